Source: an optimization exercise on an open RTL-to-GDS flow (aim: small area, a short achievable clock period and few clock cycles per item). Production flows keep margins and buffers that such runs may drop. Where RTL was checked, it was by simulation tests only, not by an equivalence proof against the original. The runs stand in the order in which they began. Some may have run side by side, so a run need not build on the results above it, and the first need not be the original design. Some runs may be left out. An edit can pass the tests and still lose a function that they never use. No functional check of the RTL was part of run 8.

$ cat design/flow/run.sh
#!/bin/bash
# synth_recipe.tcl (not shown) runs the flow's synth.tcl, then flattens the netlist and writes it again
# the make line also repeats each setting of config.mk as NAME=value (left out here)
make -C /OpenROAD-flow-scripts/flow DESIGN_CONFIG=/design/flow/config.mk WORK_HOME=/design/flow/orfs CLKGATE_MAP_FILE= SYNTH_SCRIPT=/design/flow/synth_recipe.tcl finish
$ cat design/flow/config.mk
export PLATFORM = sky130hd
export DESIGN_NAME = cos_taylor_top
export DESIGN_NICKNAME = cos_taylor_top
export VERILOG_FILES = /design/flow/design.v
export SDC_FILE = /design/flow/constraint.sdc
export NUM_CORES = 4
export LEC_CHECK = 0
export CAP_MARGIN = 20
export CORE_MARGIN = 2
export CORE_UTILIZATION = 40
export PLACE_DENSITY = 0.6
export SLEW_MARGIN = 20
$ cat design/flow/constraint.sdc
create_clock -name core_clock -period 9.5 [get_ports {major_clk}]
set_input_delay 1.9000 -clock core_clock [delete_from_list [all_inputs] [get_ports {major_clk}]]
set_output_delay 1.9000 -clock core_clock [all_outputs]
set_load 0.01 [all_outputs]
$ cat design/flow/design.v
package cos_pkg;
	localparam int angle_width  = 16;             
	localparam int result_width = 16;             
	localparam int power_width  = 18;             
	localparam int coeff_width  = 18;             
	localparam int num_terms  = 8;                
	localparam int num_powers = 2 * (num_terms - 1);   
	localparam int power_shift    = 17;           
	localparam int angle_preshift = 2;            
	localparam logic [num_terms*coeff_width-1:0] coeff_table = {
		18'h2_6c69,                               
		18'h1_1eee,                               
		18'h2_d81b,                               
		18'h1_a01a,                               
		18'h2_93e9,                               
		18'h1_5555,                               
		18'h3_0000,                               
		18'h1_0000                                
	};
	localparam logic [num_terms*5-1:0] term_shift_table = {
		5'd14,
		5'd12,
		5'd11,
		5'd11,
		5'd11,
		5'd12,
		5'd14,
		5'd2
	};
	localparam int power_stages = num_powers - 1;   
	localparam int accum_stages = num_terms - 1;    
endpackage
`timescale 1ns/1ps
import cos_pkg::*;
module cos_input_port (
	input  logic                                    major_clk,
	input  logic                                    rst,
	input  logic                                    in_req,     
	input  logic signed [cos_pkg::angle_width-1:0]  in_angle,
	output logic                                    in_ack,
	input  logic                                    pipe_en,    
	output logic signed [cos_pkg::power_width-1:0]  x1,         
	output logic                                    x1_valid
);
	logic                          capture;    
	logic signed [power_width-1:0] angle_ext;  
	assign capture = in_req && !in_ack && (!x1_valid || pipe_en);
	assign angle_ext = power_width'(in_angle);
	always_ff @(posedge major_clk) begin
		if (rst) begin
			in_ack   <= 1'b0;
			x1_valid <= 1'b0;
		end else begin
			if (capture) begin
				in_ack   <= 1'b1;
				x1_valid <= 1'b1;
			end else begin
				if (pipe_en)
					x1_valid <= 1'b0;   
				if (in_ack && !in_req)
					in_ack <= 1'b0;     
			end
		end
	end
	always_ff @(posedge major_clk) begin
		if (capture)
			x1 <= angle_ext <<< angle_preshift;
	end
endmodule
`timescale 1ns/1ps
import cos_pkg::*;
module power_chain (
	input  logic                                   major_clk,
	input  logic                                   rst,
	input  logic signed [cos_pkg::power_width-1:0] x1,
	input  logic                                   x1_valid,
	input  logic                                   pipe_en,
	output logic [(cos_pkg::num_terms-1)*cos_pkg::power_width-1:0] even_powers,
	output logic                                   powers_valid
);
	logic signed [power_width-1:0]   pwr  [2:num_powers];       
	logic signed [power_width-1:0]   xf   [1:power_stages-1];   
	logic signed [2*power_width-1:0] prod [1:power_stages];     
	logic [power_stages:1]           vld;                       
	always_comb begin
		prod[1] = x1 * x1;
		for (int k = 2; k <= power_stages; k++) begin
			prod[k] = pwr[k] * xf[k-1];
		end
	end
	always_ff @(posedge major_clk) begin
		if (pipe_en) begin
			xf[1] <= x1;
			for (int k = 2; k < power_stages; k++) begin
				xf[k] <= xf[k-1];
			end
			for (int k = 1; k <= power_stages; k++) begin
				if (prod[k] < 0)
					pwr[k+1] <= power_width'(-((-prod[k]) >>> power_shift));
				else
					pwr[k+1] <= power_width'(prod[k] >>> power_shift);   
			end
		end
	end
	always_ff @(posedge major_clk) begin
		if (rst)
			vld <= '0;
		else if (pipe_en)
			vld <= {vld[power_stages-1:1], x1_valid};
	end
	assign powers_valid = vld[power_stages];
	for (genvar j = 1; j < num_terms; j++) begin : g_skew
		localparam int depth = num_powers - 2 * j;
		if (depth == 0) begin : g_direct
			assign even_powers[(j-1)*power_width +: power_width] = pwr[2*j];   
		end else begin : g_delay
			logic signed [power_width-1:0] dly [1:depth];
			always_ff @(posedge major_clk) begin
				if (pipe_en) begin
					dly[1] <= pwr[2*j];
					for (int d = 2; d <= depth; d++) begin
						dly[d] <= dly[d-1];
					end
				end
			end
			assign even_powers[(j-1)*power_width +: power_width] = dly[depth];
		end
	end
endmodule
`timescale 1ns/1ps
import cos_pkg::*;
module term_multiply (
	input  logic                                    major_clk,
	input  logic                                    rst,
	input  logic [(cos_pkg::num_terms-1)*cos_pkg::power_width-1:0] even_powers,   
	input  logic                                    powers_valid,
	input  logic                                    pipe_en,
	output logic [cos_pkg::num_terms*cos_pkg::result_width-1:0] terms,   
	output logic                                    terms_valid
);
	logic signed [coeff_width+power_width-1:0] prod [1:num_terms-1];
	always_comb begin
		for (int j = 1; j < num_terms; j++) begin
			prod[j] = $signed(coeff_table[j*coeff_width +: coeff_width]) * $signed(even_powers[(j-1)*power_width +: power_width]);
		end
	end
	always_ff @(posedge major_clk) begin
		if (pipe_en) begin
			terms[0 +: result_width] <= result_width'($signed(coeff_table[0 +: coeff_width]) >>> term_shift_table[0 +: 5]);
			for (int j = 1; j < num_terms; j++) begin
				terms[j*result_width +: result_width] <= result_width'(prod[j] >>> term_shift_table[j*5 +: 5]);
			end
		end
	end
	always_ff @(posedge major_clk) begin
		if (rst)
			terms_valid <= 1'b0;
		else if (pipe_en)
			terms_valid <= powers_valid;
	end
endmodule
`timescale 1ns/1ps
import cos_pkg::*;
module term_accumulate (
	input  logic                                    major_clk,
	input  logic                                    rst,
	input  logic [cos_pkg::num_terms*cos_pkg::result_width-1:0] terms,   
	input  logic                                    terms_valid,
	input  logic                                    pipe_en,
	output logic signed [cos_pkg::result_width-1:0] sum,
	output logic                                    sum_valid
);
	logic signed [result_width-1:0] sum_q  [1:accum_stages];   
	logic signed [result_width-1:0] addend [1:accum_stages];   
	logic [accum_stages:1]          vld;
	for (genvar m = 1; m <= accum_stages; m++) begin : g_carry
		if (m == 1) begin : g_now
			assign addend[m] = terms[result_width +: result_width];
		end else begin : g_held
			logic signed [result_width-1:0] hold [1:m-1];
			always_ff @(posedge major_clk) begin
				if (pipe_en) begin
					hold[1] <= terms[m*result_width +: result_width];
					for (int d = 2; d < m; d++) begin
						hold[d] <= hold[d-1];
					end
				end
			end
			assign addend[m] = hold[m-1];
		end
	end
	always_ff @(posedge major_clk) begin
		if (pipe_en) begin
			sum_q[1] <= terms[0 +: result_width] + addend[1];
			for (int m = 2; m <= accum_stages; m++) begin
				sum_q[m] <= sum_q[m-1] + addend[m];
			end
		end
	end
	always_ff @(posedge major_clk) begin
		if (rst)
			vld <= '0;
		else if (pipe_en)
			vld <= {vld[accum_stages-1:1], terms_valid};
	end
	assign sum       = sum_q[accum_stages];   
	assign sum_valid = vld[accum_stages];
endmodule
`timescale 1ns/1ps
import cos_pkg::*;
module cos_output_port (
	input  logic                                    major_clk,
	input  logic                                    rst,
	input  logic signed [cos_pkg::result_width-1:0] sum,
	input  logic                                    sum_valid,
	output logic                                    pipe_en,      
	output logic                                    out_req,      
	input  logic                                    out_ack,
	output logic signed [cos_pkg::result_width-1:0] out_result
);
	logic full_q;   
	logic load;     
	assign pipe_en = !(sum_valid && full_q);
	assign load    = sum_valid && !full_q;
	always_ff @(posedge major_clk) begin
		if (rst) begin
			full_q  <= 1'b0;
			out_req <= 1'b0;
		end else begin
			if (load) begin
				full_q  <= 1'b1;
				out_req <= !out_ack;   
			end else if (out_req && out_ack) begin
				out_req <= 1'b0;       
				full_q  <= 1'b0;
			end else if (full_q && !out_req && !out_ack) begin
				out_req <= 1'b1;       
			end
		end
	end
	always_ff @(posedge major_clk) begin
		if (load)
			out_result <= sum;
	end
endmodule
`timescale 1ns/1ps
import cos_pkg::*;
module cos_taylor_top (
	input  logic                                    major_clk,
	input  logic                                    rst,
	input  logic                                    in_req,
	input  logic signed [cos_pkg::angle_width-1:0]  in_angle,
	output logic                                    in_ack,
	output logic                                    out_req,
	input  logic                                    out_ack,
	output logic signed [cos_pkg::result_width-1:0] out_result
);
	logic                           pipe_en;                       
	logic signed [power_width-1:0]  x1;
	logic                           x1_valid;
	logic [(num_terms-1)*power_width-1:0] even_powers;
	logic                           powers_valid;
	logic [num_terms*result_width-1:0] terms;
	logic                           terms_valid;
	logic signed [result_width-1:0] sum;
	logic                           sum_valid;
	cos_input_port u_cos_input_port (
		.major_clk (major_clk),
		.rst       (rst),
		.in_req    (in_req),
		.in_angle  (in_angle),
		.in_ack    (in_ack),
		.pipe_en   (pipe_en),
		.x1        (x1),
		.x1_valid  (x1_valid)
	);
	power_chain u_power_chain (
		.major_clk    (major_clk),
		.rst          (rst),
		.x1           (x1),
		.x1_valid     (x1_valid),
		.pipe_en      (pipe_en),
		.even_powers  (even_powers),
		.powers_valid (powers_valid)
	);
	term_multiply u_term_multiply (
		.major_clk    (major_clk),
		.rst          (rst),
		.even_powers  (even_powers),
		.powers_valid (powers_valid),
		.pipe_en      (pipe_en),
		.terms        (terms),
		.terms_valid  (terms_valid)
	);
	term_accumulate u_term_accumulate (
		.major_clk   (major_clk),
		.rst         (rst),
		.terms       (terms),
		.terms_valid (terms_valid),
		.pipe_en     (pipe_en),
		.sum         (sum),
		.sum_valid   (sum_valid)
	);
	cos_output_port u_cos_output_port (
		.major_clk  (major_clk),
		.rst        (rst),
		.sum        (sum),
		.sum_valid  (sum_valid),
		.pipe_en    (pipe_en),
		.out_req    (out_req),
		.out_ack    (out_ack),
		.out_result (out_result)
	);
endmodule
==> summary.md, run 1 <==
| Metric | Value |
|---|---|
| Clk buf depth | 4 |
| Met3 WL | 24200 um |
| Hold Path Class | flop to flop |
| Worst Setup Start Kind | flop |
| CP endpoint kind | flop |
| Ranking of synthesized cells by area | fa_1, edfxtp_1, ha_1, inv_1, and2_1 |
| IO Count | 38 |
| Root buffer cell | clkbuf_16 |
| Placeable Area | 573000 um^2 |
| Rows | 278 |
| TritonCTS Buffers | 203 |
| Slew HR | 20.6% |
| Starting density of the core | 40.1% |
| Synth Register Bits | 1747 |
| Max incr delay on CP | 0.91 ns |
| Worst path required time | 10.18 ns |
| Total Routing Usage GR | 18.6% |
| Nets | 27900 |
| Syn Area/Cell | 10.5 um^2 |
| Area share of the largest cell type after synthesis | 37.3% |
| DRC | 0 |
| Synthesis Warnings | 23 |
| Routed wire length | 531000 um |
| Critical Path Most Common Cell | fa_1 |
| Wirelength per Cell | 18.0 um |
| Vias in the first global route | 157000 |
| Endpoints failing hold | 0 |
| Syn-to-layout area delta | 7.14% |
| GP Congestion | 0.891 |
| H-tree lvl count | 4 |
| Synth top cells by count | inv_1, fa_1, nand2_1 |
| Critical path's slowest cell | edfxtp_1 |
| Final TNS setup | 0 ns |
| Clock Latency Late Sink | 0.97 ns |
| Post-synth EDFFs | 1722 |
| Total gr overflow | 0 |
| Post-synth top area cell | fa_1 |
| Post-DRT Antenna Nets | 0 |
| Met2 wire len | 261000 um |
| I/O Buffers | 37 |
| Die width | 762 um |
| Outcome | no timing/DRC/antenna violations |
| Share of flip-flops with an asynchronous set or reset | 0% |
| Register area share after synthesis | 22.7% |
| Max Used Layer | met4 |
| Syn Nets | 28000 |
| CP Max Fanout | 19 |
| Fmax | 0.111 GHz |
| Largest net degree at the start of global routing | 187 |
| Final worst-path cycle share | 94.7% |
| CP delay by family, top | adder cells |
| Post-DP HPWL | 426000 um |
| Routed vias | 146000 |
| Die area | 581000 um^2 |
| Setup violators final | 0 |
| Met1 wire length | 230000 um |
| CTS tree | built |
| DRT Pass-1 Iters | 8 |
| Worst R2R Path Depth | 28 |
| Initial antenna violation count | 9 |
| CTS Sinks | 1747 |
| Vias per inst | 4.94 |
| Global-route wire length before repair | 864000 um |
| Final Slew Violations | 0 |
| Mapped cell area | 230000 um^2 |
| Clock transition at the registers of the reported paths | 0.06 ns |
| Worst Tran Pin Value | 1.19 ns |
| DIE HEIGHT | 762 um |
| Fin crit period | 9.00 ns |
| RSZ-0062 raised after global routing | no |
| # Max-Cap Violations | 0 |
| Drt initial violations | 8501 |
| Ys flop type | edfxtp_1 |
| Clk_skew | 0.117 ns |
| Crit. path cell count | 28 |
| Share of layout cells above drive strength 1 | 3.15% |
| Crit path kind | flop to flop |
| Yosys cell types | 106 |
| CP Buf/Inv Count | 3 |
| Gate Count Post-Synth | 21800 |
| Hold Crit Depth | 0 |
| Count leader, synth | inv_1 |
| Critical Path AT | 9.67 ns |
==> final timing paths <==
check | end | from | slack (ns)
hold reg to reg | u_power_chain.g_skew[4].g_delay.dly[2][2] | u_power_chain.g_skew[4].g_delay.dly[1][2] | 0.34
hold / removal | u_power_chain.g_skew[4].g_delay.dly[2][2] | u_power_chain.g_skew[4].g_delay.dly[1][2] | 0.34
setup / recovery | u_power_chain.pwr[5][16] | u_power_chain.xf[3][5] | 0.50
setup reg to reg | u_power_chain.pwr[5][16] | u_power_chain.xf[3][5] | 0.50
==> metal layers <==
metal / vias up / GRT usage, %
li1: 66800 / -
met1: 74700 / 24.9
met2: 3316 / 32.4
met3: 699 / 1.89
met4: 0 / 4.80
met5: - / 0
==> cells by family after synthesis <==
family,count (synthesis),synth area share (%)
DFF,1747,22.7
muxes,49,0.226
buffers and inverters,5873,9.61
and+or+nand+nor,5497,12.0
AOI/OAI and AO/OA,1578,4.56
adders and majority gates,6150,47.5
xor gates and xnor gates,902,3.44
==> registers in the layout, indices dropped and copies added, names as in the netlist <==
signal / cells
u_power_chain.g_skew.g_delay.dly: 708
u_cos_output_port.out_result: 16
u_power_chain.xf: 192
u_term_accumulate.g_carry.g_held.hold: 336
u_cos_output_port.full_q: 1
u_cos_input_port.x1: 16
u_power_chain.vld: 13
u_cos_output_port.out_req: 1
u_term_accumulate.vld: 7
u_power_chain.pwr: 234
u_term_multiply.terms: 110
u_cos_input_port.in_ack: 1
u_term_accumulate.sum_q: 110
u_cos_input_port.x1_valid: 1
u_term_multiply.terms_valid: 1
==> metrics by stage <==
stage               util (%)  std cells  instance area (um^2)  hold WS [ns]  worst slack (ns)
floorplan                  -      21800                230000         0.400              1.17
global placement        41.8      29100                239000         0.400             0.628
detailed placement      41.8      29100                239000         0.405             0.546
CTS                     43.0      29400                246000         0.356             0.501
global route            43.0      29500                246000         0.355           0.00152
finish                  43.0      29500                246000         0.342             0.504
==> cell usage in the layout, fill, tap and decap left out, types with 57 or more instances in the layout <==
master	instances
inv_1	5294
fa_1	4282
nand2_1	2099
ha_1	1868
edfxtp_1	1722
and2_1	1709
xnor2_1	667
nor2_1	633
a21oi_1	435
buf_4	247
o21ai_0	241
xor2_1	232
clkbuf_16	205
a21o_1	195
nor3_1	185
nand2b_1	156
nand3_1	149
nand4_1	88
o21a_1	84
and3_1	80
o21bai_1	72
a211oi_1	71
nor4_1	62
nor2b_1	62
a31oi_1	57
==> cell type report <==
| cell class | count | area, um^2 |
|---|---|---|
| fillers | 54300 | 327000 |
| multi-input cells | 14200 | 156000 |
| flip-flops and latches | 1747 | 52200 |
| inverters | 5297 | 19900 |
| well taps | 7560 | 9460 |
| clock buffers | 230 | 5230 |
| repair buffers | 296 | 2470 |
| clock inverters | 143 | 1410 |
| diodes | 4 | 10.0 |
==> what timing repair did <==
item,in CTS,in global routing
setup buffers,0,15
hold buffers,0,0
endpoints found under the setup margin,0,7
resized for setup,0,2
Testbench counts, summed over its fixed seeds: cycles 4,280, items 2,048.
Power of run 1 is not shown: default switching activity piles up to over one toggle a cycle in this logic, so the estimate is an artifact.
==> run 2: too many edits to list; what changed since run 1 <==
design/flow/design.v: 314 -> 1903 lines; modules unchanged: 0
  cos_input_port: edited, 35 -> 31 lines
  mul_cs: new, 295 lines, shown in part
  sq_cs: new, 223 lines, not shown
  term_c2: new, 235 lines, not shown
  term_c5: new, 149 lines
  term_c3: new, 163 lines
  term_c6: new, 123 lines
  term_c4: new, 125 lines
  term_c7: new, 213 lines, not shown
  term_add: new, 14 lines
  cos_output_port: edited, 35 -> 46 lines
  cos_taylor_top: edited, 67 -> 271 lines, not shown
  removed: power_chain, term_multiply, term_accumulate
  code outside the modules changed too, not shown
==> module cos_input_port as of run 2 <==
module cos_input_port (
	input  logic                   major_clk,
	input  logic                   rst,
	input  logic                   in_req,
	input  logic [angle_width-1:0] in_angle,
	output logic                   in_ack,
	input  logic                   take,       
	output logic [angle_width-1:0] angle,
	output logic                   angle_v
);
	logic hold;      
	logic capture;   
	assign hold    = angle_v && !take;
	assign capture = in_req && !in_ack && !hold;
	always_ff @(posedge major_clk) begin
		if (rst) begin
			in_ack  <= 1'b0;
			angle_v <= 1'b0;
		end else begin
			angle_v <= capture || hold;
			if (capture)
				in_ack <= 1'b1;
			else if (in_ack && !in_req)
				in_ack <= 1'b0;
		end
	end
	always_ff @(posedge major_clk) begin
		if (!hold)
			angle <= in_angle;
	end
endmodule
==> module mul_cs as of run 2, first 19 of 295 lines <==
module mul_cs (
	input  logic [17:0] x,
	input  logic [7:0]  one,
	input  logic [7:0]  two,
	input  logic [7:0]  neg,
	output logic [17:0] r0,
	output logic [17:0] r1,
	output logic        cin
);
	wire b = x[17] ^ neg[7];
	wire m1 = (((one[0] & x[8]) | (two[0] & x[7])) ^ neg[0]) ^ (((one[1] & x[6]) | (two[1] & x[5])) ^ neg[1]);
	wire m2 = (((one[0] & x[8]) | (two[0] & x[7])) ^ neg[0]) & (((one[1] & x[6]) | (two[1] & x[5])) ^ neg[1]);
	wire m3 = (((one[0] & x[9]) | (two[0] & x[8])) ^ neg[0]) ^ (((one[1] & x[7]) | (two[1] & x[6])) ^ neg[1]);
	wire m4 = (((one[0] & x[9]) | (two[0] & x[8])) ^ neg[0]) & (((one[1] & x[7]) | (two[1] & x[6])) ^ neg[1]);
	wire m5 = (((one[0] & x[10]) | (two[0] & x[9])) ^ neg[0]) ^ (((one[1] & x[8]) | (two[1] & x[7])) ^ neg[1]) ^ (((one[2] & x[6]) | (two[2] & x[5])) ^ neg[2]);
	wire m6 = ((((one[0] & x[10]) | (two[0] & x[9])) ^ neg[0]) & (((one[1] & x[8]) | (two[1] & x[7])) ^ neg[1])) | ((((one[0] & x[10]) | (two[0] & x[9])) ^ neg[0]) & (((one[2] & x[6]) | (two[2] & x[5])) ^ neg[2])) | ((((one[1] & x[8]) | (two[1] & x[7])) ^ neg[1]) & (((one[2] & x[6]) | (two[2] & x[5])) ^ neg[2]));
	wire m7 = (((one[3] & x[4]) | (two[3] & x[3])) ^ neg[3]) ^ (((one[4] & x[2]) | (two[4] & x[1])) ^ neg[4]);
	wire m8 = (((one[3] & x[4]) | (two[3] & x[3])) ^ neg[3]) & (((one[4] & x[2]) | (two[4] & x[1])) ^ neg[4]);
	wire m9 = (((one[0] & x[11]) | (two[0] & x[10])) ^ neg[0]) ^ (((one[1] & x[9]) | (two[1] & x[8])) ^ neg[1]) ^ (((one[2] & x[7]) | (two[2] & x[6])) ^ neg[2]);
==> module term_c5 as of run 2 <==
module term_c5 (
	input  logic [17:0] x,
	output logic [15:0] r0,
	output logic [15:0] r1,
	output logic        cin
);
	wire t1 = ~x[16] ^ ~x[14];
	wire t2 = ~x[16] & ~x[14];
	wire t3 = x[17] ^ ~x[15] ^ x[12];
	wire t4 = (x[17] & ~x[15]) | (x[17] & x[12]) | (~x[15] & x[12]);
	wire t5 = ~x[16] ^ x[13];
	wire t6 = ~x[16] & x[13];
	wire t7 = ~x[11] ^ ~x[9];
	wire t8 = ~x[11] & ~x[9];
	wire t9 = ~x[12] ^ ~x[10];
	wire t10 = ~x[12] & ~x[10];
	wire t11 = ~x[13] ^ ~x[11] ^ x[8];
	wire t12 = (~x[13] & ~x[11]) | (~x[13] & x[8]) | (~x[11] & x[8]);
	wire t13 = ~x[2] ^ ~x[0];
	wire t14 = ~x[2] & ~x[0];
	wire t15 = ~x[14] ^ ~x[12] ^ x[9];
	wire t16 = (~x[14] & ~x[12]) | (~x[14] & x[9]) | (~x[12] & x[9]);
	wire t17 = ~x[3] ^ ~x[1];
	wire t18 = ~x[3] & ~x[1];
	wire t19 = ~x[15] ^ ~x[13] ^ x[10];
	wire t20 = (~x[15] & ~x[13]) | (~x[15] & x[10]) | (~x[13] & x[10]);
	wire t21 = ~x[4] ^ ~x[2];
	wire t22 = ~x[4] & ~x[2];
	wire t23 = x[11] ^ ~x[5] ^ ~x[3];
	wire t24 = (x[11] & ~x[5]) | (x[11] & ~x[3]) | (~x[5] & ~x[3]);
	wire t25 = ~x[0] ^ 1'b1 ^ t1;
	wire t26 = (~x[0] & 1'b1) | (~x[0] & t1) | (1'b1 & t1);
	wire t27 = ~x[6] ^ ~x[4] ^ ~x[1];
	wire t28 = (~x[6] & ~x[4]) | (~x[6] & ~x[1]) | (~x[4] & ~x[1]);
	wire t29 = 1'b1 ^ t2 ^ t3;
	wire t30 = (1'b1 & t2) | (1'b1 & t3) | (t2 & t3);
	wire t31 = ~x[7] ^ ~x[5] ^ ~x[2];
	wire t32 = (~x[7] & ~x[5]) | (~x[7] & ~x[2]) | (~x[5] & ~x[2]);
	wire t33 = 1'b1 ^ t4 ^ t5;
	wire t34 = (1'b1 & t4) | (1'b1 & t5) | (t4 & t5);
	wire t35 = x[17] ^ x[14] ^ ~x[8];
	wire t36 = (x[17] & x[14]) | (x[17] & ~x[8]) | (x[14] & ~x[8]);
	wire t37 = ~x[6] ^ ~x[3] ^ t6;
	wire t38 = (~x[6] & ~x[3]) | (~x[6] & t6) | (~x[3] & t6);
	wire t39 = x[15] ^ ~x[9] ^ ~x[7];
	wire t40 = (x[15] & ~x[9]) | (x[15] & ~x[7]) | (~x[9] & ~x[7]);
	wire t41 = ~x[4] ^ 1'b1;
	wire t42 = ~x[4] & 1'b1;
	wire t43 = x[16] ^ ~x[10] ^ ~x[8];
	wire t44 = (x[16] & ~x[10]) | (x[16] & ~x[8]) | (~x[10] & ~x[8]);
	wire t45 = ~x[5] ^ 1'b1;
	wire t46 = ~x[5] & 1'b1;
	wire t47 = ~x[17] ^ ~x[11] ^ ~x[9];
	wire t48 = (~x[17] & ~x[11]) | (~x[17] & ~x[9]) | (~x[11] & ~x[9]);
	wire t49 = ~x[12] ^ ~x[10];
	wire t50 = ~x[12] & ~x[10];
	wire t51 = ~x[13] ^ ~x[11];
	wire t52 = ~x[13] & ~x[11];
	wire t53 = ~x[14] ^ ~x[12];
	wire t54 = ~x[14] & ~x[12];
	wire t55 = ~x[15] ^ ~x[13];
	wire t56 = ~x[15] & ~x[13];
	wire t57 = x[6] ^ ~x[0];
	wire t58 = x[6] & ~x[0];
	wire t59 = x[7] ^ ~x[1] ^ t8;
	wire t60 = (x[7] & ~x[1]) | (x[7] & t8) | (~x[1] & t8);
	wire t61 = 1'b1 ^ t10 ^ t11;
	wire t62 = (1'b1 & t10) | (1'b1 & t11) | (t10 & t11);
	wire t63 = t12 ^ t14 ^ t15;
	wire t64 = (t12 & t14) | (t12 & t15) | (t14 & t15);
	wire t65 = t16 ^ t18 ^ t19;
	wire t66 = (t16 & t18) | (t16 & t19) | (t18 & t19);
	wire t67 = t20 ^ t22 ^ t23;
	wire t68 = (t20 & t22) | (t20 & t23) | (t22 & t23);
	wire t69 = t24 ^ t26 ^ t27;
	wire t70 = (t24 & t26) | (t24 & t27) | (t26 & t27);
	wire t71 = t28 ^ t30 ^ t31;
	wire t72 = (t28 & t30) | (t28 & t31) | (t30 & t31);
	wire t73 = t32 ^ t34 ^ t35;
	wire t74 = (t32 & t34) | (t32 & t35) | (t34 & t35);
	wire t75 = t36 ^ t38 ^ t39;
	wire t76 = (t36 & t38) | (t36 & t39) | (t38 & t39);
	wire t77 = t40 ^ t42 ^ t43;
	wire t78 = (t40 & t42) | (t40 & t43) | (t42 & t43);
	wire t79 = ~x[6] ^ t44 ^ t46;
	wire t80 = (~x[6] & t44) | (~x[6] & t46) | (t44 & t46);
	wire t81 = ~x[7] ^ 1'b1 ^ t48;
	wire t82 = (~x[7] & 1'b1) | (~x[7] & t48) | (1'b1 & t48);
	wire t83 = ~x[8] ^ 1'b1 ^ t50;
	wire t84 = (~x[8] & 1'b1) | (~x[8] & t50) | (1'b1 & t50);
	wire t85 = ~x[9] ^ 1'b1 ^ t52;
	wire t86 = (~x[9] & 1'b1) | (~x[9] & t52) | (1'b1 & t52);
	wire t87 = ~x[10] ^ 1'b1 ^ t54;
	wire t88 = (~x[10] & 1'b1) | (~x[10] & t54) | (1'b1 & t54);
	wire t89 = ~x[2] ^ ~x[0];
	wire t90 = ~x[2] & ~x[0];
	wire t91 = ~x[3] ^ ~x[1];
	wire t92 = ~x[3] & ~x[1];
	wire t93 = ~x[4] ^ ~x[2];
	wire t94 = ~x[4] & ~x[2];
	wire t95 = ~x[5] ^ ~x[3] ^ x[0];
	wire t96 = (~x[5] & ~x[3]) | (~x[5] & x[0]) | (~x[3] & x[0]);
	wire t97 = ~x[6] ^ ~x[4] ^ x[1];
	wire t98 = (~x[6] & ~x[4]) | (~x[6] & x[1]) | (~x[4] & x[1]);
	wire t99 = ~x[7] ^ ~x[5] ^ x[2];
	wire t100 = (~x[7] & ~x[5]) | (~x[7] & x[2]) | (~x[5] & x[2]);
	wire t101 = ~x[8] ^ ~x[6] ^ x[3];
	wire t102 = (~x[8] & ~x[6]) | (~x[8] & x[3]) | (~x[6] & x[3]);
	wire t103 = ~x[9] ^ ~x[7] ^ x[4];
	wire t104 = (~x[9] & ~x[7]) | (~x[9] & x[4]) | (~x[7] & x[4]);
	wire t105 = ~x[10] ^ ~x[8] ^ x[5];
	wire t106 = (~x[10] & ~x[8]) | (~x[10] & x[5]) | (~x[8] & x[5]);
	wire t107 = 1'b1 ^ t7 ^ t57;
	wire t108 = (1'b1 & t7) | (1'b1 & t57) | (t7 & t57);
	wire t109 = t9 ^ t58 ^ t59;
	wire t110 = (t9 & t58) | (t9 & t59) | (t58 & t59);
	wire t111 = t13 ^ t60 ^ t61;
	wire t112 = (t13 & t60) | (t13 & t61) | (t60 & t61);
	wire t113 = t17 ^ t62 ^ t63;
	wire t114 = (t17 & t62) | (t17 & t63) | (t62 & t63);
	wire t115 = t21 ^ t64 ^ t65;
	wire t116 = (t21 & t64) | (t21 & t65) | (t64 & t65);
	wire t117 = t25 ^ t66 ^ t67;
	wire t118 = (t25 & t66) | (t25 & t67) | (t66 & t67);
	wire t119 = t29 ^ t68 ^ t69;
	wire t120 = (t29 & t68) | (t29 & t69) | (t68 & t69);
	wire t121 = t33 ^ t70 ^ t71;
	wire t122 = (t33 & t70) | (t33 & t71) | (t70 & t71);
	wire t123 = t37 ^ t72 ^ t73;
	wire t124 = (t37 & t72) | (t37 & t73) | (t72 & t73);
	wire t125 = t41 ^ t74 ^ t75;
	wire t126 = (t41 & t74) | (t41 & t75) | (t74 & t75);
	wire t127 = t45 ^ t76 ^ t77;
	wire t128 = (t45 & t76) | (t45 & t77) | (t76 & t77);
	wire t129 = t47 ^ t78 ^ t79;
	wire t130 = (t47 & t78) | (t47 & t79) | (t78 & t79);
	wire t131 = t49 ^ t80 ^ t81;
	wire t132 = (t49 & t80) | (t49 & t81) | (t80 & t81);
	wire t133 = t51 ^ t82 ^ t83;
	wire t134 = (t51 & t82) | (t51 & t83) | (t82 & t83);
	wire t135 = t53 ^ t84 ^ t85;
	wire t136 = (t53 & t84) | (t53 & t85) | (t84 & t85);
	wire t137 = t55 ^ t86 ^ t87;
	wire t138 = (t55 & t86) | (t55 & t87) | (t86 & t87);
	wire [12:0] t_lo = 13'({t104, t102, t100, t98, t96, t94, t92, t90, 1'b1, ~x[1], ~x[0], 1'b0}) + 13'({t105, t103, t101, t99, t97, t95, t93, t91, t89, 1'b0, 1'b1, 1'b0});
	assign r0 = {t136, t134, t132, t130, t128, t126, t124, t122, t120, t118, t116, t114, t112, t110, t108, t106};
	assign r1 = {t137, t135, t133, t131, t129, t127, t125, t123, t121, t119, t117, t115, t113, t111, t109, t107};
	assign cin = t_lo[12];
endmodule
==> module term_c3 as of run 2 <==
module term_c3 (
	input  logic [17:0] x,
	output logic [15:0] r0,
	output logic [15:0] r1,
	output logic        cin
);
	wire t1 = ~x[17] ^ x[14];
	wire t2 = ~x[17] & x[14];
	wire t3 = x[15] ^ ~x[13];
	wire t4 = x[15] & ~x[13];
	wire t5 = x[16] ^ ~x[14];
	wire t6 = x[16] & ~x[14];
	wire t7 = ~x[17] ^ ~x[15] ^ x[10];
	wire t8 = (~x[17] & ~x[15]) | (~x[17] & x[10]) | (~x[15] & x[10]);
	wire t9 = ~x[16] ^ x[11];
	wire t10 = ~x[16] & x[11];
	wire t11 = x[12] ^ x[9];
	wire t12 = x[12] & x[9];
	wire t13 = x[13] ^ x[10] ^ ~x[8];
	wire t14 = (x[13] & x[10]) | (x[13] & ~x[8]) | (x[10] & ~x[8]);
	wire t15 = x[14] ^ x[11] ^ ~x[9];
	wire t16 = (x[14] & x[11]) | (x[14] & ~x[9]) | (x[11] & ~x[9]);
	wire t17 = x[15] ^ x[12] ^ ~x[10];
	wire t18 = (x[15] & x[12]) | (x[15] & ~x[10]) | (x[12] & ~x[10]);
	wire t19 = x[5] ^ x[3];
	wire t20 = x[5] & x[3];
	wire t21 = x[16] ^ x[13] ^ ~x[11];
	wire t22 = (x[16] & x[13]) | (x[16] & ~x[11]) | (x[13] & ~x[11]);
	wire t23 = x[6] ^ x[4] ^ x[1];
	wire t24 = (x[6] & x[4]) | (x[6] & x[1]) | (x[4] & x[1]);
	wire t25 = ~x[12] ^ x[7] ^ x[5];
	wire t26 = (~x[12] & x[7]) | (~x[12] & x[5]) | (x[7] & x[5]);
	wire t27 = x[2] ^ ~x[0] ^ t1;
	wire t28 = (x[2] & ~x[0]) | (x[2] & t1) | (~x[0] & t1);
	wire t29 = x[8] ^ x[6] ^ x[3];
	wire t30 = (x[8] & x[6]) | (x[8] & x[3]) | (x[6] & x[3]);
	wire t31 = ~x[1] ^ t2 ^ t3;
	wire t32 = (~x[1] & t2) | (~x[1] & t3) | (t2 & t3);
	wire t33 = x[9] ^ x[7] ^ x[4];
	wire t34 = (x[9] & x[7]) | (x[9] & x[4]) | (x[7] & x[4]);
	wire t35 = ~x[2] ^ t4 ^ t5;
	wire t36 = (~x[2] & t4) | (~x[2] & t5) | (t4 & t5);
	wire t37 = x[8] ^ x[5] ^ ~x[3];
	wire t38 = (x[8] & x[5]) | (x[8] & ~x[3]) | (x[5] & ~x[3]);
	wire t39 = 1'b1 ^ t6 ^ t7;
	wire t40 = (1'b1 & t6) | (1'b1 & t7) | (t6 & t7);
	wire t41 = x[9] ^ x[6] ^ ~x[4];
	wire t42 = (x[9] & x[6]) | (x[9] & ~x[4]) | (x[6] & ~x[4]);
	wire t43 = 1'b1 ^ t8 ^ t9;
	wire t44 = (1'b1 & t8) | (1'b1 & t9) | (t8 & t9);
	wire t45 = x[17] ^ x[12] ^ x[10];
	wire t46 = (x[17] & x[12]) | (x[17] & x[10]) | (x[12] & x[10]);
	wire t47 = x[7] ^ ~x[5] ^ t10;
	wire t48 = (x[7] & ~x[5]) | (x[7] & t10) | (~x[5] & t10);
	wire t49 = x[13] ^ x[11] ^ x[8];
	wire t50 = (x[13] & x[11]) | (x[13] & x[8]) | (x[11] & x[8]);
	wire t51 = ~x[6] ^ 1'b1;
	wire t52 = ~x[6] & 1'b1;
	wire t53 = x[14] ^ x[12] ^ x[9];
	wire t54 = (x[14] & x[12]) | (x[14] & x[9]) | (x[12] & x[9]);
	wire t55 = ~x[7] ^ 1'b1;
	wire t56 = ~x[7] & 1'b1;
	wire t57 = x[15] ^ x[13] ^ x[10];
	wire t58 = (x[15] & x[13]) | (x[15] & x[10]) | (x[13] & x[10]);
	wire t59 = ~x[8] ^ 1'b1;
	wire t60 = ~x[8] & 1'b1;
	wire t61 = x[16] ^ x[14] ^ x[11];
	wire t62 = (x[16] & x[14]) | (x[16] & x[11]) | (x[14] & x[11]);
	wire t63 = ~x[9] ^ 1'b1;
	wire t64 = ~x[9] & 1'b1;
	wire t65 = x[5] ^ x[2];
	wire t66 = x[5] & x[2];
	wire t67 = x[6] ^ x[3];
	wire t68 = x[6] & x[3];
	wire t69 = x[7] ^ x[4];
	wire t70 = x[7] & x[4];
	wire t71 = x[8] ^ x[5];
	wire t72 = x[8] & x[5];
	wire t73 = x[9] ^ x[6];
	wire t74 = x[9] & x[6];
	wire t75 = x[10] ^ x[7] ^ ~x[5];
	wire t76 = (x[10] & x[7]) | (x[10] & ~x[5]) | (x[7] & ~x[5]);
	wire t77 = x[11] ^ x[8] ^ ~x[6];
	wire t78 = (x[11] & x[8]) | (x[11] & ~x[6]) | (x[8] & ~x[6]);
	wire t79 = ~x[7] ^ x[2] ^ x[0];
	wire t80 = (~x[7] & x[2]) | (~x[7] & x[0]) | (x[2] & x[0]);
	wire t81 = x[3] ^ x[1] ^ t12;
	wire t82 = (x[3] & x[1]) | (x[3] & t12) | (x[1] & t12);
	wire t83 = x[4] ^ x[2] ^ t14;
	wire t84 = (x[4] & x[2]) | (x[4] & t14) | (x[2] & t14);
	wire t85 = x[0] ^ t16 ^ t17;
	wire t86 = (x[0] & t16) | (x[0] & t17) | (t16 & t17);
	wire t87 = t18 ^ t20 ^ t21;
	wire t88 = (t18 & t20) | (t18 & t21) | (t20 & t21);
	wire t89 = t22 ^ t24 ^ t25;
	wire t90 = (t22 & t24) | (t22 & t25) | (t24 & t25);
	wire t91 = t26 ^ t28 ^ t29;
	wire t92 = (t26 & t28) | (t26 & t29) | (t28 & t29);
	wire t93 = t30 ^ t32 ^ t33;
	wire t94 = (t30 & t32) | (t30 & t33) | (t32 & t33);
	wire t95 = t34 ^ t36 ^ t37;
	wire t96 = (t34 & t36) | (t34 & t37) | (t36 & t37);
	wire t97 = t38 ^ t40 ^ t41;
	wire t98 = (t38 & t40) | (t38 & t41) | (t40 & t41);
	wire t99 = t42 ^ t44 ^ t45;
	wire t100 = (t42 & t44) | (t42 & t45) | (t44 & t45);
	wire t101 = t46 ^ t48 ^ t49;
	wire t102 = (t46 & t48) | (t46 & t49) | (t48 & t49);
	wire t103 = t50 ^ t52 ^ t53;
	wire t104 = (t50 & t52) | (t50 & t53) | (t52 & t53);
	wire t105 = t54 ^ t56 ^ t57;
	wire t106 = (t54 & t56) | (t54 & t57) | (t56 & t57);
	wire t107 = t58 ^ t60 ^ t61;
	wire t108 = (t58 & t60) | (t58 & t61) | (t60 & t61);
	wire t109 = ~x[0] ^ 1'b1;
	wire t110 = ~x[0] & 1'b1;
	wire t111 = ~x[1] ^ t66 ^ t67;
	wire t112 = (~x[1] & t66) | (~x[1] & t67) | (t66 & t67);
	wire t113 = ~x[2] ^ t68 ^ t69;
	wire t114 = (~x[2] & t68) | (~x[2] & t69) | (t68 & t69);
	wire t115 = ~x[3] ^ t70 ^ t71;
	wire t116 = (~x[3] & t70) | (~x[3] & t71) | (t70 & t71);
	wire t117 = ~x[4] ^ t72 ^ t73;
	wire t118 = (~x[4] & t72) | (~x[4] & t73) | (t72 & t73);
	wire t119 = x[0] ^ t74 ^ t75;
	wire t120 = (x[0] & t74) | (x[0] & t75) | (t74 & t75);
	wire t121 = x[1] ^ t76 ^ t77;
	wire t122 = (x[1] & t76) | (x[1] & t77) | (t76 & t77);
	wire t123 = t11 ^ t78 ^ t79;
	wire t124 = (t11 & t78) | (t11 & t79) | (t78 & t79);
	wire t125 = t13 ^ t80 ^ t81;
	wire t126 = (t13 & t80) | (t13 & t81) | (t80 & t81);
	wire t127 = t15 ^ t82 ^ t83;
	wire t128 = (t15 & t82) | (t15 & t83) | (t82 & t83);
	wire t129 = t19 ^ t84 ^ t85;
	wire t130 = (t19 & t84) | (t19 & t85) | (t84 & t85);
	wire t131 = t23 ^ t86 ^ t87;
	wire t132 = (t23 & t86) | (t23 & t87) | (t86 & t87);
	wire t133 = t27 ^ t88 ^ t89;
	wire t134 = (t27 & t88) | (t27 & t89) | (t88 & t89);
	wire t135 = t31 ^ t90 ^ t91;
	wire t136 = (t31 & t90) | (t31 & t91) | (t90 & t91);
	wire t137 = t35 ^ t92 ^ t93;
	wire t138 = (t35 & t92) | (t35 & t93) | (t92 & t93);
	wire t139 = t39 ^ t94 ^ t95;
	wire t140 = (t39 & t94) | (t39 & t95) | (t94 & t95);
	wire t141 = t43 ^ t96 ^ t97;
	wire t142 = (t43 & t96) | (t43 & t97) | (t96 & t97);
	wire t143 = t47 ^ t98 ^ t99;
	wire t144 = (t47 & t98) | (t47 & t99) | (t98 & t99);
	wire t145 = t51 ^ t100 ^ t101;
	wire t146 = (t51 & t100) | (t51 & t101) | (t100 & t101);
	wire t147 = t55 ^ t102 ^ t103;
	wire t148 = (t55 & t102) | (t55 & t103) | (t102 & t103);
	wire t149 = t59 ^ t104 ^ t105;
	wire t150 = (t59 & t104) | (t59 & t105) | (t104 & t105);
	wire t151 = t63 ^ t106 ^ t107;
	wire t152 = (t63 & t106) | (t63 & t107) | (t106 & t107);
	wire [12:0] t_lo = 13'({t118, t116, t114, t112, t110, t65, x[4], x[3], x[2], x[1], x[0], 1'b0}) + 13'({t119, t117, t115, t113, t111, t109, x[1], x[0], 1'b0, 1'b0, 1'b0, 1'b0});
	assign r0 = {t150, t148, t146, t144, t142, t140, t138, t136, t134, t132, t130, t128, t126, t124, t122, t120};
	assign r1 = {t151, t149, t147, t145, t143, t141, t139, t137, t135, t133, t131, t129, t127, t125, t123, t121};
	assign cin = t_lo[12];
endmodule
==> module term_c6 as of run 2 <==
module term_c6 (
	input  logic [17:0] x,
	output logic [15:0] r0,
	output logic [15:0] r1,
	output logic        cin
);
	wire t1 = ~x[15] ^ ~x[12];
	wire t2 = ~x[15] & ~x[12];
	wire t3 = ~x[16] ^ ~x[13] ^ ~x[9];
	wire t4 = (~x[16] & ~x[13]) | (~x[16] & ~x[9]) | (~x[13] & ~x[9]);
	wire t5 = x[17] ^ ~x[14] ^ ~x[10];
	wire t6 = (x[17] & ~x[14]) | (x[17] & ~x[10]) | (~x[14] & ~x[10]);
	wire t7 = x[5] ^ x[2];
	wire t8 = x[5] & x[2];
	wire t9 = ~x[15] ^ ~x[11] ^ x[6];
	wire t10 = (~x[15] & ~x[11]) | (~x[15] & x[6]) | (~x[11] & x[6]);
	wire t11 = x[3] ^ 1'b1;
	wire t12 = x[3] & 1'b1;
	wire t13 = ~x[16] ^ ~x[12] ^ x[7];
	wire t14 = (~x[16] & ~x[12]) | (~x[16] & x[7]) | (~x[12] & x[7]);
	wire t15 = x[4] ^ 1'b1;
	wire t16 = x[4] & 1'b1;
	wire t17 = x[17] ^ ~x[13] ^ x[8];
	wire t18 = (x[17] & ~x[13]) | (x[17] & x[8]) | (~x[13] & x[8]);
	wire t19 = ~x[14] ^ x[9];
	wire t20 = ~x[14] & x[9];
	wire t21 = ~x[15] ^ x[10];
	wire t22 = ~x[15] & x[10];
	wire t23 = ~x[16] ^ x[11];
	wire t24 = ~x[16] & x[11];
	wire t25 = ~x[7] ^ ~x[4];
	wire t26 = ~x[7] & ~x[4];
	wire t27 = ~x[8] ^ ~x[5];
	wire t28 = ~x[8] & ~x[5];
	wire t29 = ~x[9] ^ ~x[6];
	wire t30 = ~x[9] & ~x[6];
	wire t31 = ~x[10] ^ ~x[7];
	wire t32 = ~x[10] & ~x[7];
	wire t33 = ~x[11] ^ ~x[8];
	wire t34 = ~x[11] & ~x[8];
	wire t35 = ~x[12] ^ ~x[9] ^ ~x[5];
	wire t36 = (~x[12] & ~x[9]) | (~x[12] & ~x[5]) | (~x[9] & ~x[5]);
	wire t37 = ~x[13] ^ ~x[10] ^ ~x[6];
	wire t38 = (~x[13] & ~x[10]) | (~x[13] & ~x[6]) | (~x[10] & ~x[6]);
	wire t39 = ~x[14] ^ ~x[11] ^ ~x[7];
	wire t40 = (~x[14] & ~x[11]) | (~x[14] & ~x[7]) | (~x[11] & ~x[7]);
	wire t41 = ~x[8] ^ x[3] ^ x[0];
	wire t42 = (~x[8] & x[3]) | (~x[8] & x[0]) | (x[3] & x[0]);
	wire t43 = x[4] ^ x[1] ^ t2;
	wire t44 = (x[4] & x[1]) | (x[4] & t2) | (x[1] & t2);
	wire t45 = 1'b1 ^ t4 ^ t5;
	wire t46 = (1'b1 & t4) | (1'b1 & t5) | (t4 & t5);
	wire t47 = t6 ^ t8 ^ t9;
	wire t48 = (t6 & t8) | (t6 & t9) | (t8 & t9);
	wire t49 = t10 ^ t12 ^ t13;
	wire t50 = (t10 & t12) | (t10 & t13) | (t12 & t13);
	wire t51 = x[5] ^ t14 ^ t16;
	wire t52 = (x[5] & t14) | (x[5] & t16) | (t14 & t16);
	wire t53 = x[6] ^ 1'b1 ^ t18;
	wire t54 = (x[6] & 1'b1) | (x[6] & t18) | (1'b1 & t18);
	wire t55 = x[7] ^ 1'b1 ^ t20;
	wire t56 = (x[7] & 1'b1) | (x[7] & t20) | (1'b1 & t20);
	wire t57 = x[8] ^ 1'b1 ^ t22;
	wire t58 = (x[8] & 1'b1) | (x[8] & t22) | (1'b1 & t22);
	wire t59 = x[17] ^ x[12] ^ x[9];
	wire t60 = (x[17] & x[12]) | (x[17] & x[9]) | (x[12] & x[9]);
	wire t61 = x[13] ^ x[10];
	wire t62 = x[13] & x[10];
	wire t63 = x[14] ^ x[11];
	wire t64 = x[14] & x[11];
	wire t65 = ~x[3] ^ ~x[0];
	wire t66 = ~x[3] & ~x[0];
	wire t67 = ~x[4] ^ ~x[1];
	wire t68 = ~x[4] & ~x[1];
	wire t69 = ~x[5] ^ ~x[2];
	wire t70 = ~x[5] & ~x[2];
	wire t71 = ~x[6] ^ ~x[3];
	wire t72 = ~x[6] & ~x[3];
	wire t73 = ~x[0] ^ 1'b1 ^ t25;
	wire t74 = (~x[0] & 1'b1) | (~x[0] & t25) | (1'b1 & t25);
	wire t75 = ~x[1] ^ t26 ^ t27;
	wire t76 = (~x[1] & t26) | (~x[1] & t27) | (t26 & t27);
	wire t77 = ~x[2] ^ t28 ^ t29;
	wire t78 = (~x[2] & t28) | (~x[2] & t29) | (t28 & t29);
	wire t79 = ~x[3] ^ t30 ^ t31;
	wire t80 = (~x[3] & t30) | (~x[3] & t31) | (t30 & t31);
	wire t81 = ~x[4] ^ t32 ^ t33;
	wire t82 = (~x[4] & t32) | (~x[4] & t33) | (t32 & t33);
	wire t83 = x[0] ^ t34 ^ t35;
	wire t84 = (x[0] & t34) | (x[0] & t35) | (t34 & t35);
	wire t85 = x[1] ^ t36 ^ t37;
	wire t86 = (x[1] & t36) | (x[1] & t37) | (t36 & t37);
	wire t87 = x[2] ^ t38 ^ t39;
	wire t88 = (x[2] & t38) | (x[2] & t39) | (t38 & t39);
	wire t89 = t1 ^ t40 ^ t41;
	wire t90 = (t1 & t40) | (t1 & t41) | (t40 & t41);
	wire t91 = t3 ^ t42 ^ t43;
	wire t92 = (t3 & t42) | (t3 & t43) | (t42 & t43);
	wire t93 = t7 ^ t44 ^ t45;
	wire t94 = (t7 & t44) | (t7 & t45) | (t44 & t45);
	wire t95 = t11 ^ t46 ^ t47;
	wire t96 = (t11 & t46) | (t11 & t47) | (t46 & t47);
	wire t97 = t15 ^ t48 ^ t49;
	wire t98 = (t15 & t48) | (t15 & t49) | (t48 & t49);
	wire t99 = t17 ^ t50 ^ t51;
	wire t100 = (t17 & t50) | (t17 & t51) | (t50 & t51);
	wire t101 = t19 ^ t52 ^ t53;
	wire t102 = (t19 & t52) | (t19 & t53) | (t52 & t53);
	wire t103 = t21 ^ t54 ^ t55;
	wire t104 = (t21 & t54) | (t21 & t55) | (t54 & t55);
	wire t105 = t23 ^ t56 ^ t57;
	wire t106 = (t23 & t56) | (t23 & t57) | (t56 & t57);
	wire t107 = t24 ^ t58 ^ t59;
	wire t108 = (t24 & t58) | (t24 & t59) | (t58 & t59);
	wire t109 = 1'b1 ^ t60 ^ t61;
	wire t110 = (1'b1 & t60) | (1'b1 & t61) | (t60 & t61);
	wire t111 = 1'b1 ^ t62 ^ t63;
	wire t112 = (1'b1 & t62) | (1'b1 & t63) | (t62 & t63);
	wire [12:0] t_lo = 13'({t78, t76, t74, t72, t70, t68, t66, 1'b1, ~x[2], ~x[1], ~x[0], 1'b0}) + 13'({t79, t77, t75, t73, t71, t69, t67, t65, 1'b0, 1'b0, 1'b1, 1'b0});
	assign r0 = {t110, t108, t106, t104, t102, t100, t98, t96, t94, t92, t90, t88, t86, t84, t82, t80};
	assign r1 = {t111, t109, t107, t105, t103, t101, t99, t97, t95, t93, t91, t89, t87, t85, t83, t81};
	assign cin = t_lo[12];
endmodule
==> module term_c4 as of run 2 <==
module term_c4 (
	input  logic [17:0] x,
	output logic [15:0] r0,
	output logic [15:0] r1,
	output logic        cin
);
	wire t1 = ~x[17] ^ ~x[15];
	wire t2 = ~x[17] & ~x[15];
	wire t3 = ~x[16] ^ x[14];
	wire t4 = ~x[16] & x[14];
	wire t5 = x[14] ^ ~x[12] ^ x[10];
	wire t6 = (x[14] & ~x[12]) | (x[14] & x[10]) | (~x[12] & x[10]);
	wire t7 = x[15] ^ ~x[13] ^ x[11];
	wire t8 = (x[15] & ~x[13]) | (x[15] & x[11]) | (~x[13] & x[11]);
	wire t9 = x[16] ^ ~x[14] ^ x[12];
	wire t10 = (x[16] & ~x[14]) | (x[16] & x[12]) | (~x[14] & x[12]);
	wire t11 = x[4] ^ ~x[2];
	wire t12 = x[4] & ~x[2];
	wire t13 = x[13] ^ x[5] ^ ~x[3];
	wire t14 = (x[13] & x[5]) | (x[13] & ~x[3]) | (x[5] & ~x[3]);
	wire t15 = x[1] ^ 1'b1 ^ t1;
	wire t16 = (x[1] & 1'b1) | (x[1] & t1) | (1'b1 & t1);
	wire t17 = x[6] ^ ~x[4] ^ x[2];
	wire t18 = (x[6] & ~x[4]) | (x[6] & x[2]) | (~x[4] & x[2]);
	wire t19 = 1'b1 ^ t2 ^ t3;
	wire t20 = (1'b1 & t2) | (1'b1 & t3) | (t2 & t3);
	wire t21 = x[17] ^ x[15] ^ x[7];
	wire t22 = (x[17] & x[15]) | (x[17] & x[7]) | (x[15] & x[7]);
	wire t23 = ~x[5] ^ x[3] ^ t4;
	wire t24 = (~x[5] & x[3]) | (~x[5] & t4) | (x[3] & t4);
	wire t25 = x[16] ^ x[8] ^ ~x[6];
	wire t26 = (x[16] & x[8]) | (x[16] & ~x[6]) | (x[8] & ~x[6]);
	wire t27 = x[4] ^ 1'b1;
	wire t28 = x[4] & 1'b1;
	wire t29 = ~x[17] ^ x[9] ^ ~x[7];
	wire t30 = (~x[17] & x[9]) | (~x[17] & ~x[7]) | (x[9] & ~x[7]);
	wire t31 = x[10] ^ ~x[8];
	wire t32 = x[10] & ~x[8];
	wire t33 = x[11] ^ ~x[9];
	wire t34 = x[11] & ~x[9];
	wire t35 = x[12] ^ ~x[10];
	wire t36 = x[12] & ~x[10];
	wire t37 = x[13] ^ ~x[11];
	wire t38 = x[13] & ~x[11];
	wire t39 = x[12] ^ ~x[10];
	wire t40 = x[12] & ~x[10];
	wire t41 = x[13] ^ ~x[11] ^ x[9];
	wire t42 = (x[13] & ~x[11]) | (x[13] & x[9]) | (~x[11] & x[9]);
	wire t43 = x[2] ^ ~x[0] ^ 1'b1;
	wire t44 = (x[2] & ~x[0]) | (x[2] & 1'b1) | (~x[0] & 1'b1);
	wire t45 = x[3] ^ ~x[1] ^ t6;
	wire t46 = (x[3] & ~x[1]) | (x[3] & t6) | (~x[1] & t6);
	wire t47 = x[0] ^ t8 ^ t9;
	wire t48 = (x[0] & t8) | (x[0] & t9) | (t8 & t9);
	wire t49 = t10 ^ t12 ^ t13;
	wire t50 = (t10 & t12) | (t10 & t13) | (t12 & t13);
	wire t51 = t14 ^ t16 ^ t17;
	wire t52 = (t14 & t16) | (t14 & t17) | (t16 & t17);
	wire t53 = t18 ^ t20 ^ t21;
	wire t54 = (t18 & t20) | (t18 & t21) | (t20 & t21);
	wire t55 = t22 ^ t24 ^ t25;
	wire t56 = (t22 & t24) | (t22 & t25) | (t24 & t25);
	wire t57 = x[5] ^ t26 ^ t28;
	wire t58 = (x[5] & t26) | (x[5] & t28) | (t26 & t28);
	wire t59 = x[6] ^ 1'b1 ^ t30;
	wire t60 = (x[6] & 1'b1) | (x[6] & t30) | (1'b1 & t30);
	wire t61 = x[7] ^ 1'b1 ^ t32;
	wire t62 = (x[7] & 1'b1) | (x[7] & t32) | (1'b1 & t32);
	wire t63 = x[8] ^ 1'b1 ^ t34;
	wire t64 = (x[8] & 1'b1) | (x[8] & t34) | (1'b1 & t34);
	wire t65 = x[9] ^ 1'b1 ^ t36;
	wire t66 = (x[9] & 1'b1) | (x[9] & t36) | (1'b1 & t36);
	wire t67 = x[2] ^ ~x[0];
	wire t68 = x[2] & ~x[0];
	wire t69 = x[3] ^ ~x[1];
	wire t70 = x[3] & ~x[1];
	wire t71 = x[4] ^ ~x[2] ^ x[0];
	wire t72 = (x[4] & ~x[2]) | (x[4] & x[0]) | (~x[2] & x[0]);
	wire t73 = x[5] ^ ~x[3] ^ x[1];
	wire t74 = (x[5] & ~x[3]) | (x[5] & x[1]) | (~x[3] & x[1]);
	wire t75 = x[6] ^ ~x[4] ^ x[2];
	wire t76 = (x[6] & ~x[4]) | (x[6] & x[2]) | (~x[4] & x[2]);
	wire t77 = x[7] ^ ~x[5] ^ x[3];
	wire t78 = (x[7] & ~x[5]) | (x[7] & x[3]) | (~x[5] & x[3]);
	wire t79 = x[8] ^ ~x[6] ^ x[4];
	wire t80 = (x[8] & ~x[6]) | (x[8] & x[4]) | (~x[6] & x[4]);
	wire t81 = x[9] ^ ~x[7] ^ x[5];
	wire t82 = (x[9] & ~x[7]) | (x[9] & x[5]) | (~x[7] & x[5]);
	wire t83 = x[10] ^ ~x[8] ^ x[6];
	wire t84 = (x[10] & ~x[8]) | (x[10] & x[6]) | (~x[8] & x[6]);
	wire t85 = x[11] ^ ~x[9] ^ x[7];
	wire t86 = (x[11] & ~x[9]) | (x[11] & x[7]) | (~x[9] & x[7]);
	wire t87 = x[8] ^ x[0] ^ t39;
	wire t88 = (x[8] & x[0]) | (x[8] & t39) | (x[0] & t39);
	wire t89 = x[1] ^ t40 ^ t41;
	wire t90 = (x[1] & t40) | (x[1] & t41) | (t40 & t41);
	wire t91 = t5 ^ t42 ^ t43;
	wire t92 = (t5 & t42) | (t5 & t43) | (t42 & t43);
	wire t93 = t7 ^ t44 ^ t45;
	wire t94 = (t7 & t44) | (t7 & t45) | (t44 & t45);
	wire t95 = t11 ^ t46 ^ t47;
	wire t96 = (t11 & t46) | (t11 & t47) | (t46 & t47);
	wire t97 = t15 ^ t48 ^ t49;
	wire t98 = (t15 & t48) | (t15 & t49) | (t48 & t49);
	wire t99 = t19 ^ t50 ^ t51;
	wire t100 = (t19 & t50) | (t19 & t51) | (t50 & t51);
	wire t101 = t23 ^ t52 ^ t53;
	wire t102 = (t23 & t52) | (t23 & t53) | (t52 & t53);
	wire t103 = t27 ^ t54 ^ t55;
	wire t104 = (t27 & t54) | (t27 & t55) | (t54 & t55);
	wire t105 = t29 ^ t56 ^ t57;
	wire t106 = (t29 & t56) | (t29 & t57) | (t56 & t57);
	wire t107 = t31 ^ t58 ^ t59;
	wire t108 = (t31 & t58) | (t31 & t59) | (t58 & t59);
	wire t109 = t33 ^ t60 ^ t61;
	wire t110 = (t33 & t60) | (t33 & t61) | (t60 & t61);
	wire t111 = t35 ^ t62 ^ t63;
	wire t112 = (t35 & t62) | (t35 & t63) | (t62 & t63);
	wire t113 = t37 ^ t64 ^ t65;
	wire t114 = (t37 & t64) | (t37 & t65) | (t64 & t65);
	wire [11:0] t_lo = 12'({t80, t78, t76, t74, t72, t70, t68, 1'b1, x[1], x[0], 1'b0}) + 12'({t81, t79, t77, t75, t73, t71, t69, t67, 1'b0, 1'b0, 1'b0});
	assign r0 = {t112, t110, t108, t106, t104, t102, t100, t98, t96, t94, t92, t90, t88, t86, t84, t82};
	assign r1 = {t113, t111, t109, t107, t105, t103, t101, t99, t97, t95, t93, t91, t89, t87, t85, t83};
	assign cin = t_lo[11];
endmodule
==> module term_add as of run 2 <==
module term_add (
	input  logic [result_width-1:0] acc,
	input  logic                    en,     
	input  logic [result_width-1:0] r0,     
	input  logic [result_width-1:0] r1,
	input  logic                    cin,
	output logic [result_width-1:0] sum
);
	logic [result_width:0]   t;
	logic [result_width-1:0] term;
	assign t    = {r0, 1'b1} + {r1, cin};
	assign term = t[result_width:1];
	assign sum  = acc + (en ? term : '0);
endmodule
==> module cos_output_port as of run 2 <==
module cos_output_port (
	input  logic                    major_clk,
	input  logic                    rst,
	input  logic                    res_v,        
	input  logic [result_width-1:0] res,
	output logic                    credit,       
	input  logic                    pend_v,       
	output logic                    out_req,
	input  logic                    out_ack,
	output logic [result_width-1:0] out_result
);
	logic                    skid_v;
	logic [result_width-1:0] skid;
	logic                    full;    
	logic                    load;    
	logic                    src_v;
	logic [result_width-1:0] src;
	assign credit = !((pend_v && skid_v) || (pend_v && full) || (skid_v && full));
	assign src_v = skid_v || res_v;
	assign src   = skid_v ? skid : res;
	assign load  = src_v && !full;
	always_ff @(posedge major_clk) begin
		if (rst) begin
			full    <= 1'b0;
			out_req <= 1'b0;
			skid_v  <= 1'b0;
		end else begin
			skid_v <= (skid_v && full) || (res_v && (skid_v || full));
			if (load) begin
				full    <= 1'b1;
				out_req <= !out_ack;
			end else if (out_req && out_ack) begin
				out_req <= 1'b0;
				full    <= 1'b0;
			end else if (full && !out_req && !out_ack) begin
				out_req <= 1'b1;
			end
		end
	end
	always_ff @(posedge major_clk) begin
		if (load)
			out_result <= src;
		if (res_v && (skid_v || full))
			skid <= res;
	end
endmodule
==> run 2 against run 1 <==
Still clean on timing, DRC and antenna. Synthesized cell count shrank 61%. Hold slack got worse by 0.029 ns. First-iteration DRC count down 51%. Clock skew shrank 0.081 ns. Sequential share of layout area grew 4.6 points. Fmax grew 81%. Critical endpoint is now rb_ci[3]. Largest cell class unchanged.
==> summary.md, run 2 <==
| Metric | Value |
|---|---|
| Die area | 222000 um^2 (-62%) |
| CP endpoint kind | flop |
| Hold_buf cts | 0 (unchanged) |
| Setup WS pre-CTS | 4.54 ns (+3.99 ns) |
| Max incr delay on CP | 0.90 ns (about the same) |
| Worst path required time | 10.17 ns (about the same) |
| Share of flip-flops with an asynchronous set or reset | 0% (unchanged) |
| Post-synth EDFFs | 101 (-94%) |
| Post-DP HPWL | 162000 um (-62%) |
| Critical path's slowest cell | dfxtp_1 |
| DRT Pass-1 Iters | 6 (-2) |
| Commonest non-fill, non-tap cell in the layout | inv_1 |
| Worst reg-to-reg setup slack | 4.52 ns (+4.02 ns) |
| Worst R2R Path Depth | 12 (-57%) |
| Vias in the first global route | 61800 (-61%) |
| IO Count | 38 (unchanged) |
| Count leader, synth | inv_1 |
| Ranking of synthesized cells by area | dfxtp_1, fa_1, ha_1, a22oi_1, xnor2_1 |
| CTS Sinks | 1174 (-33%) |
| Starting density of the core | 40.3% (+0.16 points) |
| Register area share after synthesis | 28.0% (+5.3 points) |
| Critical Path AT | 5.65 ns (-4.02 ns) |
| Root buffer cell | clkbuf_16 |
| DRC | 0 (unchanged) |
| Crit. path cell count | 12 (-57%) |
| Outcome | no timing/DRC/antenna violations |
| Setup violators final | 0 (unchanged) |
| CP delay by family, top | adder cells |
| Post-synth top area cell | dfxtp_1 |
| Critical Path Most Common Cell | inv_1 |
| GP Congestion | 0.858 (-3.7%) |
| Routed wire length | 221000 um (-58%) |
| Fin crit period | 4.98 ns (-4.02 ns) |
| Setup ws final | 4.52 ns (+4.02 ns) |
| CTS tree | built |
| Area share of the largest cell type after synthesis | 24.6% (-13 points) |
| CP Max Fanout | 21 (+2) |
| Final worst-path cycle share | 52.4% (-42 points) |
| Final Slew Violations | 0 (unchanged) |
| Worst Setup Start Kind | flop |
| Global-route wire length before repair | 355000 um (-59%) |
| Largest net degree at the start of global routing | 71 (-62%) |
| Rows | 171 (-38%) |
| Die width | 472 um (-38%) |
| Share of layout cells above drive strength 1 | 5.18% (+2.0 points) |
| Wirelength per Cell | 19.8 um (+10%) |
| Number of post-CTS setup repair buffers | 0 (unchanged) |
| Clk_skew | 0.0361 ns (-0.0808 ns) |
| Hold wc startpoint | ra_acc[5][1] |
| Final TNS setup | 0 ns (unchanged) |
| Synth top cells by count | inv_1, dfxtp_1, fa_1 |
| Syn-to-layout area delta | 8.62% |
| Syn Area/Cell | 10.3 um^2 (-1.9%) |
| Critical R2R Launch | ra_x[3][17] |
| Crit path kind | flop to flop |
| Largest regs | ra_bd: 144 flops, rb_bd: 144 flops |
| Endpoints failing hold | 0 (unchanged) |
| Leading cell types in the layout, fill and taps excluded | inv_1, dfxtp_1, fa_1 |
| Syn Nets | 10200 (-64%) |
| Drt initial violations | 4159 (-51%) |
| Slew HR | 26.5% (+5.9 points) |
| Synth Register Bits | 1174 (-33%) |
| Vias per inst | 5.23 (+5.8%) |
| Gate Count Post-Synth | 8456 (-61%) |
| Clk buf depth | 3 (-1) |
| Ys flop type | dfxtp_1 |
| Clock Latency Late Sink | 0.79 ns (-0.18 ns) |
| Fmax | 0.201 GHz (+81%) |
| Yosys cell types | 68 (-36%) |
| Clock transition at the registers of the reported paths | 0.06 ns (about the same) |
| CP Buf/Inv Count | 4 (+1) |
| Nets | 9930 (-64%) |
| DIE HEIGHT | 472 um (-38%) |
| Hold Path Class | flop to flop |
| Worst Tran Pin Value | 1.10 ns (-0.0897 ns) |
| Total Routing Usage GR | 20.1% (+1.4 points) |
| I/O Buffers | 37 (unchanged) |
| Placeable Area | 217000 um^2 (-62%) |
| Routed vias | 58300 (-60%) |
| H-tree lvl count | 4 (unchanged) |
| Total gr overflow | 0 (unchanged) |
| Hold_ws | 0.313 ns (-0.0291 ns) |
| TritonCTS Buffers | 135 (-33%) |
| Cts repair resizes | 0 (unchanged) |
| Hold Crit Depth | 0 (unchanged) |
| RSZ-0062 raised after global routing | no |
| # Max-Cap Violations | 0 (unchanged) |
| Mapped cell area | 87500 um^2 (-62%) |
| Util after Layout | 43.7% (+0.76 points) |
| Initial antenna violation count | 7 (-2) |
| Post-DRT Antenna Nets | 0 (unchanged) |
| CP cell instances | inv_1 > ha_1 > inv_1 > fa_1 > fa_1 > inv_1 > fa_1 > inv_1 > ha_1 > a2111oi_0 > o21ai_0 > o22a_1 |
| Synthesis Warnings | 39 (+70%) |
| Critical Path Start | ra_x[3][17] |
[run 2: cell count changes after synthesis, moves of 1205 or more]
cell      previous run  this run
inv_1             5295      1284
ha_1              1868       663
edfxtp_1          1722       101
nand2_1           2099       235
fa_1              4282      1065
and2_1            1709       137
[run 2: area by class of cell]
class / instances / area, um^2
multi-input cells: 5437 / 56000
repair buffers: 149 / 1210
well taps: 2854 / 3570
diodes: 5 / 12.5
inverters: 1285 / 4820
fillers: 20300 / 122000
clock buffers: 168 / 3740
clock inverters: 81 / 1090
flip-flops and latches: 1174 / 24500
[run 2: kinds of logic (layout without fill, tap and decap cells)]
| family | Yosys count | after routing | share of synthesized area (%) |
|---|---|---|---|
| xor+xnor | 1174 | 1174 | 11.8 |
| simple gates | 903 | 903 | 5.06 |
| buf+inv | 1845 | 1683 | 7.92 |
| mux | 102 | 102 | 1.24 |
| flops | 1174 | 1174 | 28.0 |
| other cells | 0 | 5 | 0 |
| fa+ha+maj | 1729 | 1729 | 33.9 |
| compound gates | 1529 | 1529 | 12.1 |
[run 2: worst register-to-register path, delay by kind of cell, from the launching register on]
family                   cells  cell delay (ns)
adder cells (fa/ha/maj)      5             2.28
buffers and inverters        4             0.93
flip-flops                   1             0.90
AO/OA/AOI/OAI                3             0.76
[run 2: per-stage QoR]
stage               cell area, um^2  std cells
floorplan                     87500       8456
global placement              90200      10900
detailed placement            90200      10900
CTS                           95000      11100
global route                  95000      11200
finish                        95000      11200
[run 2: routing by layer]
layer | track usage [%] | vias up | wire length, um
li1 | - | 26800 | -
met1 | 27.7 | 29300 | 100000
met2 | 32.5 | 1774 | 103000
met3 | 2.82 | 374 | 11500
met4 | 6.35 | 0 | 6330
met5 | 0 | - | 0
[run 2: path summary, 6_finish.rpt]
kind | end
hold reg to reg | rb_acc[5][1]
setup / recovery | rb_ci[3]
hold / removal | rb_acc[5][1]
setup reg to reg | rb_ci[3]
Testbench counts for the RTL of run 2, summed over its fixed seeds: cycles 4,336, items 2,048.
Power of run 2 is left out for the same reason.
==> run 3, diff against run 2 <==
--- a/design/flow/config.mk
+++ b/design/flow/config.mk
@@ -9,4 +9,5 @@
 export CORE_MARGIN = 2
 export CORE_UTILIZATION = 40
 export PLACE_DENSITY = 0.6
+export SETUP_SLACK_MARGIN = 5
 export SLEW_MARGIN = 20
==> run 3 against run 2 <==
Register-to-register slack better by 0.54 ns. Non-clock buffer count grew 16. Global-route usage grew 0.32 points. Critical endpoint unchanged. Wire length grew 1.2%. First-iteration DRC count is 6.0% higher. Cell count about the same. Highest routed layer is now met5. Flip-flop and latch count unchanged. Hold slack lost 0.0024 ns. Sequential share of layout area is essentially flat. Utilization about the same. Final area about the same.
==> summary.md, run 3 <==
| Metric | Value |
|---|---|
| Outcome | no timing/DRC/antenna violations |
| Starting density of the core | 40.3% (unchanged) |
| Grt met2 use | 33.3% (+0.87 points) |
| Hold_buf cts | 0 (unchanged) |
| Gate Count Post-Synth | 8456 (unchanged) |
| # Max-Cap Violations | 0 (unchanged) |
| Commonest non-fill, non-tap cell in the layout | inv_1 |
| Critical R2R Launch | ra_bd[3][18] |
| Leading cell types in the layout, fill and taps excluded | inv_1, fa_1, dfxtp_1 |
| Worst R2R Path Depth | 11 (-1) |
| Final TNS setup | 0 ns (unchanged) |
| Routed vias | 58400 (+0.26%) |
| Area share of the largest cell type after synthesis | 24.6% (unchanged) |
| TritonCTS Buffers | 131 (-3.0%) |
| Share of flip-flops with an asynchronous set or reset | 0% (unchanged) |
| Synth Register Bits | 1174 (unchanged) |
| Die width | 472 um (unchanged) |
| Yosys cell types | 68 (unchanged) |
| Worst path required time | 10.15 ns (-0.02 ns) |
| Hold Path Class | flop to flop |
| Routed wire length | 224000 um (+1.2%) |
| CP Max Fanout | 20 (-4.8%) |
| Worst Tran Pin Value | 1.20 ns (+0.0960 ns) |
| Fillcell total | 20300 (+0.18%) |
| Rows | 171 (unchanged) |
| Worst reg-to-reg setup slack | 5.07 ns (+0.54 ns) |
| Drt initial violations | 4409 (+6.0%) |
| Post-DP HPWL | 163000 um (+0.91%) |
| Syn Nets | 10200 (unchanged) |
| Register area share after synthesis | 28.0% (unchanged) |
| Slew HR | 20.1% (-6.4 points) |
| RSZ-0062 raised after global routing | yes |
| CTS Sinks | 1174 (unchanged) |
| Root buffer cell | clkbuf_16 |
| Synth top cells by count | inv_1, dfxtp_1, fa_1 |
| Syn-to-layout area delta | 8.70% (about the same) |
| Area occupied by multi-input gates | 56100 um^2 (+0.11%) |
| Crit path kind | flop to flop |
| Initial antenna violation count | 7 (unchanged) |
| R2r endpoint | rb_ci[3] |
| CP endpoint kind | flop |
| GRT Max-Usage Layer | met2 |
| Total gr overflow | 0 (unchanged) |
| Clk buf depth | 3 (unchanged) |
| Placeable Area | 217000 um^2 (unchanged) |
| Die area | 222000 um^2 (unchanged) |
| CTS tree | built |
| Post-synth top area cell | dfxtp_1 |
| Ranking of synthesized cells by area | dfxtp_1, fa_1, ha_1, a22oi_1, xnor2_1 |
| Total Routing Usage GR | 20.4% (+0.32 points) |
| Hold Crit Depth | 0 (unchanged) |
| Final Slew Violations | 0 (unchanged) |
| Wirelength per Cell | 20.1 um (+1.2%) |
| Hold wc startpoint | rb_bd[3][7] |
| Clock transition at the registers of the reported paths | 0.06 ns (about the same) |
| Clk_skew | 0.0341 ns (-0.00204 ns) |
| Clock Latency Late Sink | 0.78 ns (about the same) |
| DRT Pass-1 Iters | 6 (unchanged) |
| Global-route wire length before repair | 359000 um (+1.2%) |
| DRC | 0 (unchanged) |
| Share of layout cells above drive strength 1 | 5.92% (+0.73 points) |
| I/O Buffers | 37 (unchanged) |
| Worst Hold End | ra_bd[4][7] |
| Vias per inst | 5.24 (+0.23%) |
| Nets | 9942 (+0.12%) |
| Synthesis Warnings | 39 (unchanged) |
| Largest net degree at the start of global routing | 70 (-1.4%) |
| Mapped cell area | 87500 um^2 (unchanged) |
| IO Count | 38 (unchanged) |
| Final worst-path cycle share | 46.7% (-5.7 points) |
| Post-synth EDFFs | 101 (unchanged) |
| Largest regs | ra_bd: 144 flops, rb_bd: 144 flops |
| GP Congestion | 0.884 (+3.0%) |
| Syn Area/Cell | 10.3 um^2 (unchanged) |
| Worst Setup Start Kind | flop |
| Ys flop type | dfxtp_1 |
| Setup violators final | 0 (unchanged) |
| Post-DRT Antenna Nets | 0 (unchanged) |
| Met3 Use GR | 3.33% (+0.51 points) |
| Fmax | 0.226 GHz (+12%) |
| Critical Path AT | 5.08 ns (-0.57 ns) |
| H-tree lvl count | 4 (unchanged) |
| Count leader, synth | inv_1 |
| FF+latch area | 24600 um^2 (+0.24%) |
| Vias in the first global route | 63100 (+2.0%) |
| Endpoints failing hold | 0 (unchanged) |
| Fin crit period | 4.43 ns (-0.543 ns) |
| Met1 global-route usage | 27.7% (about the same) |
| DIE HEIGHT | 472 um (unchanged) |
[run 3: cell types whose count changed in the layout (fill, tap and decap cells not counted), moves of 8 or more]
cell	change
dfxtp_1	-44
dfxtp_2	+42
clkbuf_8	+16
buf_4	+14
bufinv_16	-8
inv_6	-8
[run 3: per-layer routing]
metal,share of wire (%),vias up
met4,2.7,2
met1,44,29300
met2,47,1873
met5,0.0058,-
met3,6.1,371
li1,-,26900
[run 3: worst max path at each step]
stage                             from        to  cells after the start
after floorplan           ra_bd[3][17]  rb_ci[3]                     13
after global placement     ra_x[3][17]  rb_ci[3]                     12
after detailed placement   ra_x[3][17]  rb_ci[3]                     12
after CTS                   ra_x[3][9]  rb_ci[3]                     12
after global routing      ra_bd[3][18]  rb_ci[3]                     11
final                     ra_bd[3][18]  rb_ci[3]                     11
[run 3: kinds of logic (layout without fill, tap and decap cells)]
| family | Yosys count | after routing | share of synthesized area, % |
|---|---|---|---|
| simple gates | 903 | 903 | 5.06 |
| flops | 1174 | 1174 | 28.0 |
| buf+inv | 1845 | 1686 | 7.92 |
| fa+ha+maj | 1729 | 1729 | 33.9 |
| compound gates | 1529 | 1529 | 12.1 |
| other cells | 0 | 5 | 0 |
| xor+xnor | 1174 | 1174 | 11.8 |
| mux | 102 | 102 | 1.24 |
[run 3: per-stage QoR]
stage               util [%]  area [um^2]  hold WS [ns]  instances  setup slack (ns)
floorplan                  -        87500         0.310       8456              5.05
global placement        41.5        90200         0.310      10900              4.64
detailed placement      41.5        90200         0.312      10900              4.56
CTS                     43.7        94800         0.301      11100              4.79
global route            43.8        95100         0.313      11200              4.73
finish                  43.8        95100         0.311      11200              5.07
[run 3: layout make-up]
cell class / count / area share [%]
Timing Repair Buffer: 165 / 1.43
Clock inverter: 59 / 0.786
Multi-Input combinational cell: 5437 / 59.0
Tap cell: 2854 / 3.76
Sequential cell: 1174 / 25.9
Clock buffer: 177 / 4.07
Inverter: 1285 / 5.09
Antenna cell: 5 / 0.0132
[run 3: worst max-delay path, stage by stage (launching register included)]
cell and delay, ns:
dfxtp_1 1.02, xnor2_1 0.22, fa_1 0.51, fa_1 0.43, fa_1 0.53, inv_1 0.05, fa_1 0.49, inv_1 0.04
ha_1 0.31, a2111oi_0 0.36, o21ai_0 0.14, o22a_1 0.21
[run 3: repair_timing]
| action | CTS | global route |
|---|---|---|
| resized for setup | 10 | 44 |
| gates cloned | 0 | 0 |
| setup buffers | 1 | 13 |
| pin swaps | 1 | 1 |
| setup endpoints to repair | 5 | 10 |
Power of run 3 is left out for the same reason.
==> run 4, diff against run 3 <==
--- a/design/flow/design.v
+++ b/design/flow/design.v
@@ -42,8 +42,8 @@
 	input  logic [7:0]  one,
 	input  logic [7:0]  two,
 	input  logic [7:0]  neg,
-	output logic [17:0] r0,
-	output logic [17:0] r1,
+	output logic [24:0] r0,
+	output logic [24:0] r1,
 	output logic        cin
 );
 	wire b = x[17] ^ neg[7];
@@ -327,10 +327,11 @@
 	wire m278 = (~(((one[6] | two[6]) & x[17]) ^ neg[6]) & (((one[7] & x[16]) | (two[7] & x[15])) ^ neg[7])) | (~(((one[6] | two[6]) & x[17]) ^ neg[6]) & m216) | ((((one[7] & x[16]) | (two[7] & x[15])) ^ neg[7]) & m216);
 	wire m279 = (((one[7] & x[17]) | (two[7] & x[16])) ^ neg[7]) ^ 1'b1;
 	wire m280 = (((one[7] & x[17]) | (two[7] & x[16])) ^ neg[7]) & 1'b1;
-	wire [15:0] m_lo = 16'({m244, m242, m240, m238, m236, m234, m232, m230, m228, m226, m224, m222, m220, m218, b}) + 16'({m245, m243, m241, m239, m237, m235, m233, m231, m229, m227, m225, m223, m221, m219, m217});
-	assign r0 = {~(((one[7] | two[7]) & x[17]) ^ neg[7]), m278, m276, m274, m272, m270, m268, m266, m264, m262, m260, m258, m256, m254, m252, m250, m248, m246};
-	assign r1 = {m280, m279, m277, m275, m273, m271, m269, m267, m265, m263, m261, m259, m257, m255, m253, m251, m249, m247};
-	assign cin = m_lo[15];
+	wire m_co;
+	carry_pfx #(.W(8)) u_m_co (.a({m230, m228, m226, m224, m222, m220, m218, b}), .b({m231, m229, m227, m225, m223, m221, m219, m217}), .co(m_co));
+	assign r0 = {~(((one[7] | two[7]) & x[17]) ^ neg[7]), m278, m276, m274, m272, m270, m268, m266, m264, m262, m260, m258, m256, m254, m252, m250, m248, m246, m244, m242, m240, m238, m236, m234, m232};
+	assign r1 = {m280, m279, m277, m275, m273, m271, m269, m267, m265, m263, m261, m259, m257, m255, m253, m251, m249, m247, m245, m243, m241, m239, m237, m235, m233};
+	assign cin = m_co;
 endmodule
 module sq_cs (
 	input  logic [15:0] a,
@@ -550,10 +551,11 @@
 	wire s210 = ~(a[13] & a[15]) & s158;
 	wire s211 = ~(a[14] & a[15]) ^ a[15];
 	wire s212 = ~(a[14] & a[15]) & a[15];
-	wire [13:0] s_lo = 14'({s174, s172, s170, s168, s166, s164, s162, s160, a[2], (a[0] & a[2]), (a[0] & a[1]), 1'b0, a[0]}) + 14'({s175, s173, s171, s169, s167, s165, s163, s161, s159, 1'b0, a[1], 1'b0, 1'b0});
+	wire s_co;
+	carry_pfx #(.W(13)) u_s_co (.a({s174, s172, s170, s168, s166, s164, s162, s160, a[2], (a[0] & a[2]), (a[0] & a[1]), 1'b0, a[0]}), .b({s175, s173, s171, s169, s167, s165, s163, s161, s159, 1'b0, a[1], 1'b0, 1'b0}), .co(s_co));
 	assign r0 = {s210, s208, s206, s204, s202, s200, s198, s196, s194, s192, s190, s188, s186, s184, s182, s180, s178, s176};
 	assign r1 = {s211, s209, s207, s205, s203, s201, s199, s197, s195, s193, s191, s189, s187, s185, s183, s181, s179, s177};
-	assign cin = s_lo[13];
+	assign cin = s_co;
 endmodule
 `timescale 1ns/1ps
 module term_c2 (
@@ -786,10 +788,11 @@
 	wire t222 = (t129 & t172) | (t129 & t173) | (t172 & t173);
 	wire t223 = t131 ^ t174 ^ t175;
 	wire t224 = (t131 & t174) | (t131 & t175) | (t174 & t175);
-	wire [12:0] t_lo = 13'({t190, t188, t186, t184, t182, t180, t178, x[0], x[3], x[2], x[1], x[0]}) + 13'({t191, t189, t187, t185, t183, t181, t179, t177, x[1], x[0], 1'b0, 1'b0});
+	wire t_co;
+	carry_pfx #(.W(12)) u_t_co (.a({t190, t188, t186, t184, t182, t180, t178, x[0], x[3], x[2], x[1], x[0]}), .b({t191, t189, t187, t185, t183, t181, t179, t177, x[1], x[0], 1'b0, 1'b0}), .co(t_co));
 	assign r0 = {t222, t220, t218, t216, t214, t212, t210, t208, t206, t204, t202, t200, t198, t196, t194, t192};
 	assign r1 = {t223, t221, t219, t217, t215, t213, t211, t209, t207, t205, t203, t201, t199, t197, t195, t193};
-	assign cin = t_lo[12];
+	assign cin = t_co;
 endmodule
 module term_c5 (
 	input  logic [17:0] x,
@@ -935,10 +938,11 @@
 	wire t136 = (t53 & t84) | (t53 & t85) | (t84 & t85);
 	wire t137 = t55 ^ t86 ^ t87;
 	wire t138 = (t55 & t86) | (t55 & t87) | (t86 & t87);
-	wire [12:0] t_lo = 13'({t104, t102, t100, t98, t96, t94, t92, t90, 1'b1, ~x[1], ~x[0], 1'b0}) + 13'({t105, t103, t101, t99, t97, t95, t93, t91, t89, 1'b0, 1'b1, 1'b0});
+	wire t_co;
+	carry_pfx #(.W(12)) u_t_co (.a({t104, t102, t100, t98, t96, t94, t92, t90, 1'b1, ~x[1], ~x[0], 1'b0}), .b({t105, t103, t101, t99, t97, t95, t93, t91, t89, 1'b0, 1'b1, 1'b0}), .co(t_co));
 	assign r0 = {t136, t134, t132, t130, t128, t126, t124, t122, t120, t118, t116, t114, t112, t110, t108, t106};
 	assign r1 = {t137, t135, t133, t131, t129, t127, t125, t123, t121, t119, t117, t115, t113, t111, t109, t107};
-	assign cin = t_lo[12];
+	assign cin = t_co;
 endmodule
 module term_c3 (
 	input  logic [17:0] x,
@@ -1098,10 +1102,11 @@
 	wire t150 = (t59 & t104) | (t59 & t105) | (t104 & t105);
 	wire t151 = t63 ^ t106 ^ t107;
 	wire t152 = (t63 & t106) | (t63 & t107) | (t106 & t107);
-	wire [12:0] t_lo = 13'({t118, t116, t114, t112, t110, t65, x[4], x[3], x[2], x[1], x[0], 1'b0}) + 13'({t119, t117, t115, t113, t111, t109, x[1], x[0], 1'b0, 1'b0, 1'b0, 1'b0});
+	wire t_co;
+	carry_pfx #(.W(12)) u_t_co (.a({t118, t116, t114, t112, t110, t65, x[4], x[3], x[2], x[1], x[0], 1'b0}), .b({t119, t117, t115, t113, t111, t109, x[1], x[0], 1'b0, 1'b0, 1'b0, 1'b0}), .co(t_co));
 	assign r0 = {t150, t148, t146, t144, t142, t140, t138, t136, t134, t132, t130, t128, t126, t124, t122, t120};
 	assign r1 = {t151, t149, t147, t145, t143, t141, t139, t137, t135, t133, t131, t129, t127, t125, t123, t121};
-	assign cin = t_lo[12];
+	assign cin = t_co;
 endmodule
 module term_c6 (
 	input  logic [17:0] x,
@@ -1221,10 +1226,11 @@
 	wire t110 = (1'b1 & t60) | (1'b1 & t61) | (t60 & t61);
 	wire t111 = 1'b1 ^ t62 ^ t63;
 	wire t112 = (1'b1 & t62) | (1'b1 & t63) | (t62 & t63);
-	wire [12:0] t_lo = 13'({t78, t76, t74, t72, t70, t68, t66, 1'b1, ~x[2], ~x[1], ~x[0], 1'b0}) + 13'({t79, t77, t75, t73, t71, t69, t67, t65, 1'b0, 1'b0, 1'b1, 1'b0});
+	wire t_co;
+	carry_pfx #(.W(12)) u_t_co (.a({t78, t76, t74, t72, t70, t68, t66, 1'b1, ~x[2], ~x[1], ~x[0], 1'b0}), .b({t79, t77, t75, t73, t71, t69, t67, t65, 1'b0, 1'b0, 1'b1, 1'b0}), .co(t_co));
 	assign r0 = {t110, t108, t106, t104, t102, t100, t98, t96, t94, t92, t90, t88, t86, t84, t82, t80};
 	assign r1 = {t111, t109, t107, t105, t103, t101, t99, t97, t95, t93, t91, t89, t87, t85, t83, t81};
-	assign cin = t_lo[12];
+	assign cin = t_co;
 endmodule
 module term_c4 (
 	input  logic [17:0] x,
@@ -1346,10 +1352,11 @@
 	wire t112 = (t35 & t62) | (t35 & t63) | (t62 & t63);
 	wire t113 = t37 ^ t64 ^ t65;
 	wire t114 = (t37 & t64) | (t37 & t65) | (t64 & t65);
-	wire [11:0] t_lo = 12'({t80, t78, t76, t74, t72, t70, t68, 1'b1, x[1], x[0], 1'b0}) + 12'({t81, t79, t77, t75, t73, t71, t69, t67, 1'b0, 1'b0, 1'b0});
+	wire t_co;
+	carry_pfx #(.W(11)) u_t_co (.a({t80, t78, t76, t74, t72, t70, t68, 1'b1, x[1], x[0], 1'b0}), .b({t81, t79, t77, t75, t73, t71, t69, t67, 1'b0, 1'b0, 1'b0}), .co(t_co));
 	assign r0 = {t112, t110, t108, t106, t104, t102, t100, t98, t96, t94, t92, t90, t88, t86, t84, t82};
 	assign r1 = {t113, t111, t109, t107, t105, t103, t101, t99, t97, t95, t93, t91, t89, t87, t85, t83};
-	assign cin = t_lo[11];
+	assign cin = t_co;
 endmodule
 module term_c7 (
 	input  logic [17:0] x,
@@ -1559,13 +1566,42 @@
 	wire t200 = (t101 & t148) | (t101 & t149) | (t148 & t149);
 	wire t201 = t102 ^ t150 ^ t151;
 	wire t202 = (t102 & t150) | (t102 & t151) | (t150 & t151);
-	wire [14:0] t_lo = 15'({t168, t166, t164, t162, t160, t158, t156, t154, t103, x[4], x[3], x[2], x[1], x[0]}) + 15'({t169, t167, t165, t163, t161, t159, t157, t155, t153, x[1], x[0], 1'b0, 1'b0, 1'b0});
+	wire t_co;
+	carry_pfx #(.W(14)) u_t_co (.a({t168, t166, t164, t162, t160, t158, t156, t154, t103, x[4], x[3], x[2], x[1], x[0]}), .b({t169, t167, t165, t163, t161, t159, t157, t155, t153, x[1], x[0], 1'b0, 1'b0, 1'b0}), .co(t_co));
 	assign r0 = {t200, t198, t196, t194, t192, t190, t188, t186, t184, t182, t180, t178, t176, t174, t172, t170};
 	assign r1 = {t201, t199, t197, t195, t193, t191, t189, t187, t185, t183, t181, t179, t177, t175, t173, t171};
-	assign cin = t_lo[14];
+	assign cin = t_co;
 endmodule
 `timescale 1ns/1ps
 import cos_pkg::*;
+module add_pfx #(
+	parameter int W = 16
+) (
+	input  logic [W-1:0] a,
+	input  logic [W-1:0] b,
+	input  logic         cin,
+	output logic [W-1:0] s
+);
+	localparam int L = (W <= 2) ? 1 : (W <= 4) ? 2 : (W <= 8) ? 3 : (W <= 16) ? 4 : (W <= 32) ? 5 : 6;
+	logic [W-1:0] g [0:L];
+	logic [W-1:0] p [0:L];
+	logic [W-1:0] h;
+	assign h    = a ^ b;
+	assign g[0] = (a & b) | ({{(W-1){1'b0}}, cin} & h);
+	assign p[0] = h;
+	for (genvar l = 0; l < L; l++) begin : g_lvl
+		for (genvar i = 0; i < W; i++) begin : g_bit
+			if (i >= (1 << l)) begin : g_op
+				assign g[l+1][i] = g[l][i] | (p[l][i] & g[l][i-(1<<l)]);
+				assign p[l+1][i] = p[l][i] & p[l][i-(1<<l)];
+			end else begin : g_pass
+				assign g[l+1][i] = g[l][i];
+				assign p[l+1][i] = p[l][i];
+			end
+		end
+	end
+	assign s = h ^ {g[L][W-2:0], cin};
+endmodule
 module term_add (
 	input  logic [result_width-1:0] acc,
 	input  logic                    en,     
@@ -1574,11 +1610,42 @@
 	input  logic                    cin,
 	output logic [result_width-1:0] sum
 );
-	logic [result_width:0]   t;
-	logic [result_width-1:0] term;
-	assign t    = {r0, 1'b1} + {r1, cin};
-	assign term = t[result_width:1];
-	assign sum  = acc + (en ? term : '0);
+	logic [result_width-1:0] a, b, x, m;
+	assign a = en ? r0 : '0;
+	assign b = en ? r1 : '0;
+	assign x = acc ^ a ^ b;
+	assign m = (acc & a) | (acc & b) | (a & b);
+	add_pfx #(.W(result_width)) u_add (
+		.a   (x),
+		.b   ({m[result_width-2:0], 1'b0}),
+		.cin (en && cin),
+		.s   (sum)
+	);
+endmodule
+module carry_pfx #(
+	parameter int W = 16
+) (
+	input  logic [W-1:0] a,
+	input  logic [W-1:0] b,
+	output logic         co
+);
+	localparam int L = (W <= 2) ? 1 : (W <= 4) ? 2 : (W <= 8) ? 3 : (W <= 16) ? 4 : (W <= 32) ? 5 : 6;
+	logic [W-1:0] g [0:L];
+	logic [W-1:0] p [0:L];
+	assign g[0] = a & b;
+	assign p[0] = a ^ b;
+	for (genvar l = 0; l < L; l++) begin : g_lvl
+		for (genvar i = 0; i < W; i++) begin : g_bit
+			if (i >= (1 << l)) begin : g_op
+				assign g[l+1][i] = g[l][i] | (p[l][i] & g[l][i-(1<<l)]);
+				assign p[l+1][i] = p[l][i] & p[l][i-(1<<l)];
+			end else begin : g_pass
+				assign g[l+1][i] = g[l][i];
+				assign p[l+1][i] = p[l][i];
+			end
+		end
+	end
+	assign co = g[L][W-1];
 endmodule
 `timescale 1ns/1ps
 import cos_pkg::*;
@@ -1640,7 +1707,9 @@
 	input  logic                                    out_ack,
 	output logic signed [cos_pkg::result_width-1:0] out_result
 );
-	localparam int NM = 6;   
+	localparam int NM = 6;    
+	localparam int LC = 8;    
+	localparam int CW = 33 - LC;
 	function automatic logic [23:0] booth(input logic [15:0] a);
 		logic [16:0] e;
 		logic [7:0]  one, two, neg;
@@ -1690,11 +1759,9 @@
 			q1_a  <= a0_ang;
 		end
 	end
-	logic [18:0] p2_t;
 	logic [17:0] new_x;
 	logic [15:0] new_acc;
-	assign p2_t    = {q1_r0, 1'b1} + {q1_r1, q1_c};
-	assign new_x   = p2_t[18:1];
+	add_pfx #(.W(18)) u_p2 (.a(q1_r0), .b(q1_r1), .cin(q1_c), .s(new_x));
 	assign new_acc = 16'h4000 - {new_x[13:0], 2'b00};
 	logic        ra_v   [1:NM];
 	logic        ra_p2  [1:NM];    
@@ -1705,8 +1772,8 @@
 	logic        rb_v   [1:NM];
 	logic        rb_p2  [1:NM];
 	logic        rb_pk  [1:NM];
-	logic [17:0] rb_s   [1:NM];
-	logic [17:0] rb_c   [1:NM];
+	logic [CW-1:0] rb_s [1:NM];
+	logic [CW-1:0] rb_c [1:NM];
 	logic        rb_ci  [1:NM];
 	logic [23:0] rb_bd  [1:NM];
 	logic [15:0] rb_acc [1:NM];
@@ -1719,8 +1786,8 @@
 	logic [23:0] r0_bd;
 	logic [15:0] r0_acc;
 	for (genvar m = 1; m <= NM; m++) begin : g_stage
-		logic [17:0] s, c;
-		logic        ci;
+		logic [CW-1:0] s, c;
+		logic          ci;
 		mul_cs u_mul (
 			.x   (ra_x[m]),
 			.one (ra_bd[m][7:0]),
@@ -1778,11 +1845,11 @@
 			rb_t1[m]  <= t1;
 			rb_tc[m]  <= tc;
 		end
-		logic [18:0] y_t;
-		logic [17:0] y;
-		logic [15:0] acc_n;
-		assign y_t = {rb_s[m], 1'b1} + {rb_c[m], rb_ci[m]};
-		assign y   = y_t[18:1];
+		logic [CW-1:0] yw;
+		logic [17:0]   y;
+		logic [15:0]   acc_n;
+		add_pfx #(.W(CW)) u_y (.a(rb_s[m]), .b(rb_c[m]), .cin(rb_ci[m]), .s(yw));
+		assign y = yw[CW-1:15-LC];
 		term_add u_add (
 			.acc (rb_acc[m]),
 			.en  (rb_tv[m]),
@@ -1815,7 +1882,7 @@
 			always_ff @(posedge major_clk) begin
 				r0_p2  <= rb_p2[m];
 				r0_pk  <= rb_pk[m];
-				r0_x   <= y;
+				r0_x   <= rb_pk[m] ? rb_bd[m][17:0] : y;   
 				r0_bd  <= rb_bd[m];
 				r0_acc <= acc_n;
 			end
@@ -1829,7 +1896,7 @@
 	assign leave  = r0_v && r0_p2 && credit &&
 	                (r0_pk ? (r0_bd[21:18] == pk_out) : (pk_in == pk_out));
 	assign recirc = r0_v && !leave;
-	assign p14    = r0_pk ? r0_bd[17:0] : r0_x;
+	assign p14    = r0_x;
 	always_ff @(posedge major_clk) begin
 		if (rst) begin
 			pk_in  <= '0;
==> run 4 against run 3 <==
Register-to-register slack better by 0.27 ns. Flip-flop and latch count is 84 higher. Area after synthesis decreased by 0.36%. Hold slack lost 0.010 ns. Worst setup slack better by 0.27 ns. Clock skew rose by 0.0068 ns. Wire length decreased by 4.2%. Utilization decreased by 0.21 points. Via count decreased by 3.6%. Count of clock-buffer cells in the layout down 7.
==> summary.md, run 4 <==
| Metric | Value |
|---|---|
| Yosys cell types | 68 (unchanged) |
| Mapped cell area | 87200 um^2 (-0.36%) |
| Worst path required time | 10.17 ns (+0.02 ns) |
| Total Routing Usage GR | 19.6% (-0.84 points) |
| Compound-Gate Fraction of Synth Area | 11.1% (-0.93 points) |
| Largest regs | rb_c: 150 flops, rb_s: 150 flops |
| Worst Setup Start Kind | flop |
| Critical R2R Launch | ra_x[3][17] |
| Clock Latency Late Sink | 0.80 ns (+0.02 ns) |
| Placeable Area | 217000 um^2 (about the same) |
| Ys flop type | dfxtp_1 |
| Xor-xnor portion of the synthesized cell area | 11.2% (-0.64 points) |
| Leading cell types in the layout, fill and taps excluded | inv_1, dfxtp_1, fa_1 |
| Post-synthesis simple-gate area fraction | 4.66% (-0.41 points) |
| Vias per inst | 5.19 (-0.82%) |
| Worst Tran Pin Value | 1.16 ns (-0.0395 ns) |
| Synthesis Warnings | 63 (+62%) |
| Initial antenna violation count | 4 (-3) |
| Total gr overflow | 0 (unchanged) |
| Area share of the largest cell type after synthesis | 26.6% (+2.0 points) |
| Worst reg-to-reg setup slack | 5.33 ns (+0.27 ns) |
| Critical Path AT | 4.83 ns (-0.25 ns) |
| Gate Count Post-Synth | 8174 (-3.3%) |
| DRT Pass-1 Iters | 6 (unchanged) |
| Share of flip-flops with an asynchronous set or reset | 0% (unchanged) |
| Count leader, synth | inv_1 |
| Global-route wire length before repair | 346000 um (-3.7%) |
| CP Max Fanout | 20 (unchanged) |
| Hold Path Class | flop to flop |
| I/O Buffers | 37 (unchanged) |
| Synth Register Bits | 1258 (+7.2%) |
| Vias in the first global route | 60700 (-3.7%) |
| DRC | 0 (unchanged) |
| Ranking of synthesized cells by area | dfxtp_1, fa_1, ha_1, a22oi_1, xnor2_1 |
| Worst setup endpoint | rb_c[3][6] |
| Routed wire length | 215000 um (-4.2%) |
| Max incr delay on CP | 0.82 ns (-0.20 ns) |
| Largest net degree at the start of global routing | 89 (+27%) |
| Mux cell area share after synthesis | 1.01% (-0.23 points) |
| Drt initial violations | 4574 (+3.7%) |
| Routed vias | 56300 (-3.6%) |
| Outcome | no timing/DRC/antenna violations |
| R2r endpoint | rb_c[3][6] |
| Starting density of the core | 40.2% (-0.11 points) |
| GP Congestion | 0.866 (-2.0%) |
| CP cell instances | inv_1 > ha_1 > inv_1 > ha_1 > inv_1 > fa_1 > fa_1 > inv_1 > fa_1 |
| CP endpoint kind | flop |
| IO Count | 38 (unchanged) |
| Final TNS setup | 0 ns (unchanged) |
| Setup violators final | 0 (unchanged) |
| Final worst-path cycle share | 43.9% (-2.8 points) |
| Critical path's slowest cell | dfxtp_1 |
| Post-DP HPWL | 151000 um (-7.7%) |
| Post-DRT Antenna Nets | 0 (unchanged) |
| Die width | 471 um (-0.18%) |
| Critical Path Start | ra_x[3][17] |
| Die area | 222000 um^2 (-0.36%) |
| Fmax | 0.240 GHz (+6.4%) |
| Final Slew Violations | 0 (unchanged) |
| Rows | 171 (unchanged) |
| CTS tree | built |
| Share of layout cells above drive strength 1 | 4.94% (-0.97 points) |
| Worst R2R Path Depth | 9 (-2) |
| Wirelength per Cell | 19.8 um (-1.5%) |
| Critical Path Most Common Cell | inv_1 |
| Clock transition at the registers of the reported paths | 0.06 ns (about the same) |
| Syn-to-layout area delta | 8.46% |
| Syn Nets | 9912 (-2.9%) |
| Register area share after synthesis | 30.1% (+2.0 points) |
| Clk_skew | 0.0408 ns (+0.00678 ns) |
| TritonCTS Buffers | 138 (+5.3%) |
| Main combinational cell family by area after synthesis | adder cells |
| RSZ-0062 raised after global routing | no |
| Fin crit period | 4.17 ns (-0.265 ns) |
| Post-synth EDFFs | 101 (unchanged) |
| Crit path kind | flop to flop |
| H-tree lvl count | 4 (unchanged) |
| Adder-Cell Fraction of Synth Area | 34.3% (+0.41 points) |
| Root buffer cell | clkbuf_16 |
| # Max-Cap Violations | 0 (unchanged) |
| Util after Layout | 43.6% (-0.21 points) |
| DIE HEIGHT | 471 um (-0.18%) |
| Nets | 9612 (-3.3%) |
| Commonest non-fill, non-tap cell in the layout | inv_1 |
| Endpoints failing hold | 0 (unchanged) |
| Syn Area/Cell | 10.7 um^2 (+3.1%) |
| Synth top cells by count | inv_1, dfxtp_1, fa_1 |
| Clk buf depth | 3 (unchanged) |
| Slew HR | 22.7% (+2.6 points) |
| CTS Sinks | 1258 (+7.2%) |
| Number of post-CTS setup repair buffers | 0 (-1) |
| Post-synth top area cell | dfxtp_1 |
run 4: cell types whose count changed in the layout (fill, tap and decap cells not counted), sizes merged, moves of 22 or more:
cell and change:
a21oi -36, and2 +55, buf -39, dfxtp +84, fa +51, ha -61
inv -63, nand2 -25, nand3 -24, nor2 -28, nor3 -42, or3 -22
xnor2 -36
run 4: repair_timing:
| action | 4_1_cts | 5_1_grt |
|---|---|---|
| resized for setup | 0 | 2 |
| endpoints found under the setup margin | 0 | 21 |
| hold buffers | 0 | 0 |
run 4: final cells by class:
class | instances | area (um^2)
diodes | 1 | 2.50
clock buffers | 170 | 3680
clock inverters | 84 | 1160
fillers | 20400 | 122000
inverters | 1217 | 4570
multi-input cells | 5133 | 54300
flip-flops and latches | 1258 | 26200
well taps | 2854 | 3570
repair buffers | 126 | 1060
run 4: per-stage QoR:
| step | hold WS (ns) | instances | worst slack (ns) | cell area [um^2] |
|---|---|---|---|---|
| 2_1_floorplan | 0.310 | 8174 | 5.83 | 87200 |
| 3_3_place_gp | 0.310 | 10600 | 5.23 | 89600 |
| 3_5_place_dp | 0.312 | 10600 | 5.18 | 89700 |
| 4_1_cts | 0.299 | 10800 | 5.13 | 94500 |
| 5_1_grt | 0.320 | 10800 | 5.01 | 94500 |
| 6_report | 0.300 | 10800 | 5.33 | 94500 |
run 4: cells by family after synthesis:
| logic type | count (synthesis) |
|---|---|
| AOI/OAI and AO/OA | 1405 |
| xor gates and xnor gates | 1113 |
| adders and majority gates | 1718 |
| buffers and inverters | 1783 |
| DFF | 1258 |
| muxes | 82 |
| and+or+nand+nor | 815 |
run 4: per-layer routing:
metal  GRT usage, %  routed length, um  vias to the layer above  part of all wire [%]
li1               -                  -                    25600                     -
met1           27.2              96800                    28500                    45
met2           31.4              99800                     1880                    47
met3           3.11              13000                      364                   6.1
met4           5.73               4900                        0                   2.3
met5              0                  0                        -                     0
run 4: worst max-delay path, delay by kind of cell, from the launching register on:
kind                     cells  cell delay [ns]
flip-flops                   1             0.82
buffers and inverters        4             0.78
adder cells (fa/ha/maj)      5             2.43
run 4: worst min-delay path by stage:
| stage | endpoint | from | cells after the start |
|---|---|---|---|
| after floorplan | r0_acc[0] | rb_acc[6][0] | 0 |
| after global placement | rb_acc[4][0] | ra_acc[4][0] | 0 |
| after detailed placement | ra_p2[5] | rb_p2[4] | 0 |
| after CTS | ra_bd[3][19] | rb_bd[2][19] | 0 |
| after global routing | rb_acc[5][9] | ra_acc[5][9] | 0 |
| final | ra_bd[3][19] | rb_bd[2][19] | 0 |
Testbench counts for the RTL of run 4, summed over its fixed seeds: cycles 4,336, items 2,048.
Power of run 4 is left out for the same reason.
==> run 5, diff against run 4 <==
==> design/flow/flow/run.sh (new file) <==
#!/bin/bash
set -euo pipefail
MARGIN=$(cat flow/margin.txt)
bash standard.sh SETUP_SLACK_MARGIN="$MARGIN" TNS_END_PERCENT=100 finish > standard.log 2>&1
==> design/flow/flow/margin.txt (new file) <==
6.0
==> design/flow/standard.sh (new file) <==
#!/bin/bash
# synth_recipe.tcl (not shown) runs the flow's synth.tcl, then flattens the netlist and writes it again
# the make line also repeats each setting of config.mk as NAME=value (left out here)
make -C /OpenROAD-flow-scripts/flow DESIGN_CONFIG=/design/flow/config.mk WORK_HOME=/design/flow/orfs CLKGATE_MAP_FILE= SYNTH_SCRIPT=/design/flow/synth_recipe.tcl "${@:-finish}"
--- a/design/flow/config.mk
+++ b/design/flow/config.mk
@@ -9,5 +9,4 @@
 export CORE_MARGIN = 2
 export CORE_UTILIZATION = 40
 export PLACE_DENSITY = 0.6
-export SETUP_SLACK_MARGIN = 5
 export SLEW_MARGIN = 20
removed: design/flow/run.sh
==> run 5 against run 4 <==
Highest routed layer unchanged. Non-clock buffer count is 87 higher. Clock skew up 0.0089 ns. Count of clock-buffer cells in the layout grew 19. Flip-flop and latch count is the same. Wire length grew 5.8%. Register-to-register slack improved by 0.71 ns. Via count up 1.7%. Hold slack worse by 0.0033 ns. Cell count up 0.79%. First-iteration DRC count up 3.5%. Critical path depth shrank 2. Die area stayed put.
==> summary.md, run 5 <==
| Metric | Value |
|---|---|
| Share of layout cells above drive strength 1 | 8.40% (+3.5 points) |
| Syn-to-layout area delta | 9.68% |
| Wirelength per Cell | 20.8 um (+5.0%) |
| Yosys cell types | 68 (unchanged) |
| Crit path kind | flop to flop |
| Worst path required time | 10.15 ns (-0.02 ns) |
| Die width | 471 um (unchanged) |
| CTS tree | built |
| Total gr overflow | 0 (unchanged) |
| I/O Buffers | 37 (unchanged) |
| Final worst-path cycle share | 36.4% (-7.5 points) |
| Setup violators final | 0 (unchanged) |
| Vias in the first global route | 61800 (+1.8%) |
| Starting density of the core | 40.2% (unchanged) |
| Post-DP HPWL | 162000 um (+7.4%) |
| Hold Path Class | flop to flop |
| Syn Area/Cell | 10.7 um^2 (unchanged) |
| Largest net degree at the start of global routing | 89 (unchanged) |
| Largest regs | rb_c: 150 flops, rb_s: 150 flops |
| Synthesis Warnings | 63 (unchanged) |
| Gate Count Post-Synth | 8174 (unchanged) |
| Drt initial violations | 4733 (+3.5%) |
| Routed vias | 57300 (+1.7%) |
| IO Count | 38 (unchanged) |
| CP cell instances | a22oi_1 > xor2_1 > fa_1 > fa_1 > fa_1 > inv_1 > fa_1 |
| Register area share after synthesis | 30.1% (unchanged) |
| Fin crit period | 3.46 ns (-0.708 ns) |
| Global-route wire length before repair | 360000 um (+4.2%) |
| Commonest non-fill, non-tap cell in the layout | inv_1 |
| Clock Latency Late Sink | 0.79 ns (about the same) |
| Leading cell types in the layout, fill and taps excluded | inv_1, fa_1, dfxtp_1 |
| Post-synth top area cell | dfxtp_1 |
| CP Buf/Inv Count | 1 (-3) |
| Clock transition at the registers of the reported paths | 0.06 ns (about the same) |
| H-tree lvl count | 4 (unchanged) |
| Syn Nets | 9912 (unchanged) |
| Total Routing Usage GR | 20.7% (+1.1 points) |
| Max incr delay on CP | 0.97 ns (+0.15 ns) |
| Endpoints failing hold | 0 (unchanged) |
| Worst Setup Start Kind | flop |
| Root buffer cell | clkbuf_16 |
| Vias per inst | 5.24 (+0.87%) |
| DIE HEIGHT | 471 um (unchanged) |
| Slew HR | 32.8% (+10 points) |
| DRT Pass-1 Iters | 8 (+2) |
| Mapped cell area | 87200 um^2 (unchanged) |
| Routed wire length | 227000 um (+5.8%) |
| Post-DRT Antenna Nets | 0 (unchanged) |
| RSZ-0062 raised after global routing | yes |
| Post-synth EDFFs | 101 (unchanged) |
| Ranking of synthesized cells by area | dfxtp_1, fa_1, ha_1, a22oi_1, xnor2_1 |
| Ys flop type | dfxtp_1 |
| Worst Tran Pin Value | 1.01 ns (-0.150 ns) |
| Critical Path AT | 4.11 ns (-0.72 ns) |
| Share of flip-flops with an asynchronous set or reset | 0% (unchanged) |
| Area share of the largest cell type after synthesis | 26.6% (unchanged) |
| Outcome | no timing/DRC/antenna violations |
| Clk buf depth | 3 (unchanged) |
| Synth Register Bits | 1258 (unchanged) |
| Critical Path Most Common Cell | fa_1 |
| Clk_skew | 0.0498 ns (+0.00892 ns) |
| Critical path's slowest cell | dfxtp_1 |
| DRC | 0 (unchanged) |
| CP Max Fanout | 19 (-5.0%) |
| Final Slew Violations | 0 (unchanged) |
| GP Congestion | 0.907 (+4.7%) |
| Rows | 171 (unchanged) |
| Die area | 222000 um^2 (unchanged) |
| Fmax | 0.289 GHz (+20%) |
| CP endpoint kind | flop |
| Count leader, synth | inv_1 |
| Initial antenna violation count | 6 (+2) |
| CTS Sinks | 1258 (unchanged) |
| # Max-Cap Violations | 0 (unchanged) |
| Nets | 9700 (+0.92%) |
| Synth top cells by count | inv_1, dfxtp_1, fa_1 |
| Placeable Area | 217000 um^2 (unchanged) |
| CP delay by family, top | adder cells |
| Final TNS setup | 0 ns (unchanged) |
| TritonCTS Buffers | 137 (-0.72%) |
run 5: worst paths after layout:
check | start | endpoint | slack (ns) | cells past startpoint
setup / recovery | ra_bd[6][14] | rb_c[6][8] | 6.04 | 7
hold / removal | rb_bd[3][18] | ra_bd[4][18] | 0.30 | 0
setup reg to reg | ra_bd[6][14] | rb_c[6][8] | 6.04 | 7
hold reg to reg | rb_bd[3][18] | ra_bd[4][18] | 0.30 | 0
run 5: routing by layer:
layer / GRT usage [%] / up-vias / wire (um)
met3: 3.51 / 560 / 14400
met1: 27.5 / 28800 / 97700
li1: - / 25800 / -
met4: 8.17 / 0 / 9500
met2: 33.5 / 2178 / 105000
met5: 0 / - / 0
run 5: metrics by stage:
| stage | setup slack, ns | util, % | std cells | hold WS [ns] | area, um^2 |
|---|---|---|---|---|---|
| floorplan | 6.00 | - | 8174 | 0.310 | 87200 |
| global placement | 5.47 | 41.4 | 10600 | 0.311 | 89800 |
| detailed placement | 5.36 | 41.4 | 10600 | 0.312 | 89800 |
| CTS | 6.00 | 43.7 | 10900 | 0.300 | 94900 |
| global route | 5.87 | 44.1 | 10900 | 0.319 | 95600 |
| finish | 6.04 | 44.1 | 10900 | 0.297 | 95600 |
run 5: area by class of cell:
type | count | area [um^2]
Tap cell | 2854 | 3570
Clock inverter | 58 | 792
Fill cell | 20200 | 121000
Antenna cell | 5 | 12.5
Timing Repair inverter | 2 | 10.0
Multi-Input combinational cell | 5133 | 54600
Sequential cell | 1258 | 26400
Timing Repair Buffer | 213 | 1750
Clock buffer | 189 | 3870
Inverter | 1217 | 4630
run 5: kinds of logic (layout without fill, tap and decap cells):
logic type | count (synthesis) | after routing | synth area share, %
AO/OA/AOI/OAI | 1405 | 1405 | 11.1
XOR/XNOR | 1113 | 1113 | 11.2
adder cells (fa/ha/maj) | 1718 | 1718 | 34.3
buffers and inverters | 1783 | 1679 | 7.68
flip-flops | 1258 | 1258 | 30.1
multiplexers | 82 | 82 | 1.01
other | 0 | 5 | 0
AND/OR/NAND/NOR | 815 | 815 | 4.66
run 5: what timing repair did:
item | in CTS | in global routing
gates resized for setup | 157 | 133
hold endpoints to repair | 0 | 0
hold buffers | 0 | 0
setup endpoints to repair | 320 | 215
pin swaps | 5 | 20
cloned | 0 | 2
setup buffers | 28 | 46
Power of run 5 is left out for the same reason.
==> run 6, diff against run 5 <==
==> design/flow/flow/margin.txt (replaced) <==
6.3
==> run 6 against run 5 <==
Largest cell class unchanged. Hold slack improved by 0.0029 ns. Non-clock buffer count increased by 147. Flip-flop and latch count unchanged. Count of clock-buffer cells in the layout decreased by 14. Die area unchanged. Wire length increased by 2.9%. Final area increased by 3.2%. Clock skew decreased by 0.0076 ns. Utilization increased by 1.4 points. Area after synthesis unchanged. Worst setup slack improved by 0.073 ns. Fmax increased by 2.2%. Highest routed layer is now met5.
==> summary.md, run 6 <==
| Metric | Value |
|---|---|
| Post-synth EDFFs | 101 (unchanged) |
| Largest net degree at the start of global routing | 88 (-1.1%) |
| Leading cell types in the layout, fill and taps excluded | inv_1, fa_1, dfxtp_1 |
| Fillcell total | 20100 (-0.90%) |
| Share of layout cells above drive strength 1 | 12.6% (+4.2 points) |
| Total gr overflow | 0 (unchanged) |
| Global-route wire length before repair | 366000 um (+1.4%) |
| GP Congestion | 0.884 (-2.5%) |
| Root buffer cell | clkbuf_16 |
| Wirelength per Cell | 21.1 um (+1.5%) |
| Fmax | 0.295 GHz (+2.2%) |
| Post-synth top area cell | dfxtp_1 |
| Clock Latency Late Sink | 0.81 ns (+0.02 ns) |
| Nets | 9845 (+1.5%) |
| Syn Nets | 9912 (unchanged) |
| Mapped cell area | 87200 um^2 (unchanged) |
| Vias in the first global route | 62300 (+0.81%) |
| Hold Path Class | flop to flop |
| Worst Tran Pin Value | 1.11 ns (+0.102 ns) |
| Hold Crit Depth | 0 (unchanged) |
| Critical R2R Launch | e1_t1[0] |
| Clock transition at the registers of the reported paths | 0.07 ns (about the same) |
| Total Routing Usage GR | 21.0% (+0.33 points) |
| CTS tree | built |
| Worst reg-to-reg setup slack | 6.13 ns (+0.09 ns) |
| Hold_buf cts | 0 (unchanged) |
| TritonCTS Buffers | 137 (unchanged) |
| # Max-Cap Violations | 0 (unchanged) |
| CP endpoint kind | primary output |
| Vias per inst | 5.23 (-0.16%) |
| CP Buf/Inv Count | 1 (unchanged) |
| Starting density of the core | 40.2% (unchanged) |
| Critical Path AT | 1.49 ns (-2.62 ns) |
| Clk_skew | 0.0421 ns (-0.00764 ns) |
| Register area share after synthesis | 30.1% (unchanged) |
| Ranking of synthesized cells by area | dfxtp_1, fa_1, ha_1, a22oi_1, xnor2_1 |
| Routed wire length | 233000 um (+2.9%) |
| Die area | 222000 um^2 (unchanged) |
| Share of flip-flops with an asynchronous set or reset | 0% (unchanged) |
| Setup ws final | 6.11 ns (+0.0730 ns) |
| DRT Pass-1 Iters | 12 (+4) |
| Worst Setup Start Kind | flop |
| Synthesis Warnings | 63 (unchanged) |
| Final worst-path cycle share | 35.6% (-0.77 points) |
| DIE HEIGHT | 471 um (unchanged) |
| Clk buf depth | 3 (unchanged) |
| Commonest non-fill, non-tap cell in the layout | inv_1 |
| Placeable Area | 217000 um^2 (unchanged) |
| Yosys cell types | 68 (unchanged) |
| Endpoints failing hold | 0 (unchanged) |
| Synth Register Bits | 1258 (unchanged) |
| Setup WS pre-CTS | 5.47 ns (+0.109 ns) |
| Initial antenna violation count | 6 (unchanged) |
| Syn Area/Cell | 10.7 um^2 (unchanged) |
| Max incr delay on CP | 0.49 ns (-0.48 ns) |
| Ys flop type | dfxtp_1 |
| Die width | 471 um (unchanged) |
| DRC | 0 (unchanged) |
| Final Slew Violations | 0 (unchanged) |
| Rows | 171 (unchanged) |
| Worst path required time | 7.60 ns (-2.55 ns) |
| CP delay by family, top | flip-flops |
| Setup violators final | 0 (unchanged) |
| Count leader, synth | inv_1 |
| Gate Count Post-Synth | 8174 (unchanged) |
| Synth top cells by count | inv_1, dfxtp_1, fa_1 |
| CTS Sinks | 1258 (unchanged) |
| Worst Hold End | rb_acc[2][9] |
| Area share of the largest cell type after synthesis | 26.6% (unchanged) |
| Slew HR | 26.0% (-6.8 points) |
| Fin crit period | 3.39 ns (-0.0730 ns) |
| Drt initial violations | 4730 (-0.063%) |
| I/O Buffers | 37 (unchanged) |
| H-tree lvl count | 4 (unchanged) |
| Syn-to-layout area delta | 13.2% |
| CP Max Fanout | 1 (-18) |
| Final TNS setup | 0 ns (unchanged) |
| CP cell instances | buf_2 |
| RSZ-0062 raised after global routing | yes |
| Outcome | no timing/DRC/antenna violations |
| Critical path's slowest cell | edfxtp_1 |
| Post-DRT Antenna Nets | 0 (unchanged) |
| Post-DP HPWL | 160000 um (-1.3%) |
| Area occupied by multi-input gates | 55200 um^2 (+1.2%) |
| R2r endpoint | u_cos_output_port.out_result[14] |
| Hold_ws | 0.300 ns (+0.00287 ns) |
| Routed vias | 58000 (+1.2%) |
| Worst R2R Path Depth | 14 (+7) |
| FF+latch area | 26800 um^2 (+1.4%) |
| Largest regs | rb_c: 150 flops, rb_s: 150 flops |
| IO Count | 38 (unchanged) |
| Crit path kind | flop to primary output |
| Hold wc startpoint | ra_acc[2][9] |
run 6: logic make-up after synthesis:
| logic type | after synthesis | synth area share [%] |
|---|---|---|
| AOI/OAI and AO/OA | 1405 | 11.1 |
| xor gates and xnor gates | 1113 | 11.2 |
| adders and majority gates | 1718 | 34.3 |
| buffers and inverters | 1783 | 7.68 |
| DFF | 1258 | 30.1 |
| muxes | 82 | 1.01 |
| and+or+nand+nor | 815 | 4.66 |
run 6: metal layers:
layer  track usage [%]  part of all wire, %  vias up
met5                 0               0.0056        -
met4              8.62                  4.0        2
li1                  -                    -    26000
met3              3.51                  6.5      489
met2              33.8                   47     2140
met1              28.0                   43    29300
run 6: stage by stage:
step / cells / util, % / area, um^2
after detailed placement: 10600 / 41.4 / 89800
after global routing: 11100 / 45.5 / 98600
final: 11100 / 45.5 / 98600
after CTS: 11000 / 44.6 / 96700
after global placement: 10600 / 41.4 / 89800
after floorplan: 8174 / - / 87600
run 6: worst max-delay path by stage:
stage                                               start                               end  slack (ns)  cells past startpoint
after global placement                       ra_bd[1][20]                        rb_c[1][5]        5.54                      7
after CTS                 u_cos_output_port.out_result[3]                     out_result[3]        6.05                      1
after floorplan                               ra_bd[1][8]                          rb_ci[1]        6.30                     11
final                     u_cos_output_port.out_result[2]                     out_result[2]        6.11                      1
after global routing                             e1_t1[0]  u_cos_output_port.out_result[14]        6.00                     14
after detailed placement                     ra_bd[1][20]                        rb_c[1][9]        5.47                      7
run 6: timing repair:
action	CTS	global route
setup buffers	128	108
resized for setup	397	259
pin swaps	51	99
setup endpoints to repair	360	244
gates cloned	0	1
run 6: area by class of cell:
type | instances | share of cell area (%)
Multi-Input combinational cell | 5133 | 56.0
Sequential cell | 1258 | 27.2
Inverter | 1217 | 4.74
Clock buffer | 175 | 3.93
Tap cell | 2854 | 3.62
Timing Repair Buffer | 360 | 3.42
Clock inverter | 79 | 1.13
Antenna cell | 3 | 0.00761
run 6: worst register-to-register path, cell delays in order, from the launching register on:
cell,delay (ns)
dfxtp_2,0.32
fa_1,0.56
ha_2,0.20
inv_2,0.04
fa_2,0.39
nor2b_2,0.13
o21ai_2,0.09
a21boi_2,0.18
o21ai_2,0.08
a21oi_2,0.22
o2111ai_2,0.16
nand4b_1,0.16
a31oi_2,0.13
xnor2_2,0.18
mux2_4,0.28
Power of run 6 is left out for the same reason.
==> run 7, diff against run 6 <==
--- a/design/flow/design.v
+++ b/design/flow/design.v
@@ -1660,39 +1660,49 @@
 	input  logic                    out_ack,
 	output logic [result_width-1:0] out_result
 );
-	logic                    skid_v;
-	logic [result_width-1:0] skid;
-	logic                    full;    
-	logic                    load;    
-	logic                    src_v;
-	logic [result_width-1:0] src;
-	assign credit = !((pend_v && skid_v) || (pend_v && full) || (skid_v && full));
-	assign src_v = skid_v || res_v;
-	assign src   = skid_v ? skid : res;
-	assign load  = src_v && !full;
+	logic [result_width-1:0] b0, b1;    
+	logic                    b0_v, b1_v;
+	logic                    wr, rd;    
+	logic                    cur_v;
+	logic [result_width-1:0] cur;
+	logic                    pop;
+	assign credit = !((pend_v && b0_v) || (pend_v && b1_v) || (b0_v && b1_v));
+	assign cur_v = rd ? b1_v : b0_v;
+	assign cur   = rd ? b1 : b0;
+	assign pop   = out_req && out_ack;
 	always_ff @(posedge major_clk) begin
 		if (rst) begin
-			full    <= 1'b0;
+			b0_v    <= 1'b0;
+			b1_v    <= 1'b0;
+			wr      <= 1'b0;
+			rd      <= 1'b0;
 			out_req <= 1'b0;
-			skid_v  <= 1'b0;
 		end else begin
-			skid_v <= (skid_v && full) || (res_v && (skid_v || full));
-			if (load) begin
-				full    <= 1'b1;
-				out_req <= !out_ack;
-			end else if (out_req && out_ack) begin
+			if (res_v) begin
+				wr <= !wr;
+				if (wr)
+					b1_v <= 1'b1;
+				else
+					b0_v <= 1'b1;
+			end
+			if (pop) begin
+				rd      <= !rd;
 				out_req <= 1'b0;
-				full    <= 1'b0;
-			end else if (full && !out_req && !out_ack) begin
-				out_req <= 1'b1;
+				if (rd)
+					b1_v <= 1'b0;
+				else
+					b0_v <= 1'b0;
+			end else if (!out_req && cur_v && !out_ack) begin
+				out_req <= 1'b1;    
 			end
 		end
 	end
 	always_ff @(posedge major_clk) begin
-		if (load)
-			out_result <= src;
-		if (res_v && (skid_v || full))
-			skid <= res;
+		if (res_v && !wr)
+			b0 <= res;
+		if (res_v && wr)
+			b1 <= res;
+		out_result <= cur;
 	end
 endmodule
 `timescale 1ns/1ps
@@ -1762,7 +1772,12 @@
 	logic [17:0] new_x;
 	logic [15:0] new_acc;
 	add_pfx #(.W(18)) u_p2 (.a(q1_r0), .b(q1_r1), .cin(q1_c), .s(new_x));
-	assign new_acc = 16'h4000 - {new_x[13:0], 2'b00};
+	logic [15:0] na_a, na_b, na_x, na_m;
+	assign na_a = {~q1_r0[13:0], 2'b00};
+	assign na_b = {~q1_r1[13:0], 2'b00};
+	assign na_x = na_a ^ na_b ^ 16'h4004;
+	assign na_m = (na_a & na_b) | ((na_a | na_b) & 16'h4004);
+	add_pfx #(.W(16)) u_na (.a(na_x), .b({na_m[14:2], ~q1_c, 2'b00}), .cin(1'b0), .s(new_acc));
 	logic        ra_v   [1:NM];
 	logic        ra_p2  [1:NM];    
 	logic        ra_pk  [1:NM];    
==> design/flow/flow/margin.txt (replaced) <==
6.2
==> run 7 against run 6 <==
Final area barely moved. Register-to-register slack improved by 0.11 ns. Count of clock-buffer cells in the layout rose by 24. Hold slack improved by 0.0034 ns. Via count rose by 2.5%. Critical path depth rose by 9. Cell count rose by 3.7%. Fmax rose by 4.0%. Non-clock buffer count fell by 121. Area after synthesis rose by 2.6%. First-iteration DRC count rose by 0.44%. Still clean. Sequential share of layout area rose by 0.22 points.
==> summary.md, run 7 <==
| Metric | Value |
|---|---|
| Outcome | no timing/DRC/antenna violations |
| Register area share after synthesis | 29.7% (-0.36 points) |
| CP endpoint kind | flop |
| Syn-to-layout area delta | 10.2% |
| Ys flop type | dfxtp_1 |
| Die area | 227000 um^2 (+2.6%) |
| Gate Count Post-Synth | 8587 (+5.1%) |
| Setup ws final | 6.24 ns (+0.130 ns) |
| CTS Sinks | 1276 (+1.4%) |
| Vias per inst | 5.18 (-1.1%) |
| Hold wc startpoint | rb_bd[2][20] |
| Worst R2R Path Depth | 10 (-4) |
| Synth top cells by count | inv_1, dfxtp_1, fa_1 |
| Rows | 173 (+1.2%) |
| Fin crit period | 3.26 ns (-0.130 ns) |
| Nets | 10200 (+3.2%) |
| CP Max Fanout | 5 (+4) |
| Synth Register Bits | 1276 (+1.4%) |
| Critical Path AT | 3.78 ns (+2.29 ns) |
| Initial antenna violation count | 3 (-3) |
| GRT Max-Usage Layer | met2 |
| Final Slew Violations | 0 (unchanged) |
| RSZ-0062 raised after global routing | yes |
| Syn Nets | 10400 (+4.4%) |
| Final TNS setup | 0 ns (unchanged) |
| Global-route wire length before repair | 357000 um (-2.3%) |
| Setup violators final | 0 (unchanged) |
| DRC | 0 (unchanged) |
| Total Routing Usage GR | 19.6% (-1.4 points) |
| Routed wire length | 225000 um (-3.7%) |
| Clk_skew | 0.0347 ns (-0.00743 ns) |
| Area share of the largest cell type after synthesis | 26.3% (-0.27 points) |
| Synthesis Warnings | 63 (unchanged) |
| Post-synth EDFFs | 101 (unchanged) |
| Crit path kind | flop to flop |
| Critical R2R Launch | u_cos_input_port.angle[0] |
| Met3 Use GR | 3.47% (-0.042 points) |
| Clock transition at the registers of the reported paths | 0.07 ns (about the same) |
| GP Congestion | 0.908 (+2.7%) |
| Endpoints failing hold | 0 (unchanged) |
| Clk buf depth | 3 (unchanged) |
| Share of layout cells above drive strength 1 | 8.76% (-3.9 points) |
| Hold Path Class | flop to flop |
| Count leader, synth | inv_1 |
| Met1 global-route usage | 27.1% (-0.95 points) |
| Hold_buf cts | 0 (unchanged) |
| Final worst-path cycle share | 34.3% (-1.4 points) |
| Post-DRT Antenna Nets | 0 (unchanged) |
| Clock Latency Late Sink | 0.78 ns (-0.03 ns) |
| Worst Setup Start Kind | flop |
| # Max-Cap Violations | 0 (unchanged) |
| TritonCTS Buffers | 139 (+1.5%) |
| Routed vias | 59400 (+2.5%) |
| Hold Crit Depth | 0 (unchanged) |
| Wirelength per Cell | 19.6 um (-7.1%) |
| Mapped cell area | 89400 um^2 (+2.6%) |
| Syn Area/Cell | 10.4 um^2 (-2.3%) |
| Post-DP HPWL | 156000 um (-2.2%) |
| H-tree lvl count | 4 (unchanged) |
| Vias in the first global route | 63400 (+1.7%) |
| Commonest non-fill, non-tap cell in the layout | inv_1 |
| DRT Pass-1 Iters | 8 (-4) |
| Root buffer cell | clkbuf_16 |
| IO Count | 38 (unchanged) |
| Post-synth top area cell | dfxtp_1 |
| Fmax | 0.307 GHz (+4.0%) |
| Worst Hold End | ra_bd[3][20] |
| Ranking of synthesized cells by area | dfxtp_1, fa_1, ha_1, xnor2_1, a22oi_1 |
| Total gr overflow | 0 (unchanged) |
| Leading cell types in the layout, fill and taps excluded | inv_1, fa_1, dfxtp_1 |
| Placeable Area | 222000 um^2 (+2.5%) |
| Yosys cell types | 70 (+2.9%) |
| Die width | 477 um (+1.3%) |
| Worst reg-to-reg setup slack | 6.24 ns (+0.11 ns) |
| Grt met2 use | 31.3% (-2.4 points) |
| Share of flip-flops with an asynchronous set or reset | 0% (unchanged) |
| R2r endpoint | q1_c |
| Largest net degree at the start of global routing | 74 (-16%) |
| Drt initial violations | 4751 (+0.44%) |
| Slew HR | 27.1% (+1.1 points) |
| DIE HEIGHT | 477 um (+1.3%) |
| Setup WS pre-CTS | 5.58 ns (+0.105 ns) |
| Largest regs | rb_c: 150 flops, rb_s: 150 flops |
| CTS tree | built |
| Worst Tran Pin Value | 1.09 ns (-0.0168 ns) |
| Starting density of the core | 40.2% (+0.052 points) |
| I/O Buffers | 37 (unchanged) |
| Worst path required time | 10.03 ns (+2.43 ns) |
-- run 7: cell types whose count changed after synthesis, moves of 13 or more --
cell,previous run,this run
inv_1,1211,1429
and2_1,192,112
ha_1,602,627
xnor2_1,582,704
a21o_1,44,76
a21oi_1,175,242
nand2_1,210,290
xor2_1,531,419
a31oi_1,12,25
dfxtp_1,1157,1175
-- run 7: metal layers --
| layer | wire length [um] | share of wire (%) |
|---|---|---|
| met1 | 99600 | 44 |
| met2 | 104000 | 46 |
| met3 | 15900 | 7.1 |
| met4 | 5640 | 2.5 |
| met5 | 0 | 0 |
-- run 7: cell families (layout without fill, tap and decap cells) --
group	count (synthesis)	after routing	share of synthesized area, %
AOI/OAI and AO/OA	1549	1549	11.9
xor gates and xnor gates	1123	1123	11.0
adders and majority gates	1745	1745	33.8
buffers and inverters	2009	1930	8.44
DFF	1276	1276	29.7
muxes	77	77	0.935
other	0	2	0
and+or+nand+nor	808	808	4.27
-- run 7: through the flow --
step / utilization [%] / cell area [um^2] / hold WS, ns / instances
finish: 44.3 / 98500 / 0.303 / 11500
global route: 44.3 / 98500 / 0.309 / 11500
CTS: 43.8 / 97500 / 0.308 / 11400
detailed placement: 41.4 / 92100 / 0.312 / 11100
global placement: 41.4 / 92100 / 0.310 / 11100
floorplan: - / 89700 / 0.310 / 8587
-- run 7: worst max-delay path: stages (launching register included) --
cell and delay (ns):
edfxtp_1 0.51, and2_4 0.22, fa_1 0.46, fa_1 0.50, inv_1 0.05, fa_1 0.50, inv_2 0.05, ha_4 0.16
a2111oi_4 0.25, o21ai_1 0.10, a31o_2 0.21
-- run 7: final cells by class --
class,count,area [um^2]
multi-input cells,5302,55500
clock buffers,199,4050
flip-flops and latches,1276,27000
clock inverters,56,592
well taps,2975,3720
inverters,1436,5470
diodes,2,5.00
repair buffers,239,2190
fillers,20800,124000
-- run 7: timing repair --
action / in CTS / in global routing
setup buffers: 43 / 71
pin swaps: 2 / 15
resized for setup: 225 / 127
cloned: 0 / 1
setup endpoints to repair: 324 / 193
-- run 7: worst max-delay path by stage --
stage / start / to / slack (ns) / depth (start not counted)
2_1_floorplan: ra_x[5][5] / rb_c[5][6] / 6.20 / 10
3_3_place_gp: ra_x[5][17] / rb_c[5][7] / 5.65 / 10
3_5_place_dp: rb_tv[1] / ra_acc[2][14] / 5.58 / 14
4_1_cts: rb_tv[1] / ra_acc[2][14] / 6.15 / 14
5_1_grt: rb_tv[3] / ra_acc[4][14] / 6.02 / 13
6_report: u_cos_input_port.angle[0] / q1_c / 6.24 / 10
Testbench counts for the RTL of run 7, summed over its fixed seeds: cycles 4,344, items 2,048.
Power of run 7 is left out for the same reason.
==> run 8, diff against run 7 <==
--- a/design/flow/design.v
+++ b/design/flow/design.v
@@ -42,8 +42,8 @@
 	input  logic [7:0]  one,
 	input  logic [7:0]  two,
 	input  logic [7:0]  neg,
-	output logic [24:0] r0,
-	output logic [24:0] r1,
+	output logic [21:0] r0,
+	output logic [21:0] r1,
 	output logic        cin
 );
 	wire b = x[17] ^ neg[7];
@@ -328,9 +328,9 @@
 	wire m279 = (((one[7] & x[17]) | (two[7] & x[16])) ^ neg[7]) ^ 1'b1;
 	wire m280 = (((one[7] & x[17]) | (two[7] & x[16])) ^ neg[7]) & 1'b1;
 	wire m_co;
-	carry_pfx #(.W(8)) u_m_co (.a({m230, m228, m226, m224, m222, m220, m218, b}), .b({m231, m229, m227, m225, m223, m221, m219, m217}), .co(m_co));
-	assign r0 = {~(((one[7] | two[7]) & x[17]) ^ neg[7]), m278, m276, m274, m272, m270, m268, m266, m264, m262, m260, m258, m256, m254, m252, m250, m248, m246, m244, m242, m240, m238, m236, m234, m232};
-	assign r1 = {m280, m279, m277, m275, m273, m271, m269, m267, m265, m263, m261, m259, m257, m255, m253, m251, m249, m247, m245, m243, m241, m239, m237, m235, m233};
+	carry_pfx #(.W(11)) u_m_co (.a({m236, m234, m232, m230, m228, m226, m224, m222, m220, m218, b}), .b({m237, m235, m233, m231, m229, m227, m225, m223, m221, m219, m217}), .co(m_co));
+	assign r0 = {~(((one[7] | two[7]) & x[17]) ^ neg[7]), m278, m276, m274, m272, m270, m268, m266, m264, m262, m260, m258, m256, m254, m252, m250, m248, m246, m244, m242, m240, m238};
+	assign r1 = {m280, m279, m277, m275, m273, m271, m269, m267, m265, m263, m261, m259, m257, m255, m253, m251, m249, m247, m245, m243, m241, m239};
 	assign cin = m_co;
 endmodule
 module sq_cs (
@@ -1718,7 +1718,7 @@
 	output logic signed [cos_pkg::result_width-1:0] out_result
 );
 	localparam int NM = 6;    
-	localparam int LC = 8;    
+	localparam int LC = 11;   
 	localparam int CW = 33 - LC;
 	function automatic logic [23:0] booth(input logic [15:0] a);
 		logic [16:0] e;
==> run 8 against run 7 <==
Still clean. Via count shrank 0.93%. Flip-flop and latch count shrank 36. Clock skew grew 0.015 ns. Die area shrank 1.4%. Utilization grew 1.1 points. Hold slack lost 0.020 ns. Final area grew 1.3%.
==> summary.md, run 8 <==
| Metric | Value |
|---|---|
| Fin crit period | 3.45 ns (+0.190 ns) |
| IO Count | 38 (unchanged) |
| GP Congestion | 0.879 (-3.1%) |
| DIE HEIGHT | 474 um (-0.69%) |
| Syn-to-layout area delta | 13.2% |
| Max incr delay on CP | 0.49 ns (-0.02 ns) |
| DRT Pass-1 Iters | 6 (-2) |
| CP Buf/Inv Count | 3 (+1) |
| CP cell instances | buf_12 > buf_4 > a22oi_2 > xor2_1 > fa_1 > fa_1 > fa_1 > inv_1 > ha_1 > o21a_1 > o211ai_1 > a21oi_1 > a211o_1 |
| Root buffer cell | clkbuf_16 |
| Syn Nets | 10100 (-2.4%) |
| Post-synth EDFFs | 101 (unchanged) |
| Crit path kind | flop to flop |
| Post-synth top area cell | dfxtp_1 |
| Leading cell types in the layout, fill and taps excluded | inv_1, fa_1, dfxtp_1 |
| Final worst-path cycle share | 36.3% (+2.0 points) |
| CTS Sinks | 1240 (-2.8%) |
| Die area | 224000 um^2 (-1.4%) |
| Hold Crit Depth | 0 (unchanged) |
| Rows | 172 (-0.58%) |
| Total Routing Usage GR | 20.3% (+0.65 points) |
| Die width | 474 um (-0.69%) |
| Synth Register Bits | 1240 (-2.8%) |
| Drt initial violations | 4738 (-0.27%) |
| Outcome | no timing/DRC/antenna violations |
| Hold Path Class | flop to flop |
| Starting density of the core | 40.2% (-0.053 points) |
| Vias in the first global route | 62400 (-1.6%) |
| Endpoints failing hold | 0 (unchanged) |
| Total gr overflow | 0 (unchanged) |
| Synth top cells by count | inv_1, dfxtp_1, fa_1 |
| Post-DRT Antenna Nets | 0 (unchanged) |
| Placeable Area | 220000 um^2 (-1.3%) |
| DRC | 0 (unchanged) |
| Setup WS pre-CTS | 5.31 ns (-0.262 ns) |
| Wirelength per Cell | 20.2 um (+3.1%) |
| Yosys cell types | 74 (+5.7%) |
| Slew HR | 29.2% (+2.1 points) |
| Setup ws final | 6.05 ns (-0.190 ns) |
| Setup violators final | 0 (unchanged) |
| Fmax | 0.290 GHz (-5.5%) |
| Count leader, synth | inv_1 |
| Global-route wire length before repair | 358000 um (+0.32%) |
| Largest regs | ra_bd: 144 flops, rb_bd: 144 flops |
| Largest net degree at the start of global routing | 81 (+9.5%) |
| Worst Setup Start Kind | flop |
| RSZ-0062 raised after global routing | yes |
| Syn Area/Cell | 10.6 um^2 (+1.5%) |
| Synthesis Warnings | 60 (-4.8%) |
| Routed wire length | 228000 um (+1.4%) |
| Final Slew Violations | 0 (unchanged) |
| Clk buf depth | 3 (unchanged) |
| Share of flip-flops with an asynchronous set or reset | 0% (unchanged) |
| Nets | 10100 (-0.85%) |
| CP endpoint kind | flop |
| Post-DP HPWL | 156000 um (-0.27%) |
| Clock transition at the registers of the reported paths | 0.06 ns (about the same) |
| CP Max Fanout | 5 (unchanged) |
| Final TNS setup | 0 ns (unchanged) |
| Register area share after synthesis | 29.3% (-0.40 points) |
| Commonest non-fill, non-tap cell in the layout | inv_1 |
| Clk_skew | 0.0495 ns (+0.0148 ns) |
| CTS tree | built |
| Mapped cell area | 88200 um^2 (-1.4%) |
| Share of layout cells above drive strength 1 | 12.1% (+3.3 points) |
| Worst Tran Pin Value | 1.06 ns (-0.0314 ns) |
| Area share of the largest cell type after synthesis | 25.9% (-0.45 points) |
| H-tree lvl count | 4 (unchanged) |
| Gate Count Post-Synth | 8343 (-2.8%) |
| Hold_buf cts | 0 (unchanged) |
| Initial antenna violation count | 9 (+6) |
| # Max-Cap Violations | 0 (unchanged) |
| Worst path required time | 10.20 ns (+0.17 ns) |
| CP delay by family, top | adder cells |
| Routed vias | 58900 (-0.93%) |
| Vias per inst | 5.21 (+0.72%) |
| Critical Path AT | 4.14 ns (+0.36 ns) |
| Ys flop type | dfxtp_1 |
| Crit. path cell count | 13 (+3) |
| Critical Path Most Common Cell | fa_1 |
| Clock Latency Late Sink | 0.81 ns (+0.03 ns) |
| Worst R2R Path Depth | 13 (+3) |
| TritonCTS Buffers | 138 (-0.72%) |
| Ranking of synthesized cells by area | dfxtp_1, fa_1, ha_1, a22oi_1, xor2_1 |
| I/O Buffers | 37 (unchanged) |
| Critical path's slowest cell | fa_1 |
[run 8: cell count changes in the layout (fill, tap and decap cells not counted), moves of 52 or more]
| cell | previous run | this run |
|---|---|---|
| dfxtp_1 | 987 | 935 |
| dfxtp_2 | 114 | 55 |
| buf_4 | 165 | 280 |
| nand2_1 | 288 | 218 |
| xor2_1 | 419 | 549 |
| a21oi_1 | 240 | 182 |
| xnor2_1 | 703 | 559 |
| inv_1 | 1406 | 1281 |
| dfxtp_4 | 74 | 149 |
| and2_1 | 109 | 185 |
[run 8: final cells by class]
| cell class | instances | area, um^2 |
|---|---|---|
| Multi-Input combinational cell | 5225 | 56000 |
| Fill cell | 20300 | 120000 |
| Tap cell | 2871 | 3590 |
| Sequential cell | 1240 | 26500 |
| Inverter | 1305 | 4970 |
| Timing Repair Buffer | 399 | 3830 |
| Antenna cell | 3 | 7.51 |
| Clock buffer | 173 | 3780 |
| Clock inverter | 81 | 1180 |
[run 8: path summary, 6_finish.rpt]
path | slack (ns) | startpoint | to
worst min-delay path | 0.28 | rb_bd[4][5] | ra_bd[5][5]
worst max-delay path | 6.05 | ra_x[5][2] | rb_ci[5]
worst max register to register | 6.05 | ra_x[5][2] | rb_ci[5]
worst min register to register | 0.28 | rb_bd[4][5] | ra_bd[5][5]
[run 8: repair_timing]
item	CTS	global route
gates resized for setup	386	156
pin swaps	8	42
endpoints found under the setup margin	332	190
setup buffers	161	120
cloned	1	4
[run 8: cells by family after synthesis]
group,share of synthesized area (%)
xor gates and xnor gates,11.2
and+or+nand+nor,4.46
DFF,29.3
muxes,1.05
buffers and inverters,8.00
adders and majority gates,34.3
AOI/OAI and AO/OA,11.8
[run 8: per-layer routing]
metal,GRT usage [%],share of wire [%]
met5,0,0
met4,6.34,2.8
met3,3.36,7.0
met2,31.9,46
met1,28.4,44
[run 8: through the flow]
stage / cells / hold slack (ns) / util, % / cell area (um^2)
final: 11300 / 0.283 / 45.5 / 99800
after global placement: 10800 / 0.310 / 41.4 / 90800
after CTS: 11200 / 0.273 / 44.7 / 98100
after detailed placement: 10800 / 0.312 / 41.4 / 90900
after global routing: 11300 / 0.280 / 45.5 / 99800
after floorplan: 8343 / 0.310 / - / 89100
Power of run 8 is left out for the same reason.
==> run 9, diff against run 8 <==
--- a/design/flow/design.v
+++ b/design/flow/design.v
@@ -42,8 +42,8 @@
 	input  logic [7:0]  one,
 	input  logic [7:0]  two,
 	input  logic [7:0]  neg,
-	output logic [21:0] r0,
-	output logic [21:0] r1,
+	output logic [24:0] r0,
+	output logic [24:0] r1,
 	output logic        cin
 );
 	wire b = x[17] ^ neg[7];
@@ -328,9 +328,9 @@
 	wire m279 = (((one[7] & x[17]) | (two[7] & x[16])) ^ neg[7]) ^ 1'b1;
 	wire m280 = (((one[7] & x[17]) | (two[7] & x[16])) ^ neg[7]) & 1'b1;
 	wire m_co;
-	carry_pfx #(.W(11)) u_m_co (.a({m236, m234, m232, m230, m228, m226, m224, m222, m220, m218, b}), .b({m237, m235, m233, m231, m229, m227, m225, m223, m221, m219, m217}), .co(m_co));
-	assign r0 = {~(((one[7] | two[7]) & x[17]) ^ neg[7]), m278, m276, m274, m272, m270, m268, m266, m264, m262, m260, m258, m256, m254, m252, m250, m248, m246, m244, m242, m240, m238};
-	assign r1 = {m280, m279, m277, m275, m273, m271, m269, m267, m265, m263, m261, m259, m257, m255, m253, m251, m249, m247, m245, m243, m241, m239};
+	carry_pfx #(.W(8)) u_m_co (.a({m230, m228, m226, m224, m222, m220, m218, b}), .b({m231, m229, m227, m225, m223, m221, m219, m217}), .co(m_co));
+	assign r0 = {~(((one[7] | two[7]) & x[17]) ^ neg[7]), m278, m276, m274, m272, m270, m268, m266, m264, m262, m260, m258, m256, m254, m252, m250, m248, m246, m244, m242, m240, m238, m236, m234, m232};
+	assign r1 = {m280, m279, m277, m275, m273, m271, m269, m267, m265, m263, m261, m259, m257, m255, m253, m251, m249, m247, m245, m243, m241, m239, m237, m235, m233};
 	assign cin = m_co;
 endmodule
 module sq_cs (
@@ -1718,7 +1718,7 @@
 	output logic signed [cos_pkg::result_width-1:0] out_result
 );
 	localparam int NM = 6;    
-	localparam int LC = 11;   
+	localparam int LC = 8;    
 	localparam int CW = 33 - LC;
 	function automatic logic [23:0] booth(input logic [15:0] a);
 		logic [16:0] e;
--- a/design/flow/config.mk
+++ b/design/flow/config.mk
@@ -8,5 +8,7 @@
 export CAP_MARGIN = 20
 export CORE_MARGIN = 2
 export CORE_UTILIZATION = 40
+export CTS_CLUSTER_DIAMETER = 70
+export CTS_CLUSTER_SIZE = 24
 export PLACE_DENSITY = 0.6
 export SLEW_MARGIN = 20
==> run 9 against run 8 <==
Clock skew shrank 0.023 ns. Highest routed layer unchanged. Count of clock-buffer cells in the layout shrank 78. Via count grew 0.44%. Register-to-register slack gained 0.18 ns. Utilization shrank 1.8 points. Hold slack gained 0.032 ns. Area after synthesis grew 1.4%. Synthesized cell count grew 2.9%. Still clean on timing, DRC and antenna.
==> summary.md, run 9 <==
| Metric | Value |
|---|---|
| Area share of the largest cell type after synthesis | 26.3% (+0.45 points) |
| Ys flop type | dfxtp_1 |
| I/O Buffers | 37 (unchanged) |
| H-tree lvl count | 3 (-1) |
| Clock transition at the registers of the reported paths | 0.09 ns (+0.03 ns) |
| Worst Setup Start Kind | flop |
| Leading cell types in the layout, fill and taps excluded | inv_1, fa_1, dfxtp_1 |
| Final TNS setup | 0 ns (unchanged) |
| Worst Tran Pin Value | 1.07 ns (+0.00677 ns) |
| Largest net degree at the start of global routing | 74 (-8.6%) |
| Register area share after synthesis | 29.7% (+0.40 points) |
| Max incr delay on CP | 0.51 ns (+0.02 ns) |
| CP Max Fanout | 4 (-1) |
| Ranking of synthesized cells by area | dfxtp_1, fa_1, ha_1, xnor2_1, a22oi_1 |
| GP Congestion | 0.908 (+3.2%) |
| Global-route wire length before repair | 355000 um (-0.89%) |
| Syn-to-layout area delta | 8.57% |
| Post-DP HPWL | 156000 um (+0.27%) |
| Crit path kind | flop to flop |
| Vias in the first global route | 62700 (+0.49%) |
| Commonest non-fill, non-tap cell in the layout | inv_1 |
| Syn Nets | 10400 (+2.4%) |
| Starting density of the core | 40.2% (+0.053 points) |
| IO Count | 38 (unchanged) |
| CTS tree | built |
| Drt initial violations | 5021 (+6.0%) |
| CP endpoint kind | flop |
| Root buffer cell | clkbuf_16 |
| Die width | 477 um (+0.69%) |
| DIE HEIGHT | 477 um (+0.69%) |
| Fin crit period | 3.26 ns (-0.183 ns) |
| CP Buf/Inv Count | 2 (-1) |
| DRC | 0 (unchanged) |
| Die area | 227000 um^2 (+1.4%) |
| Final Slew Violations | 0 (unchanged) |
| Wirelength per Cell | 19.6 um (-2.7%) |
| Routed vias | 59200 (+0.44%) |
| Vias per inst | 5.20 (-0.30%) |
| Rows | 173 (+0.58%) |
| Routed wire length | 223000 um (-1.9%) |
| Initial antenna violation count | 4 (-5) |
| Mapped cell area | 89400 um^2 (+1.4%) |
| Final worst-path cycle share | 34.3% (-1.9 points) |
| Post-synth EDFFs | 101 (unchanged) |
| Hold Path Class | flop to flop |
| Count leader, synth | inv_1 |
| Total Routing Usage GR | 19.5% (-0.79 points) |
| Critical path's slowest cell | edfxtp_1 |
| Total gr overflow | 0 (unchanged) |
| Nets | 10100 (+0.32%) |
| Synth top cells by count | inv_1, dfxtp_1, fa_1 |
| Synthesis Warnings | 63 (+5.0%) |
| # Max-Cap Violations | 0 (unchanged) |
| Yosys cell types | 70 (-5.4%) |
| Critical Path Most Common Cell | fa_1 |
| Placeable Area | 222000 um^2 (+1.3%) |
| Post-synth top area cell | dfxtp_1 |
| Critical Path AT | 3.75 ns (-0.39 ns) |
| Slew HR | 28.8% (-0.45 points) |
| Fillcell total | 20900 (+2.9%) |
| CTS Sinks | 1276 (+2.9%) |
| Gate Count Post-Synth | 8587 (+2.9%) |
| Clk buf depth | 3 (unchanged) |
| Setup violators final | 0 (unchanged) |
| CP cell instances | and2_4 > fa_1 > fa_1 > inv_1 > fa_1 > inv_2 > ha_4 > a2111oi_4 > o21ai_1 > a31o_2 |
| RSZ-0062 raised after global routing | yes |
| Largest regs | rb_c: 150 flops, rb_s: 150 flops |
| Syn Area/Cell | 10.4 um^2 (-1.5%) |
| Synth Register Bits | 1276 (+2.9%) |
| Fmax | 0.307 GHz (+5.6%) |
| Worst path required time | 9.99 ns (-0.21 ns) |
| Outcome | no timing/DRC/antenna violations |
| TritonCTS Buffers | 87 (-37%) |
| Clk_skew | 0.0270 ns (-0.0225 ns) |
| Share of layout cells above drive strength 1 | 8.00% (-4.1 points) |
| Util after Layout | 43.7% (-1.8 points) |
| Post-DRT Antenna Nets | 0 (unchanged) |
| Share of flip-flops with an asynchronous set or reset | 0% (unchanged) |
| Clock Latency Late Sink | 0.74 ns (-0.07 ns) |
| DRT Pass-1 Iters | 9 (+3) |
| CP delay by family, top | adder cells |
| Endpoints failing hold | 0 (unchanged) |
==> run 9: worst reg2reg max path, delay by kind of cell, from the launching register on <==
family                     cells  cell delay (ns)
buffers and inverters          2             0.11
DFF                            1             0.51
and+or+nand+nor                1             0.22
AOI/OAI and AO/OA              3             0.56
adders and majority gates      4             1.62
==> run 9: final timing paths <==
| kind | slack [ns] | endpoint | cells past startpoint | start |
|---|---|---|---|---|
| setup / recovery | 6.24 | q1_c | 10 | u_cos_input_port.angle[0] |
| hold / removal | 0.31 | ra_bd[6][4] | 0 | rb_bd[5][4] |
| setup reg to reg | 6.24 | q1_c | 10 | u_cos_input_port.angle[0] |
| hold reg to reg | 0.31 | ra_bd[6][4] | 0 | rb_bd[5][4] |
==> run 9: cell type report <==
cell class,count,area (um^2),area share [%]
sequential,1276,27000,27.8
timing repair buffer,237,2220,2.29
clock buffer,95,2290,2.36
clock inverter,59,858,0.884
antenna,1,2.50,0.00258
inverter,1436,5460,5.63
multi-input combinational,5302,55600,57.2
tap,2975,3720,3.83
==> run 9: metrics by stage <==
step | hold WS [ns] | setup slack, ns | instance area (um^2) | std cells
6_report | 0.315 | 6.24 | 97100 | 11400
5_1_grt | 0.309 | 6.07 | 97100 | 11400
4_1_cts | 0.312 | 6.15 | 96000 | 11300
3_3_place_gp | 0.310 | 5.65 | 92100 | 11100
2_1_floorplan | 0.310 | 6.20 | 89700 | 8587
3_5_place_dp | 0.312 | 5.58 | 92100 | 11100
==> run 9: layer usage <==
layer | global-route usage [%] | up-vias | part of all wire (%)
li1 | - | 26900 | -
met1 | 27.2 | 29600 | 44
met4 | 5.37 | 0 | 2.7
met3 | 3.01 | 408 | 7.2
met5 | 0 | - | 0
met2 | 31.2 | 2253 | 46
==> run 9: what timing repair did <==
action / CTS / global route
hold buffers: 0 / 0
setup buffers: 42 / 70
cloned: 0 / 1
pin swaps: 2 / 14
setup endpoints to repair: 330 / 206
hold endpoints to repair: 0 / 0
gates resized for setup: 224 / 131
==> run 9: kinds of logic after synthesis <==
logic type,share of synthesized area [%]
AOI/OAI and AO/OA,11.9
xor gates and xnor gates,11.0
adders and majority gates,33.8
buffers and inverters,8.44
DFF,29.7
muxes,0.935
and+or+nand+nor,4.27
Testbench counts for the RTL of run 9, summed over its fixed seeds: cycles 4,344, items 2,048.
Power of run 9 is left out for the same reason.
==> run 10, diff against run 9 <==
--- a/design/flow/config.mk
+++ b/design/flow/config.mk
@@ -7,8 +7,8 @@
 export LEC_CHECK = 0
 export CAP_MARGIN = 20
 export CORE_MARGIN = 2
-export CORE_UTILIZATION = 40
+export CORE_UTILIZATION = 55
 export CTS_CLUSTER_DIAMETER = 70
 export CTS_CLUSTER_SIZE = 24
-export PLACE_DENSITY = 0.6
+export PLACE_DENSITY = 0.7
 export SLEW_MARGIN = 20
==> run 10 against run 9 <==
Non-clock buffer count fell by 6. First-iteration DRC count rose by 14%. Still clean. Count of clock-buffer cells in the layout rose by 11. Clock skew rose by 0.034 ns. Area after synthesis did not move. Fmax fell by 0.20%. Critical endpoint unchanged. Utilization rose by 16 points. Via count rose by 0.90%.
==> summary.md, run 10 <==
| Metric | Value |
|---|---|
| Rows | 147 (-15%) |
| Synth top cells by count | inv_1, dfxtp_1, fa_1 |
| I/O Buffers | 37 (unchanged) |
| Wirelength per Cell | 20.6 um (+4.7%) |
| Inserted Diodes | 0 (-1) |
| Clk buf depth | 3 (unchanged) |
| CP Max Fanout | 4 (unchanged) |
| Total gr overflow | 0 (unchanged) |
| TritonCTS Buffers | 98 (+13%) |
| Root buffer cell | clkbuf_16 |
| CP endpoint kind | flop |
| Fmax | 0.306 GHz (-0.20%) |
| Die area | 166000 um^2 (-27%) |
| Worst Tran Pin Value | 1.04 ns (-0.0261 ns) |
| Leading cell types in the layout, fill and taps excluded | inv_1, fa_1, dfxtp_1 |
| Share of flip-flops with an asynchronous set or reset | 0% (unchanged) |
| Hold Crit Depth | 0 (unchanged) |
| Hold_ws | 0.306 ns (-0.00846 ns) |
| Slew HR | 30.5% (+1.7 points) |
| Ys flop type | dfxtp_1 |
| Critical Path AT | 3.78 ns (+0.03 ns) |
| Register area share after synthesis | 29.7% (unchanged) |
| Routed wire length | 218000 um (-2.6%) |
| Final worst-path cycle share | 34.4% (+0.070 points) |
| Clk_skew | 0.0614 ns (+0.0345 ns) |
| Syn Nets | 10400 (unchanged) |
| Post-synth EDFFs | 101 (unchanged) |
| Placeable Area | 161000 um^2 (-28%) |
| Global-route wire length before repair | 349000 um (-1.8%) |
| CTS tree | built |
| Setup violators final | 0 (unchanged) |
| Drt initial violations | 5708 (+14%) |
| Total Routing Usage GR | 26.2% (+6.8 points) |
| Nets | 10100 (+0.059%) |
| Vias per inst | 5.64 (+8.5%) |
| Yosys cell types | 70 (unchanged) |
| DRC | 0 (unchanged) |
| Worst path required time | 10.01 ns (+0.02 ns) |
| Worst Setup Start Kind | flop |
| Commonest non-fill, non-tap cell in the layout | inv_1 |
| Largest regs | rb_c: 150 flops, rb_s: 150 flops |
| DRT Pass-1 Iters | 8 (-1) |
| Clock transition at the registers of the reported paths | 0.08 ns (about the same) |
| RSZ-0062 raised after global routing | yes |
| Placed cells | 10300 (-7.4%) |
| # Max-Cap Violations | 0 (unchanged) |
| Post-synth top area cell | dfxtp_1 |
| DIE HEIGHT | 407 um (-15%) |
| Routed vias | 59700 (+0.90%) |
| Fin crit period | 3.27 ns (+0.00664 ns) |
| Endpoints failing hold | 0 (unchanged) |
| Post-DRT Antenna Nets | 0 (unchanged) |
| Gate Count Post-Synth | 8587 (unchanged) |
| Initial antenna violation count | 5 (+1) |
| Die width | 407 um (-15%) |
| Final TNS setup | 0 ns (unchanged) |
| Crit path kind | flop to flop |
| Non-Filler Instances | 10600 (-7.0%) |
| Post-DP HPWL | 152000 um (-2.9%) |
| H-tree lvl count | 3 (unchanged) |
| Synth Register Bits | 1276 (unchanged) |
| Hold Path Class | flop to flop |
| Count leader, synth | inv_1 |
| Clock Latency Late Sink | 0.78 ns (+0.04 ns) |
| Area share of the largest cell type after synthesis | 26.3% (unchanged) |
| Share of layout cells above drive strength 1 | 8.45% (+0.45 points) |
| IO Count | 38 (unchanged) |
| GP Congestion | 0.914 (+0.67%) |
| Worst R2R Path Depth | 11 (+1) |
| Mapped cell area | 89400 um^2 (unchanged) |
| Largest net degree at the start of global routing | 74 (unchanged) |
| Outcome | no timing/DRC/antenna violations |
| Syn-to-layout area delta | 8.02% |
| Starting density of the core | 55.6% (+15 points) |
| Syn Area/Cell | 10.4 um^2 (unchanged) |
| Vias in the first global route | 63200 (+0.79%) |
| Fillcell total | 13200 (-37%) |
| Final Slew Violations | 0 (unchanged) |
| CTS Sinks | 1276 (unchanged) |
| Ranking of synthesized cells by area | dfxtp_1, fa_1, ha_1, xnor2_1, a22oi_1 |
| Synthesis Warnings | 63 (unchanged) |
## run 10: cell counts after synthesis
No cell type changed its count.
## run 10: timing repair
| action | in CTS | in global routing |
|---|---|---|
| resized for setup | 240 | 140 |
| hold buffers | 0 | 0 |
| setup buffers | 40 | 79 |
| endpoints found under the setup margin | 324 | 200 |
| cloned | 0 | 1 |
| pin swaps | 7 | 13 |
## run 10: final cells by class
class	instances	area, um^2	share of cell area [%]
repair buffers	231	2120	2.20
flip-flops and latches	1276	27000	27.9
clock buffers	106	2530	2.62
multi-input cells	5303	55600	57.5
well taps	2160	2700	2.80
clock inverters	74	1220	1.27
inverters	1436	5470	5.66
## run 10: per-stage QoR
| stage | setup slack [ns] | util (%) | instance area [um^2] |
|---|---|---|---|
| finish | 6.23 | 60.0 | 96600 |
| global route | 6.08 | 60.0 | 96600 |
| CTS | 6.16 | 59.3 | 95500 |
| detailed placement | 5.46 | 56.6 | 91000 |
| global placement | 5.54 | 56.6 | 91000 |
| floorplan | 6.20 | - | 89700 |
## run 10: cell families (layout without fill, tap and decap cells)
kind of cell             count (synthesis)  in the layout  synth area share [%]
flip-flops                            1276           1276                  29.7
buffers and inverters                 2009           1847                  8.44
XOR/XNOR                              1123           1123                  11.0
multiplexers                            77             77                 0.935
AO/OA/AOI/OAI                         1549           1549                  11.9
adder cells (fa/ha/maj)               1745           1745                  33.8
AND/OR/NAND/NOR                        808            809                  4.27
## run 10: per-layer routing
layer  routed length, um  vias up  global-route usage [%]
li1                    -    26900                       -
met1               91300    29700                    35.8
met2              102000     2531                    42.4
met3               16600      515                    4.26
met4                7700        4                    9.10
met5                  27        -                       0
## run 10: worst paths after layout
path | slack, ns | end | startpoint
hold reg to reg | 0.31 | ra_bd[5][12] | rb_bd[4][12]
setup / recovery | 6.23 | q1_c | u_cos_input_port.angle[9]
hold / removal | 0.31 | ra_bd[5][12] | rb_bd[4][12]
setup reg to reg | 6.23 | q1_c | u_cos_input_port.angle[9]
## run 10: critical path, cell delays in order (launching register included)
cell	delay (ns)
edfxtp_1	0.40
buf_8	0.15
and2_4	0.16
fa_2	0.46
fa_1	0.49
inv_1	0.05
fa_1	0.49
inv_2	0.05
ha_4	0.16
a2111oi_4	0.25
o21ai_1	0.12
a31o_2	0.23
Power of run 10 is left out for the same reason.
==> run 11, diff against run 10 <==
--- a/design/flow/design.v
+++ b/design/flow/design.v
@@ -944,294 +944,6 @@
 	assign r1 = {t137, t135, t133, t131, t129, t127, t125, t123, t121, t119, t117, t115, t113, t111, t109, t107};
 	assign cin = t_co;
 endmodule
-module term_c3 (
-	input  logic [17:0] x,
-	output logic [15:0] r0,
-	output logic [15:0] r1,
-	output logic        cin
-);
-	wire t1 = ~x[17] ^ x[14];
-	wire t2 = ~x[17] & x[14];
-	wire t3 = x[15] ^ ~x[13];
-	wire t4 = x[15] & ~x[13];
-	wire t5 = x[16] ^ ~x[14];
-	wire t6 = x[16] & ~x[14];
-	wire t7 = ~x[17] ^ ~x[15] ^ x[10];
-	wire t8 = (~x[17] & ~x[15]) | (~x[17] & x[10]) | (~x[15] & x[10]);
-	wire t9 = ~x[16] ^ x[11];
-	wire t10 = ~x[16] & x[11];
-	wire t11 = x[12] ^ x[9];
-	wire t12 = x[12] & x[9];
-	wire t13 = x[13] ^ x[10] ^ ~x[8];
-	wire t14 = (x[13] & x[10]) | (x[13] & ~x[8]) | (x[10] & ~x[8]);
-	wire t15 = x[14] ^ x[11] ^ ~x[9];
-	wire t16 = (x[14] & x[11]) | (x[14] & ~x[9]) | (x[11] & ~x[9]);
-	wire t17 = x[15] ^ x[12] ^ ~x[10];
-	wire t18 = (x[15] & x[12]) | (x[15] & ~x[10]) | (x[12] & ~x[10]);
-	wire t19 = x[5] ^ x[3];
-	wire t20 = x[5] & x[3];
-	wire t21 = x[16] ^ x[13] ^ ~x[11];
-	wire t22 = (x[16] & x[13]) | (x[16] & ~x[11]) | (x[13] & ~x[11]);
-	wire t23 = x[6] ^ x[4] ^ x[1];
-	wire t24 = (x[6] & x[4]) | (x[6] & x[1]) | (x[4] & x[1]);
-	wire t25 = ~x[12] ^ x[7] ^ x[5];
-	wire t26 = (~x[12] & x[7]) | (~x[12] & x[5]) | (x[7] & x[5]);
-	wire t27 = x[2] ^ ~x[0] ^ t1;
-	wire t28 = (x[2] & ~x[0]) | (x[2] & t1) | (~x[0] & t1);
-	wire t29 = x[8] ^ x[6] ^ x[3];
-	wire t30 = (x[8] & x[6]) | (x[8] & x[3]) | (x[6] & x[3]);
-	wire t31 = ~x[1] ^ t2 ^ t3;
-	wire t32 = (~x[1] & t2) | (~x[1] & t3) | (t2 & t3);
-	wire t33 = x[9] ^ x[7] ^ x[4];
-	wire t34 = (x[9] & x[7]) | (x[9] & x[4]) | (x[7] & x[4]);
-	wire t35 = ~x[2] ^ t4 ^ t5;
-	wire t36 = (~x[2] & t4) | (~x[2] & t5) | (t4 & t5);
-	wire t37 = x[8] ^ x[5] ^ ~x[3];
-	wire t38 = (x[8] & x[5]) | (x[8] & ~x[3]) | (x[5] & ~x[3]);
-	wire t39 = 1'b1 ^ t6 ^ t7;
-	wire t40 = (1'b1 & t6) | (1'b1 & t7) | (t6 & t7);
-	wire t41 = x[9] ^ x[6] ^ ~x[4];
-	wire t42 = (x[9] & x[6]) | (x[9] & ~x[4]) | (x[6] & ~x[4]);
-	wire t43 = 1'b1 ^ t8 ^ t9;
-	wire t44 = (1'b1 & t8) | (1'b1 & t9) | (t8 & t9);
-	wire t45 = x[17] ^ x[12] ^ x[10];
-	wire t46 = (x[17] & x[12]) | (x[17] & x[10]) | (x[12] & x[10]);
-	wire t47 = x[7] ^ ~x[5] ^ t10;
-	wire t48 = (x[7] & ~x[5]) | (x[7] & t10) | (~x[5] & t10);
-	wire t49 = x[13] ^ x[11] ^ x[8];
-	wire t50 = (x[13] & x[11]) | (x[13] & x[8]) | (x[11] & x[8]);
-	wire t51 = ~x[6] ^ 1'b1;
-	wire t52 = ~x[6] & 1'b1;
-	wire t53 = x[14] ^ x[12] ^ x[9];
-	wire t54 = (x[14] & x[12]) | (x[14] & x[9]) | (x[12] & x[9]);
-	wire t55 = ~x[7] ^ 1'b1;
-	wire t56 = ~x[7] & 1'b1;
-	wire t57 = x[15] ^ x[13] ^ x[10];
-	wire t58 = (x[15] & x[13]) | (x[15] & x[10]) | (x[13] & x[10]);
-	wire t59 = ~x[8] ^ 1'b1;
-	wire t60 = ~x[8] & 1'b1;
-	wire t61 = x[16] ^ x[14] ^ x[11];
-	wire t62 = (x[16] & x[14]) | (x[16] & x[11]) | (x[14] & x[11]);
-	wire t63 = ~x[9] ^ 1'b1;
-	wire t64 = ~x[9] & 1'b1;
-	wire t65 = x[5] ^ x[2];
-	wire t66 = x[5] & x[2];
-	wire t67 = x[6] ^ x[3];
-	wire t68 = x[6] & x[3];
-	wire t69 = x[7] ^ x[4];
-	wire t70 = x[7] & x[4];
-	wire t71 = x[8] ^ x[5];
-	wire t72 = x[8] & x[5];
-	wire t73 = x[9] ^ x[6];
-	wire t74 = x[9] & x[6];
-	wire t75 = x[10] ^ x[7] ^ ~x[5];
-	wire t76 = (x[10] & x[7]) | (x[10] & ~x[5]) | (x[7] & ~x[5]);
-	wire t77 = x[11] ^ x[8] ^ ~x[6];
-	wire t78 = (x[11] & x[8]) | (x[11] & ~x[6]) | (x[8] & ~x[6]);
-	wire t79 = ~x[7] ^ x[2] ^ x[0];
-	wire t80 = (~x[7] & x[2]) | (~x[7] & x[0]) | (x[2] & x[0]);
-	wire t81 = x[3] ^ x[1] ^ t12;
-	wire t82 = (x[3] & x[1]) | (x[3] & t12) | (x[1] & t12);
-	wire t83 = x[4] ^ x[2] ^ t14;
-	wire t84 = (x[4] & x[2]) | (x[4] & t14) | (x[2] & t14);
-	wire t85 = x[0] ^ t16 ^ t17;
-	wire t86 = (x[0] & t16) | (x[0] & t17) | (t16 & t17);
-	wire t87 = t18 ^ t20 ^ t21;
-	wire t88 = (t18 & t20) | (t18 & t21) | (t20 & t21);
-	wire t89 = t22 ^ t24 ^ t25;
-	wire t90 = (t22 & t24) | (t22 & t25) | (t24 & t25);
-	wire t91 = t26 ^ t28 ^ t29;
-	wire t92 = (t26 & t28) | (t26 & t29) | (t28 & t29);
-	wire t93 = t30 ^ t32 ^ t33;
-	wire t94 = (t30 & t32) | (t30 & t33) | (t32 & t33);
-	wire t95 = t34 ^ t36 ^ t37;
-	wire t96 = (t34 & t36) | (t34 & t37) | (t36 & t37);
-	wire t97 = t38 ^ t40 ^ t41;
-	wire t98 = (t38 & t40) | (t38 & t41) | (t40 & t41);
-	wire t99 = t42 ^ t44 ^ t45;
-	wire t100 = (t42 & t44) | (t42 & t45) | (t44 & t45);
-	wire t101 = t46 ^ t48 ^ t49;
-	wire t102 = (t46 & t48) | (t46 & t49) | (t48 & t49);
-	wire t103 = t50 ^ t52 ^ t53;
-	wire t104 = (t50 & t52) | (t50 & t53) | (t52 & t53);
-	wire t105 = t54 ^ t56 ^ t57;
-	wire t106 = (t54 & t56) | (t54 & t57) | (t56 & t57);
-	wire t107 = t58 ^ t60 ^ t61;
-	wire t108 = (t58 & t60) | (t58 & t61) | (t60 & t61);
-	wire t109 = ~x[0] ^ 1'b1;
-	wire t110 = ~x[0] & 1'b1;
-	wire t111 = ~x[1] ^ t66 ^ t67;
-	wire t112 = (~x[1] & t66) | (~x[1] & t67) | (t66 & t67);
-	wire t113 = ~x[2] ^ t68 ^ t69;
-	wire t114 = (~x[2] & t68) | (~x[2] & t69) | (t68 & t69);
-	wire t115 = ~x[3] ^ t70 ^ t71;
-	wire t116 = (~x[3] & t70) | (~x[3] & t71) | (t70 & t71);
-	wire t117 = ~x[4] ^ t72 ^ t73;
-	wire t118 = (~x[4] & t72) | (~x[4] & t73) | (t72 & t73);
-	wire t119 = x[0] ^ t74 ^ t75;
-	wire t120 = (x[0] & t74) | (x[0] & t75) | (t74 & t75);
-	wire t121 = x[1] ^ t76 ^ t77;
-	wire t122 = (x[1] & t76) | (x[1] & t77) | (t76 & t77);
-	wire t123 = t11 ^ t78 ^ t79;
-	wire t124 = (t11 & t78) | (t11 & t79) | (t78 & t79);
-	wire t125 = t13 ^ t80 ^ t81;
-	wire t126 = (t13 & t80) | (t13 & t81) | (t80 & t81);
-	wire t127 = t15 ^ t82 ^ t83;
-	wire t128 = (t15 & t82) | (t15 & t83) | (t82 & t83);
-	wire t129 = t19 ^ t84 ^ t85;
-	wire t130 = (t19 & t84) | (t19 & t85) | (t84 & t85);
-	wire t131 = t23 ^ t86 ^ t87;
-	wire t132 = (t23 & t86) | (t23 & t87) | (t86 & t87);
-	wire t133 = t27 ^ t88 ^ t89;
-	wire t134 = (t27 & t88) | (t27 & t89) | (t88 & t89);
-	wire t135 = t31 ^ t90 ^ t91;
-	wire t136 = (t31 & t90) | (t31 & t91) | (t90 & t91);
-	wire t137 = t35 ^ t92 ^ t93;
-	wire t138 = (t35 & t92) | (t35 & t93) | (t92 & t93);
-	wire t139 = t39 ^ t94 ^ t95;
-	wire t140 = (t39 & t94) | (t39 & t95) | (t94 & t95);
-	wire t141 = t43 ^ t96 ^ t97;
-	wire t142 = (t43 & t96) | (t43 & t97) | (t96 & t97);
-	wire t143 = t47 ^ t98 ^ t99;
-	wire t144 = (t47 & t98) | (t47 & t99) | (t98 & t99);
-	wire t145 = t51 ^ t100 ^ t101;
-	wire t146 = (t51 & t100) | (t51 & t101) | (t100 & t101);
-	wire t147 = t55 ^ t102 ^ t103;
-	wire t148 = (t55 & t102) | (t55 & t103) | (t102 & t103);
-	wire t149 = t59 ^ t104 ^ t105;
-	wire t150 = (t59 & t104) | (t59 & t105) | (t104 & t105);
-	wire t151 = t63 ^ t106 ^ t107;
-	wire t152 = (t63 & t106) | (t63 & t107) | (t106 & t107);
-	wire t_co;
-	carry_pfx #(.W(12)) u_t_co (.a({t118, t116, t114, t112, t110, t65, x[4], x[3], x[2], x[1], x[0], 1'b0}), .b({t119, t117, t115, t113, t111, t109, x[1], x[0], 1'b0, 1'b0, 1'b0, 1'b0}), .co(t_co));
-	assign r0 = {t150, t148, t146, t144, t142, t140, t138, t136, t134, t132, t130, t128, t126, t124, t122, t120};
-	assign r1 = {t151, t149, t147, t145, t143, t141, t139, t137, t135, t133, t131, t129, t127, t125, t123, t121};
-	assign cin = t_co;
-endmodule
-module term_c6 (
-	input  logic [17:0] x,
-	output logic [15:0] r0,
-	output logic [15:0] r1,
-	output logic        cin
-);
-	wire t1 = ~x[15] ^ ~x[12];
-	wire t2 = ~x[15] & ~x[12];
-	wire t3 = ~x[16] ^ ~x[13] ^ ~x[9];
-	wire t4 = (~x[16] & ~x[13]) | (~x[16] & ~x[9]) | (~x[13] & ~x[9]);
-	wire t5 = x[17] ^ ~x[14] ^ ~x[10];
-	wire t6 = (x[17] & ~x[14]) | (x[17] & ~x[10]) | (~x[14] & ~x[10]);
-	wire t7 = x[5] ^ x[2];
-	wire t8 = x[5] & x[2];
-	wire t9 = ~x[15] ^ ~x[11] ^ x[6];
-	wire t10 = (~x[15] & ~x[11]) | (~x[15] & x[6]) | (~x[11] & x[6]);
-	wire t11 = x[3] ^ 1'b1;
-	wire t12 = x[3] & 1'b1;
-	wire t13 = ~x[16] ^ ~x[12] ^ x[7];
-	wire t14 = (~x[16] & ~x[12]) | (~x[16] & x[7]) | (~x[12] & x[7]);
-	wire t15 = x[4] ^ 1'b1;
-	wire t16 = x[4] & 1'b1;
-	wire t17 = x[17] ^ ~x[13] ^ x[8];
-	wire t18 = (x[17] & ~x[13]) | (x[17] & x[8]) | (~x[13] & x[8]);
-	wire t19 = ~x[14] ^ x[9];
-	wire t20 = ~x[14] & x[9];
-	wire t21 = ~x[15] ^ x[10];
-	wire t22 = ~x[15] & x[10];
-	wire t23 = ~x[16] ^ x[11];
-	wire t24 = ~x[16] & x[11];
-	wire t25 = ~x[7] ^ ~x[4];
-	wire t26 = ~x[7] & ~x[4];
-	wire t27 = ~x[8] ^ ~x[5];
-	wire t28 = ~x[8] & ~x[5];
-	wire t29 = ~x[9] ^ ~x[6];
-	wire t30 = ~x[9] & ~x[6];
-	wire t31 = ~x[10] ^ ~x[7];
-	wire t32 = ~x[10] & ~x[7];
-	wire t33 = ~x[11] ^ ~x[8];
-	wire t34 = ~x[11] & ~x[8];
-	wire t35 = ~x[12] ^ ~x[9] ^ ~x[5];
-	wire t36 = (~x[12] & ~x[9]) | (~x[12] & ~x[5]) | (~x[9] & ~x[5]);
-	wire t37 = ~x[13] ^ ~x[10] ^ ~x[6];
-	wire t38 = (~x[13] & ~x[10]) | (~x[13] & ~x[6]) | (~x[10] & ~x[6]);
-	wire t39 = ~x[14] ^ ~x[11] ^ ~x[7];
-	wire t40 = (~x[14] & ~x[11]) | (~x[14] & ~x[7]) | (~x[11] & ~x[7]);
-	wire t41 = ~x[8] ^ x[3] ^ x[0];
-	wire t42 = (~x[8] & x[3]) | (~x[8] & x[0]) | (x[3] & x[0]);
-	wire t43 = x[4] ^ x[1] ^ t2;
-	wire t44 = (x[4] & x[1]) | (x[4] & t2) | (x[1] & t2);
-	wire t45 = 1'b1 ^ t4 ^ t5;
-	wire t46 = (1'b1 & t4) | (1'b1 & t5) | (t4 & t5);
-	wire t47 = t6 ^ t8 ^ t9;
-	wire t48 = (t6 & t8) | (t6 & t9) | (t8 & t9);
-	wire t49 = t10 ^ t12 ^ t13;
-	wire t50 = (t10 & t12) | (t10 & t13) | (t12 & t13);
-	wire t51 = x[5] ^ t14 ^ t16;
-	wire t52 = (x[5] & t14) | (x[5] & t16) | (t14 & t16);
-	wire t53 = x[6] ^ 1'b1 ^ t18;
-	wire t54 = (x[6] & 1'b1) | (x[6] & t18) | (1'b1 & t18);
-	wire t55 = x[7] ^ 1'b1 ^ t20;
-	wire t56 = (x[7] & 1'b1) | (x[7] & t20) | (1'b1 & t20);
-	wire t57 = x[8] ^ 1'b1 ^ t22;
-	wire t58 = (x[8] & 1'b1) | (x[8] & t22) | (1'b1 & t22);
-	wire t59 = x[17] ^ x[12] ^ x[9];
-	wire t60 = (x[17] & x[12]) | (x[17] & x[9]) | (x[12] & x[9]);
-	wire t61 = x[13] ^ x[10];
-	wire t62 = x[13] & x[10];
-	wire t63 = x[14] ^ x[11];
-	wire t64 = x[14] & x[11];
-	wire t65 = ~x[3] ^ ~x[0];
-	wire t66 = ~x[3] & ~x[0];
-	wire t67 = ~x[4] ^ ~x[1];
-	wire t68 = ~x[4] & ~x[1];
-	wire t69 = ~x[5] ^ ~x[2];
-	wire t70 = ~x[5] & ~x[2];
-	wire t71 = ~x[6] ^ ~x[3];
-	wire t72 = ~x[6] & ~x[3];
-	wire t73 = ~x[0] ^ 1'b1 ^ t25;
-	wire t74 = (~x[0] & 1'b1) | (~x[0] & t25) | (1'b1 & t25);
-	wire t75 = ~x[1] ^ t26 ^ t27;
-	wire t76 = (~x[1] & t26) | (~x[1] & t27) | (t26 & t27);
-	wire t77 = ~x[2] ^ t28 ^ t29;
-	wire t78 = (~x[2] & t28) | (~x[2] & t29) | (t28 & t29);
-	wire t79 = ~x[3] ^ t30 ^ t31;
-	wire t80 = (~x[3] & t30) | (~x[3] & t31) | (t30 & t31);
-	wire t81 = ~x[4] ^ t32 ^ t33;
-	wire t82 = (~x[4] & t32) | (~x[4] & t33) | (t32 & t33);
-	wire t83 = x[0] ^ t34 ^ t35;
-	wire t84 = (x[0] & t34) | (x[0] & t35) | (t34 & t35);
-	wire t85 = x[1] ^ t36 ^ t37;
-	wire t86 = (x[1] & t36) | (x[1] & t37) | (t36 & t37);
-	wire t87 = x[2] ^ t38 ^ t39;
-	wire t88 = (x[2] & t38) | (x[2] & t39) | (t38 & t39);
-	wire t89 = t1 ^ t40 ^ t41;
-	wire t90 = (t1 & t40) | (t1 & t41) | (t40 & t41);
-	wire t91 = t3 ^ t42 ^ t43;
-	wire t92 = (t3 & t42) | (t3 & t43) | (t42 & t43);
-	wire t93 = t7 ^ t44 ^ t45;
-	wire t94 = (t7 & t44) | (t7 & t45) | (t44 & t45);
-	wire t95 = t11 ^ t46 ^ t47;
-	wire t96 = (t11 & t46) | (t11 & t47) | (t46 & t47);
-	wire t97 = t15 ^ t48 ^ t49;
-	wire t98 = (t15 & t48) | (t15 & t49) | (t48 & t49);
-	wire t99 = t17 ^ t50 ^ t51;
-	wire t100 = (t17 & t50) | (t17 & t51) | (t50 & t51);
-	wire t101 = t19 ^ t52 ^ t53;
-	wire t102 = (t19 & t52) | (t19 & t53) | (t52 & t53);
-	wire t103 = t21 ^ t54 ^ t55;
-	wire t104 = (t21 & t54) | (t21 & t55) | (t54 & t55);
-	wire t105 = t23 ^ t56 ^ t57;
-	wire t106 = (t23 & t56) | (t23 & t57) | (t56 & t57);
-	wire t107 = t24 ^ t58 ^ t59;
-	wire t108 = (t24 & t58) | (t24 & t59) | (t58 & t59);
-	wire t109 = 1'b1 ^ t60 ^ t61;
-	wire t110 = (1'b1 & t60) | (1'b1 & t61) | (t60 & t61);
-	wire t111 = 1'b1 ^ t62 ^ t63;
-	wire t112 = (1'b1 & t62) | (1'b1 & t63) | (t62 & t63);
-	wire t_co;
-	carry_pfx #(.W(12)) u_t_co (.a({t78, t76, t74, t72, t70, t68, t66, 1'b1, ~x[2], ~x[1], ~x[0], 1'b0}), .b({t79, t77, t75, t73, t71, t69, t67, t65, 1'b0, 1'b0, 1'b1, 1'b0}), .co(t_co));
-	assign r0 = {t110, t108, t106, t104, t102, t100, t98, t96, t94, t92, t90, t88, t86, t84, t82, t80};
-	assign r1 = {t111, t109, t107, t105, t103, t101, t99, t97, t95, t93, t91, t89, t87, t85, t83, t81};
-	assign cin = t_co;
-endmodule
 module term_c4 (
 	input  logic [17:0] x,
 	output logic [15:0] r0,
@@ -1572,6 +1284,215 @@
 	assign r1 = {t201, t199, t197, t195, t193, t191, t189, t187, t185, t183, t181, t179, t177, t175, t173, t171};
 	assign cin = t_co;
 endmodule
+module term_c3_c6 (
+	input  logic [17:0] x,
+	input  logic        pass,
+	output logic [15:0] r0,
+	output logic [15:0] r1,
+	output logic        cin
+);
+	wire t1 = ~(x[17] ^ pass) ^ (x[14] ^ pass);
+	wire t2 = ~(x[17] ^ pass) & (x[14] ^ pass);
+	wire t3 = (x[15] ^ pass) ^ (x[12] ^ pass);
+	wire t4 = (x[15] ^ pass) & (x[12] ^ pass);
+	wire t5 = (x[16] ^ pass) ^ (x[13] ^ pass) ^ ((x[11] & ~pass) ^ ~pass);
+	wire t6 = ((x[16] ^ pass) & (x[13] ^ pass)) | ((x[16] ^ pass) & ((x[11] & ~pass) ^ ~pass)) | ((x[13] ^ pass) & ((x[11] & ~pass) ^ ~pass));
+	wire t7 = ((x[12] & ~pass) ^ ~pass) ^ ((x[10] & pass) ^ pass) ^ (x[7] & ~pass);
+	wire t8 = (((x[12] & ~pass) ^ ~pass) & ((x[10] & pass) ^ pass)) | (((x[12] & ~pass) ^ ~pass) & (x[7] & ~pass)) | (((x[10] & pass) ^ pass) & (x[7] & ~pass));
+	wire t9 = x[5] ^ x[2] ^ ((x[0] & ~pass) ^ ~pass);
+	wire t10 = (x[5] & x[2]) | (x[5] & ((x[0] & ~pass) ^ ~pass)) | (x[2] & ((x[0] & ~pass) ^ ~pass));
+	wire t11 = (x[15] ^ pass) ^ ((x[13] & ~pass) ^ ~pass) ^ ((x[11] & pass) ^ pass);
+	wire t12 = ((x[15] ^ pass) & ((x[13] & ~pass) ^ ~pass)) | ((x[15] ^ pass) & ((x[11] & pass) ^ pass)) | (((x[13] & ~pass) ^ ~pass) & ((x[11] & pass) ^ pass));
+	wire t13 = (x[8] & ~pass) ^ x[6] ^ x[3];
+	wire t14 = ((x[8] & ~pass) & x[6]) | ((x[8] & ~pass) & x[3]) | (x[6] & x[3]);
+	wire t15 = ((x[1] & ~pass) ^ ~pass) ^ 1'b1;
+	wire t16 = ((x[1] & ~pass) ^ ~pass) & 1'b1;
+	wire t17 = (x[16] ^ pass) ^ ((x[14] & ~pass) ^ ~pass) ^ ((x[12] & pass) ^ pass);
+	wire t18 = ((x[16] ^ pass) & ((x[14] & ~pass) ^ ~pass)) | ((x[16] ^ pass) & ((x[12] & pass) ^ pass)) | (((x[14] & ~pass) ^ ~pass) & ((x[12] & pass) ^ pass));
+	wire t19 = (x[9] & ~pass) ^ x[7] ^ x[4];
+	wire t20 = ((x[9] & ~pass) & x[7]) | ((x[9] & ~pass) & x[4]) | (x[7] & x[4]);
+	wire t21 = ((x[2] & ~pass) ^ ~pass) ^ 1'b1;
+	wire t22 = ((x[2] & ~pass) ^ ~pass) & 1'b1;
+	wire t23 = ~(x[17] ^ pass) ^ ((x[15] & ~pass) ^ ~pass) ^ ((x[13] & pass) ^ pass);
+	wire t24 = (~(x[17] ^ pass) & ((x[15] & ~pass) ^ ~pass)) | (~(x[17] ^ pass) & ((x[13] & pass) ^ pass)) | (((x[15] & ~pass) ^ ~pass) & ((x[13] & pass) ^ pass));
+	wire t25 = (x[10] & ~pass) ^ x[8] ^ x[5];
+	wire t26 = ((x[10] & ~pass) & x[8]) | ((x[10] & ~pass) & x[5]) | (x[8] & x[5]);
+	wire t27 = ((x[16] & ~pass) ^ ~pass) ^ ((x[14] & pass) ^ pass) ^ (x[11] & ~pass);
+	wire t28 = (((x[16] & ~pass) ^ ~pass) & ((x[14] & pass) ^ pass)) | (((x[16] & ~pass) ^ ~pass) & (x[11] & ~pass)) | (((x[14] & pass) ^ pass) & (x[11] & ~pass));
+	wire t29 = x[9] ^ x[6];
+	wire t30 = x[9] & x[6];
+	wire t31 = ~((x[17] & ~pass) ^ ~pass) ^ ((x[15] & pass) ^ pass) ^ (x[12] & ~pass);
+	wire t32 = (~((x[17] & ~pass) ^ ~pass) & ((x[15] & pass) ^ pass)) | (~((x[17] & ~pass) ^ ~pass) & (x[12] & ~pass)) | (((x[15] & pass) ^ pass) & (x[12] & ~pass));
+	wire t33 = ((x[16] & pass) ^ pass) ^ (x[13] & ~pass);
+	wire t34 = ((x[16] & pass) ^ pass) & (x[13] & ~pass);
+	wire t35 = (x[7] ^ pass) ^ (x[4] ^ pass);
+	wire t36 = (x[7] ^ pass) & (x[4] ^ pass);
+	wire t37 = (x[8] ^ pass) ^ (x[5] ^ pass);
+	wire t38 = (x[8] ^ pass) & (x[5] ^ pass);
+	wire t39 = (x[9] ^ pass) ^ (x[6] ^ pass);
+	wire t40 = (x[9] ^ pass) & (x[6] ^ pass);
+	wire t41 = (x[10] ^ pass) ^ (x[7] ^ pass) ^ ((x[5] & ~pass) ^ ~pass);
+	wire t42 = ((x[10] ^ pass) & (x[7] ^ pass)) | ((x[10] ^ pass) & ((x[5] & ~pass) ^ ~pass)) | ((x[7] ^ pass) & ((x[5] & ~pass) ^ ~pass));
+	wire t43 = (x[11] ^ pass) ^ (x[8] ^ pass) ^ ((x[6] & ~pass) ^ ~pass);
+	wire t44 = ((x[11] ^ pass) & (x[8] ^ pass)) | ((x[11] ^ pass) & ((x[6] & ~pass) ^ ~pass)) | ((x[8] ^ pass) & ((x[6] & ~pass) ^ ~pass));
+	wire t45 = (x[12] ^ pass) ^ (x[9] ^ pass) ^ ((x[7] & ~pass) ^ ~pass);
+	wire t46 = ((x[12] ^ pass) & (x[9] ^ pass)) | ((x[12] ^ pass) & ((x[7] & ~pass) ^ ~pass)) | ((x[9] ^ pass) & ((x[7] & ~pass) ^ ~pass));
+	wire t47 = ((x[5] & pass) ^ pass) ^ (x[2] & ~pass);
+	wire t48 = ((x[5] & pass) ^ pass) & (x[2] & ~pass);
+	wire t49 = (x[13] ^ pass) ^ (x[10] ^ pass) ^ ((x[8] & ~pass) ^ ~pass);
+	wire t50 = ((x[13] ^ pass) & (x[10] ^ pass)) | ((x[13] ^ pass) & ((x[8] & ~pass) ^ ~pass)) | ((x[10] ^ pass) & ((x[8] & ~pass) ^ ~pass));
+	wire t51 = ((x[6] & pass) ^ pass) ^ (x[3] & ~pass) ^ x[1];
+	wire t52 = (((x[6] & pass) ^ pass) & (x[3] & ~pass)) | (((x[6] & pass) ^ pass) & x[1]) | ((x[3] & ~pass) & x[1]);
+	wire t53 = (x[14] ^ pass) ^ (x[11] ^ pass) ^ ((x[9] & ~pass) ^ ~pass);
+	wire t54 = ((x[14] ^ pass) & (x[11] ^ pass)) | ((x[14] ^ pass) & ((x[9] & ~pass) ^ ~pass)) | ((x[11] ^ pass) & ((x[9] & ~pass) ^ ~pass));
+	wire t55 = ((x[7] & pass) ^ pass) ^ (x[4] & ~pass) ^ x[2];
+	wire t56 = (((x[7] & pass) ^ pass) & (x[4] & ~pass)) | (((x[7] & pass) ^ pass) & x[2]) | ((x[4] & ~pass) & x[2]);
+	wire t57 = ((x[10] & ~pass) ^ ~pass) ^ ((x[8] & pass) ^ pass) ^ (x[5] & ~pass);
+	wire t58 = (((x[10] & ~pass) ^ ~pass) & ((x[8] & pass) ^ pass)) | (((x[10] & ~pass) ^ ~pass) & (x[5] & ~pass)) | (((x[8] & pass) ^ pass) & (x[5] & ~pass));
+	wire t59 = x[3] ^ x[0] ^ t3;
+	wire t60 = (x[3] & x[0]) | (x[3] & t3) | (x[0] & t3);
+	wire t61 = ((x[9] & pass) ^ pass) ^ (x[6] & ~pass) ^ x[4];
+	wire t62 = (((x[9] & pass) ^ pass) & (x[6] & ~pass)) | (((x[9] & pass) ^ pass) & x[4]) | ((x[6] & ~pass) & x[4]);
+	wire t63 = x[1] ^ t4 ^ t5;
+	wire t64 = (x[1] & t4) | (x[1] & t5) | (t4 & t5);
+	wire t65 = ~pass ^ 1'b1 ^ t1;
+	wire t66 = (~pass & 1'b1) | (~pass & t1) | (1'b1 & t1);
+	wire t67 = t6 ^ t7 ^ t9;
+	wire t68 = (t6 & t7) | (t6 & t9) | (t7 & t9);
+	wire t69 = t2 ^ t8 ^ t10;
+	wire t70 = (t2 & t8) | (t2 & t10) | (t8 & t10);
+	wire t71 = t11 ^ t13 ^ t15;
+	wire t72 = (t11 & t13) | (t11 & t15) | (t13 & t15);
+	wire t73 = t12 ^ t14 ^ t16;
+	wire t74 = (t12 & t14) | (t12 & t16) | (t14 & t16);
+	wire t75 = t17 ^ t19 ^ t21;
+	wire t76 = (t17 & t19) | (t17 & t21) | (t19 & t21);
+	wire t77 = ((x[3] & ~pass) ^ ~pass) ^ t18 ^ t20;
+	wire t78 = (((x[3] & ~pass) ^ ~pass) & t18) | (((x[3] & ~pass) ^ ~pass) & t20) | (t18 & t20);
+	wire t79 = t22 ^ t23 ^ t25;
+	wire t80 = (t22 & t23) | (t22 & t25) | (t23 & t25);
+	wire t81 = ((x[4] & ~pass) ^ ~pass) ^ 1'b1 ^ t24;
+	wire t82 = (((x[4] & ~pass) ^ ~pass) & 1'b1) | (((x[4] & ~pass) ^ ~pass) & t24) | (1'b1 & t24);
+	wire t83 = t26 ^ t27 ^ t29;
+	wire t84 = (t26 & t27) | (t26 & t29) | (t27 & t29);
+	wire t85 = x[10] ^ x[7] ^ ((x[5] & ~pass) ^ ~pass);
+	wire t86 = (x[10] & x[7]) | (x[10] & ((x[5] & ~pass) ^ ~pass)) | (x[7] & ((x[5] & ~pass) ^ ~pass));
+	wire t87 = t28 ^ t30 ^ t31;
+	wire t88 = (t28 & t30) | (t28 & t31) | (t30 & t31);
+	wire t89 = x[11] ^ x[8] ^ ((x[6] & ~pass) ^ ~pass);
+	wire t90 = (x[11] & x[8]) | (x[11] & ((x[6] & ~pass) ^ ~pass)) | (x[8] & ((x[6] & ~pass) ^ ~pass));
+	wire t91 = 1'b1 ^ t32 ^ t33;
+	wire t92 = (1'b1 & t32) | (1'b1 & t33) | (t32 & t33);
+	wire t93 = ~((x[17] & pass) ^ pass) ^ (x[14] & ~pass) ^ x[12];
+	wire t94 = (~((x[17] & pass) ^ pass) & (x[14] & ~pass)) | (~((x[17] & pass) ^ pass) & x[12]) | ((x[14] & ~pass) & x[12]);
+	wire t95 = x[9] ^ ((x[7] & ~pass) ^ ~pass) ^ t34;
+	wire t96 = (x[9] & ((x[7] & ~pass) ^ ~pass)) | (x[9] & t34) | (((x[7] & ~pass) ^ ~pass) & t34);
+	wire t97 = (x[15] & ~pass) ^ x[13] ^ x[10];
+	wire t98 = ((x[15] & ~pass) & x[13]) | ((x[15] & ~pass) & x[10]) | (x[13] & x[10]);
+	wire t99 = ((x[8] & ~pass) ^ ~pass) ^ 1'b1;
+	wire t100 = ((x[8] & ~pass) ^ ~pass) & 1'b1;
+	wire t101 = (x[16] & ~pass) ^ x[14] ^ x[11];
+	wire t102 = ((x[16] & ~pass) & x[14]) | ((x[16] & ~pass) & x[11]) | (x[14] & x[11]);
+	wire t103 = ((x[9] & ~pass) ^ ~pass) ^ 1'b1;
+	wire t104 = ((x[9] & ~pass) ^ ~pass) & 1'b1;
+	wire t105 = (x[5] ^ pass) ^ (x[2] ^ pass);
+	wire t106 = (x[5] ^ pass) & (x[2] ^ pass);
+	wire t107 = (x[6] ^ pass) ^ (x[3] ^ pass);
+	wire t108 = (x[6] ^ pass) & (x[3] ^ pass);
+	wire t109 = ((x[2] & ~pass) ^ ~pass) ^ ((x[0] & pass) ^ pass) ^ pass;
+	wire t110 = (((x[2] & ~pass) ^ ~pass) & ((x[0] & pass) ^ pass)) | (((x[2] & ~pass) ^ ~pass) & pass) | (((x[0] & pass) ^ pass) & pass);
+	wire t111 = ((x[3] & ~pass) ^ ~pass) ^ ((x[1] & pass) ^ pass) ^ t36;
+	wire t112 = (((x[3] & ~pass) ^ ~pass) & ((x[1] & pass) ^ pass)) | (((x[3] & ~pass) ^ ~pass) & t36) | (((x[1] & pass) ^ pass) & t36);
+	wire t113 = ((x[4] & ~pass) ^ ~pass) ^ ((x[2] & pass) ^ pass) ^ t38;
+	wire t114 = (((x[4] & ~pass) ^ ~pass) & ((x[2] & pass) ^ pass)) | (((x[4] & ~pass) ^ ~pass) & t38) | (((x[2] & pass) ^ pass) & t38);
+	wire t115 = ((x[3] & pass) ^ pass) ^ (x[0] & ~pass) ^ t40;
+	wire t116 = (((x[3] & pass) ^ pass) & (x[0] & ~pass)) | (((x[3] & pass) ^ pass) & t40) | ((x[0] & ~pass) & t40);
+	wire t117 = ((x[4] & pass) ^ pass) ^ (x[1] & ~pass) ^ t42;
+	wire t118 = (((x[4] & pass) ^ pass) & (x[1] & ~pass)) | (((x[4] & pass) ^ pass) & t42) | ((x[1] & ~pass) & t42);
+	wire t119 = x[0] ^ t44 ^ t45;
+	wire t120 = (x[0] & t44) | (x[0] & t45) | (t44 & t45);
+	wire t121 = t46 ^ t48 ^ t49;
+	wire t122 = (t46 & t48) | (t46 & t49) | (t48 & t49);
+	wire t123 = t50 ^ t52 ^ t53;
+	wire t124 = (t50 & t52) | (t50 & t53) | (t52 & t53);
+	wire t125 = t54 ^ t56 ^ t57;
+	wire t126 = (t54 & t56) | (t54 & t57) | (t56 & t57);
+	wire t127 = t58 ^ t60 ^ t61;
+	wire t128 = (t58 & t60) | (t58 & t61) | (t60 & t61);
+	wire t129 = t62 ^ t64 ^ t65;
+	wire t130 = (t62 & t64) | (t62 & t65) | (t64 & t65);
+	wire t131 = t66 ^ t68 ^ t69;
+	wire t132 = (t66 & t68) | (t66 & t69) | (t68 & t69);
+	wire t133 = t70 ^ t72 ^ t73;
+	wire t134 = (t70 & t72) | (t70 & t73) | (t72 & t73);
+	wire t135 = t74 ^ t76 ^ t77;
+	wire t136 = (t74 & t76) | (t74 & t77) | (t76 & t77);
+	wire t137 = t78 ^ t80 ^ t81;
+	wire t138 = (t78 & t80) | (t78 & t81) | (t80 & t81);
+	wire t139 = t82 ^ t84 ^ t85;
+	wire t140 = (t82 & t84) | (t82 & t85) | (t84 & t85);
+	wire t141 = t86 ^ t88 ^ t89;
+	wire t142 = (t86 & t88) | (t86 & t89) | (t88 & t89);
+	wire t143 = t90 ^ t92 ^ t93;
+	wire t144 = (t90 & t92) | (t90 & t93) | (t92 & t93);
+	wire t145 = t94 ^ t96 ^ t97;
+	wire t146 = (t94 & t96) | (t94 & t97) | (t96 & t97);
+	wire t147 = t98 ^ t100 ^ t101;
+	wire t148 = (t98 & t100) | (t98 & t101) | (t100 & t101);
+	wire t149 = (x[3] ^ pass) ^ (x[0] ^ pass);
+	wire t150 = (x[3] ^ pass) & (x[0] ^ pass);
+	wire t151 = (x[4] ^ pass) ^ (x[1] ^ pass);
+	wire t152 = (x[4] ^ pass) & (x[1] ^ pass);
+	wire t153 = ((x[0] & ~pass) ^ ~pass) ^ ~pass ^ t105;
+	wire t154 = (((x[0] & ~pass) ^ ~pass) & ~pass) | (((x[0] & ~pass) ^ ~pass) & t105) | (~pass & t105);
+	wire t155 = ((x[1] & ~pass) ^ ~pass) ^ t106 ^ t107;
+	wire t156 = (((x[1] & ~pass) ^ ~pass) & t106) | (((x[1] & ~pass) ^ ~pass) & t107) | (t106 & t107);
+	wire t157 = t35 ^ t108 ^ t109;
+	wire t158 = (t35 & t108) | (t35 & t109) | (t108 & t109);
+	wire t159 = t37 ^ t110 ^ t111;
+	wire t160 = (t37 & t110) | (t37 & t111) | (t110 & t111);
+	wire t161 = t39 ^ t112 ^ t113;
+	wire t162 = (t39 & t112) | (t39 & t113) | (t112 & t113);
+	wire t163 = t41 ^ t114 ^ t115;
+	wire t164 = (t41 & t114) | (t41 & t115) | (t114 & t115);
+	wire t165 = t43 ^ t116 ^ t117;
+	wire t166 = (t43 & t116) | (t43 & t117) | (t116 & t117);
+	wire t167 = t47 ^ t118 ^ t119;
+	wire t168 = (t47 & t118) | (t47 & t119) | (t118 & t119);
+	wire t169 = t51 ^ t120 ^ t121;
+	wire t170 = (t51 & t120) | (t51 & t121) | (t120 & t121);
+	wire t171 = t55 ^ t122 ^ t123;
+	wire t172 = (t55 & t122) | (t55 & t123) | (t122 & t123);
+	wire t173 = t59 ^ t124 ^ t125;
+	wire t174 = (t59 & t124) | (t59 & t125) | (t124 & t125);
+	wire t175 = t63 ^ t126 ^ t127;
+	wire t176 = (t63 & t126) | (t63 & t127) | (t126 & t127);
+	wire t177 = t67 ^ t128 ^ t129;
+	wire t178 = (t67 & t128) | (t67 & t129) | (t128 & t129);
+	wire t179 = t71 ^ t130 ^ t131;
+	wire t180 = (t71 & t130) | (t71 & t131) | (t130 & t131);
+	wire t181 = t75 ^ t132 ^ t133;
+	wire t182 = (t75 & t132) | (t75 & t133) | (t132 & t133);
+	wire t183 = t79 ^ t134 ^ t135;
+	wire t184 = (t79 & t134) | (t79 & t135) | (t134 & t135);
+	wire t185 = t83 ^ t136 ^ t137;
+	wire t186 = (t83 & t136) | (t83 & t137) | (t136 & t137);
+	wire t187 = t87 ^ t138 ^ t139;
+	wire t188 = (t87 & t138) | (t87 & t139) | (t138 & t139);
+	wire t189 = t91 ^ t140 ^ t141;
+	wire t190 = (t91 & t140) | (t91 & t141) | (t140 & t141);
+	wire t191 = t95 ^ t142 ^ t143;
+	wire t192 = (t95 & t142) | (t95 & t143) | (t142 & t143);
+	wire t193 = t99 ^ t144 ^ t145;
+	wire t194 = (t99 & t144) | (t99 & t145) | (t144 & t145);
+	wire t195 = t103 ^ t146 ^ t147;
+	wire t196 = (t103 & t146) | (t103 & t147) | (t146 & t147);
+	wire t_co;
+	carry_pfx #(.W(12)) u_t_co (.a({t162, t160, t158, t156, t154, t152, t150, pass, (x[2] ^ pass), (x[1] ^ pass), (x[0] ^ pass), 1'b0}), .b({t163, t161, t159, t157, t155, t153, t151, t149, 1'b0, 1'b0, pass, 1'b0}), .co(t_co));
+	assign r0 = {t194, t192, t190, t188, t186, t184, t182, t180, t178, t176, t174, t172, t170, t168, t166, t164};
+	assign r1 = {t195, t193, t191, t189, t187, t185, t183, t181, t179, t177, t175, t173, t171, t169, t167, t165};
+	assign cin = t_co;
+endmodule
 `timescale 1ns/1ps
 import cos_pkg::*;
 module add_pfx #(
@@ -1827,13 +1748,7 @@
 			assign tc = ra_p2[m] ? bc : ac;
 			assign tv = !ra_pk[m];
 		end else if (m == 5) begin : g_t
-			logic [15:0] a0, a1, b0, b1;
-			logic        ac, bc;
-			term_c3 u_ta (.x(ra_x[m]), .r0(a0), .r1(a1), .cin(ac));
-			term_c6 u_tb (.x(ra_x[m]), .r0(b0), .r1(b1), .cin(bc));
-			assign t0 = ra_p2[m] ? b0 : a0;
-			assign t1 = ra_p2[m] ? b1 : a1;
-			assign tc = ra_p2[m] ? bc : ac;
+			term_c3_c6 u_t (.x(ra_x[m]), .pass(ra_p2[m]), .r0(t0), .r1(t1), .cin(tc));
 			assign tv = !ra_pk[m];
 		end else begin : g_t
 			assign t0 = '0;
--- a/design/flow/config.mk
+++ b/design/flow/config.mk
@@ -7,8 +7,8 @@
 export LEC_CHECK = 0
 export CAP_MARGIN = 20
 export CORE_MARGIN = 2
-export CORE_UTILIZATION = 55
+export CORE_UTILIZATION = 40
 export CTS_CLUSTER_DIAMETER = 70
 export CTS_CLUSTER_SIZE = 24
-export PLACE_DENSITY = 0.7
+export PLACE_DENSITY = 0.6
 export SLEW_MARGIN = 20
==> run 11 against run 10 <==
Global-route usage down 6.4 points. Fmax up 1.0%. Via count fell by 0.82%. Count of clock-buffer cells in the layout down 7. Clock skew down 0.016 ns. Critical endpoint is now out_result[14].
==> summary.md, run 11 <==
| Metric | Value |
|---|---|
| Critical R2R Launch | ra_x[3][9] |
| Crit path kind | flop to primary output |
| Xor-xnor portion of the synthesized cell area | 11.0% (about the same) |
| Synth Register Bits | 1276 (unchanged) |
| Gate Count Post-Synth | 8548 (-0.45%) |
| Clk buf depth | 3 (unchanged) |
| Clock Latency Late Sink | 0.78 ns (about the same) |
| Post-DP HPWL | 155000 um (+2.4%) |
| Nets | 10100 (+0.20%) |
| Mapped cell area | 88900 um^2 (-0.55%) |
| Total Routing Usage GR | 19.8% (-6.4 points) |
| Adder-Cell Fraction of Synth Area | 33.8% (about the same) |
| Clock transition at the registers of the reported paths | 0.09 ns (about the same) |
| Starting density of the core | 40.1% (-15 points) |
| Worst Setup Start Kind | flop |
| # Max-Cap Violations | 0 (unchanged) |
| Largest net degree at the start of global routing | 78 (+5.4%) |
| Rows | 173 (+18%) |
| Wirelength per Cell | 19.6 um (-4.7%) |
| Initial antenna violation count | 6 (+1) |
| Worst reg-to-reg setup slack | 6.29 ns (+0.06 ns) |
| Drt initial violations | 4644 (-19%) |
| GP Congestion | 0.926 (+1.3%) |
| Endpoints failing hold | 0 (unchanged) |
| CP delay by family, top | flip-flops |
| Setup violators final | 0 (unchanged) |
| Syn Nets | 10300 (-0.39%) |
| Commonest non-fill, non-tap cell in the layout | inv_1 |
| Largest regs | rb_c: 150 flops, rb_s: 150 flops |
| Die width | 476 um (+17%) |
| CTS tree | built |
| Final TNS setup | 0 ns (unchanged) |
| Mux cell area share after synthesis | 0.692% (-0.24 points) |
| Die area | 226000 um^2 (+36%) |
| Vias in the first global route | 62900 (-0.46%) |
| CP endpoint kind | primary output |
| Post-synth top area cell | dfxtp_1 |
| CP cell instances | clkdlybuf4s15_1 |
| Main combinational cell family by area after synthesis | adder cells |
| Synthesis Warnings | 63 (unchanged) |
| Fillcell total | 20800 (+58%) |
| Ys flop type | dfxtp_1 |
| Worst Hold End | ra_bd[3][6] |
| Placeable Area | 222000 um^2 (+38%) |
| TritonCTS Buffers | 93 (-5.1%) |
| Ranking of synthesized cells by area | dfxtp_1, fa_1, ha_1, xnor2_1, a22oi_1 |
| I/O Buffers | 37 (unchanged) |
| Syn Area/Cell | 10.4 um^2 (about the same) |
| Yosys cell types | 74 (+5.7%) |
| Leading cell types in the layout, fill and taps excluded | inv_1, fa_1, dfxtp_1 |
| Worst R2R Path Depth | 7 (-4) |
| Outcome | no timing/DRC/antenna violations |
| CTS Sinks | 1276 (unchanged) |
| Hold_ws | 0.314 ns (+0.00739 ns) |
| Setup WS pre-CTS | 5.13 ns (-0.324 ns) |
| Critical Path AT | 1.34 ns (-2.44 ns) |
| Final Slew Violations | 0 (unchanged) |
| Setup ws final | 6.26 ns (+0.0330 ns) |
| DRT Pass-1 Iters | 6 (-2) |
| Area share of the largest cell type after synthesis | 26.5% (+0.15 points) |
| Worst path required time | 7.60 ns (-2.41 ns) |
| Worst Tran Pin Value | 0.955 ns (-0.0870 ns) |
| Share of flip-flops with an asynchronous set or reset | 0% (unchanged) |
| Routed wire length | 224000 um (+2.7%) |
| Total gr overflow | 0 (unchanged) |
| R2r endpoint | rb_t1[3][6] |
| Post-DRT Antenna Nets | 0 (unchanged) |
| Fmax | 0.309 GHz (+1.0%) |
| DRC | 0 (unchanged) |
| Post-synthesis simple-gate area fraction | 4.81% (+0.55 points) |
| H-tree lvl count | 3 (unchanged) |
| CP Buf/Inv Count | 1 (-2) |
| Fin crit period | 3.24 ns (-0.0330 ns) |
| Critical path's slowest cell | dfxtp_1 |
| Max incr delay on CP | 0.33 ns (-0.16 ns) |
| Hold Crit Depth | 0 (unchanged) |
| Vias per inst | 5.19 (-8.0%) |
| Final worst-path cycle share | 34.1% (-0.35 points) |
| CP Max Fanout | 1 (-3) |
| Syn-to-layout area delta | 9.72% |
| Share of layout cells above drive strength 1 | 8.91% (+0.46 points) |
| Hold Path Class | flop to flop |
| Synth top cells by count | inv_1, dfxtp_1, fa_1 |
| Register area share after synthesis | 29.9% (+0.16 points) |
| Post-synth EDFFs | 101 (unchanged) |
| Compound-Gate Fraction of Synth Area | 11.4% (-0.47 points) |
| Root buffer cell | clkbuf_16 |
| Slew HR | 35.7% (+5.1 points) |
| Count leader, synth | inv_1 |
| Hold_buf cts | 0 (unchanged) |
| RSZ-0062 raised after global routing | yes |
| Hold wc startpoint | rb_bd[2][6] |
| DIE HEIGHT | 476 um (+17%) |
| Clk_skew | 0.0456 ns (-0.0159 ns) |
| IO Count | 38 (unchanged) |
| Global-route wire length before repair | 355000 um (+1.7%) |
| Routed vias | 59200 (-0.82%) |
run 11: worst max-delay path by stage:
stage                           endpoint                              from  cells after the start
after floorplan              rb_t1[5][6]                          ra_p2[5]                      9
after global placement          rb_tc[5]                          ra_p2[5]                     13
after detailed placement        rb_tc[5]                          ra_p2[5]                     13
after CTS                       rb_tc[5]                          ra_p2[5]                     14
after global routing       ra_acc[6][14]                          rb_tv[5]                     12
final                     out_result[14]  u_cos_output_port.out_result[14]                      1
run 11: cell families after synthesis:
| kind of cell | count (synthesis) |
|---|---|
| compound gates | 1467 |
| xor+xnor | 1117 |
| fa+ha+maj | 1749 |
| buf+inv | 1992 |
| flops | 1276 |
| mux | 57 |
| simple gates | 890 |
run 11: metal layers:
metal | routed length (um) | vias up | track usage [%]
met3 | 16600 | 419 | 3.42
met2 | 104000 | 2149 | 32.4
met5 | 0 | - | 0
met1 | 97300 | 29800 | 27.1
li1 | - | 26800 | -
met4 | 5610 | 0 | 5.45
run 11: stage by stage:
step / cell area (um^2) / util, % / cells
finish: 97600 / 44.0 / 11400
global route: 97600 / 44.0 / 11400
CTS: 96200 / 43.4 / 11300
detailed placement: 91700 / 41.4 / 11100
global placement: 91700 / 41.4 / 11100
floorplan: 89200 / - / 8548
run 11: area by class of cell:
class / count / area (um^2) / share of cell area (%)
timing repair buffer: 285 / 2580 / 2.65
antenna: 2 / 5.00 / 0.00513
inverter: 1430 / 5440 / 5.57
tap: 2975 / 3720 / 3.82
clock buffer: 99 / 2410 / 2.47
multi-input combinational: 5280 / 55300 / 56.6
timing repair inverter: 1 / 7.51 / 0.00769
clock inverter: 68 / 1120 / 1.15
sequential: 1276 / 27000 / 27.7
run 11: what timing repair did:
item                       in CTS  in global routing
pin swaps                      11                 30
setup buffers                  68                 99
setup endpoints to repair     360                211
gates cloned                    2                  1
gates resized for setup       255                174
Testbench counts for the RTL of run 11, summed over its fixed seeds: cycles 4,344, items 2,048.
Power of run 11 is left out for the same reason.
==> run 12, diff against run 11 <==
==> design/flow/flow/margin.txt (replaced) <==
6.35
==> run 12 against run 11 <==
Largest cell class unchanged. Register-to-register slack improved by 0.07 ns. Cell count rose by 1.5%. Area after synthesis did not move. Hold slack got worse by 0.0019 ns. Critical path type is now flop to flop.
==> summary.md, run 12 <==
| Metric | Value |
|---|---|
| Global-route wire length before repair | 369000 um (+4.1%) |
| Nets | 10300 (+1.6%) |
| Met3 WL | 17600 um (+5.8%) |
| Area occupied by multi-input gates | 55800 um^2 (+0.92%) |
| Slew HR | 25.2% (-10 points) |
| Clk buf depth | 3 (unchanged) |
| Initial antenna violation count | 12 (+6) |
| Clk_skew | 0.0322 ns (-0.0133 ns) |
| Ys flop type | dfxtp_1 |
| H-tree lvl count | 3 (unchanged) |
| Clock Latency Late Sink | 0.76 ns (-0.02 ns) |
| Final TNS setup | 0 ns (unchanged) |
| DRT Pass-1 Iters | 8 (+2) |
| Largest net degree at the start of global routing | 78 (unchanged) |
| Area share of the largest cell type after synthesis | 26.5% (unchanged) |
| CTS tree | built |
| Met2 wire len | 113000 um (+8.7%) |
| CP endpoint kind | flop |
| Count leader, synth | inv_1 |
| Routed vias | 60600 (+2.4%) |
| Die width | 476 um (unchanged) |
| Final worst-path cycle share | 33.0% (-1.0 points) |
| Wirelength per Cell | 20.9 um (+6.8%) |
| CP Max Fanout | 22 (+21) |
| Yosys cell types | 74 (unchanged) |
| Share of flip-flops with an asynchronous set or reset | 0% (unchanged) |
| Clock transition at the registers of the reported paths | 0.09 ns (about the same) |
| Met1 wire length | 103000 um (+5.7%) |
| Die area | 226000 um^2 (unchanged) |
| Crit path kind | flop to flop |
| Leading cell types in the layout, fill and taps excluded | inv_1, fa_1, dfxtp_1 |
| Synthesis Warnings | 63 (unchanged) |
| Total Routing Usage GR | 21.0% (+1.1 points) |
| Placeable Area | 222000 um^2 (unchanged) |
| Fillcell total | 20600 (-0.77%) |
| TritonCTS Buffers | 96 (+3.2%) |
| Post-synth EDFFs | 101 (unchanged) |
| Largest regs | rb_c: 150 flops, rb_s: 150 flops |
| GP Congestion | 0.898 (-3.0%) |
| Worst R2R Path Depth | 14 (+7) |
| Synth Register Bits | 1276 (unchanged) |
| CTS Sinks | 1276 (unchanged) |
| Syn-to-layout area delta | 12.6% |
| Vias in the first global route | 63400 (+0.80%) |
| DIE HEIGHT | 476 um (unchanged) |
| Synth top cells by count | inv_1, dfxtp_1, fa_1 |
| Hold_buf cts | 0 (unchanged) |
| RSZ-0062 raised after global routing | yes |
| Hold Crit Depth | 0 (unchanged) |
| Setup violators final | 0 (unchanged) |
| Syn Nets | 10300 (unchanged) |
| Commonest non-fill, non-tap cell in the layout | inv_1 |
| Post-DP HPWL | 162000 um (+4.0%) |
| Mapped cell area | 88900 um^2 (unchanged) |
| Outcome | no timing/DRC/antenna violations |
| Post-DRT Antenna Nets | 0 (unchanged) |
| Worst Tran Pin Value | 1.12 ns (+0.167 ns) |
| IO Count | 38 (unchanged) |
| Routed wire length | 242000 um (+8.4%) |
| I/O Buffers | 37 (unchanged) |
| Starting density of the core | 40.1% (unchanged) |
| Register area share after synthesis | 29.9% (unchanged) |
| DRC | 0 (unchanged) |
| Endpoints failing hold | 0 (unchanged) |
| Fmax | 0.319 GHz (+3.1%) |
| Post-synth top area cell | dfxtp_1 |
| Root buffer cell | clkbuf_16 |
| Vias per inst | 5.23 (+0.92%) |
| Worst Setup Start Kind | flop |
| Rows | 173 (unchanged) |
| Drt initial violations | 5044 (+8.6%) |
| Critical Path AT | 3.79 ns (+2.45 ns) |
| Total gr overflow | 0 (unchanged) |
| Final Slew Violations | 0 (unchanged) |
| FF+latch area | 27300 um^2 (+0.88%) |
| Share of layout cells above drive strength 1 | 12.2% (+3.3 points) |
| Syn Area/Cell | 10.4 um^2 (unchanged) |
| # Max-Cap Violations | 0 (unchanged) |
| Worst path required time | 10.15 ns (+2.55 ns) |
| Gate Count Post-Synth | 8548 (unchanged) |
| Max Used Layer | met5 |
| Hold Path Class | flop to flop |
| Fin crit period | 3.14 ns (-0.0966 ns) |
| Ranking of synthesized cells by area | dfxtp_1, fa_1, ha_1, xnor2_1, a22oi_1 |
==> run 12: cell counts after synthesis <==
Identical to the previous run, type by type.
==> run 12: cell families after synthesis <==
| family | Yosys count | synth area share (%) |
|---|---|---|
| multiplexers | 57 | 0.692 |
| flip-flops | 1276 | 29.9 |
| XOR/XNOR | 1117 | 11.0 |
| AO/OA/AOI/OAI | 1467 | 11.4 |
| buffers and inverters | 1992 | 8.41 |
| adder cells (fa/ha/maj) | 1749 | 33.8 |
| AND/OR/NAND/NOR | 890 | 4.81 |
==> run 12: stage by stage <==
| step | hold WS [ns] | utilization (%) | cells | worst slack [ns] | cell area [um^2] |
|---|---|---|---|---|---|
| after floorplan | 0.309 | - | 8548 | 5.84 | 89600 |
| after global placement | 0.310 | 41.4 | 11100 | 5.03 | 91700 |
| after detailed placement | 0.312 | 41.4 | 11100 | 5.16 | 91800 |
| after CTS | 0.298 | 43.8 | 11400 | 6.23 | 97100 |
| after global routing | 0.307 | 45.2 | 11600 | 6.21 | 100000 |
| final | 0.312 | 45.2 | 11600 | 6.36 | 100000 |
==> run 12: path summary, 6_finish.rpt <==
| check | from | slack [ns] | end |
|---|---|---|---|
| max | ra_x[5][3] | 6.36 | rb_tc[5] |
| min | rb_bd[5][9] | 0.31 | ra_bd[6][9] |
| min reg2reg | rb_bd[5][9] | 0.31 | ra_bd[6][9] |
| max reg2reg | ra_x[5][3] | 6.36 | rb_tc[5] |
==> run 12: layout make-up <==
| class | instances | share of cell area, % |
|---|---|---|
| multi-input combinational | 5280 | 55.7 |
| sequential | 1276 | 27.2 |
| inverter | 1430 | 5.42 |
| timing repair buffer | 440 | 4.38 |
| tap | 2975 | 3.72 |
| clock buffer | 108 | 2.53 |
| clock inverter | 65 | 1.00 |
| antenna | 7 | 0.0175 |
| timing repair inverter | 1 | 0.00750 |
==> run 12: worst max-delay path: stages (launching register included) <==
cell	delay (ns)
dfxtp_1	0.34
buf_8	0.22
inv_1	0.17
ha_1	0.33
ha_1	0.31
ha_1	0.28
a41o_1	0.22
a21o_1	0.18
a21o_1	0.17
a21o_1	0.18
a21o_1	0.18
a21oi_1	0.17
nor2b_1	0.06
o21ai_0	0.15
nand2b_1	0.08
==> run 12: per-layer routing <==
layer | track usage (%) | vias up
li1 | - | 27200
met1 | 28.1 | 30600
met2 | 34.4 | 2302
met3 | 3.28 | 485
met4 | 7.26 | 4
met5 | 0 | -
==> run 12: timing repair <==
item | in CTS | in global routing
pin swaps | 18 | 104
gates resized for setup | 416 | 340
setup buffers | 133 | 178
cloned | 1 | 8
setup endpoints to repair | 459 | 259
Power of run 12 is left out for the same reason.

-- separate check: timing with driven ports --
In the flow no input, the clock included, has a driving cell. The finished layouts below were timed again as built, in two steps. Step 1, drivers: a clkbuf_16 drives major_clk and a buf_2 each remaining input, both assumed. Step 2 adds t to the input delays and takes it off the output delays; t is the mean of the earliest and latest rising clock arrival at the registers after step 1. Input paths then give back, and output paths get back, about the clock's delay inside the block. Slacks: ideal ports / drivers / drivers and shift; pairs: ideal ports / drivers.
run | shift t [ns] | setup WS [ns] | hold slack, ns | worst setup path after step 2 | clock arrival spread, ns
run 1 | 1.030 | 0.504 / 0.504 / 0.504 | 0.342 / 0.342 / 0.342 | register to register | 0.121 / 0.121
run 2 | 0.865 | 4.525 / 4.525 / 4.525 | 0.313 / 0.313 / 0.313 | register to register | 0.045 / 0.045
run 3 | 0.843 | 5.068 / 5.068 / 5.068 | 0.311 / 0.311 / 0.311 | register to register | 0.036 / 0.037
run 4 | 0.858 | 5.334 / 5.334 / 5.334 | 0.300 / 0.300 / 0.300 | register to register | 0.043 / 0.042
run 5 | 0.849 | 6.042 / 5.979 / 6.042 | 0.297 / 0.297 / 0.297 | register to register | 0.052 / 0.053
run 6 | 0.877 | 6.115 / 6.028 / 6.131 | 0.300 / 0.300 / 0.300 | register to register | 0.047 / 0.047
run 7 | 0.848 | 6.245 / 6.185 / 6.245 | 0.303 / 0.303 / 0.303 | register to register | 0.043 / 0.044
run 8 | 0.877 | 6.055 / 6.055 / 5.963 | 0.283 / 0.283 / 0.283 | input to register | 0.051 / 0.051
run 9 | 0.819 | 6.238 / 6.189 / 6.238 | 0.315 / 0.315 / 0.315 | register to register | 0.032 / 0.032
run 10 | 0.834 | 6.231 / 6.183 / 6.231 | 0.306 / 0.306 / 0.306 | register to register | 0.069 / 0.069
run 11 | 0.848 | 6.264 / 6.174 / 6.287 | 0.314 / 0.314 / 0.314 | register to register | 0.048 / 0.048
run 12 | 0.833 | 6.361 / 6.308 / 6.361 | 0.312 / 0.312 / 0.312 | register to register | 0.037 / 0.036
After both steps every run listed still meets setup and hold. The setup slack of run 8, which loses most, moves by 0.000 ns with the drivers and by -0.092 ns with both steps.
